From an optimization exercise on the open Yosys and OpenROAD flow, aimed at small area and a short achievable clock period; shortcuts taken in it are not production practice. RTL that was checked went through simulation tests only; none was proved equivalent to the original. The runs stand in the order in which they began. Some may have run side by side, so a run need not build on the results above it, and the first need not be the original design. The series may have gaps, and a smaller design here may also do less where the tests do not look. No functional check of the RTL was part of runs 2, 7, 8, 14 and 15.

File: run.sh
#!/bin/bash
# synth_recipe.tcl (not shown) runs the flow's synth.tcl, then flattens the netlist and writes it again
# the make line also repeats each setting of config.mk as NAME=value (left out here)
make -C /OpenROAD-flow-scripts/flow DESIGN_CONFIG=/design/flow/config.mk WORK_HOME=/design/flow/orfs CLKGATE_MAP_FILE= SYNTH_SCRIPT=/design/flow/synth_recipe.tcl finish
File: config.mk
export PLATFORM = sky130hd
export DESIGN_NAME = spi_slave_mem_burst
export DESIGN_NICKNAME = spi_slave_mem_burst
export VERILOG_FILES = /design/flow/design.v
export SDC_FILE = /design/flow/constraint.sdc
export NUM_CORES = 4
export LEC_CHECK = 0
export CAP_MARGIN = 20
export CORE_MARGIN = 2
export CORE_UTILIZATION = 40
export SLEW_MARGIN = 20
File: constraint.sdc
create_clock -name core_clock -period 4.5 [get_ports {clk}]
set_input_delay 0.9000 -clock core_clock [delete_from_list [all_inputs] [get_ports {clk}]]
set_output_delay 0.9000 -clock core_clock [all_outputs]
set_load 0.01 [all_outputs]
File: design.v
module spi_slave_mem_burst #(
  parameter int ADDR_W   = 8,
  parameter int DATA_W   = 8,
  parameter int AUTO_INC = 1
) (
  input  logic clk,
  input  logic rst_n,
  input  logic ss_n,
  input  logic MOSI,
  output logic MISO,
  output logic valid_MISO,
  output logic sready
);
  localparam int MAX_W = (ADDR_W > DATA_W) ? ADDR_W : DATA_W;
  localparam int CNT_W = $clog2(MAX_W);
  localparam logic [ADDR_W-1:0] PTR_STEP = (AUTO_INC != 0) ? ADDR_W'(1) : '0;
  typedef enum logic [2:0] {
    IDLE, CMD, ADDR, WDATA, RD_WAIT, RDATA, DRAIN
  } state_t;
  state_t state, state_nxt;
  logic [DATA_W-1:0] mem [0:(1<<ADDR_W)-1];
  logic              cmd_hi;
  logic [CNT_W-1:0]  bit_cnt;
  logic [ADDR_W-2:0] addr_shift;
  logic [DATA_W-2:0] data_shift;
  logic [DATA_W-1:0] tx_shift;
  logic [ADDR_W-1:0] waddr;
  logic [ADDR_W-1:0] raddr;
  logic [ADDR_W-1:0] addr_word;
  logic [DATA_W-1:0] data_word;
  logic              addr_last;
  logic              data_last;
  logic              wr_en;
  assign addr_word = {addr_shift, MOSI};
  assign data_word = {data_shift, MOSI};
  assign addr_last = (bit_cnt == CNT_W'(ADDR_W - 1));
  assign data_last = (bit_cnt == CNT_W'(DATA_W - 1));
  assign wr_en     = (state == WDATA) && !ss_n && data_last;
  always_ff @(posedge clk or negedge rst_n) begin
    if (!rst_n) state <= IDLE;
    else        state <= state_nxt;
  end
  always_comb begin
    state_nxt = state;
    if (state == IDLE) begin
      if (!ss_n) state_nxt = CMD;
    end else if (ss_n) begin
      state_nxt = IDLE;
    end else begin
      case (state)
        CMD: begin
          case ({cmd_hi, MOSI})
            2'b01:   state_nxt = WDATA;
            2'b11:   state_nxt = RD_WAIT;
            default: state_nxt = ADDR;
          endcase
        end
        ADDR:    if (addr_last) state_nxt = DRAIN;
        RD_WAIT: state_nxt = RDATA;
        default: state_nxt = state;
      endcase
    end
  end
  always_comb begin
    sready     = 1'b0;
    valid_MISO = 1'b0;
    MISO       = 1'b0;
    case (state)
      IDLE:  sready = 1'b1;
      RDATA: begin
        valid_MISO = 1'b1;
        MISO       = tx_shift[DATA_W-1];
      end
      default: ;
    endcase
  end
  always_ff @(posedge clk or negedge rst_n) begin
    if (!rst_n) begin
      cmd_hi     <= 1'b0;
      bit_cnt    <= '0;
      addr_shift <= '0;
      data_shift <= '0;
      tx_shift   <= '0;
      waddr      <= '0;
      raddr      <= '0;
    end else if (ss_n) begin
      bit_cnt <= '0;
    end else begin
      case (state)
        IDLE: begin
          cmd_hi  <= MOSI;
          bit_cnt <= '0;
        end
        ADDR: begin
          addr_shift <= addr_word[ADDR_W-2:0];
          if (addr_last) begin
            bit_cnt <= '0;
            if (cmd_hi) raddr <= addr_word;
            else        waddr <= addr_word;
          end else begin
            bit_cnt <= bit_cnt + CNT_W'(1);
          end
        end
        WDATA: begin
          data_shift <= data_word[DATA_W-2:0];
          if (data_last) begin
            bit_cnt <= '0;
            waddr   <= waddr + PTR_STEP;
          end else begin
            bit_cnt <= bit_cnt + CNT_W'(1);
          end
        end
        RD_WAIT: begin
          tx_shift <= mem[raddr];
          raddr    <= raddr + PTR_STEP;
          bit_cnt  <= '0;
        end
        RDATA: begin
          if (data_last) begin
            tx_shift <= mem[raddr];
            raddr    <= raddr + PTR_STEP;
            bit_cnt  <= '0;
          end else begin
            tx_shift <= {tx_shift[DATA_W-2:0], 1'b0};
            bit_cnt  <= bit_cnt + CNT_W'(1);
          end
        end
        default: ;
      endcase
    end
  end
  always_ff @(posedge clk) begin
    if (wr_en) mem[waddr] <= data_word;
  end
endmodule
==> results of run 1 <==
## path summary, 6_finish.rpt
path | slack, ns | endpoint | cells after the start | start
max | 0.54 | tx_shift[6] | 9 | raddr[1]
min | 0.18 | data_shift[3] | 1 | rst_n
max reg2reg | 0.54 | tx_shift[6] | 9 | raddr[1]
min reg2reg | 0.49 | tx_shift[0] | 2 | tx_shift[0]
max in group asynchronous | 3.53 | raddr[0] | 2 | rst_n
min in group core_clock | 0.49 | tx_shift[0] | 2 | tx_shift[0]
## registers in the layout (all words and copies together), names as in the netlist, 3 cells and up
name / cells
mem: 2048
raddr: 8
tx_shift: 8
waddr: 8
addr_shift: 7
data_shift: 7
bit_cnt: 3
state: 3
## cell type report
type                       instances  area share, %
multi-input combinational       1675           19.1
antenna                            1        0.00264
sequential                      2093           66.1
timing repair buffer             434           3.91
tap                             2688           3.55
inverter                          13         0.0594
clock inverter                   141           1.68
clock buffer                     243           5.63
## worst register-to-register path, cell delays in order, from the launching register on
cell	delay, ns
dfrtp_4	0.98
buf_12	0.39
buf_4	0.30
mux4_2	0.38
mux2i_1	0.32
o22ai_1	0.12
a211oi_1	0.60
o31ai_1	0.37
a21boi_0	0.27
nor4_1	0.08
## placed cells by master (no fill, tap or decap), types with 37 or more instances in the layout
master        n
a221oi_1     37
clkbuf_16   208
a21oi_1      92
o21ai_0      70
clkinv_1     50
edfxtp_1   2048
nor2_1      313
o22ai_1      41
mux2i_1     221
nand2_1     132
mux4_2      443
clkinv_2     40
buf_4       393
## cells by family after synthesis
| logic type | share of synthesized area (%) |
|---|---|
| fa+ha+maj | 0.107 |
| mux | 15.7 |
| compound gates | 3.18 |
| simple gates | 2.89 |
| flops | 76.2 |
| buf+inv | 1.88 |
## stage by stage
step / hold slack (ns) / util (%) / instance area [um2] / worst slack [ns]
after global placement: 0.483 / 43.0 / 87900 / 0.285
final: 0.185 / 46.4 / 94800 / 0.544
after global routing: 0.192 / 46.4 / 94800 / 0.428
after detailed placement: 0.476 / 43.0 / 87900 / 0.339
after CTS: 0.155 / 46.4 / 94800 / 0.527
after floorplan: 0.443 / - / 82100 / 0.504
## Yosys cell counts (11+ instances only)
| master | number |
|---|---|
| dfrtp_1 | 45 |
| a211oi_1 | 25 |
| mux2i_1 | 221 |
| nor2_1 | 317 |
| buf_4 | 35 |
| a21oi_1 | 92 |
| mux4_2 | 443 |
| buf_6 | 32 |
| nand2_1 | 144 |
| nor3_1 | 22 |
| inv_1 | 11 |
| clkbuf_1 | 88 |
| a22oi_1 | 27 |
| a221oi_1 | 37 |
| o221ai_1 | 36 |
| o21ai_0 | 70 |
| o22ai_1 | 41 |
| buf_2 | 57 |
| mux4_1 | 14 |
| nand3_1 | 24 |
| mux2_2 | 31 |
| buf_1 | 11 |
| nor2b_1 | 11 |
| edfxtp_1 | 2048 |
## routing by layer
metal  global-route usage, %  up-vias  routed length, um  share of wire [%]
met1                    30.3    22356              92700                 41
met5                       0        -                 13             0.0058
met4                    7.25        2               7840                3.5
met2                    33.0     2116             104000                 46
met3                    4.69      405              20600                9.1
li1                        -    17446                  -                  -
==> impl_metrics.env, run 1 <==
export IMPL_first_global_vias=42168
export IMPL_io_pins=7
export IMPL_synth_warnings=1
export IMPL_fin_crit_ns=3.96
export IMPL_cp_start_kind="flop"
export IMPL_drt_initial_drc_count=5456
export IMPL_hp_class="in2async"
export IMPL_initial_core_util_pct=40.2
export IMPL_synth_distinct_cells=69
export IMPL_synthCells=4018
export IMPL_fp_dieW_um=457
export IMPL_synth_top_area_share_pct=74.9
export IMPL_insertion_delay_ns=0.87
export IMPL_path_buf_inv=2
export IMPL_hpwl_mm=139
export IMPL_h_tree_depth=4
export IMPL_fin_cells=7288
export IMPL_placedCellCount=6902
export IMPL_antenna_found_initial=3
export IMPL_wl_per_cell_um=30.9
export IMPL_grt_use_total_pct=21.4
export IMPL_vias=42325
export IMPL_core_area_mm2=0.204
export IMPL_clkTransAtPathRegs_ns=0.06
export IMPL_path_cells="buf_12, buf_4, mux4_2, mux2i_1, o22ai_1, a211oi_1, o31ai_1, a21boi_0, nor4_1"
export IMPL_crit_path_max_incr_delay_ns=0.98
export IMPL_final_antenna_net_count=0
export IMPL_fillers=17020
export IMPL_cts_setup_buffers=0
export IMPL_multi_input_area_mm2=0.0181
export IMPL_final_nets=4436
export IMPL_crit_path_top_delay_cell="dfrtp_4"
export IMPL_endpoint_kind="flop"
export IMPL_rsz0062_at_grt="no"
export IMPL_report_final_slew_viol_count=0
export IMPL_grt_max_degree=177
export IMPL_ys_seq_area_share_pct=76.2
export IMPL_rows=166
export IMPL_clk_path_buf_depth=3
export IMPL_drv_cap=0
export IMPL_wl_mm=225
export IMPL_cp_max_fo=42
export IMPL_period_share_pct=87.9
export IMPL_port_buffers=6
export IMPL_drive_gt1_share_pct=27.3
export IMPL_status="no timing/DRC/antenna violations"
export IMPL_dr_pass1_iters=6
export IMPL_finalSetupViolCount=0
export IMPL_avgSynthCellArea_um2=20.4
export IMPL_place_congestion=0.888
export IMPL_cts_resized=0
export IMPL_setup_tns_ns=0
export IMPL_ys_ff_latch=2093
export IMPL_cts_sinks=2093
export IMPL_die_area_mm2=0.209
export IMPL_grt_ovfl_total=0
export IMPL_crit_family="compound AO/OA/AOI/OAI gates"
export IMPL_clock_skew_ns=0.0651
export IMPL_synthArstFlopShare_pct=2.15
export IMPL_finalHoldViolCount=0
export IMPL_synth_area_leaders="edfxtp_1 (75%), mux4_2 (12%), mux2i_1 (2.7%), nor2_1 (1.4%), dfrtp_1 (1.4%)"
export IMPL_grt_pass1_wl_mm=321
export IMPL_holdBufCountCts=0
export IMPL_syn_area_mm2=0.0821
export IMPL_critical_path_class="reg2reg"
export IMPL_syn_to_final_growth_pct=15.4
export IMPL_drt_vias_per_instance=5.81
export IMPL_cts_root_buf="clkbuf_16"
export IMPL_cp_data_arrival_time_ns=4.67
export IMPL_drc=0
export IMPL_synthesis_nets=4029
export IMPL_cts_tree="done"
export IMPL_max_freq_mhz=253
export IMPL_ff_latch_area_mm2=0.0627
export IMPL_worst_pin_slew_ns=1.18
export IMPL_cts_made_buffers=208
export IMPL_maxSlewHeadroom_pct=21.1
export IMPL_synth_edf_count=2048
export IMPL_synth_ff_type="edfxtp_1"
export IMPL_die_h_um=457
export IMPL_synth_top_area_cell="edfxtp_1"
export IMPL_worstPathRequired_ns=5.21
Power of run 1 is not shown: the default activity estimate is doubtful for this run.
==> run 2: changes to the inputs <==
==> design.v (replaced) <==
module spi_slave_mem_burst #(
  parameter int ADDR_W   = 8,
  parameter int DATA_W   = 8,
  parameter int AUTO_INC = 1
) (
  input  logic clk,
  input  logic rst_n,
  input  logic ss_n,
  input  logic MOSI,
  output logic MISO,
  output logic valid_MISO,
  output logic sready
);
  localparam int WORDS = 256;
  localparam int G     = 4;              
  localparam int GW    = WORDS / G;      
  logic       st_cmd, st_addr_w, st_addr_r, st_wdata, st_rd_wait;
  logic       miso_q, valid_q, idle_q;
  logic [2:0] cnt;
  logic [6:0] sh;
  logic [6:0] tx;
  logic [7:0] waddr, raddr;
  logic [7:0] mem [0:WORDS-1];
  logic [7:0] rd_grp [0:G-1];
  logic [7:0] word_in;
  logic       at2, at3, go;
  logic       addr_done_w, addr_done_r, wr_en, rd_load;
  logic       rdata_nxt;
  logic [7:0] rd_word;
  assign word_in     = {sh, MOSI};
  assign go          = !ss_n;
  assign at2         = (cnt == 3'd2);
  assign at3         = (cnt == 3'd3);
  assign addr_done_w = go && st_addr_w && at2;
  assign addr_done_r = go && st_addr_r && at2;
  assign wr_en       = go && st_wdata && at2;
  assign rd_load     = go && (st_rd_wait || (valid_q && at3));
  assign rdata_nxt   = go && (st_rd_wait || valid_q);
  always_ff @(posedge clk or negedge rst_n) begin
    if (!rst_n) begin
      idle_q     <= 1'b1;
      st_cmd     <= 1'b0;
      st_addr_w  <= 1'b0;
      st_addr_r  <= 1'b0;
      st_wdata   <= 1'b0;
      st_rd_wait <= 1'b0;
      valid_q    <= 1'b0;
      miso_q     <= 1'b0;
    end else begin
      idle_q     <= ss_n;
      st_cmd     <= go && idle_q;
      st_addr_w  <= go && ((st_cmd && !sh[0] && !MOSI) || (st_addr_w && !at2));
      st_addr_r  <= go && ((st_cmd &&  sh[0] && !MOSI) || (st_addr_r && !at2));
      st_wdata   <= go && ((st_cmd && !sh[0] &&  MOSI) || st_wdata);
      st_rd_wait <= go && st_cmd && sh[0] && MOSI;
      valid_q    <= rdata_nxt;
      miso_q     <= rdata_nxt && (rd_load ? rd_word[7] : tx[6]);
    end
  end
  always_ff @(posedge clk) begin
    sh  <= word_in[6:0];
    cnt <= idle_q ? 3'd2 : cnt + 3'd1;
    tx  <= rd_load ? rd_word[6:0] : {tx[5:0], 1'b0};
  end
  always_ff @(posedge clk or negedge rst_n) begin
    if (!rst_n) begin
      waddr <= '0;
      raddr <= '0;
    end else begin
      if (addr_done_w)  waddr <= word_in;
      else if (wr_en)   waddr <= waddr + 8'd1;
      if (addr_done_r)  raddr <= word_in;
      else if (rd_load) raddr <= raddr + 8'd1;
    end
  end
  logic [WORDS-1:0] wsel, rsel;
  always_comb begin
    wsel = '0;
    rsel = '0;
    wsel[waddr] = wr_en;
    rsel[raddr] = 1'b1;
  end
  for (genvar w = 0; w < WORDS; w++) begin : g_row
    always_ff @(posedge clk) begin
      if (wsel[w]) mem[w] <= word_in;
    end
  end
  for (genvar g = 0; g < G; g++) begin : g_grp
    logic [7:0] acc;
    always_comb begin
      acc = '0;
      for (int i = 0; i < GW; i++)
        acc = acc | (mem[g*GW + i] & {8{rsel[g*GW + i]}});
    end
    always_ff @(posedge clk) rd_grp[g] <= acc;
  end
  always_comb begin
    rd_word = '0;
    for (int g = 0; g < G; g++) rd_word = rd_word | rd_grp[g];
  end
  assign sready     = idle_q;
  assign valid_MISO = valid_q;
  assign MISO       = miso_q;
endmodule
==> run 2 against run 1 <==
Compared with the run above: clock skew up 0.0027 ns; design area shrank 1.9%; the layout now fails its checks (negative setup slack); critical endpoint is now rd_grp[0][1]; sequential share of layout area grew 1.7 points; setup slack worse by 0.72 ns; maximum frequency is 15% lower; critical path type unchanged.
==> impl_metrics.env, run 2 <==
export IMPL_synth_area_leaders="edfxtp_1 (77%), a22oi_1 (4.3%), nor2_1 (1.6%), a22o_1 (1.5%), a221oi_1 (1.4%)"
export IMPL_holdBufCountCts=0
export IMPL_mostFrequentLayoutCells="edfxtp_1 (2048), buf_4 (487), a22oi_1 (454)"
export IMPL_die_h_um=450
export IMPL_clk_path_buf_depth=3
export IMPL_max_freq_mhz=214
export IMPL_multi_input_area_mm2=0.0154
export IMPL_worstPathRequired_ns=5.24
export IMPL_synth_edf_count=2048
export IMPL_first_global_vias=49294
export IMPL_cts_made_buffers=204
export IMPL_core_area_mm2=0.197
export IMPL_insertion_delay_ns=0.91
export IMPL_cts_sinks=2121
export IMPL_maxSlewHeadroom_pct=14.8
export IMPL_period_share_pct=104
export IMPL_so_faults="negative setup slack"
export IMPL_worst_slack_ns=-0.171
export IMPL_fillers=16726
export IMPL_synth_distinct_cells=89
export IMPL_synth_warnings=3
export IMPL_dr_pass1_iters=8
export IMPL_antenna_found_initial=15
export IMPL_avgSynthCellArea_um2=16.8
export IMPL_grt_use_total_pct=30.0
export IMPL_grt_ovfl_total=0
export IMPL_clock_skew_ns=0.0679
export IMPL_port_buffers=6
export IMPL_top_register="mem"
export IMPL_synthesis_nets=4736
export IMPL_final_nets=5187
export IMPL_critical_path_class="reg2reg"
export IMPL_drc=0
export IMPL_grt_pass1_wl_mm=420
export IMPL_hp_class="in2async"
export IMPL_final_antenna_net_count=0
export IMPL_syn_area_mm2=0.0794
export IMPL_wl_mm=311
export IMPL_dp_slack_ns=0.0406
export IMPL_cp_data_arrival_time_ns=5.41
export IMPL_vias=53239
export IMPL_rsz0062_at_grt="no"
export IMPL_ff_latch_area_mm2=0.0631
export IMPL_synthArstFlopShare_pct=1.13
export IMPL_drt_initial_drc_count=10744
export IMPL_cts_tree="done"
export IMPL_yosys_top_cells_count="edfxtp_1 (2048), a22oi_1 (454), nor2_1 (338), nand2_1 (244), clkbuf_1 (166)"
export IMPL_synth_ff_type="edfxtp_1"
export IMPL_grt_max_degree=149
export IMPL_wl_per_cell_um=38.8
export IMPL_syn_to_final_growth_pct=17.2
export IMPL_status="finished with violations"
export IMPL_path_cells="inv_1, ha_1, nor2_4, buf_4, a222oi_1, o32ai_1, a221oi_1, nand4_1, o21ai_0, nand3_1"
export IMPL_synthCells=4722
export IMPL_fp_dieW_um=450
export IMPL_crit_path_top_delay_cell="a222oi_1"
export IMPL_io_pins=7
export IMPL_largest_reg_flops=2048
export IMPL_initial_core_util_pct=40.3
export IMPL_synth_top_area_cell="edfxtp_1"
export IMPL_drive_gt1_share_pct=17.6
export IMPL_ys_ff_latch=2121
export IMPL_finalSetupViolCount=1
export IMPL_cts_root_buf="clkbuf_16"
export IMPL_cp_start_kind="flop"
export IMPL_place_congestion=0.960
export IMPL_drv_cap=0
export IMPL_final_common_cell="edfxtp_1"
export IMPL_endpoint_kind="flop"
export IMPL_synth_most_common_cell="edfxtp_1"
export IMPL_finalHoldViolCount=0
export IMPL_cts_resized=0
export IMPL_crit_path_max_incr_delay_ns=1.08
export IMPL_drt_vias_per_instance=6.65
export IMPL_hpwl_mm=201
export IMPL_die_area_mm2=0.202
export IMPL_h_tree_depth=4
export IMPL_reg_top3="mem: 2048 flops, rd_grp: 32 flops"
export IMPL_report_final_slew_viol_count=0
export IMPL_ys_seq_area_share_pct=79.5
export IMPL_synth_top_area_share_pct=77.5
export IMPL_rows=163
export IMPL_worst_pin_slew_ns=1.28
export IMPL_clkTransAtPathRegs_ns=0.06
export IMPL_fin_crit_ns=4.67
export IMPL_cp_max_fo=7
[run 2: changes by cell type after synthesis, moves of 38 or more]
cell      before  now
nand4_1        4   71
nand3_1       24   90
clkbuf_1      88  166
mux4_2       443    0
a222oi_1       0  103
dfxtp_1        0   49
mux2i_1      221   29
a22o_1         2  140
nand2_1      144  244
buf_2         57   99
nor3_1        22   60
a22oi_1       27  454
a221oi_1      37  128
[run 2: timing repair]
action                                  4_1_cts  5_1_grt
endpoints found under the hold margin         0        0
endpoints found under the setup margin        0        1
setup buffers                                 0        0
[run 2: worst max-delay path, delay by kind of cell, from the launching register on]
family                     cells  cell delay, ns
and+or+nand+nor                3            0.66
AOI/OAI and AO/OA              4            2.65
DFF                            1            0.34
buffers and inverters          2            0.39
adders and majority gates      1            0.47
[run 2: area by class of cell]
type                    count  share of cell area, %
diodes                     22                 0.0592
clock buffers             269                   5.89
clock inverters           106                  0.889
inverters                  18                 0.0726
multi-input cells        2279                   16.5
flip-flops and latches   2121                   67.8
well taps                2640                   3.55
repair buffers            549                   5.18
[run 2: cells by family (layout without fill, tap and decap cells)]
group / count (synthesis) / after routing / synth area share (%)
adder cells (fa/ha/maj): 10 / 10 / 0.158
XOR/XNOR: 13 / 13 / 0.143
AO/OA/AOI/OAI: 1298 / 1298 / 12.7
buffers and inverters: 322 / 942 / 1.71
multiplexers: 49 / 49 / 0.649
AND/OR/NAND/NOR: 909 / 909 / 5.23
flip-flops: 2121 / 2121 / 79.5
other: 0 / 22 / 0
[run 2: worst paths after layout]
check | start | to | slack [ns] | cells after the start
max reg2reg | raddr[0] | rd_grp[0][1] | -0.17 | 10
min | rst_n | waddr[2] | 0.38 | 2
min reg2reg | cnt[0] | cnt[0] | 0.44 | 1
max | raddr[0] | rd_grp[0][1] | -0.17 | 10
min in group core_clock | cnt[0] | cnt[0] | 0.44 | 1
max in group asynchronous | rst_n | idle_q | 3.78 | 2
[run 2: routing by layer]
| layer | up-vias | part of all wire, % | GRT usage [%] |
|---|---|---|---|
| li1 | 20400 | - | - |
| met1 | 26990 | 36 | 40.1 |
| met2 | 4935 | 43 | 43.2 |
| met3 | 906 | 15 | 9.94 |
| met4 | 8 | 6.4 | 16.2 |
| met5 | - | 0.016 | 0 |
[run 2: through the flow]
step	std cells	TNS, ns	cell area (um2)	hold slack, ns	utilization (%)
after floorplan	4722	0	79400	0.417	-
after global placement	7605	-3.84	86600	0.428	43.9
after detailed placement	7607	0	86700	0.440	44.0
after CTS	7982	0	93000	0.387	47.1
after global routing	7983	0	93000	0.409	47.2
final	8004	-0.171	93100	0.382	47.2
Power of run 2 is not shown: the default activity estimate is doubtful for this run.
==> run 3: changes to the inputs <==
--- a/design.v
+++ b/design.v
@@ -16,9 +16,10 @@
   localparam int GW    = WORDS / G;      
   logic       st_cmd, st_addr_w, st_addr_r, st_wdata, st_rd_wait;
-  logic       miso_q, valid_q, idle_q;
+  logic       miso_q, valid_q, busy_q, idle_q;
   logic [2:0] cnt;
   logic [6:0] sh;
   logic [6:0] tx;
-  logic [7:0] waddr, raddr;
+  logic [15:0] wlo, whi;    
+  logic [15:0] rlo, rhi;    
   logic [7:0] mem [0:WORDS-1];
   logic [7:0] rd_grp [0:G-1];
@@ -28,4 +29,5 @@
   logic       rdata_nxt;
   logic [7:0] rd_word;
+  assign idle_q      = !busy_q;
   assign word_in     = {sh, MOSI};
   assign go          = !ss_n;
@@ -39,5 +41,5 @@
   always_ff @(posedge clk or negedge rst_n) begin
     if (!rst_n) begin
-      idle_q     <= 1'b1;
+      busy_q     <= 1'b0;
       st_cmd     <= 1'b0;
       st_addr_w  <= 1'b0;
@@ -48,5 +50,5 @@
       miso_q     <= 1'b0;
     end else begin
-      idle_q     <= ss_n;
+      busy_q     <= go;
       st_cmd     <= go && idle_q;
       st_addr_w  <= go && ((st_cmd && !sh[0] && !MOSI) || (st_addr_w && !at2));
@@ -65,11 +67,23 @@
   always_ff @(posedge clk or negedge rst_n) begin
     if (!rst_n) begin
-      waddr <= '0;
-      raddr <= '0;
+      wlo   <= 16'd1;
+      whi   <= 16'd1;
+      rlo   <= 16'd1;
+      rhi   <= 16'd1;
     end else begin
-      if (addr_done_w)  waddr <= word_in;
-      else if (wr_en)   waddr <= waddr + 8'd1;
-      if (addr_done_r)  raddr <= word_in;
-      else if (rd_load) raddr <= raddr + 8'd1;
+      if (addr_done_w) begin
+        wlo <= 16'd1 << word_in[3:0];
+        whi <= 16'd1 << word_in[7:4];
+      end else if (wr_en) begin
+        wlo <= {wlo[14:0], wlo[15]};
+        if (wlo[15]) whi <= {whi[14:0], whi[15]};
+      end
+      if (addr_done_r) begin
+        rlo <= 16'd1 << word_in[3:0];
+        rhi <= 16'd1 << word_in[7:4];
+      end else if (rd_load) begin
+        rlo <= {rlo[14:0], rlo[15]};
+        if (rlo[15]) rhi <= {rhi[14:0], rhi[15]};
+      end
     end
   end
@@ -78,6 +92,10 @@
     wsel = '0;
     rsel = '0;
-    wsel[waddr] = wr_en;
-    rsel[raddr] = 1'b1;
+    for (int i = 0; i < 16; i++)
+      for (int j = 0; j < 16; j++)
+        wsel[i*16 + j] = whi[i] & (wlo[j] & wr_en);
+    for (int i = 0; i < 16; i++)
+      for (int j = 0; j < 16; j++)
+        rsel[i*16 + j] = rhi[i] & rlo[j];
   end
   for (genvar w = 0; w < WORDS; w++) begin : g_row
--- a/config.mk
+++ b/config.mk
@@ -8,4 +8,5 @@
 export CAP_MARGIN = 20
 export CORE_MARGIN = 2
-export CORE_UTILIZATION = 40
+export CORE_UTILIZATION = 60
+export SETUP_SLACK_MARGIN = 2.0
 export SLEW_MARGIN = 20
==> run 3 against run 2 <==
Compared with the run above: now clean on timing, DRC and antenna; non-clock buffer count is 344 lower; maximum frequency is 79% higher; register-to-register slack better by 2.1 ns; global-route usage is 6.4 points higher; wire length is 19% lower; clock skew is 0.035 ns lower.
==> impl_metrics.env, run 3 <==
export IMPL_status="no timing/DRC/antenna violations"
export IMPL_mostFrequentLayoutCells="edfxtp_1 (2048), a22oi_1 (740), a22o_1 (250)"
export IMPL_cts_root_buf="clkbuf_16"
export IMPL_drc=0
export IMPL_final_common_cell="edfxtp_1"
export IMPL_cp_data_arrival_time_ns=3.23
export IMPL_antenna_found_initial=24
export IMPL_final_antenna_net_count=0
export IMPL_fin_crit_ns=2.61
export IMPL_path_cells="buf_4, buf_4, a22oi_1, nand4_1, a222oi_1, nand4_1"
export IMPL_clk_path_buf_depth=3
export IMPL_dr_pass1_iters=8
export IMPL_die_h_um=371
export IMPL_hp_class="reg2reg"
export IMPL_die_area_mm2=0.138
export IMPL_min_from="cnt[0]"
export IMPL_period_share_pct=58.0
export IMPL_h_tree_depth=4
export IMPL_largest_reg_flops=2048
export IMPL_whs_endpoint="cnt[0]"
export IMPL_r2r_start="rlo[4]"
export IMPL_drt_initial_drc_count=9157
export IMPL_synth_area_leaders="edfxtp_1 (76%), a22oi_1 (6.9%), a22o_1 (2.7%), dfrtp_1 (2.1%), and3_1 (1.9%)"
export IMPL_hold_path_depth=1
export IMPL_synth_edf_count=2048
export IMPL_avgSynthCellArea_um2=17.2
export IMPL_crit_path_max_incr_delay_ns=0.62
export IMPL_cts_made_buffers=208
export IMPL_synthesis_nets=4715
export IMPL_clock_skew_ns=0.0332
export IMPL_drt_vias_per_instance=7.26
export IMPL_synth_top_area_cell="edfxtp_1"
export IMPL_insertion_delay_ns=0.85
export IMPL_max_freq_mhz=383
export IMPL_grt_max_degree=153
export IMPL_port_buffers=6
export IMPL_grt_pass1_wl_mm=350
export IMPL_ys_seq_area_share_pct=79.4
export IMPL_synth_ff_type="edfxtp_1"
export IMPL_placedCellCount=6223
export IMPL_rsz0062_at_grt="yes"
export IMPL_endpoint_kind="flop"
export IMPL_ys_ff_latch=2169
export IMPL_cp_max_fo=25
export IMPL_vias=48784
export IMPL_initial_core_util_pct=60.5
export IMPL_finalHoldViolCount=0
export IMPL_wl_mm=251
export IMPL_synthCells=4708
export IMPL_synthArstFlopShare_pct=3.32
export IMPL_syn_area_mm2=0.0810
export IMPL_hpwl_mm=137
export IMPL_first_global_vias=45853
export IMPL_grt_use_total_pct=36.4
export IMPL_cts_sinks=2169
export IMPL_drv_cap=0
export IMPL_report_final_slew_viol_count=0
export IMPL_drive_gt1_share_pct=14.4
export IMPL_worst_pin_slew_ns=1.30
export IMPL_synth_most_common_cell="edfxtp_1"
export IMPL_finalSetupViolCount=0
export IMPL_fp_dieW_um=371
export IMPL_synth_top_area_share_pct=75.9
export IMPL_rows=134
export IMPL_core_area_mm2=0.134
export IMPL_cts_tree="done"
export IMPL_crit_path_top_delay_cell="a222oi_1"
export IMPL_place_congestion=0.891
export IMPL_fillers=8855
export IMPL_top_register="mem"
export IMPL_synth_warnings=3
export IMPL_critical_path_class="reg2reg"
export IMPL_wl_per_cell_um=37.4
export IMPL_io_pins=7
export IMPL_grt_ovfl_total=0
export IMPL_clkTransAtPathRegs_ns=0.06
export IMPL_synth_distinct_cells=52
export IMPL_fin_cells=6722
export IMPL_cp_start_kind="flop"
export IMPL_rr_endpoint="rd_grp[0][5]"
export IMPL_setup_tns_ns=0
export IMPL_final_nets=4754
export IMPL_reg_top3="mem: 2048 flops, rd_grp: 32 flops"
export IMPL_worstPathRequired_ns=5.12
export IMPL_final_util_pct=68.5
export IMPL_syn_to_final_growth_pct=13.2
export IMPL_crit_family="compound AO/OA/AOI/OAI gates"
export IMPL_rrSetupSlack_ns=1.89
export IMPL_yosys_top_cells_count="edfxtp_1 (2048), a22oi_1 (748), a22o_1 (250), and3_1 (250), clkbuf_1 (209)"
export IMPL_path_buf_inv=2
export IMPL_maxSlewHeadroom_pct=13.6
export IMPL_r2r_cells=6
[run 3: cell types whose count changed after synthesis, moves of 45 or more]
cell | before | now
dfrtp_1 | 23 | 68
a222oi_1 | 103 | 38
nand2_1 | 244 | 197
a21oi_1 | 128 | 17
a22oi_1 | 454 | 748
nand4_1 | 71 | 168
nor2_1 | 338 | 33
and3_1 | 6 | 250
o22ai_1 | 63 | 7
a22o_1 | 140 | 250
[run 3: metrics by stage]
stage               instance area [um2]  hold slack (ns)  setup WS (ns)
floorplan                         81000            0.415           2.16
finish                            91700            0.452           1.89
detailed placement                82800            0.442          0.886
global route                      91600            0.469           1.98
global placement                  82800            0.432          0.961
CTS                               91200            0.454           2.00
[run 3: what timing repair did]
item	CTS	global route
setup buffers	58	20
endpoints found under the hold margin	1	0
cloned	3	0
hold buffers	1	0
endpoints found under the setup margin	1223	681
pin swaps	14	16
resized for setup	62	105
[run 3: worst max path at each step]
stage | cells past startpoint | to | startpoint
2_1_floorplan | 6 | mem[103][0] | ss_n
3_3_place_gp | 5 | mem[194][3] | ss_n
3_5_place_dp | 5 | mem[215][4] | ss_n
4_1_cts | 6 | rd_grp[3][3] | rlo[4]
5_1_grt | 7 | rd_grp[0][5] | rlo[4]
6_report | 6 | rd_grp[0][5] | rlo[4]
[run 3: logic make-up after synthesis]
family | count (synthesis) | synth area share, %
flip-flops | 2169 | 79.4
AO/OA/AOI/OAI | 1291 | 12.5
AND/OR/NAND/NOR | 818 | 5.46
buffers and inverters | 386 | 2.16
multiplexers | 41 | 0.507
adder cells (fa/ha/maj) | 3 | 0.0463
[run 3: per-layer routing]
| metal | share of wire, % | global-route usage, % |
|---|---|---|
| met5 | 0.024 | 0 |
| met2 | 46 | 54.5 |
| met1 | 39 | 53.8 |
| met4 | 3.6 | 13.9 |
| met3 | 11 | 7.17 |
[run 3: final cells by class]
cell class	instances	area (um2)	share of cell area, %
antenna	25	62.6	0.0683
inverter	8	30.0	0.0328
tap	1768	2210	2.41
clock buffer	252	5410	5.90
sequential	2169	64400	70.3
multi-input combinational	2155	15400	16.8
timing repair buffer	205	2360	2.58
clock inverter	140	1830	2.00
Power of run 3 is not shown: the default activity estimate is doubtful for this run.
==> run 4: changes to the inputs <==
==> flow/run.sh (new file) <==
#!/bin/bash
# Standard ORFS layout (standard.sh, standard synthesis unchanged) with two changes:
#  - ports are buffered with buf_4 instead of the cell buffer_ports picks by default
#    (a delay cell on sky130hd), so the port buffers can be resized like any buffer;
#  - repair_timing/repair_design may resize across cell footprints.
set -euo pipefail
bash standard.sh MATCH_CELL_FOOTPRINT=0 "BUFFER_PORTS_ARGS=-buffer_cell sky130_fd_sc_hd__buf_4" finish > make_finish.log 2>&1
==> standard.sh (new file) <==
#!/bin/bash
# synth_recipe.tcl (not shown) runs the flow's synth.tcl, then flattens the netlist and writes it again
# the make line also repeats each setting of config.mk as NAME=value (left out here)
make -C /OpenROAD-flow-scripts/flow DESIGN_CONFIG=/design/flow/config.mk WORK_HOME=/design/flow/orfs CLKGATE_MAP_FILE= SYNTH_SCRIPT=/design/flow/synth_recipe.tcl "${@:-finish}"
--- a/config.mk
+++ b/config.mk
@@ -9,4 +9,4 @@
 export CORE_MARGIN = 2
 export CORE_UTILIZATION = 60
-export SETUP_SLACK_MARGIN = 2.0
+export SETUP_SLACK_MARGIN = 2.3
 export SLEW_MARGIN = 20
removed: run.sh
==> run 4 against run 3 <==
Compared with the run above: still clean on timing, DRC and antenna; sequential share of layout area fell by 1.8 points; worst hold slack worse by 0.18 ns; cell count grew 1.2%; global-route usage up 0.25 points; critical path depth is 1 higher; maximum frequency up 11%; design area is 2.6% higher; die area unchanged; utilization is 1.8 points higher; count of clock-buffer cells in the layout is 13 higher; synthesized cell count unchanged; wire length up 3.3%; critical path type unchanged.
==> impl_metrics.env, run 4 <==
export IMPL_worstPathRequired_ns=5.11
export IMPL_crit_path_frequent_cell="nand4_1"
export IMPL_cp_start_kind="flop"
export IMPL_rrSetupSlack_ns=2.14
export IMPL_drt_vias_per_instance=7.26
export IMPL_crit_path_max_incr_delay_ns=0.51
export IMPL_cp_data_arrival_time_ns=2.96
export IMPL_finalSetupViolCount=0
export IMPL_largest_reg_flops=2048
export IMPL_max_freq_mhz=424
export IMPL_rows=134
export IMPL_crit_path_top_delay_cell="dfrtp_4"
export IMPL_rsz0062_at_grt="yes"
export IMPL_r2r_cells=7
export IMPL_synth_most_common_cell="edfxtp_1"
export IMPL_finalHoldViolCount=0
export IMPL_core_area_mm2=0.134
export IMPL_endpoint="rd_grp[1][0]"
export IMPL_cp_startpoint="rlo[12]"
export IMPL_wl_per_cell_um=38.2
export IMPL_ys_seq_area_share_pct=79.4
export IMPL_period_share_pct=52.4
export IMPL_grt_max_degree=155
export IMPL_final_nets=4835
export IMPL_avgSynthCellArea_um2=17.2
export IMPL_io_pins=7
export IMPL_fin_crit_ns=2.36
export IMPL_synth_ff_type="edfxtp_1"
export IMPL_final_util_pct=70.3
export IMPL_drv_cap=0
export IMPL_worst_pin_slew_ns=1.24
export IMPL_synth_area_leaders="edfxtp_1 (76%), a22oi_1 (6.9%), a22o_1 (2.7%), dfrtp_1 (2.1%), and3_1 (1.9%)"
export IMPL_rr_endpoint="rd_grp[1][0]"
export IMPL_initial_core_util_pct=60.5
export IMPL_first_global_vias=46111
export IMPL_mostFrequentLayoutCells="edfxtp_1 (2048), a22oi_1 (639), a22o_1 (243)"
export IMPL_die_area_mm2=0.138
export IMPL_clk_path_buf_depth=3
export IMPL_synth_warnings=3
export IMPL_synthCells=4708
export IMPL_hp_class="in2async"
export IMPL_ys_ff_latch=2169
export IMPL_cts_made_buffers=206
export IMPL_reg_top3="mem: 2048 flops, rd_grp: 32 flops"
export IMPL_die_h_um=371
export IMPL_dr_pass1_iters=7
export IMPL_synth_distinct_cells=52
export IMPL_endpoint_kind="flop"
export IMPL_insertion_delay_ns=0.83
export IMPL_synth_edf_count=2048
export IMPL_vias=49379
export IMPL_cts_sinks=2169
export IMPL_top_register="mem"
export IMPL_synth_top_area_cell="edfxtp_1"
export IMPL_wl_mm=260
export IMPL_synthArstFlopShare_pct=3.32
export IMPL_place_congestion=0.876
export IMPL_report_final_slew_viol_count=0
export IMPL_synth_top_area_share_pct=75.9
export IMPL_status="no timing/DRC/antenna violations"
export IMPL_port_buffers=6
export IMPL_drive_gt1_share_pct=21.3
export IMPL_drt_initial_drc_count=8925
export IMPL_grt_pass1_wl_mm=352
export IMPL_path_cells="buf_12, buf_16, a22oi_2, nand4_1, a22o_4, a221oi_4, nand4_1"
export IMPL_syn_to_final_growth_pct=16.1
export IMPL_yosys_top_cells_count="edfxtp_1 (2048), a22oi_1 (748), a22o_1 (250), and3_1 (250), clkbuf_1 (209)"
export IMPL_clock_skew_ns=0.0368
export IMPL_cts_root_buf="clkbuf_16"
export IMPL_grt_ovfl_total=0
export IMPL_clkTransAtPathRegs_ns=0.07
export IMPL_final_antenna_net_count=0
export IMPL_grt_use_total_pct=36.7
export IMPL_critical_path_class="reg2reg"
export IMPL_maxSlewHeadroom_pct=17.3
export IMPL_cp_max_fo=13
export IMPL_h_tree_depth=4
export IMPL_syn_area_mm2=0.0810
export IMPL_synthesis_nets=4715
export IMPL_fp_dieW_um=371
export IMPL_drc=0
export IMPL_antenna_found_initial=24
export IMPL_cts_tree="done"
export IMPL_final_common_cell="edfxtp_1"
export IMPL_hpwl_mm=138
export IMPL_setup_tns_ns=0
export IMPL_r2r_start="rlo[12]"
-- run 4: cell count changes in the layout (fill, tap and decap cells not counted), moves of 26 or more --
cell / change
clkbuf_16: +31
buf_6: +26
a22oi_1: -101
and3_2: +128
and3_1: -131
a22oi_2: +101
-- run 4: worst max-delay path, delay by kind of cell, from the launching register on --
family | cells | cell delay, ns
compound gates | 3 | 0.78
flops | 1 | 0.51
simple gates | 2 | 0.49
buf+inv | 2 | 0.36
-- run 4: cell type report --
type / instances / area [um2]
well taps: 1768 / 2210
clock inverters: 118 / 1250
fillers: 8492 / 39800
flip-flops and latches: 2169 / 64400
inverters: 8 / 33.8
repair buffers: 286 / 3980
clock buffers: 265 / 5650
diodes: 31 / 77.6
multi-input cells: 2157 / 16400
-- run 4: worst min-delay path by stage --
stage,startpoint,to,cells after the start
final,rst_n,valid_q,1
after global routing,rst_n,valid_q,1
after CTS,rst_n,rlo[3],1
after detailed placement,cnt[0],cnt[0],1
after global placement,cnt[0],cnt[0],1
after floorplan,busy_q,st_cmd,1
-- run 4: logic make-up after synthesis --
group | synth area share (%)
AO/OA/AOI/OAI | 12.5
adder cells (fa/ha/maj) | 0.0463
AND/OR/NAND/NOR | 5.46
multiplexers | 0.507
flip-flops | 79.4
buffers and inverters | 2.16
-- run 4: layer usage --
layer | up-vias | track usage [%] | part of all wire (%)
li1 | 19913 | - | -
met1 | 25262 | 53.0 | 38
met2 | 3650 | 56.0 | 46
met3 | 540 | 7.74 | 12
met4 | 14 | 13.4 | 4.3
met5 | - | 0 | 0.034
-- run 4: timing repair --
item / 4_1_cts / 5_1_grt
hold buffers: 0 / 0
setup buffers: 89 / 42
cloned: 11 / 20
pin swaps: 56 / 90
setup endpoints to repair: 2074 / 1845
resized for setup: 311 / 240
-- run 4: stage by stage --
stage / hold slack, ns / cell area [um2] / cells / setup slack, ns
2_1_floorplan: 0.415 / 81000 / 4708 / 2.16
3_3_place_gp: 0.431 / 82700 / 6226 / 1.25
3_5_place_dp: 0.438 / 82800 / 6226 / 1.23
4_1_cts: 0.265 / 92300 / 6709 / 2.12
5_1_grt: 0.321 / 94000 / 6774 / 2.13
6_report: 0.270 / 94000 / 6802 / 2.14
Power of run 4 is not shown: the default activity estimate is doubtful for this run.
==> run 5: changes to the inputs <==
--- a/design.v
+++ b/design.v
@@ -13,5 +13,5 @@
 );
   localparam int WORDS = 256;
-  localparam int G     = 4;              
+  localparam int G     = 8;              
   localparam int GW    = WORDS / G;      
   logic       st_cmd, st_addr_w, st_addr_r, st_wdata, st_rd_wait;
--- a/config.mk
+++ b/config.mk
@@ -8,5 +8,7 @@
 export CAP_MARGIN = 20
 export CORE_MARGIN = 2
-export CORE_UTILIZATION = 60
+export CORE_UTILIZATION = 70
+export CTS_CLUSTER_DIAMETER = 100
+export CTS_CLUSTER_SIZE = 28
 export SETUP_SLACK_MARGIN = 2.3
 export SLEW_MARGIN = 20
==> run 5 against run 4 <==
Compared with the run above: worst hold slack worse by 0.11 ns; clock skew down 0.0072 ns; setup slack improved by 0.092 ns; cell count decreased by 11%; global-route usage rose by 1.1 points; via count shrank 6.3%; design area down 7.4%; largest cell class unchanged; area after synthesis is 0.17% lower; still clean on timing, DRC and antenna; critical endpoint is now sready; die area is 14% lower; first-iteration DRC count decreased by 1.3%; register-to-register slack better by 0.12 ns; highest routed layer unchanged.
==> impl_metrics.env, run 5 <==
export IMPL_status="no timing/DRC/antenna violations"
export IMPL_die_area_mm2=0.118
export IMPL_synth_top_area_share_pct=76.1
export IMPL_clk_path_buf_depth=3
export IMPL_avgSynthCellArea_um2=17.9
export IMPL_report_final_slew_viol_count=0
export IMPL_cp_data_arrival_time_ns=1.36
export IMPL_crit_path_top_delay_cell="dfrtp_1"
export IMPL_die_h_um=344
export IMPL_worstPathRequired_ns=3.60
export IMPL_holdBufCountCts=0
export IMPL_finalHoldViolCount=0
export IMPL_grt_ovfl_total=0
export IMPL_dr_pass1_iters=10
export IMPL_hpwl_mm=120
export IMPL_synth_top_area_cell="edfxtp_1"
export IMPL_fp_dieW_um=344
export IMPL_largest_reg_flops=2048
export IMPL_cp_start_kind="flop"
export IMPL_port_buffers=6
export IMPL_worst_slack_ns=2.24
export IMPL_synth_warnings=3
export IMPL_synthArstFlopShare_pct=3.27
export IMPL_synth_distinct_cells=40
export IMPL_grt_max_degree=131
export IMPL_cts_made_buffers=88
export IMPL_period_share_pct=50.3
export IMPL_mostFrequentLayoutCells="edfxtp_1 (2048), a22oi_1 (448), a22o_1 (384)"
export IMPL_rr_endpoint="rd_grp[6][4]"
export IMPL_crit_family="flip-flops"
export IMPL_syn_area_mm2=0.0809
export IMPL_synthesis_nets=4513
export IMPL_first_global_vias=43169
export IMPL_top_register="mem"
export IMPL_r2r_cells=4
export IMPL_final_antenna_net_count=0
export IMPL_final_common_cell="edfxtp_1"
export IMPL_antenna_found_initial=22
export IMPL_hp_class="in2async"
export IMPL_place_congestion=0.858
export IMPL_synth_most_common_cell="edfxtp_1"
export IMPL_r2r_start="rlo[13]"
export IMPL_synthCells=4506
export IMPL_io_pins=7
export IMPL_endpoint_kind="output port"
export IMPL_dp_slack_ns=1.49
export IMPL_path_cells="inv_2, buf_6"
export IMPL_synth_edf_count=2048
export IMPL_yosys_top_cells_count="edfxtp_1 (2048), a22oi_1 (450), a22o_1 (384), and3_1 (321), clkbuf_1 (267)"
export IMPL_rrSetupSlack_ns=2.26
export IMPL_worst_pin_slew_ns=1.30
export IMPL_drc=0
export IMPL_cts_tree="done"
export IMPL_cts_sinks=2201
export IMPL_vias=46290
export IMPL_synth_area_leaders="edfxtp_1 (76%), a22oi_1 (4.2%), a22o_1 (4.2%), and3_1 (2.5%), dfrtp_1 (2.1%)"
export IMPL_h_tree_depth=3
export IMPL_grt_use_total_pct=37.8
export IMPL_ys_seq_area_share_pct=80.3
export IMPL_insertion_delay_ns=0.73
export IMPL_initial_core_util_pct=70.6
export IMPL_synth_ff_type="edfxtp_1"
export IMPL_setup_tns_ns=0
export IMPL_cp_max_fo=2
export IMPL_finalSetupViolCount=0
export IMPL_max_freq_mhz=442
export IMPL_reg_top3="mem: 2048 flops, rd_grp: 64 flops"
export IMPL_core_area_mm2=0.115
export IMPL_syn_to_final_growth_pct=7.63
export IMPL_path_buf_inv=2
export IMPL_maxSlewHeadroom_pct=12.7
export IMPL_ys_ff_latch=2201
export IMPL_wl_per_cell_um=37.4
export IMPL_final_nets=4407
export IMPL_rsz0062_at_grt="yes"
export IMPL_clock_skew_ns=0.0296
export IMPL_fin_crit_ns=2.26
export IMPL_fillers=6453
export IMPL_grt_pass1_wl_mm=313
export IMPL_clkTransAtPathRegs_ns=0.11
export IMPL_cts_root_buf="clkbuf_16"
export IMPL_drv_cap=0
export IMPL_critical_path_class="reg2out"
export IMPL_drive_gt1_share_pct=13.4
export IMPL_crit_path_max_incr_delay_ns=0.41
export IMPL_drt_vias_per_instance=7.68
export IMPL_wl_mm=225
export IMPL_rows=124
export IMPL_drt_initial_drc_count=8809
[run 5: changes by cell type in the layout (fill, tap and decap cells not counted), moves of 60 or more]
cell	delta
a22oi_1	-191
nand2_1	-99
a22oi_2	-107
buf_4	-60
and3_1	+63
nand4_1	-101
a221o_1	+64
a222oi_1	+90
clkbuf_16	-141
a22o_1	+141
[run 5: area by class of cell]
cell class | count | area [um2] | share of cell area [%]
multi-input cells | 1940 | 15100 | 17.4
diodes | 41 | 103 | 0.118
inverters | 4 | 15.0 | 0.0173
well taps | 1512 | 1890 | 2.17
clock inverters | 4 | 42.5 | 0.0489
repair buffers | 165 | 2300 | 2.65
flip-flops and latches | 2201 | 65000 | 74.7
clock buffers | 161 | 2540 | 2.92
[run 5: how the worst max path moves through the flow]
stage	start	endpoint	slack (ns)	depth (start not counted)
after CTS	cnt[0]	whi[9]	2.17	7
final	busy_q	sready	2.24	2
after detailed placement	ss_n	whi[5]	1.49	6
after global placement	ss_n	whi[6]	1.48	6
after global routing	busy_q	sready	2.20	2
after floorplan	ss_n	mem[100][0]	2.01	6
[run 5: what timing repair did]
item                       in CTS  in global routing
pin swaps                       9                 30
gates cloned                    2                  6
setup endpoints to repair    1861               1995
gates resized for setup       143                218
setup buffers                  54                 12
[run 5: routing by layer]
metal,up-vias,share of wire (%),global-route usage (%)
li1,18753,-,-
met1,23402,36,55.3
met2,3624,46,55.9
met3,495,13,8.38
met4,16,4.3,16.7
met5,-,0.053,0
[run 5: stage by stage]
step / instances / instance area (um2) / utilization (%) / hold slack [ns]
floorplan: 4506 / 80900 / - / 0.417
global placement: 5747 / 82300 / 71.8 / 0.431
detailed placement: 5747 / 82300 / 71.8 / 0.440
CTS: 5968 / 86100 / 75.2 / 0.148
global route: 5992 / 86900 / 75.9 / 0.147
finish: 6028 / 87000 / 76.0 / 0.157
[run 5: logic make-up after synthesis]
kind of cell,Yosys count,share of synthesized area (%)
DFF,2201,80.3
AOI/OAI and AO/OA,1258,12.9
and+or+nand+nor,645,4.44
buffers and inverters,365,1.85
muxes,34,0.421
adders and majority gates,3,0.0464
Power of run 5 is not shown: the default activity estimate is doubtful for this run.
==> run 6: changes to the inputs <==
--- a/config.mk
+++ b/config.mk
@@ -8,5 +8,5 @@
 export CAP_MARGIN = 20
 export CORE_MARGIN = 2
-export CORE_UTILIZATION = 70
+export CORE_UTILIZATION = 60
 export CTS_CLUSTER_DIAMETER = 100
 export CTS_CLUSTER_SIZE = 28
==> run 6 against run 5 <==
Compared with the run above: die area is 16% higher; via count decreased by 1.1%; worst hold slack lost 0.020 ns; clock skew down 0.0018 ns; largest cell class unchanged; wire length is 4.4% higher; design area is 0.30% higher; flip-flop and latch count did not move; first-iteration DRC count is 5.4% lower.
==> impl_metrics.env, run 6 <==
export IMPL_synth_top_area_share_pct=76.1
export IMPL_period_share_pct=50.0
export IMPL_synth_ff_type="edfxtp_1"
export IMPL_grt_max_degree=168
export IMPL_final_nets=4420
export IMPL_top_register="mem"
export IMPL_syn_to_final_growth_pct=7.96
export IMPL_hp_class="in2async"
export IMPL_maxSlewHeadroom_pct=13.7
export IMPL_critical_path_class="reg2reg"
export IMPL_wl_mm=235
export IMPL_rsz0062_at_grt="yes"
export IMPL_drv_cap=0
export IMPL_largest_reg_flops=2048
export IMPL_io_pins=7
export IMPL_drt_initial_drc_count=8331
export IMPL_syn_area_mm2=0.0809
export IMPL_cp_startpoint="rlo[0]"
export IMPL_reg_top3="mem: 2048 flops, rd_grp: 64 flops"
export IMPL_grt_use_total_pct=33.7
export IMPL_grt_ovfl_total=0
export IMPL_ys_seq_area_share_pct=80.3
export IMPL_port_buffers=6
export IMPL_drt_vias_per_instance=7.27
export IMPL_clkTransAtPathRegs_ns=0.11
export IMPL_cp_max_fo=11
export IMPL_drc=0
export IMPL_dr_pass1_iters=9
export IMPL_synth_top_area_cell="edfxtp_1"
export IMPL_cts_made_buffers=88
export IMPL_synth_area_leaders="edfxtp_1 (76%), a22oi_1 (4.2%), a22o_1 (4.2%), and3_1 (2.5%), dfrtp_1 (2.1%)"
export IMPL_hpwl_mm=125
export IMPL_synth_edf_count=2048
export IMPL_cts_tree="done"
export IMPL_avgSynthCellArea_um2=17.9
export IMPL_finalSetupViolCount=0
export IMPL_synthCells=4506
export IMPL_status="no timing/DRC/antenna violations"
export IMPL_synthesis_nets=4513
export IMPL_final_common_cell="edfxtp_1"
export IMPL_ys_ff_latch=2201
export IMPL_yosys_top_cells_count="edfxtp_1 (2048), a22oi_1 (450), a22o_1 (384), and3_1 (321), clkbuf_1 (267)"
export IMPL_synth_most_common_cell="edfxtp_1"
export IMPL_first_global_vias=43058
export IMPL_cts_root_buf="clkbuf_16"
export IMPL_cts_sinks=2201
export IMPL_r2r_start="rlo[0]"
export IMPL_core_area_mm2=0.134
export IMPL_clock_skew_ns=0.0278
export IMPL_fin_crit_ns=2.25
export IMPL_worstPathRequired_ns=5.12
export IMPL_r2r_cells=5
export IMPL_wl_per_cell_um=37.4
export IMPL_fp_dieW_um=371
export IMPL_antenna_found_initial=25
export IMPL_drive_gt1_share_pct=12.8
export IMPL_rr_endpoint="rd_grp[1][0]"
export IMPL_synth_warnings=3
export IMPL_h_tree_depth=3
export IMPL_synthArstFlopShare_pct=3.27
export IMPL_final_antenna_net_count=0
export IMPL_fillers=9005
export IMPL_insertion_delay_ns=0.74
export IMPL_max_freq_mhz=444
export IMPL_endpoint_kind="flop"
export IMPL_worst_pin_slew_ns=1.29
export IMPL_cp_start_kind="flop"
export IMPL_endpoint="rd_grp[1][0]"
export IMPL_place_congestion=0.826
export IMPL_initial_core_util_pct=60.5
export IMPL_vias=45788
export IMPL_rrSetupSlack_ns=2.25
export IMPL_clk_path_buf_depth=3
export IMPL_rows=134
export IMPL_die_area_mm2=0.138
export IMPL_finalHoldViolCount=0
export IMPL_setup_tns_ns=0
export IMPL_synth_distinct_cells=40
export IMPL_die_h_um=371
export IMPL_mostFrequentLayoutCells="edfxtp_1 (2048), a22oi_1 (449), a22o_1 (384)"
export IMPL_cp_data_arrival_time_ns=2.87
export IMPL_grt_pass1_wl_mm=325
export IMPL_report_final_slew_viol_count=0
## run 6: cell count changes in the layout (fill, tap and decap cells not counted), sizes merged
cell and delta:
inv +1, buf +12, clkbuf -2
## run 6: worst min path at each step
stage                 from      to  slack (ns)  depth (start not counted)
floorplan           cnt[0]  cnt[0]        0.42                          1
global placement    cnt[0]  cnt[0]        0.43                          1
detailed placement  busy_q  st_cmd        0.44                          1
CTS                  rst_n  whi[9]         0.1                          1
global route         rst_n  whi[9]        0.13                          1
finish               rst_n  whi[9]        0.14                          1
## run 6: kinds of logic (layout without fill, tap and decap cells)
group	count (synthesis)	in the layout	share of synthesized area (%)
and+or+nand+nor	645	645	4.44
other	0	41	0
adders and majority gates	3	3	0.0464
DFF	2201	2201	80.3
AOI/OAI and AO/OA	1258	1258	12.9
muxes	34	34	0.421
buffers and inverters	365	345	1.85
## run 6: cell type report
cell class,instances,area (um2),area share [%]
Sequential cell,2201,65000,74.5
Multi-Input combinational cell,1940,15100,17.2
Clock buffer,158,2490,2.85
Timing Repair Buffer,178,2350,2.69
Tap cell,1768,2210,2.53
Antenna cell,41,103,0.118
Clock inverter,5,51.3,0.0588
Inverter,4,15.0,0.0172
## run 6: metal layers
layer	global-route usage [%]	part of all wire (%)	up-vias
li1	-	-	18792
met1	49.7	39	23843
met2	51.2	47	2792
met3	6.25	11	357
met4	12.0	3.2	4
met5	0	0.014	-
## run 6: what timing repair did
item                       4_1_cts  5_1_grt
resized for setup              140      170
setup buffers                   59       15
hold buffers                     0        0
pin swaps                       17       25
setup endpoints to repair     1383     1952
gates cloned                     3        5
## run 6: stage by stage
| stage | instance area [um2] | setup slack (ns) | util [%] | hold WS [ns] | std cells |
|---|---|---|---|---|---|
| 4_1_cts | 86500 | 2.23 | 64.7 | 0.0992 | 6234 |
| 2_1_floorplan | 80900 | 2.01 | - | 0.417 | 4506 |
| 6_report | 87300 | 2.25 | 65.3 | 0.137 | 6295 |
| 3_3_place_gp | 82600 | 1.56 | 61.8 | 0.429 | 6009 |
| 5_1_grt | 87200 | 2.23 | 65.3 | 0.131 | 6254 |
| 3_5_place_dp | 82600 | 1.56 | 61.8 | 0.435 | 6009 |
## run 6: worst max-delay path, stage by stage, from the launching register on
cell and delay (ns):
dfstp_4 0.58, buf_12 0.19, a222oi_1 0.51, and3_4 0.31, nand4_1 0.17, a221o_1 0.36
Power of run 6 is not shown: the default activity estimate is doubtful for this run.
==> run 7: changes to the inputs <==
--- a/design.v
+++ b/design.v
@@ -20,5 +20,5 @@
   logic [6:0] sh;
   logic [6:0] tx;
-  logic [15:0] wlo, whi;    
+  logic [15:0] wlo_n, whi_n;  
   logic [15:0] rlo, rhi;    
   logic [7:0] mem [0:WORDS-1];
@@ -67,15 +67,15 @@
   always_ff @(posedge clk or negedge rst_n) begin
     if (!rst_n) begin
-      wlo   <= 16'd1;
-      whi   <= 16'd1;
+      wlo_n <= ~16'd1;
+      whi_n <= ~16'd1;
       rlo   <= 16'd1;
       rhi   <= 16'd1;
     end else begin
       if (addr_done_w) begin
-        wlo <= 16'd1 << word_in[3:0];
-        whi <= 16'd1 << word_in[7:4];
+        wlo_n <= ~(16'd1 << word_in[3:0]);
+        whi_n <= ~(16'd1 << word_in[7:4]);
       end else if (wr_en) begin
-        wlo <= {wlo[14:0], wlo[15]};
-        if (wlo[15]) whi <= {whi[14:0], whi[15]};
+        wlo_n <= {wlo_n[14:0], wlo_n[15]};
+        if (!wlo_n[15]) whi_n <= {whi_n[14:0], whi_n[15]};
       end
       if (addr_done_r) begin
@@ -88,14 +88,10 @@
     end
   end
-  logic [WORDS-1:0] wsel, rsel;
+  logic [WORDS-1:0] wsel;
   always_comb begin
     wsel = '0;
-    rsel = '0;
     for (int i = 0; i < 16; i++)
       for (int j = 0; j < 16; j++)
-        wsel[i*16 + j] = whi[i] & (wlo[j] & wr_en);
-    for (int i = 0; i < 16; i++)
-      for (int j = 0; j < 16; j++)
-        rsel[i*16 + j] = rhi[i] & rlo[j];
+        wsel[i*16 + j] = !(whi_n[i] | !(!wlo_n[j] & wr_en));
   end
   for (genvar w = 0; w < WORDS; w++) begin : g_row
@@ -104,10 +100,18 @@
     end
   end
+  logic [7:0] blk [0:15];
+  always_comb begin
+    for (int i = 0; i < 16; i++) begin
+      blk[i] = '0;
+      for (int j = 0; j < 16; j++)
+        blk[i] = blk[i] | (mem[i*16 + j] & {8{rlo[j]}});
+    end
+  end
   for (genvar g = 0; g < G; g++) begin : g_grp
     logic [7:0] acc;
     always_comb begin
       acc = '0;
-      for (int i = 0; i < GW; i++)
-        acc = acc | (mem[g*GW + i] & {8{rsel[g*GW + i]}});
+      for (int i = 0; i < 16 / G; i++)
+        acc = acc | (blk[g*(16/G) + i] & {8{rhi[g*(16/G) + i]}});
     end
     always_ff @(posedge clk) rd_grp[g] <= acc;
==> run 7 against run 6 <==
Compared with the run above: setup slack lost 0.085 ns; synthesized cell count shrank 4.2%; worst hold slack gained 0.16 ns; count of clock-buffer cells in the layout shrank 16; die area shrank 1.6%; utilization grew 2.5 points; critical path depth shrank 3; flip-flop and latch count is the same; maximum frequency shrank 3.6%; area after synthesis shrank 1.6%; non-clock buffer count grew 47; critical endpoint is now sready; largest cell class unchanged.
==> impl_metrics.env, run 7 <==
export IMPL_status="no timing/DRC/antenna violations"
export IMPL_wl_mm=232
export IMPL_vias=44122
export IMPL_synth_area_leaders="edfxtp_1 (77%), a22o_1 (6.3%), a221oi_1 (5.6%), dfxtp_1 (2.0%), nor2_1 (1.4%)"
export IMPL_path_cells="inv_2, buf_6"
export IMPL_place_congestion=0.868
export IMPL_fin_cells=6116
export IMPL_worst_slack_ns=2.17
export IMPL_grt_ovfl_total=0
export IMPL_grt_use_total_pct=33.4
export IMPL_final_common_cell="edfxtp_1"
export IMPL_clk_path_buf_depth=3
export IMPL_synthCells=4319
export IMPL_core_area_mm2=0.131
export IMPL_r2r_cells=7
export IMPL_drt_vias_per_instance=7.21
export IMPL_met1_length_mm=91.5
export IMPL_synthArstFlopShare_pct=3.27
export IMPL_setup_tns_ns=0
export IMPL_initial_core_util_pct=60.5
export IMPL_h_tree_depth=3
export IMPL_design_area_mm2=0.0891
export IMPL_cts_root_buf="clkbuf_16"
export IMPL_synth_edf_count=2048
export IMPL_first_global_vias=41616
export IMPL_placedCellCount=5840
export IMPL_reg_top3="mem: 2048 flops, rd_grp: 64 flops"
export IMPL_cts_sinks=2201
export IMPL_drv_cap=0
export IMPL_syn_to_final_growth_pct=12.0
export IMPL_highest_layer="met5"
export IMPL_worst_pin_slew_ns=1.12
export IMPL_synth_warnings=4
export IMPL_endpoint_kind="output port"
export IMPL_insertion_delay_ns=0.75
export IMPL_final_nets=4305
export IMPL_dr_pass1_iters=5
export IMPL_synth_top_area_cell="edfxtp_1"
export IMPL_dp_slack_ns=0.662
export IMPL_report_final_slew_viol_count=0
export IMPL_path_buf_inv=2
export IMPL_synth_distinct_cells=35
export IMPL_top_register="mem"
export IMPL_worstPathRequired_ns=3.60
export IMPL_cts_tree="done"
export IMPL_synth_top_area_share_pct=77.3
export IMPL_mostFrequentLayoutCells="edfxtp_1 (2048), a22o_1 (555), a221oi_1 (334)"
export IMPL_die_h_um=368
export IMPL_cp_data_arrival_time_ns=1.43
export IMPL_rr_endpoint="rd_grp[7][3]"
export IMPL_max_freq_mhz=428
export IMPL_cts_made_buffers=88
export IMPL_clkTransAtPathRegs_ns=0.12
export IMPL_critical_path_class="reg2out"
export IMPL_drt_initial_drc_count=6206
export IMPL_syn_area_mm2=0.0795
export IMPL_wl_per_cell_um=37.9
export IMPL_ys_seq_area_share_pct=81.7
export IMPL_wl_met3_mm=23.1
export IMPL_rows=133
export IMPL_io_pins=7
export IMPL_cp_start_kind="flop"
export IMPL_port_buffers=6
export IMPL_die_area_mm2=0.135
export IMPL_crit_path_max_incr_delay_ns=0.42
export IMPL_avgSynthCellArea_um2=18.4
export IMPL_drive_gt1_share_pct=19.3
export IMPL_synth_most_common_cell="edfxtp_1"
export IMPL_cp_max_fo=2
export IMPL_wl_met2_mm=107
export IMPL_holdBufCountCts=0
export IMPL_final_antenna_net_count=0
export IMPL_grt_pass1_wl_mm=317
export IMPL_maxSlewHeadroom_pct=25.5
export IMPL_ys_ff_latch=2201
export IMPL_largest_reg_flops=2048
export IMPL_hp_class="in2async"
export IMPL_finalHoldViolCount=0
export IMPL_crit_path_top_delay_cell="dfrtp_1"
export IMPL_period_share_pct=51.9
export IMPL_hpwl_mm=126
export IMPL_synthesis_nets=4326
export IMPL_placed_area_mm2=0.0815
export IMPL_finalSetupViolCount=0
export IMPL_fin_crit_ns=2.33
export IMPL_fp_dieW_um=368
export IMPL_clock_skew_ns=0.0358
export IMPL_grt_max_degree=128
export IMPL_crit_family="flip-flops"
export IMPL_rrSetupSlack_ns=2.18
export IMPL_rsz0062_at_grt="yes"
export IMPL_r2r_start="rlo[5]"
export IMPL_antenna_found_initial=11
export IMPL_synth_ff_type="edfxtp_1"
export IMPL_yosys_top_cells_count="edfxtp_1 (2048), a22o_1 (576), a221oi_1 (512), nor2_1 (303), clkbuf_1 (254)"
export IMPL_drc=0
[run 7: worst max-delay path by stage]
stage           start          end  cells after the start
6_report       busy_q       sready                      2
2_1_floorplan    ss_n    mem[0][0]                      6
3_3_place_gp     ss_n  mem[108][1]                      6
5_1_grt        miso_q         MISO                      1
4_1_cts        busy_q       sready                      2
3_5_place_dp     ss_n   mem[76][5]                      6
[run 7: layer usage]
metal | GRT usage, % | vias to the layer above
li1 | - | 18127
met1 | 48.7 | 23141
met2 | 51.5 | 2421
met3 | 6.47 | 421
met4 | 11.4 | 12
met5 | 0 | -
[run 7: cells by family after synthesis]
family | after synthesis | synth area share (%)
mux | 45 | 0.568
flops | 2201 | 81.7
simple gates | 563 | 3.37
compound gates | 1167 | 12.6
fa+ha+maj | 3 | 0.0472
buf+inv | 340 | 1.77
[run 7: cell type report]
class,instances,area (um2)
tap,1755,2200
antenna,6,15.0
sequential,2201,65100
inverter,4,15.0
timing repair buffer,225,3070
clock inverter,5,51.3
clock buffer,142,2430
multi-input combinational,1778,16300
fill,8496,42400
[run 7: through the flow]
stage,hold slack (ns),utilization [%]
floorplan,0.417,-
global placement,0.432,62.0
detailed placement,0.439,62.0
CTS,0.297,66.7
global route,0.323,67.8
finish,0.295,67.8
[run 7: what timing repair did]
action / in CTS / in global routing
pin swaps: 37 / 67
endpoints found under the setup margin: 2147 / 1509
resized for setup: 555 / 189
gates cloned: 3 / 11
setup buffers: 94 / 14
Power of run 7 is not shown: the default activity estimate is doubtful for this run.
==> run 8: changes to the inputs <==
--- a/design.v
+++ b/design.v
@@ -88,10 +88,14 @@
     end
   end
-  logic [WORDS-1:0] wsel;
+  logic [WORDS-1:0] wsel, rsel;
   always_comb begin
     wsel = '0;
+    rsel = '0;
     for (int i = 0; i < 16; i++)
       for (int j = 0; j < 16; j++)
         wsel[i*16 + j] = !(whi_n[i] | !(!wlo_n[j] & wr_en));
+    for (int i = 0; i < 16; i++)
+      for (int j = 0; j < 16; j++)
+        rsel[i*16 + j] = rhi[i] & rlo[j];
   end
   for (genvar w = 0; w < WORDS; w++) begin : g_row
@@ -100,18 +104,10 @@
     end
   end
-  logic [7:0] blk [0:15];
-  always_comb begin
-    for (int i = 0; i < 16; i++) begin
-      blk[i] = '0;
-      for (int j = 0; j < 16; j++)
-        blk[i] = blk[i] | (mem[i*16 + j] & {8{rlo[j]}});
-    end
-  end
   for (genvar g = 0; g < G; g++) begin : g_grp
     logic [7:0] acc;
     always_comb begin
       acc = '0;
-      for (int i = 0; i < 16 / G; i++)
-        acc = acc | (blk[g*(16/G) + i] & {8{rhi[g*(16/G) + i]}});
+      for (int i = 0; i < GW; i++)
+        acc = acc | (mem[g*GW + i] & {8{rsel[g*GW + i]}});
     end
     always_ff @(posedge clk) rd_grp[g] <= acc;
==> run 8 against run 7 <==
Compared with the run above: maximum frequency is 1.8% lower; cell count is 4.0% higher; register-to-register slack worse by 0.06 ns; first-iteration DRC count is 17% higher; setup slack worse by 0.043 ns; critical path depth is 5 higher; sequential share of layout area is 0.26 points lower; synthesized cell count is 5.1% higher; critical path type is now reg2reg; wire length is 1.6% higher; global-route usage hardly changed; die area is 1.1% higher; design area is 0.35% higher; critical endpoint is now rd_grp[5][3].
==> impl_metrics.env, run 8 <==
export IMPL_crit_path_top_delay_cell="dfstp_4"
export IMPL_report_final_slew_viol_count=0
export IMPL_ys_ff_latch=2201
export IMPL_drt_vias_per_instance=7.14
export IMPL_grt_ovfl_total=0
export IMPL_io_pins=7
export IMPL_status="no timing/DRC/antenna violations"
export IMPL_holdBufCountCts=0
export IMPL_finalHoldViolCount=0
export IMPL_final_antenna_net_count=0
export IMPL_synth_edf_count=2048
export IMPL_maxSlewHeadroom_pct=20.7
export IMPL_drc=0
export IMPL_dr_pass1_iters=7
export IMPL_top_register="mem"
export IMPL_finalSetupViolCount=0
export IMPL_fp_dieW_um=370
export IMPL_cts_sinks=2201
export IMPL_initial_core_util_pct=60.4
export IMPL_max_freq_mhz=420
export IMPL_rsz0062_at_grt="yes"
export IMPL_endpoint_kind="flop"
export IMPL_cts_made_buffers=88
export IMPL_final_nets=4523
export IMPL_cts_root_buf="clkbuf_16"
export IMPL_vias=45402
export IMPL_final_common_cell="edfxtp_1"
export IMPL_cts_tree="done"
export IMPL_cp_max_fo=5
export IMPL_hpwl_mm=127
export IMPL_largest_reg_flops=2048
export IMPL_crit_path_frequent_cell="buf_16"
export IMPL_grt_pass1_wl_mm=320
export IMPL_wl_per_cell_um=37.0
export IMPL_hp_class="in2async"
export IMPL_antenna_found_initial=5
export IMPL_synth_distinct_cells=39
export IMPL_synthArstFlopShare_pct=3.27
export IMPL_synth_most_common_cell="edfxtp_1"
export IMPL_path_buf_inv=3
export IMPL_worst_pin_slew_ns=1.18
export IMPL_h_tree_depth=3
export IMPL_path_cells="buf_12, buf_16, buf_16, a222oi_1, and3_1, nand4_1, a221o_2"
export IMPL_syn_to_final_growth_pct=11.2
export IMPL_synthesis_nets=4547
export IMPL_die_h_um=370
export IMPL_grt_max_degree=119
export IMPL_worst_slack_ns=2.12
export IMPL_mostFrequentLayoutCells="edfxtp_1 (2048), a22oi_1 (444), a22o_1 (383)"
export IMPL_ys_seq_area_share_pct=80.8
export IMPL_syn_area_mm2=0.0804
export IMPL_clk_path_buf_depth=3
export IMPL_clkTransAtPathRegs_ns=0.12
export IMPL_synth_top_area_cell="edfxtp_1"
export IMPL_crit_family="compound AO/OA/AOI/OAI gates"
export IMPL_cp_data_arrival_time_ns=2.97
export IMPL_port_buffers=6
export IMPL_first_global_vias=42539
export IMPL_synth_warnings=3
export IMPL_crit_path_max_incr_delay_ns=0.50
export IMPL_insertion_delay_ns=0.76
export IMPL_reg_top3="mem: 2048 flops, rd_grp: 64 flops"
export IMPL_yosys_top_cells_count="edfxtp_1 (2048), a22oi_1 (450), a22o_1 (384), nor2_1 (306), clkbuf_1 (303)"
export IMPL_synth_ff_type="edfxtp_1"
export IMPL_rows=134
export IMPL_drive_gt1_share_pct=16.5
export IMPL_place_congestion=0.848
export IMPL_avgSynthCellArea_um2=17.7
export IMPL_clock_skew_ns=0.0449
export IMPL_fin_crit_ns=2.38
export IMPL_worstPathRequired_ns=5.10
export IMPL_wl_mm=235
export IMPL_cp_start_kind="flop"
export IMPL_fin_hold_ws_ns=0.0465
export IMPL_synthCells=4540
export IMPL_synth_top_area_share_pct=76.5
export IMPL_die_area_mm2=0.137
export IMPL_critical_path_class="reg2reg"
export IMPL_dp_slack_ns=0.781
export IMPL_setup_tns_ns=0
export IMPL_grt_use_total_pct=33.5
export IMPL_core_area_mm2=0.133
export IMPL_drv_cap=0
export IMPL_period_share_pct=52.9
export IMPL_drt_initial_drc_count=7263
export IMPL_synth_area_leaders="edfxtp_1 (76%), a22oi_1 (4.2%), a22o_1 (4.2%), dfxtp_1 (2.0%), a222oi_1 (1.6%)"
## run 8: cell count changes in the layout (fill, tap and decap cells not counted), moves of 23 or more
cell | before | now
a221oi_2 | 162 | 47
o21ai_0 | 17 | 41
a22o_1 | 555 | 383
nor2_4 | 189 | 147
a22oi_1 | 2 | 444
a221o_1 | 0 | 60
nand4_1 | 137 | 70
and3_1 | 0 | 62
a222oi_1 | 0 | 128
nand2_1 | 16 | 70
nand3_1 | 36 | 67
o21ai_1 | 0 | 23
nor2_2 | 51 | 104
a221oi_1 | 334 | 80
## run 8: worst paths after layout
check | endpoint | slack, ns | startpoint | depth (start not counted)
setup / recovery | rd_grp[5][3] | 2.12 | rlo[0] | 7
hold / removal | rlo[1] | 0.05 | rst_n | 1
setup reg to reg | rd_grp[5][3] | 2.12 | rlo[0] | 7
hold reg to reg | cnt[0] | 0.43 | cnt[0] | 1
max in group asynchronous | wlo_n[8] | 3.77 | rst_n | 2
min in group core_clock | cnt[0] | 0.43 | cnt[0] | 1
## run 8: cell type report
class	count	area, um2
antenna	1	2.50
clock buffer	160	2510
clock inverter	4	50.0
fill	8874	43900
inverter	4	15.0
multi-input combinational	1965	15900
sequential	2201	65100
tap	1768	2210
timing repair buffer	256	3640
## run 8: stage by stage
| step | std cells | instance area (um2) | utilization (%) |
|---|---|---|---|
| after floorplan | 4540 | 80500 | - |
| after global placement | 6041 | 82400 | 61.8 |
| after detailed placement | 6041 | 82400 | 61.8 |
| after CTS | 6321 | 88500 | 66.4 |
| after global routing | 6359 | 89400 | 67.1 |
| final | 6359 | 89400 | 67.1 |
## run 8: metal layers
layer | GRT usage, % | part of all wire (%)
met1 | 49.0 | 39
met2 | 51.8 | 46
met3 | 6.53 | 11
met5 | 0 | 0.023
met4 | 9.73 | 3.6
## run 8: repair_timing
item,CTS,global route
setup buffers,102,22
pin swaps,82,82
gates cloned,14,14
resized for setup,469,95
endpoints found under the setup margin,2155,659
## run 8: cells by family (layout without fill, tap and decap cells)
logic type	Yosys count	after routing	synth area share, %
flip-flops	2201	2201	80.8
AO/OA/AOI/OAI	1260	1260	12.9
other	0	1	0
adder cells (fa/ha/maj)	3	3	0.0467
buffers and inverters	375	424	1.85
AND/OR/NAND/NOR	642	643	3.73
multiplexers	59	59	0.734
Power of run 8 is not shown: the default activity estimate is doubtful for this run.
==> run 9: changes to the inputs <==
--- a/design.v
+++ b/design.v
@@ -20,5 +20,5 @@
   logic [6:0] sh;
   logic [6:0] tx;
-  logic [15:0] wlo_n, whi_n;  
+  logic [15:0] wlo, whi;    
   logic [15:0] rlo, rhi;    
   logic [7:0] mem [0:WORDS-1];
@@ -67,15 +67,15 @@
   always_ff @(posedge clk or negedge rst_n) begin
     if (!rst_n) begin
-      wlo_n <= ~16'd1;
-      whi_n <= ~16'd1;
+      wlo   <= 16'd1;
+      whi   <= 16'd1;
       rlo   <= 16'd1;
       rhi   <= 16'd1;
     end else begin
       if (addr_done_w) begin
-        wlo_n <= ~(16'd1 << word_in[3:0]);
-        whi_n <= ~(16'd1 << word_in[7:4]);
+        wlo <= 16'd1 << word_in[3:0];
+        whi <= 16'd1 << word_in[7:4];
       end else if (wr_en) begin
-        wlo_n <= {wlo_n[14:0], wlo_n[15]};
-        if (!wlo_n[15]) whi_n <= {whi_n[14:0], whi_n[15]};
+        wlo <= {wlo[14:0], wlo[15]};
+        if (wlo[15]) whi <= {whi[14:0], whi[15]};
       end
       if (addr_done_r) begin
@@ -94,5 +94,5 @@
     for (int i = 0; i < 16; i++)
       for (int j = 0; j < 16; j++)
-        wsel[i*16 + j] = !(whi_n[i] | !(!wlo_n[j] & wr_en));
+        wsel[i*16 + j] = whi[i] & (wlo[j] & wr_en);
     for (int i = 0; i < 16; i++)
       for (int j = 0; j < 16; j++)
--- a/config.mk
+++ b/config.mk
@@ -13,2 +13,3 @@
 export SETUP_SLACK_MARGIN = 2.3
 export SLEW_MARGIN = 20
+export TNS_END_PERCENT = 20
==> run 9 against run 8 <==
Compared with the run above: count of clock-buffer cells in the layout decreased by 2; die area rose by 0.51%; critical path type unchanged; non-clock buffer count shrank 89; synthesized cell count down 0.75%; clock skew is 0.013 ns lower; largest cell class unchanged; flip-flop and latch count unchanged; area after synthesis is 0.52% higher.
==> impl_metrics.env, run 9 <==
export IMPL_fin_crit_ns=2.31
export IMPL_first_global_vias=43058
export IMPL_synth_top_area_cell="edfxtp_1"
export IMPL_rsz0062_at_grt="yes"
export IMPL_die_area_mm2=0.138
export IMPL_endpoint_kind="flop"
export IMPL_grt_use_total_pct=33.7
export IMPL_grt_max_degree=168
export IMPL_initial_core_util_pct=60.5
export IMPL_synth_ff_type="edfxtp_1"
export IMPL_insertion_delay_ns=0.75
export IMPL_critical_path_class="reg2reg"
export IMPL_synthesis_nets=4513
export IMPL_synth_edf_count=2048
export IMPL_core_area_mm2=0.134
export IMPL_yosys_top_cells_count="edfxtp_1 (2048), a22oi_1 (450), a22o_1 (384), and3_1 (321), clkbuf_1 (267)"
export IMPL_cts_made_buffers=88
export IMPL_rows=134
export IMPL_final_nets=4409
export IMPL_worstPathRequired_ns=4.90
export IMPL_synth_most_common_cell="edfxtp_1"
export IMPL_clkTransAtPathRegs_ns=0.11
export IMPL_largest_reg_flops=2048
export IMPL_synthCells=4506
export IMPL_final_common_cell="edfxtp_1"
export IMPL_place_congestion=0.826
export IMPL_antenna_found_initial=24
export IMPL_dr_pass1_iters=8
export IMPL_cp_data_arrival_time_ns=2.71
export IMPL_status="no timing/DRC/antenna violations"
export IMPL_final_antenna_net_count=0
export IMPL_cts_sinks=2201
export IMPL_port_buffers=6
export IMPL_cts_root_buf="clkbuf_16"
export IMPL_synth_warnings=3
export IMPL_vias=45645
export IMPL_drt_initial_drc_count=8205
export IMPL_top_register="mem"
export IMPL_synthArstFlopShare_pct=3.27
export IMPL_finalSetupViolCount=0
export IMPL_wl_per_cell_um=37.1
export IMPL_grt_pass1_wl_mm=325
export IMPL_grt_ovfl_total=0
export IMPL_h_tree_depth=3
export IMPL_setup_tns_ns=0
export IMPL_reg_top3="mem: 2048 flops, rd_grp: 64 flops"
export IMPL_maxSlewHeadroom_pct=14.3
export IMPL_max_freq_mhz=433
export IMPL_ys_ff_latch=2201
export IMPL_syn_to_final_growth_pct=7.39
export IMPL_hp_class="in2async"
export IMPL_avgSynthCellArea_um2=17.9
export IMPL_drt_vias_per_instance=7.25
export IMPL_finalHoldViolCount=0
export IMPL_hpwl_mm=125
export IMPL_wl_mm=234
export IMPL_drc=0
export IMPL_fin_cells=6298
export IMPL_die_h_um=371
export IMPL_report_final_slew_viol_count=0
export IMPL_cp_startpoint="cnt[0]"
export IMPL_r2r_start="cnt[0]"
export IMPL_io_pins=7
export IMPL_ys_seq_area_share_pct=80.3
export IMPL_clk_path_buf_depth=3
export IMPL_drv_cap=0
export IMPL_mostFrequentLayoutCells="edfxtp_1 (2048), a22oi_1 (450), a22o_1 (384)"
export IMPL_cp_max_fo=98
export IMPL_period_share_pct=51.3
export IMPL_drive_gt1_share_pct=9.39
export IMPL_synth_area_leaders="edfxtp_1 (76%), a22oi_1 (4.2%), a22o_1 (4.2%), and3_1 (2.5%), dfrtp_1 (2.1%)"
export IMPL_placedCellCount=6009
export IMPL_holdBufCountCts=0
export IMPL_cts_tree="done"
export IMPL_synth_top_area_share_pct=76.1
export IMPL_clock_skew_ns=0.0318
export IMPL_syn_area_mm2=0.0809
export IMPL_worst_pin_slew_ns=1.29
export IMPL_fp_dieW_um=371
export IMPL_synth_distinct_cells=40
export IMPL_cp_start_kind="flop"
run 9: cell types whose count changed after synthesis, moves of 14 or more:
cell      change
a32oi_1      +14
nand2b_1     -19
dfstp_2      -28
mux2i_1      -25
and3_1      +257
a21oi_1      +15
o21ai_1      -23
dfrtp_1      +28
nor2_1      -264
clkbuf_2     +20
clkbuf_1     -36
nand2_1      +27
run 9: cell type report:
cell class                 count  area (um2)
tap                         1768        2210
timing repair buffer         167        2160
multi-input combinational   1940       14700
antenna                       55         138
sequential                  2201       65000
fill                        9079       46800
inverter                       4        15.0
clock buffer                 158        2490
clock inverter                 5        51.3
run 9: through the flow:
stage	hold WS, ns	util (%)	setup slack (ns)	instance area (um2)
after floorplan	0.417	-	2.01	80900
after global placement	0.429	61.8	1.56	82600
after detailed placement	0.435	61.8	1.56	82600
after CTS	0.0992	64.6	2.20	86400
after global routing	0.131	64.9	2.14	86700
final	0.139	65.0	2.19	86800
run 9: worst paths after layout:
kind / endpoint / slack [ns] / depth (start not counted)
worst max-delay path: mem[254][4] / 2.19 / 5
worst min-delay path: whi[9] / 0.14 / 1
worst max register to register: mem[254][4] / 2.19 / 5
worst min register to register: cnt[0] / 0.47 / 1
max in group asynchronous: rlo[0] / 3.50 / 2
min in group core_clock: cnt[0] / 0.47 / 1
run 9: timing repair:
item,in CTS,in global routing
cloned,3,3
pin swaps,17,1
setup buffers,58,7
endpoints found under the setup margin,1383,2138
resized for setup,68,81
hold endpoints to repair,0,0
run 9: logic make-up (layout without fill, tap and decap cells):
logic type               after synthesis  in the layout  share of synthesized area [%]
multiplexers                          34             34                          0.421
AND/OR/NAND/NOR                      645            645                           4.44
flip-flops                          2201           2201                           80.3
other                                  0             55                              0
buffers and inverters                365            334                           1.85
AO/OA/AOI/OAI                       1258           1258                           12.9
adder cells (fa/ha/maj)                3              3                         0.0464
run 9: metal layers:
metal | track usage [%] | share of wire [%] | routed length [um] | up-vias
li1 | - | - | - | 18775
met3 | 5.99 | 11 | 25200 | 363
met1 | 50.0 | 39 | 92300 | 23746
met2 | 51.1 | 46 | 108000 | 2751
met4 | 11.9 | 3.5 | 8290 | 10
met5 | 0 | 0.026 | 60 | -
run 9: worst max-delay path, cell delays in order, from the launching register on:
cell      delay (ns)
dfxtp_1         0.34
inv_1           0.06
ha_1            0.24
and4bb_4        0.36
buf_16          0.40
and3_1          0.47
Power of run 9 is not shown: the default activity estimate is doubtful for this run.
==> run 10: changes to the inputs <==
--- a/config.mk
+++ b/config.mk
@@ -11,5 +11,5 @@
 export CTS_CLUSTER_DIAMETER = 100
 export CTS_CLUSTER_SIZE = 28
+export PLACE_DENSITY = 0.8
 export SETUP_SLACK_MARGIN = 2.3
 export SLEW_MARGIN = 20
-export TNS_END_PERCENT = 20
==> run 10 against run 9 <==
Compared with the run above: non-clock buffer count rose by 18; synthesized cell count is the same; die area is the same; register-to-register slack worse by 0.03 ns; sequential share of layout area is 0.59 points lower; area after synthesis unchanged; clock skew increased by 0.011 ns; design area up 0.80%; via count grew 4.8%.
==> impl_metrics.env, run 10 <==
export IMPL_holdBufCountCts=0
export IMPL_fillers=8302
export IMPL_cts_root_buf="clkbuf_16"
export IMPL_rrSetupSlack_ns=2.16
export IMPL_synth_warnings=3
export IMPL_drt_vias_per_instance=7.58
export IMPL_fin_crit_ns=2.34
export IMPL_synth_top_area_share_pct=76.1
export IMPL_insertion_delay_ns=0.75
export IMPL_synthCells=4506
export IMPL_synth_distinct_cells=40
export IMPL_crit_path_top_delay_cell="dfrtp_1"
export IMPL_rr_endpoint="mem[102][2]"
export IMPL_drt_initial_drc_count=11271
export IMPL_dr_pass1_iters=7
export IMPL_crit_family="flip-flops"
export IMPL_initial_core_util_pct=60.5
export IMPL_grt_max_degree=159
export IMPL_synth_top_area_cell="edfxtp_1"
export IMPL_r2r_start="wlo[6]"
export IMPL_cts_sinks=2201
export IMPL_h_tree_depth=3
export IMPL_path_cells="buf_4, and3_1"
export IMPL_io_pins=7
export IMPL_syn_area_mm2=0.0809
export IMPL_wl_mm=231
export IMPL_cp_startpoint="wlo[6]"
export IMPL_worstPathRequired_ns=4.89
export IMPL_synth_most_common_cell="edfxtp_1"
export IMPL_port_buffers=6
export IMPL_max_freq_mhz=428
export IMPL_status="no timing/DRC/antenna violations"
export IMPL_setup_tns_ns=0
export IMPL_drv_cap=0
export IMPL_cp_data_arrival_time_ns=2.73
export IMPL_final_common_cell="edfxtp_1"
export IMPL_placed_area_mm2=0.0826
export IMPL_drive_gt1_share_pct=12.4
export IMPL_finalHoldViolCount=0
export IMPL_synth_edf_count=2048
export IMPL_cts_tree="done"
export IMPL_ys_ff_latch=2201
export IMPL_cp_depth=2
export IMPL_report_final_slew_viol_count=0
export IMPL_endpoint_kind="flop"
export IMPL_cp_max_fo=19
export IMPL_syn_to_final_growth_pct=8.25
export IMPL_rsz0062_at_grt="yes"
export IMPL_design_area_mm2=0.0875
export IMPL_hpwl_mm=120
export IMPL_avgSynthCellArea_um2=17.9
export IMPL_ff_latch_area_mm2=0.0650
export IMPL_wl_per_cell_um=36.6
export IMPL_grt_use_total_pct=32.0
export IMPL_reg_top3="mem: 2048 flops, rd_grp: 64 flops"
export IMPL_final_antenna_net_count=0
export IMPL_largest_reg_flops=2048
export IMPL_drc=0
export IMPL_yosys_top_cells_count="edfxtp_1 (2048), a22oi_1 (450), a22o_1 (384), and3_1 (321), clkbuf_1 (267)"
export IMPL_synthArstFlopShare_pct=3.27
export IMPL_synth_ff_type="edfxtp_1"
export IMPL_path_buf_inv=1
export IMPL_multi_input_area_mm2=0.0150
export IMPL_fp_dieW_um=371
export IMPL_cp_start_kind="flop"
export IMPL_synth_area_leaders="edfxtp_1 (76%), a22oi_1 (4.2%), a22o_1 (4.2%), and3_1 (2.5%), dfrtp_1 (2.1%)"
export IMPL_finalSetupViolCount=0
export IMPL_grt_ovfl_total=0
export IMPL_synthesis_nets=4513
export IMPL_clk_path_buf_depth=3
export IMPL_core_area_mm2=0.134
export IMPL_clkTransAtPathRegs_ns=0.11
export IMPL_place_congestion=0.931
export IMPL_maxSlewHeadroom_pct=15.3
export IMPL_die_h_um=371
export IMPL_die_area_mm2=0.138
export IMPL_period_share_pct=52.0
export IMPL_crit_path_max_incr_delay_ns=0.83
export IMPL_cts_made_buffers=89
export IMPL_vias=47856
export IMPL_first_global_vias=44670
export IMPL_clock_skew_ns=0.0430
export IMPL_final_nets=4429
export IMPL_hp_class="in2async"
export IMPL_r2r_cells=2
export IMPL_worst_pin_slew_ns=1.26
export IMPL_rows=134
export IMPL_grt_pass1_wl_mm=314
export IMPL_antenna_found_initial=20
export IMPL_ys_seq_area_share_pct=80.3
export IMPL_critical_path_class="reg2reg"
export IMPL_top_register="mem"
export IMPL_mostFrequentLayoutCells="edfxtp_1 (2048), a22oi_1 (446), a22o_1 (384)"
==> run 10: cell types whose count changed in the layout (fill, tap and decap cells not counted), sizes merged <==
cell    change
and4bb      +1
clkbuf     +14
inv         -3
diode      -11
buf         +9
clkinv      +2
==> run 10: cells by family (layout without fill, tap and decap cells) <==
family	Yosys count	count (layout)	synth area share, %
AOI/OAI and AO/OA	1258	1258	12.9
adders and majority gates	3	3	0.0464
buffers and inverters	365	356	1.85
DFF	2201	2201	80.3
muxes	34	34	0.421
other	0	44	0
and+or+nand+nor	645	646	4.44
==> run 10: timing repair <==
item | in CTS | in global routing
endpoints found under the setup margin | 2108 | 1923
resized for setup | 226 | 83
gates cloned | 6 | 10
pin swaps | 30 | 51
setup buffers | 52 | 20
==> run 10: how the worst max path moves through the flow <==
| stage | to | slack [ns] |
|---|---|---|
| final | mem[102][2] | 2.16 |
| after global routing | sready | 2.20 |
| after CTS | rd_grp[2][0] | 2.22 |
| after detailed placement | mem[143][0] | 1.47 |
| after global placement | whi[8] | 1.53 |
| after floorplan | mem[100][0] | 2.01 |
==> run 10: final cells by class <==
cell class,count,area share (%)
sequential,2201,74.3
multi-input combinational,1941,17.1
clock buffer,163,2.98
timing repair buffer,185,2.86
tap,1768,2.53
antenna,44,0.126
clock inverter,4,0.0743
inverter,4,0.0172
==> run 10: per-layer routing <==
metal | vias to the layer above | part of all wire (%) | track usage, %
met5 | - | 0.14 | 0.594
li1 | 18794 | - | -
met4 | 12 | 6.3 | 16.7
met1 | 23692 | 33 | 42.7
met2 | 4545 | 46 | 48.2
met3 | 813 | 15 | 9.41
==> run 10: metrics by stage <==
| stage | setup slack, ns | instances | hold slack (ns) | util (%) |
|---|---|---|---|---|
| detailed placement | 1.47 | 6008 | 0.453 | 61.8 |
| CTS | 2.22 | 6233 | 0.327 | 64.8 |
| global route | 2.20 | 6278 | 0.386 | 65.4 |
| global placement | 1.53 | 6008 | 0.430 | 61.8 |
| finish | 2.16 | 6310 | 0.326 | 65.5 |
| floorplan | 2.01 | 4506 | 0.417 | - |
Power of run 10 is not shown: the default activity estimate is doubtful for this run.
==> run 11: changes to the inputs <==
--- a/config.mk
+++ b/config.mk
@@ -9,7 +9,6 @@
 export CORE_MARGIN = 2
 export CORE_UTILIZATION = 60
-export CTS_CLUSTER_DIAMETER = 100
-export CTS_CLUSTER_SIZE = 28
-export PLACE_DENSITY = 0.8
+export CTS_CLUSTER_DIAMETER = 80
+export CTS_CLUSTER_SIZE = 20
 export SETUP_SLACK_MARGIN = 2.3
 export SLEW_MARGIN = 20
==> run 11 against run 10 <==
Compared with the run above: synthesized cell count did not move; still clean; flip-flop and latch count unchanged; clock skew is 0.013 ns lower; critical path depth shrank 1; critical path type is now reg2out; area after synthesis is the same; wire length up 2.1%.
==> impl_metrics.env, run 11 <==
export IMPL_status="no timing/DRC/antenna violations"
export IMPL_fillers=8917
export IMPL_avgSynthCellArea_um2=17.9
export IMPL_use_met2_pct=51.1
export IMPL_maxSlewHeadroom_pct=11.8
export IMPL_synth_area_leaders="edfxtp_1 (76%), a22oi_1 (4.2%), a22o_1 (4.2%), and3_1 (2.5%), dfrtp_1 (2.1%)"
export IMPL_rr_endpoint="rd_grp[7][4]"
export IMPL_synth_top_area_cell="edfxtp_1"
export IMPL_path_cells="buf_6"
export IMPL_port_buffers=6
export IMPL_dr_pass1_iters=6
export IMPL_worst_pin_slew_ns=1.32
export IMPL_synthArstFlopShare_pct=3.27
export IMPL_cts_root_buf="clkbuf_16"
export IMPL_drt_initial_drc_count=7890
export IMPL_cts_tree="done"
export IMPL_cp_data_arrival_time_ns=1.38
export IMPL_hpwl_mm=125
export IMPL_synth_top_area_share_pct=76.1
export IMPL_ff_latch_area_mm2=0.0650
export IMPL_clkTransAtPathRegs_ns=0.08
export IMPL_synth_most_common_cell="edfxtp_1"
export IMPL_crit_path_max_incr_delay_ns=0.45
export IMPL_ys_ff_latch=2201
export IMPL_rows=134
export IMPL_h_tree_depth=3
export IMPL_syn_area_mm2=0.0809
export IMPL_top_usage_layer="met2"
export IMPL_rsz0062_at_grt="yes"
export IMPL_multi_input_area_mm2=0.0152
export IMPL_drc=0
export IMPL_vias=46183
export IMPL_r2r_start="rlo[0]"
export IMPL_reg_top3="mem: 2048 flops, rd_grp: 64 flops"
export IMPL_core_area_mm2=0.134
export IMPL_r2r_cells=7
export IMPL_yosys_top_cells_count="edfxtp_1 (2048), a22oi_1 (450), a22o_1 (384), and3_1 (321), clkbuf_1 (267)"
export IMPL_initial_core_util_pct=60.5
export IMPL_die_h_um=371
export IMPL_synthCells=4506
export IMPL_finalHoldViolCount=0
export IMPL_grt_pass1_wl_mm=326
export IMPL_syn_to_final_growth_pct=9.45
export IMPL_synth_edf_count=2048
export IMPL_insertion_delay_ns=0.77
export IMPL_critical_path_class="reg2out"
export IMPL_io_pins=7
export IMPL_max_freq_mhz=439
export IMPL_ys_seq_area_share_pct=80.3
export IMPL_final_antenna_net_count=0
export IMPL_antenna_found_initial=23
export IMPL_wl_per_cell_um=37.1
export IMPL_drive_gt1_share_pct=14.7
export IMPL_final_nets=4452
export IMPL_crit_path_top_delay_cell="dfrtp_1"
export IMPL_cts_sinks=2201
export IMPL_endpoint_kind="output port"
export IMPL_final_common_cell="edfxtp_1"
export IMPL_worstPathRequired_ns=3.60
export IMPL_die_area_mm2=0.138
export IMPL_period_share_pct=50.6
export IMPL_synth_warnings=3
export IMPL_grt_use_total_pct=33.8
export IMPL_finalSetupViolCount=0
export IMPL_met1_usage_pct=49.8
export IMPL_fin_crit_ns=2.28
export IMPL_path_buf_inv=1
export IMPL_hp_class="in2async"
export IMPL_setup_tns_ns=0
export IMPL_grt_max_degree=168
export IMPL_crit_family="flip-flops"
export IMPL_drv_cap=0
export IMPL_synth_ff_type="edfxtp_1"
export IMPL_top_register="mem"
export IMPL_clock_skew_ns=0.0298
export IMPL_drt_vias_per_instance=7.26
export IMPL_largest_reg_flops=2048
export IMPL_cp_start_kind="flop"
export IMPL_cts_made_buffers=120
export IMPL_grt_util_met3_pct=6.19
export IMPL_mostFrequentLayoutCells="edfxtp_1 (2048), a22oi_1 (449), a22o_1 (384)"
export IMPL_synthesis_nets=4513
export IMPL_place_congestion=0.826
export IMPL_first_global_vias=43223
export IMPL_grt_ovfl_total=0
export IMPL_clk_path_buf_depth=3
export IMPL_wl_mm=236
export IMPL_rrSetupSlack_ns=2.24
export IMPL_report_final_slew_viol_count=0
export IMPL_fp_dieW_um=371
export IMPL_cp_max_fo=1
export IMPL_synth_distinct_cells=40
## run 11: final cells by class
class	instances	share of cell area, %
clock inverter	5	0.0551
antenna	41	0.116
tap	1768	2.50
sequential	2201	73.5
clock buffer	223	3.90
inverter	4	0.0170
timing repair buffer	178	2.71
multi-input combinational	1940	17.2
## run 11: how the worst max path moves through the flow
stage / startpoint / endpoint / slack (ns) / depth (start not counted)
2_1_floorplan: ss_n / mem[100][0] / 2.01 / 6
3_3_place_gp: ss_n / whi[5] / 1.56 / 6
3_5_place_dp: ss_n / mem[127][2] / 1.56 / 4
4_1_cts: miso_q / MISO / 2.18 / 1
5_1_grt: busy_q / sready / 2.17 / 2
6_report: miso_q / MISO / 2.22 / 1
## run 11: repair_timing
item / 4_1_cts / 5_1_grt
pin swaps: 16 / 34
setup endpoints to repair: 1641 / 2096
gates cloned: 1 / 8
resized for setup: 173 / 232
hold endpoints to repair: 0 / 0
setup buffers: 58 / 15
hold buffers: 0 / 0
## run 11: cell families after synthesis
family / count (synthesis) / share of synthesized area, %
DFF: 2201 / 80.3
AOI/OAI and AO/OA: 1258 / 12.9
and+or+nand+nor: 645 / 4.44
buffers and inverters: 365 / 1.85
muxes: 34 / 0.421
adders and majority gates: 3 / 0.0464
## run 11: per-layer routing
metal  part of all wire [%]  vias to the layer above  routed length (um)
met5                  0.039                        -                  92
met1                     39                    23893               91800
li1                       -                    18903                   -
met4                    3.7                        6                8820
met3                     11                      411               26300
met2                     46                     2970              109000
## run 11: stage by stage
stage	utilization, %	hold WS (ns)	cells	instance area [um2]	worst slack, ns
final	66.2	0.115	6360	88500	2.22
after CTS	65.4	0.0804	6296	87400	2.18
after floorplan	-	0.417	4506	80900	2.01
after global placement	61.8	0.429	6009	82600	1.56
after global routing	66.2	0.104	6320	88400	2.17
after detailed placement	61.8	0.435	6009	82600	1.56
Power of run 11 is not shown: the default activity estimate is doubtful for this run.
==> run 12: changes to the inputs <==
--- a/config.mk
+++ b/config.mk
@@ -8,7 +8,7 @@
 export CAP_MARGIN = 20
 export CORE_MARGIN = 2
-export CORE_UTILIZATION = 60
-export CTS_CLUSTER_DIAMETER = 80
-export CTS_CLUSTER_SIZE = 20
+export CORE_UTILIZATION = 65
+export CTS_CLUSTER_DIAMETER = 100
+export CTS_CLUSTER_SIZE = 28
 export SETUP_SLACK_MARGIN = 2.3
 export SLEW_MARGIN = 20
==> run 12 against run 11 <==
Compared with the run above: register-to-register slack got worse by 0.098 ns; synthesized cell count is the same; non-clock buffer count fell by 1; area after synthesis unchanged; count of clock-buffer cells in the layout is 64 lower; clock skew is 0.013 ns higher; cell count fell by 2.9%; setup slack got worse by 0.081 ns; first-iteration DRC count up 15%; flip-flop and latch count unchanged.
==> impl_metrics.env, run 12 <==
export IMPL_status="no timing/DRC/antenna violations"
export IMPL_crit_path_top_delay_cell="dfstp_4"
export IMPL_clock_skew_ns=0.0433
export IMPL_synth_top_area_cell="edfxtp_1"
export IMPL_crit_family="compound AO/OA/AOI/OAI gates"
export IMPL_synth_distinct_cells=40
export IMPL_synthCells=4506
export IMPL_synthArstFlopShare_pct=3.27
export IMPL_path_cells="buf_12, buf_12, a222oi_1, and3_1, nand4_1, a221o_1"
export IMPL_syn_area_mm2=0.0809
export IMPL_dr_pass1_iters=9
export IMPL_critical_path_class="reg2reg"
export IMPL_place_congestion=0.855
export IMPL_clkTransAtPathRegs_ns=0.12
export IMPL_cts_sinks=2201
export IMPL_grt_use_total_pct=36.5
export IMPL_cts_root_buf="clkbuf_16"
export IMPL_ys_seq_area_share_pct=80.3
export IMPL_mostFrequentLayoutCells="edfxtp_1 (2048), a22oi_1 (448), a22o_1 (384)"
export IMPL_design_area_mm2=0.0873
export IMPL_avgSynthCellArea_um2=17.9
export IMPL_period_share_pct=52.4
export IMPL_wl_per_cell_um=38.0
export IMPL_synth_most_common_cell="edfxtp_1"
export IMPL_endpoint_kind="flop"
export IMPL_insertion_delay_ns=0.74
export IMPL_synth_comb_area_leader="compound AO/OA/AOI/OAI gates"
export IMPL_cts_tree="done"
export IMPL_synth_area_leaders="edfxtp_1 (76%), a22oi_1 (4.2%), a22o_1 (4.2%), and3_1 (2.5%), dfrtp_1 (2.1%)"
export IMPL_die_area_mm2=0.127
export IMPL_crit_path_max_incr_delay_ns=0.56
export IMPL_port_buffers=6
export IMPL_rsz0062_at_grt="yes"
export IMPL_final_common_cell="edfxtp_1"
export IMPL_wl_met2_mm=108
export IMPL_cp_max_fo=10
export IMPL_synthesis_nets=4513
export IMPL_max_freq_mhz=424
export IMPL_hpwl_mm=122
export IMPL_clk_path_buf_depth=3
export IMPL_crit_path_frequent_cell="buf_12"
export IMPL_setup_tns_ns=0
export IMPL_report_final_slew_viol_count=0
export IMPL_synth_fa_ha_area_share_pct=0.0464
export IMPL_grt_ovfl_total=0
export IMPL_initial_core_util_pct=65.4
export IMPL_cts_made_buffers=88
export IMPL_fp_dieW_um=357
export IMPL_fin_crit_ns=2.36
export IMPL_synth_warnings=3
export IMPL_grt_pass1_wl_mm=324
export IMPL_drv_cap=0
export IMPL_h_tree_depth=3
export IMPL_rows=129
export IMPL_worst_slack_ns=2.14
export IMPL_first_global_vias=43621
export IMPL_synth_simple_area_share_pct=4.44
export IMPL_cp_data_arrival_time_ns=2.95
export IMPL_wl_met3_mm=29.8
export IMPL_drt_initial_drc_count=9094
export IMPL_final_nets=4419
export IMPL_io_pins=7
export IMPL_dp_slack_ns=1.50
export IMPL_reg_top3="mem: 2048 flops, rd_grp: 64 flops"
export IMPL_finalHoldViolCount=0
export IMPL_synth_xor_area_share_pct=0
export IMPL_finalSetupViolCount=0
export IMPL_wl_mm=235
export IMPL_drt_vias_per_instance=7.60
export IMPL_drive_gt1_share_pct=12.2
export IMPL_path_buf_inv=2
export IMPL_met1_length_mm=86.3
export IMPL_drc=0
export IMPL_worst_pin_slew_ns=1.29
export IMPL_synth_top_area_share_pct=76.1
export IMPL_placed_area_mm2=0.0824
export IMPL_synth_edf_count=2048
export IMPL_holdBufCountCts=0
export IMPL_top_register="mem"
export IMPL_synth_ff_type="edfxtp_1"
export IMPL_cp_depth=6
export IMPL_cp_start_kind="flop"
export IMPL_yosys_top_cells_count="edfxtp_1 (2048), a22oi_1 (450), a22o_1 (384), and3_1 (321), clkbuf_1 (267)"
export IMPL_muxShareOfSynthArea_pct=0.421
export IMPL_syn_to_final_growth_pct=7.95
export IMPL_highest_layer="met5"
export IMPL_largest_reg_flops=2048
export IMPL_core_area_mm2=0.124
export IMPL_ys_ff_latch=2201
export IMPL_vias=46917
export IMPL_r2r_cells=6
export IMPL_final_antenna_net_count=0
export IMPL_hp_class="in2async"
export IMPL_antenna_found_initial=23
export IMPL_synth_compound_area_share_pct=12.9
export IMPL_maxSlewHeadroom_pct=13.7
export IMPL_die_h_um=357
export IMPL_worstPathRequired_ns=5.09
export IMPL_grt_max_degree=177
run 12: cell types whose count changed in the layout (fill, tap and decap cells not counted), moves of 5 or more:
cell / delta
diode_2: +17
buf_12: +16
clkbuf_1: -29
and3_2: -45
buf_8: -5
clkbuf_16: -29
a221oi_2: -5
buf_4: -16
and3_4: -39
and3_1: +84
a221oi_1: +5
run 12: cells by family (layout without fill, tap and decap cells):
kind of cell | count (synthesis) | in the layout
multiplexers | 34 | 34
adder cells (fa/ha/maj) | 3 | 3
AND/OR/NAND/NOR | 645 | 645
flip-flops | 2201 | 2201
buffers and inverters | 365 | 341
AO/OA/AOI/OAI | 1258 | 1258
other | 0 | 58
run 12: worst paths after layout:
path,start,end,slack [ns]
max,rlo[0],rd_grp[3][0],2.14
min,rst_n,rhi[15],0.24
max reg2reg,rlo[0],rd_grp[3][0],2.14
min reg2reg,cnt[0],cnt[0],0.46
max in group asynchronous,rst_n,rlo[15],3.38
min in group core_clock,cnt[0],cnt[0],0.46
run 12: layout make-up:
| type | instances | area, um2 |
|---|---|---|
| inverter | 4 | 15.0 |
| multi-input combinational | 1940 | 15000 |
| clock inverter | 1 | 16.3 |
| tap | 1637 | 2050 |
| clock buffer | 159 | 2490 |
| timing repair buffer | 177 | 2570 |
| fill | 7738 | 36400 |
| sequential | 2201 | 65000 |
| antenna | 58 | 145 |
run 12: per-layer routing:
layer | track usage [%] | vias up
met5 | 0 | -
li1 | - | 18822
met1 | 53.1 | 23869
met4 | 15.2 | 12
met3 | 7.24 | 579
met2 | 54.9 | 3635
run 12: worst register-to-register path: stages (launching register included):
cell and delay (ns):
dfstp_4 0.56, buf_12 0.17, buf_12 0.17, a222oi_1 0.44, and3_1 0.28, nand4_1 0.20, a221o_1 0.41
run 12: timing repair:
| item | in CTS | in global routing |
|---|---|---|
| pin swaps | 35 | 69 |
| gates cloned | 7 | 3 |
| endpoints found under the hold margin | 0 | 0 |
| endpoints found under the setup margin | 2173 | 1922 |
| setup buffers | 63 | 16 |
| resized for setup | 178 | 95 |
run 12: stage by stage:
stage               cells  util [%]  hold slack [ns]
global route         6121      70.5            0.241
CTS                  6100      70.0            0.225
detailed placement   5870      66.7            0.437
finish               6177      70.6            0.243
global placement     5870      66.7            0.434
floorplan            4506         -            0.417
Power of run 12 is not shown: the default activity estimate is doubtful for this run.
==> run 13: changes to the inputs <==
--- a/config.mk
+++ b/config.mk
@@ -8,7 +8,7 @@
 export CAP_MARGIN = 20
 export CORE_MARGIN = 2
-export CORE_UTILIZATION = 65
+export CORE_UTILIZATION = 60
 export CTS_CLUSTER_DIAMETER = 100
 export CTS_CLUSTER_SIZE = 28
-export SETUP_SLACK_MARGIN = 2.3
+export SETUP_SLACK_MARGIN = 2.2
 export SLEW_MARGIN = 20
==> run 13 against run 12 <==
Compared with the run above: design area is 0.66% lower; via count decreased by 3.3%; synthesized cell count unchanged; register-to-register slack better by 0.03 ns; non-clock buffer count shrank 18; utilization decreased by 5.7 points; cell count grew 1.4%; count of clock-buffer cells in the layout is 1 lower; setup slack gained 0.026 ns; global-route usage decreased by 3.0 points; wire length decreased by 1.7%; sequential share of layout area is 0.48 points higher; highest routed layer unchanged.
==> impl_metrics.env, run 13 <==
export IMPL_synthCells=4506
export IMPL_crit_path_max_incr_delay_ns=0.47
export IMPL_synth_xor_area_share_pct=0
export IMPL_clk_path_buf_depth=3
export IMPL_clkTransAtPathRegs_ns=0.11
export IMPL_drt_vias_per_instance=7.24
export IMPL_die_area_mm2=0.138
export IMPL_antenna_found_initial=21
export IMPL_largest_reg_flops=2048
export IMPL_drc=0
export IMPL_period_share_pct=51.8
export IMPL_finalHoldViolCount=0
export IMPL_top_register="mem"
export IMPL_final_util_pct=64.9
export IMPL_max_freq_mhz=429
export IMPL_muxShareOfSynthArea_pct=0.421
export IMPL_endpoint_kind="flop"
export IMPL_synth_area_leaders="edfxtp_1 (76%), a22oi_1 (4.2%), a22o_1 (4.2%), and3_1 (2.5%), dfrtp_1 (2.1%)"
export IMPL_insertion_delay_ns=0.74
export IMPL_synth_top_area_cell="edfxtp_1"
export IMPL_final_common_cell="edfxtp_1"
export IMPL_avgSynthCellArea_um2=17.9
export IMPL_grt_ovfl_total=0
export IMPL_crit_path_top_delay_cell="and3_1"
export IMPL_synth_warnings=3
export IMPL_report_final_slew_viol_count=0
export IMPL_hpwl_mm=125
export IMPL_clock_skew_ns=0.0308
export IMPL_placed_area_mm2=0.0826
export IMPL_met1_length_mm=91.2
export IMPL_cp_startpoint="cnt[0]"
export IMPL_synth_comb_area_leader="compound AO/OA/AOI/OAI gates"
export IMPL_cts_sinks=2201
export IMPL_worst_pin_slew_ns=1.25
export IMPL_finalSetupViolCount=0
export IMPL_place_congestion=0.826
export IMPL_wl_mm=231
export IMPL_yosys_top_cells_count="edfxtp_1 (2048), a22oi_1 (450), a22o_1 (384), and3_1 (321), clkbuf_1 (267)"
export IMPL_synth_ff_type="edfxtp_1"
export IMPL_ys_ff_latch=2201
export IMPL_holdBufCountCts=0
export IMPL_synth_edf_count=2048
export IMPL_core_area_mm2=0.134
export IMPL_cts_tree="done"
export IMPL_rsz0062_at_grt="yes"
export IMPL_fp_dieW_um=371
export IMPL_synthesis_nets=4513
export IMPL_worstPathRequired_ns=4.92
export IMPL_syn_to_final_growth_pct=7.23
export IMPL_maxSlewHeadroom_pct=15.8
export IMPL_mostFrequentLayoutCells="edfxtp_1 (2048), a22oi_1 (450), a22o_1 (384)"
export IMPL_design_area_mm2=0.0867
export IMPL_cp_start_kind="flop"
export IMPL_wl_met2_mm=108
export IMPL_synth_top_area_share_pct=76.1
export IMPL_drive_gt1_share_pct=12.3
export IMPL_io_pins=7
export IMPL_dp_slack_ns=1.56
export IMPL_synth_fa_ha_area_share_pct=0.0464
export IMPL_drv_cap=0
export IMPL_synth_most_common_cell="edfxtp_1"
export IMPL_grt_max_degree=168
export IMPL_rows=134
export IMPL_path_cells="inv_1, ha_1, and4bb_4, buf_16, and3_1"
export IMPL_die_h_um=371
export IMPL_vias=45346
export IMPL_wl_met3_mm=24.4
export IMPL_cp_data_arrival_time_ns=2.75
export IMPL_worst_slack_ns=2.17
export IMPL_cts_made_buffers=88
export IMPL_fin_crit_ns=2.33
export IMPL_dr_pass1_iters=8
export IMPL_highest_layer="met5"
export IMPL_ys_seq_area_share_pct=80.3
export IMPL_wl_per_cell_um=36.8
export IMPL_synthArstFlopShare_pct=3.27
export IMPL_r2r_start="cnt[0]"
export IMPL_synth_simple_area_share_pct=4.44
export IMPL_status="no timing/DRC/antenna violations"
export IMPL_syn_area_mm2=0.0809
export IMPL_final_nets=4401
export IMPL_grt_use_total_pct=33.4
export IMPL_first_global_vias=42955
export IMPL_critical_path_class="reg2reg"
export IMPL_grt_pass1_wl_mm=323
export IMPL_synth_distinct_cells=40
export IMPL_drt_initial_drc_count=7708
export IMPL_fillers=9066
export IMPL_port_buffers=6
export IMPL_cp_max_fo=98
export IMPL_reg_top3="mem: 2048 flops, rd_grp: 64 flops"
export IMPL_initial_core_util_pct=60.5
export IMPL_final_antenna_net_count=0
export IMPL_setup_tns_ns=0
export IMPL_hp_class="in2async"
export IMPL_cts_root_buf="clkbuf_16"
export IMPL_synth_compound_area_share_pct=12.9
export IMPL_h_tree_depth=3
## run 13: cell counts after synthesis
No cell type changed its count.
## run 13: what timing repair did
action / 4_1_cts / 5_1_grt
cloned: 1 / 0
gates resized for setup: 34 / 234
pin swaps: 4 / 12
setup buffers: 45 / 17
endpoints found under the setup margin: 164 / 1725
## run 13: worst max-delay path: cells and delay by family, from the launching register on
family,cells,cell delay [ns]
fa+ha+maj,1,0.23
flops,1,0.34
simple gates,2,0.84
buf+inv,2,0.39
## run 13: worst paths after layout
check	endpoint	slack [ns]	cells after the start
worst max-delay path	mem[231][0]	2.17	5
worst min-delay path	whi[9]	0.13	1
worst max register to register	mem[231][0]	2.17	5
worst min register to register	cnt[0]	0.47	1
max in group asynchronous	rlo[0]	3.53	2
min in group core_clock	st_cmd	0.46	2
## run 13: final cells by class
type / instances / area, um2 / share of cell area (%)
Antenna cell: 30 / 75.1 / 0.0866
Clock buffer: 158 / 2490 / 2.87
Clock inverter: 5 / 51.3 / 0.0592
Inverter: 4 / 15.0 / 0.0173
Multi-Input combinational cell: 1940 / 14900 / 17.2
Sequential cell: 2201 / 65000 / 75.0
Tap cell: 1768 / 2210 / 2.55
Timing Repair Buffer: 159 / 1950 / 2.25
## run 13: kinds of logic (layout without fill, tap and decap cells)
group	count (synthesis)	after routing
other	0	30
and+or+nand+nor	645	645
DFF	2201	2201
muxes	34	34
adders and majority gates	3	3
buffers and inverters	365	326
AOI/OAI and AO/OA	1258	1258
## run 13: routing by layer
metal / up-vias / global-route usage (%)
met1: 23569 / 49.0
met3: 353 / 6.29
met5: - / 0
met2: 2702 / 50.8
li1: 18720 / -
met4: 2 / 12.0
## run 13: through the flow
stage	std cells	hold slack, ns
3_5_place_dp	6009	0.435
3_3_place_gp	6009	0.429
4_1_cts	6218	0.0992
5_1_grt	6237	0.131
2_1_floorplan	4506	0.417
6_report	6265	0.134
Power of run 13 is not shown: the default activity estimate is doubtful for this run.
==> run 14: changes to the inputs <==
--- a/design.v
+++ b/design.v
@@ -13,6 +13,4 @@
 );
   localparam int WORDS = 256;
-  localparam int G     = 8;              
-  localparam int GW    = WORDS / G;      
   logic       st_cmd, st_addr_w, st_addr_r, st_wdata, st_rd_wait;
   logic       miso_q, valid_q, busy_q, idle_q;
@@ -23,5 +21,4 @@
   logic [15:0] rlo, rhi;    
   logic [7:0] mem [0:WORDS-1];
-  logic [7:0] rd_grp [0:G-1];
   logic [7:0] word_in;
   logic       at2, at3, go;
@@ -88,14 +85,10 @@
     end
   end
-  logic [WORDS-1:0] wsel, rsel;
+  logic [WORDS-1:0] wsel;
   always_comb begin
     wsel = '0;
-    rsel = '0;
     for (int i = 0; i < 16; i++)
       for (int j = 0; j < 16; j++)
         wsel[i*16 + j] = whi[i] & (wlo[j] & wr_en);
-    for (int i = 0; i < 16; i++)
-      for (int j = 0; j < 16; j++)
-        rsel[i*16 + j] = rhi[i] & rlo[j];
   end
   for (genvar w = 0; w < WORDS; w++) begin : g_row
@@ -104,16 +97,17 @@
     end
   end
-  for (genvar g = 0; g < G; g++) begin : g_grp
+  logic [7:0] rd_blk [0:15];
+  for (genvar i = 0; i < 16; i++) begin : g_blk
     logic [7:0] acc;
     always_comb begin
       acc = '0;
-      for (int i = 0; i < GW; i++)
-        acc = acc | (mem[g*GW + i] & {8{rsel[g*GW + i]}});
+      for (int j = 0; j < 16; j++)
+        acc = acc | (mem[i*16 + j] & {8{rlo[j]}});
     end
-    always_ff @(posedge clk) rd_grp[g] <= acc;
+    always_ff @(posedge clk) rd_blk[i] <= acc;
   end
   always_comb begin
     rd_word = '0;
-    for (int g = 0; g < G; g++) rd_word = rd_word | rd_grp[g];
+    for (int i = 0; i < 16; i++) rd_word = rd_word | (rd_blk[i] & {8{rhi[i]}});
   end
   assign sready     = idle_q;
==> flow/run.sh (replaced) <==
#!/bin/bash
# Standard ORFS layout (standard.sh, standard synthesis unchanged) with three changes:
#  - ports are buffered with buf_4 instead of the cell buffer_ports picks by default
#    (a delay cell on sky130hd), so the port buffers can be resized like any buffer;
#  - repair_timing/repair_design may resize across cell footprints;
#  - before detailed placement, the flip-flop driving each output port is moved next to
#    that port's buffer (flow/near_pins.tcl).
set -euo pipefail
bash standard.sh MATCH_CELL_FOOTPRINT=0 "BUFFER_PORTS_ARGS=-buffer_cell sky130_fd_sc_hd__buf_4" \
  "PRE_DETAIL_PLACE_TCL=$PWD/flow/near_pins.tcl" finish > make_finish.log 2>&1
==> flow/near_pins.tcl (new file) <==
# PRE_DETAIL_PLACE hook: move the flip-flop that launches each output port (and an
# inverter between it and the port buffer, if there is one) onto the port buffer's
# location, so no output path has to cross the die. Detailed placement then legalizes.
set block [ord::get_db_block]
proc signal_inputs {inst} {
  set r {}
  foreach it [$inst getITerms] {
    if {[$it isInputSignal] && [$it getNet] ne "NULL" && [[$it getNet] getSigType] eq "SIGNAL"} { lappend r $it }
  }
  return $r
}
proc net_driver {net} {
  foreach it [$net getITerms] { if {[$it isOutputSignal]} { return [$it getInst] } }
  return ""
}
foreach bt [$block getBTerms] {
  if {[$bt getIoType] ne "OUTPUT"} continue
  set buf [net_driver [$bt getNet]]
  if {$buf eq ""} continue
  set loc [$buf getLocation]
  set cur $buf
  for {set k 0} {$k < 3} {incr k} {
    set ins [signal_inputs $cur]
    if {[llength $ins] != 1} break
    set prev [net_driver [[lindex $ins 0] getNet]]
    if {$prev eq ""} break
    set m [[$prev getMaster] getName]
    puts "near_pins: [$bt getName]: moving [$prev getName] ($m) to the port buffer [$buf getName]"
    $prev setLocation [lindex $loc 0] [lindex $loc 1]
    if {[string match "*__df*" $m]} break
    set cur $prev
  }
}
--- a/config.mk
+++ b/config.mk
@@ -11,4 +11,4 @@
 export CTS_CLUSTER_DIAMETER = 100
 export CTS_CLUSTER_SIZE = 28
-export SETUP_SLACK_MARGIN = 2.2
+export SETUP_SLACK_MARGIN = 2.3
 export SLEW_MARGIN = 20
==> run 14 against run 13 <==
Compared with the run above: synthesized cell count shrank 3.0%; area after synthesis grew 0.34%; non-clock buffer count rose by 13; still clean; count of clock-buffer cells in the layout up 7; flip-flop and latch count increased by 64; critical endpoint is now mem[101][7]; cell count is 1.2% lower; register-to-register slack improved by 0.05 ns; maximum frequency increased by 2.0%; first-iteration DRC count rose by 27%; die area up 0.34%.
==> impl_metrics.env, run 14 <==
export IMPL_final_nets=4306
export IMPL_top_register="mem"
export IMPL_cp_data_arrival_time_ns=2.72
export IMPL_wl_per_cell_um=43.4
export IMPL_ys_seq_area_share_pct=81.6
export IMPL_r2r_start="wlo[5]"
export IMPL_core_area_mm2=0.134
export IMPL_grt_ovfl_total=0
export IMPL_mostFrequentLayoutCells="edfxtp_1 (2048), a22o_1 (536), a221oi_1 (507)"
export IMPL_clock_skew_ns=0.0397
export IMPL_finalSetupViolCount=0
export IMPL_hpwl_mm=144
export IMPL_design_area_mm2=0.0877
export IMPL_ys_ff_latch=2265
export IMPL_clkTransAtPathRegs_ns=0.11
export IMPL_finalHoldViolCount=0
export IMPL_first_global_vias=44277
export IMPL_r2r_cells=2
export IMPL_avgSynthCellArea_um2=18.6
export IMPL_drt_vias_per_instance=7.75
export IMPL_hp_class="in2async"
export IMPL_antenna_found_initial=32
export IMPL_worstPathRequired_ns=4.93
export IMPL_dr_pass1_iters=6
export IMPL_io_pins=7
export IMPL_place_congestion=0.910
export IMPL_drt_initial_drc_count=9772
export IMPL_status="no timing/DRC/antenna violations"
export IMPL_die_area_mm2=0.138
export IMPL_maxSlewHeadroom_pct=15.8
export IMPL_clk_path_buf_depth=3
export IMPL_endpoint_kind="flop"
export IMPL_synth_area_leaders="edfxtp_1 (76%), a221oi_1 (5.8%), a22o_1 (5.8%), dfxtp_1 (3.6%), dfrtp_1 (2.1%)"
export IMPL_largest_reg_flops=2048
export IMPL_initial_core_util_pct=60.6
export IMPL_grt_pass1_wl_mm=365
export IMPL_cp_startpoint="wlo[5]"
export IMPL_drv_cap=0
export IMPL_insertion_delay_ns=0.76
export IMPL_drive_gt1_share_pct=12.7
export IMPL_holdBufCountCts=0
export IMPL_synth_edf_count=2048
export IMPL_final_antenna_net_count=0
export IMPL_grt_max_degree=128
export IMPL_vias=47954
export IMPL_h_tree_depth=3
export IMPL_synth_distinct_cells=38
export IMPL_period_share_pct=50.8
export IMPL_critical_path_class="reg2reg"
export IMPL_synthArstFlopShare_pct=3.18
export IMPL_synthCells=4373
export IMPL_cts_sinks=2265
export IMPL_reg_top3="mem: 2048 flops, rd_blk: 128 flops"
export IMPL_grt_use_total_pct=38.6
export IMPL_fin_crit_ns=2.29
export IMPL_cts_tree="done"
export IMPL_endpoint="mem[101][7]"
export IMPL_cp_start_kind="flop"
export IMPL_cts_root_buf="clkbuf_16"
export IMPL_rrSetupSlack_ns=2.21
export IMPL_placed_area_mm2=0.0832
export IMPL_rows=134
export IMPL_cp_max_fo=11
export IMPL_setup_tns_ns=0
export IMPL_worst_pin_slew_ns=1.26
export IMPL_synthesis_nets=4380
export IMPL_syn_area_mm2=0.0811
export IMPL_yosys_top_cells_count="edfxtp_1 (2048), a221oi_1 (536), a22o_1 (536), clkbuf_1 (273), and3_1 (246)"
export IMPL_syn_to_final_growth_pct=8.12
export IMPL_report_final_slew_viol_count=0
export IMPL_port_buffers=6
export IMPL_cts_made_buffers=90
export IMPL_synth_ff_type="edfxtp_1"
export IMPL_synth_warnings=3
export IMPL_drc=0
export IMPL_synth_top_area_share_pct=75.8
export IMPL_rsz0062_at_grt="yes"
export IMPL_die_h_um=372
export IMPL_wl_mm=268
export IMPL_final_common_cell="edfxtp_1"
export IMPL_synth_most_common_cell="edfxtp_1"
export IMPL_rr_endpoint="mem[101][7]"
export IMPL_fp_dieW_um=372
export IMPL_max_freq_mhz=437
export IMPL_synth_top_area_cell="edfxtp_1"
[run 14: changes by cell type after synthesis, moves of 40 or more]
cell      change
a22oi_1     -428
a221oi_1    +421
a22o_1      +152
a222oi_1    -128
and3_1       -75
nand4_1      +70
a221o_1      -64
dfxtp_1      +64
nand3_1      -62
nand2_1      -40
[run 14: worst max-delay path, cell delays in order, from the launching register on]
cell	delay (ns)
dfrtp_1	1.05
buf_4	0.45
and3_1	0.45
[run 14: final cells by class]
| class | count | area (um2) |
|---|---|---|
| Clock inverter | 3 | 22.5 |
| Inverter | 20 | 97.6 |
| Clock buffer | 165 | 2600 |
| Sequential cell | 2265 | 66300 |
| Multi-Input combinational cell | 1750 | 14000 |
| Antenna cell | 45 | 113 |
| Timing Repair Buffer | 172 | 2310 |
| Tap cell | 1768 | 2210 |
| Fill cell | 9010 | 46100 |
[run 14: per-stage QoR]
step                util, %  worst slack [ns]  hold WS (ns)  std cells
floorplan                 -              2.08         0.417       4373
global placement       62.2              1.35         0.438       5904
detailed placement     62.2              1.31         0.445       5904
CTS                    65.1              2.23         0.257       6128
global route           65.5              2.22         0.285       6148
finish                 65.6              2.21         0.276       6188
[run 14: worst min-delay path by stage]
stage	startpoint	endpoint	depth (start not counted)
final	rst_n	rhi[12]	1
after global routing	rst_n	miso_q	1
after floorplan	busy_q	st_cmd	1
after CTS	rst_n	miso_q	1
after global placement	cnt[0]	cnt[0]	1
after detailed placement	cnt[0]	cnt[0]	1
[run 14: cells by family after synthesis]
kind of cell | count (synthesis) | synth area share [%]
flops | 2265 | 81.6
compound gates | 1194 | 12.5
simple gates | 533 | 3.82
buf+inv | 358 | 1.75
mux | 20 | 0.247
fa+ha+maj | 3 | 0.0463
[run 14: repair_timing]
item,4_1_cts,5_1_grt
endpoints found under the setup margin,2183,1389
pin swaps,9,8
endpoints found under the hold margin,0,0
gates cloned,3,4
resized for setup,217,77
setup buffers,53,11
[run 14: routing by layer]
layer	wire, um	part of all wire [%]	global-route usage (%)
met1	101000	38	57.2
met2	118000	44	55.3
met3	37200	14	10.0
met4	11600	4.3	15.2
met5	92	0.034	0
Power of run 14 is not shown: the default activity estimate is doubtful for this run.
==> run 15: changes to the inputs <==
==> flow/run.sh (replaced) <==
#!/bin/bash
# Standard ORFS layout (standard.sh, standard synthesis unchanged) with two changes:
#  - ports are buffered with buf_4 instead of the cell buffer_ports picks by default
#    (a delay cell on sky130hd), so the port buffers can be resized like any buffer;
#  - repair_timing/repair_design may resize across cell footprints.
set -euo pipefail
bash standard.sh MATCH_CELL_FOOTPRINT=0 "BUFFER_PORTS_ARGS=-buffer_cell sky130_fd_sc_hd__buf_4" finish > make_finish.log 2>&1
removed: flow/near_pins.tcl
==> run 15 against run 14 <==
Compared with the run above: count of clock-buffer cells in the layout is 6 lower; synthesized cell count unchanged; die area stayed put; cell count fell by 0.18%; design area hardly changed; maximum frequency decreased by 4.8%; register-to-register slack about the same; area after synthesis unchanged; largest cell class unchanged.
==> impl_metrics.env, run 15 <==
export IMPL_synth_warnings=3
export IMPL_synthesis_nets=4380
export IMPL_fp_dieW_um=372
export IMPL_ys_seq_area_share_pct=81.6
export IMPL_cp_max_fo=3
export IMPL_port_buffers=6
export IMPL_synthArstFlopShare_pct=3.18
export IMPL_grt_ovfl_total=0
export IMPL_initial_core_util_pct=60.6
export IMPL_h_tree_depth=3
export IMPL_holdBufCountCts=0
export IMPL_fin_crit_ns=2.40
export IMPL_placed_area_mm2=0.0832
export IMPL_reg_top3="mem: 2048 flops, rd_blk: 128 flops"
export IMPL_mostFrequentLayoutCells="edfxtp_1 (2048), a22o_1 (536), a221oi_1 (508)"
export IMPL_largest_reg_flops=2048
export IMPL_worstPathRequired_ns=3.60
export IMPL_final_util_pct=65.6
export IMPL_cts_root_buf="clkbuf_16"
export IMPL_syn_to_final_growth_pct=8.22
export IMPL_final_antenna_net_count=0
export IMPL_die_h_um=372
export IMPL_rows=134
export IMPL_syn_area_mm2=0.0811
export IMPL_hp_class="in2async"
export IMPL_avgSynthCellArea_um2=18.6
export IMPL_synth_area_leaders="edfxtp_1 (76%), a221oi_1 (5.8%), a22o_1 (5.8%), dfxtp_1 (3.6%), dfrtp_1 (2.1%)"
export IMPL_synth_top_area_share_pct=75.8
export IMPL_die_area_mm2=0.138
export IMPL_met1_usage_pct=56.8
export IMPL_grt_max_degree=128
export IMPL_drt_vias_per_instance=7.70
export IMPL_grt_util_met3_pct=10.7
export IMPL_drv_cap=0
export IMPL_finalSetupViolCount=0
export IMPL_max_freq_mhz=416
export IMPL_rsz0062_at_grt="yes"
export IMPL_first_global_vias=44289
export IMPL_critical_path_class="reg2out"
export IMPL_use_met2_pct=54.9
export IMPL_cts_made_buffers=90
export IMPL_period_share_pct=53.4
export IMPL_synth_distinct_cells=38
export IMPL_worst_pin_slew_ns=1.20
export IMPL_synth_top_area_cell="edfxtp_1"
export IMPL_drt_initial_drc_count=9445
export IMPL_cts_sinks=2265
export IMPL_top_usage_layer="met1"
export IMPL_clk_path_buf_depth=3
export IMPL_design_area_mm2=0.0878
export IMPL_synth_most_common_cell="edfxtp_1"
export IMPL_dr_pass1_iters=6
export IMPL_wl_mm=266
export IMPL_synthCells=4373
export IMPL_vias=47591
export IMPL_cp_startpoint="busy_q"
export IMPL_place_congestion=0.910
export IMPL_drive_gt1_share_pct=13.0
export IMPL_yosys_top_cells_count="edfxtp_1 (2048), a221oi_1 (536), a22o_1 (536), clkbuf_1 (273), and3_1 (246)"
export IMPL_grt_use_total_pct=38.5
export IMPL_final_nets=4311
export IMPL_report_final_slew_viol_count=0
export IMPL_drc=0
export IMPL_setup_tns_ns=0
export IMPL_core_area_mm2=0.134
export IMPL_io_pins=7
export IMPL_synth_edf_count=2048
export IMPL_hpwl_mm=143
export IMPL_grt_pass1_wl_mm=364
export IMPL_status="no timing/DRC/antenna violations"
export IMPL_synth_ff_type="edfxtp_1"
export IMPL_ys_ff_latch=2265
export IMPL_wl_per_cell_um=43.1
export IMPL_maxSlewHeadroom_pct=19.7
export IMPL_top_register="mem"
export IMPL_rrSetupSlack_ns=2.21
export IMPL_antenna_found_initial=29
export IMPL_clock_skew_ns=0.0439
export IMPL_cts_tree="done"
export IMPL_cp_start_kind="flop"
export IMPL_final_common_cell="edfxtp_1"
export IMPL_r2r_start="rlo[0]"
export IMPL_finalHoldViolCount=0
export IMPL_insertion_delay_ns=0.77
export IMPL_endpoint_kind="output port"
export IMPL_cp_data_arrival_time_ns=1.50
export IMPL_clkTransAtPathRegs_ns=0.12
-- run 15: cell counts after synthesis --
Identical to the previous run, type by type.
-- run 15: cells by family after synthesis --
logic type / count (synthesis) / synth area share (%)
flip-flops: 2265 / 81.6
multiplexers: 20 / 0.247
AND/OR/NAND/NOR: 533 / 3.82
AO/OA/AOI/OAI: 1194 / 12.5
adder cells (fa/ha/maj): 3 / 0.0463
buffers and inverters: 358 / 1.75
-- run 15: through the flow --
stage,hold slack [ns],instances,worst slack (ns)
2_1_floorplan,0.417,4373,2.08
3_3_place_gp,0.438,5904,1.35
3_5_place_dp,0.440,5904,1.35
4_1_cts,0.232,6129,2.10
5_1_grt,0.269,6144,2.07
6_report,0.238,6177,2.10
-- run 15: area by class of cell --
type,instances,area (um2)
Clock buffer,159,2620
Fill cell,8959,46000
Multi-Input combinational cell,1750,14100
Tap cell,1768,2210
Inverter,20,82.6
Antenna cell,36,90.1
Clock inverter,2,13.8
Sequential cell,2265,66300
Timing Repair Buffer,177,2350
-- run 15: critical path, cell delays in order, from the launching register on --
cell	delay, ns
dfrtp_1	0.45
inv_2	0.16
buf_6	0.12
-- run 15: per-layer routing --
metal  wire length (um)  part of all wire (%)  vias up
met1             101000                    38    24588
met2             117000                    44     4034
met4              11300                   4.3       24
met3              36200                    14      570
met5                166                 0.062        -
li1                   -                     -    18375
-- run 15: path summary, 6_finish.rpt --
kind | cells after the start | end
setup / recovery | 2 | sready
hold / removal | 1 | miso_q
setup reg to reg | 4 | rd_blk[5][7]
hold reg to reg | 1 | cnt[0]
max in group asynchronous | 2 | wlo[0]
min in group core_clock | 2 | st_wdata
-- run 15: timing repair --
item	in CTS	in global routing
endpoints found under the setup margin	2188	1709
hold endpoints to repair	0	0
cloned	4	1
setup buffers	60	11
resized for setup	131	180
pin swaps	8	12
Power of run 15 is not shown: the default activity estimate is doubtful for this run.
==> run 16: changes to the inputs <==
--- a/design.v
+++ b/design.v
@@ -13,4 +13,6 @@
 );
   localparam int WORDS = 256;
+  localparam int G     = 8;              
+  localparam int GW    = WORDS / G;      
   logic       st_cmd, st_addr_w, st_addr_r, st_wdata, st_rd_wait;
   logic       miso_q, valid_q, busy_q, idle_q;
@@ -21,4 +23,5 @@
   logic [15:0] rlo, rhi;    
   logic [7:0] mem [0:WORDS-1];
+  logic [7:0] rd_grp [0:G-1];
   logic [7:0] word_in;
   logic       at2, at3, go;
@@ -85,10 +88,14 @@
     end
   end
-  logic [WORDS-1:0] wsel;
+  logic [WORDS-1:0] wsel, rsel;
   always_comb begin
     wsel = '0;
+    rsel = '0;
     for (int i = 0; i < 16; i++)
       for (int j = 0; j < 16; j++)
         wsel[i*16 + j] = whi[i] & (wlo[j] & wr_en);
+    for (int i = 0; i < 16; i++)
+      for (int j = 0; j < 16; j++)
+        rsel[i*16 + j] = rhi[i] & rlo[j];
   end
   for (genvar w = 0; w < WORDS; w++) begin : g_row
@@ -97,17 +104,16 @@
     end
   end
-  logic [7:0] rd_blk [0:15];
-  for (genvar i = 0; i < 16; i++) begin : g_blk
+  for (genvar g = 0; g < G; g++) begin : g_grp
     logic [7:0] acc;
     always_comb begin
       acc = '0;
-      for (int j = 0; j < 16; j++)
-        acc = acc | (mem[i*16 + j] & {8{rlo[j]}});
+      for (int i = 0; i < GW; i++)
+        acc = acc | (mem[g*GW + i] & {8{rsel[g*GW + i]}});
     end
-    always_ff @(posedge clk) rd_blk[i] <= acc;
+    always_ff @(posedge clk) rd_grp[g] <= acc;
   end
   always_comb begin
     rd_word = '0;
-    for (int i = 0; i < 16; i++) rd_word = rd_word | (rd_blk[i] & {8{rhi[i]}});
+    for (int g = 0; g < G; g++) rd_word = rd_word | rd_grp[g];
   end
   assign sready     = idle_q;
==> flow/run.sh (replaced) <==
#!/bin/bash
# Standard ORFS layout (standard.sh, standard synthesis unchanged) with three changes:
#  - ports are buffered with buf_4 instead of the cell buffer_ports picks by default
#    (a delay cell on sky130hd), so the port buffers can be resized like any buffer;
#  - repair_timing/repair_design may resize across cell footprints;
#  - before detailed placement, the flip-flop driving each output port is moved next to
#    that port's buffer (flow/near_pins.tcl).
set -euo pipefail
bash standard.sh MATCH_CELL_FOOTPRINT=0 "BUFFER_PORTS_ARGS=-buffer_cell sky130_fd_sc_hd__buf_4" \
  "PRE_DETAIL_PLACE_TCL=$PWD/flow/near_pins.tcl" finish > make_finish.log 2>&1
==> flow/near_pins.tcl (new file) <==
# PRE_DETAIL_PLACE hook: move the flip-flop that launches each output port (and an
# inverter between it and the port buffer, if there is one) onto the port buffer's
# location, so no output path has to cross the die. Detailed placement then legalizes.
set block [ord::get_db_block]
proc signal_inputs {inst} {
  set r {}
  foreach it [$inst getITerms] {
    if {[$it isInputSignal] && [$it getNet] ne "NULL" && [[$it getNet] getSigType] eq "SIGNAL"} { lappend r $it }
  }
  return $r
}
proc net_driver {net} {
  foreach it [$net getITerms] { if {[$it isOutputSignal]} { return [$it getInst] } }
  return ""
}
foreach bt [$block getBTerms] {
  if {[$bt getIoType] ne "OUTPUT"} continue
  set buf [net_driver [$bt getNet]]
  if {$buf eq ""} continue
  set loc [$buf getLocation]
  set cur $buf
  for {set k 0} {$k < 3} {incr k} {
    set ins [signal_inputs $cur]
    if {[llength $ins] != 1} break
    set prev [net_driver [[lindex $ins 0] getNet]]
    if {$prev eq ""} break
    set m [[$prev getMaster] getName]
    puts "near_pins: [$bt getName]: moving [$prev getName] ($m) to the port buffer [$buf getName]"
    $prev setLocation [lindex $loc 0] [lindex $loc 1]
    if {[string match "*__df*" $m]} break
    set cur $prev
  }
}
==> run 16 against run 15 <==
Compared with the run above: non-clock buffer count is 15 higher; clock skew down 0.013 ns; still clean; setup slack gained 0.14 ns.
==> impl_metrics.env, run 16 <==
export IMPL_ys_seq_area_share_pct=80.3
export IMPL_dr_pass1_iters=8
export IMPL_crit_family="compound AO/OA/AOI/OAI gates"
export IMPL_clkTransAtPathRegs_ns=0.11
export IMPL_h_tree_depth=3
export IMPL_finalHoldViolCount=0
export IMPL_fin_crit_ns=2.26
export IMPL_synthesis_nets=4513
export IMPL_wl_per_cell_um=37.6
export IMPL_die_area_mm2=0.138
export IMPL_status="no timing/DRC/antenna violations"
export IMPL_synth_ff_type="edfxtp_1"
export IMPL_worstPathRequired_ns=5.12
export IMPL_rrSetupSlack_ns=2.24
export IMPL_largest_reg_flops=2048
export IMPL_cp_max_fo=21
export IMPL_synth_warnings=3
export IMPL_drt_initial_drc_count=8338
export IMPL_path_buf_inv=3
export IMPL_first_global_vias=43012
export IMPL_holdBufCountCts=0
export IMPL_grt_use_total_pct=33.5
export IMPL_yosys_top_cells_count="edfxtp_1 (2048), a22oi_1 (450), a22o_1 (384), and3_1 (321), clkbuf_1 (267)"
export IMPL_cp_depth=7
export IMPL_fp_dieW_um=371
export IMPL_period_share_pct=50.3
export IMPL_ys_ff_latch=2201
export IMPL_insertion_delay_ns=0.74
export IMPL_grt_max_degree=168
export IMPL_final_nets=4435
export IMPL_initial_core_util_pct=60.5
export IMPL_endpoint_kind="flop"
export IMPL_core_area_mm2=0.134
export IMPL_hp_class="in2async"
export IMPL_synth_distinct_cells=40
export IMPL_die_h_um=371
export IMPL_hpwl_mm=125
export IMPL_syn_area_mm2=0.0809
export IMPL_place_congestion=0.826
export IMPL_cp_data_arrival_time_ns=2.88
export IMPL_io_pins=7
export IMPL_cts_made_buffers=88
export IMPL_crit_path_max_incr_delay_ns=0.52
export IMPL_cp_start_kind="flop"
export IMPL_top_register="mem"
export IMPL_reg_top3="mem: 2048 flops, rd_grp: 64 flops"
export IMPL_crit_path_top_delay_cell="dfstp_4"
export IMPL_port_buffers=6
export IMPL_final_antenna_net_count=0
export IMPL_cts_root_buf="clkbuf_16"
export IMPL_mostFrequentLayoutCells="edfxtp_1 (2048), a22oi_1 (448), a22o_1 (384)"
export IMPL_critical_path_class="reg2reg"
export IMPL_fillers=9002
export IMPL_drv_cap=0
export IMPL_synthCells=4506
export IMPL_grt_ovfl_total=0
export IMPL_path_cells="buf_4, buf_12, clkbuf_16, a22o_1, a221oi_1, nand3_1, a221o_1"
export IMPL_wl_mm=237
export IMPL_rsz0062_at_grt="yes"
export IMPL_report_final_slew_viol_count=0
export IMPL_synthArstFlopShare_pct=3.27
export IMPL_grt_pass1_wl_mm=323
export IMPL_maxSlewHeadroom_pct=13.9
export IMPL_avgSynthCellArea_um2=17.9
export IMPL_cts_tree="done"
export IMPL_finalSetupViolCount=0
export IMPL_clk_path_buf_depth=3
export IMPL_worst_pin_slew_ns=1.29
export IMPL_antenna_found_initial=25
export IMPL_synth_top_area_share_pct=76.1
export IMPL_synth_top_area_cell="edfxtp_1"
export IMPL_synth_area_leaders="edfxtp_1 (76%), a22oi_1 (4.2%), a22o_1 (4.2%), and3_1 (2.5%), dfrtp_1 (2.1%)"
export IMPL_final_common_cell="edfxtp_1"
export IMPL_r2r_cells=7
export IMPL_rows=134
export IMPL_drive_gt1_share_pct=13.2
export IMPL_synth_edf_count=2048
export IMPL_synth_most_common_cell="edfxtp_1"
export IMPL_clock_skew_ns=0.0306
export IMPL_max_freq_mhz=442
export IMPL_setup_tns_ns=0
export IMPL_drt_vias_per_instance=7.30
export IMPL_vias=46013
export IMPL_cts_sinks=2201
export IMPL_syn_to_final_growth_pct=8.55
export IMPL_drc=0
[run 16: cell count changes after synthesis, moves of 62 or more]
cell	before	now
and3_1	246	321
a221oi_1	536	115
nand3_1	17	79
dfxtp_1	145	81
a221o_1	0	64
a22o_1	536	384
nand4_1	137	67
a222oi_1	0	128
a22oi_1	22	450
[run 16: area by class of cell]
class	count	area, um2	area share (%)
tap	1768	2210	2.52
timing repair buffer	192	2610	2.97
multi-input combinational	1941	15200	17.3
clock buffer	162	2590	2.95
antenna	29	72.6	0.0827
sequential	2201	65000	74.1
clock inverter	3	33.8	0.0385
inverter	4	15.0	0.0171
[run 16: final timing paths]
kind	startpoint	end
min in group core_clock	cnt[0]	cnt[0]
hold / removal	rst_n	whi[14]
setup / recovery	rlo[0]	rd_grp[0][4]
max in group asynchronous	rst_n	wlo[0]
hold reg to reg	cnt[0]	cnt[0]
setup reg to reg	rlo[0]	rd_grp[0][4]
[run 16: timing repair]
action,4_1_cts,5_1_grt
pin swaps,26,63
setup buffers,70,14
cloned,1,12
gates resized for setup,128,231
setup endpoints to repair,1134,2032
[run 16: worst reg2reg max path, delay by kind of cell, from the launching register on]
family / cells / cell delay (ns)
flip-flops: 1 / 0.52
AND/OR/NAND/NOR: 1 / 0.19
buffers and inverters: 3 / 0.52
AO/OA/AOI/OAI: 3 / 0.92
[run 16: kinds of logic after synthesis]
| family | Yosys count | synth area share [%] |
|---|---|---|
| AOI/OAI and AO/OA | 1258 | 12.9 |
| buffers and inverters | 365 | 1.85 |
| and+or+nand+nor | 645 | 4.44 |
| DFF | 2201 | 80.3 |
| adders and majority gates | 3 | 0.0464 |
| muxes | 34 | 0.421 |
[run 16: metrics by stage]
| stage | cells | hold slack [ns] | instance area, um2 | setup slack [ns] | util (%) |
|---|---|---|---|---|---|
| final | 6300 | 0.153 | 87800 | 2.24 | 65.7 |
| after global routing | 6274 | 0.145 | 87700 | 2.18 | 65.6 |
| after CTS | 6245 | 0.117 | 86700 | 2.24 | 64.9 |
| after detailed placement | 6009 | 0.441 | 82600 | 1.56 | 61.8 |
| after global placement | 6009 | 0.429 | 82600 | 1.56 | 61.8 |
| after floorplan | 4506 | 0.417 | 80900 | 2.01 | - |
[run 16: metal layers]
metal / up-vias / part of all wire, % / GRT usage [%]
met1: 23910 / 39 / 49.5
li1: 18802 / - / -
met4: 20 / 3.6 / 12.1
met5: - / 0.097 / 0
met2: 2885 / 46 / 50.6
met3: 396 / 11 / 6.35
Power of run 16 is not shown: the default activity estimate is doubtful for this run.
==> run 17: changes to the inputs <==
--- a/config.mk
+++ b/config.mk
@@ -11,4 +11,4 @@
 export CTS_CLUSTER_DIAMETER = 100
 export CTS_CLUSTER_SIZE = 28
-export SETUP_SLACK_MARGIN = 2.3
+export SETUP_SLACK_MARGIN = 2.4
 export SLEW_MARGIN = 20
==> run 17 against run 16 <==
Compared with the run above: still clean; register-to-register slack got worse by 0.08 ns; first-iteration DRC count rose by 0.13%; clock skew rose by 0.013 ns; area after synthesis did not move; worst hold slack improved by 0.075 ns; via count rose by 1.4%; count of clock-buffer cells in the layout rose by 1; setup slack got worse by 0.078 ns; wire length rose by 4.5%; critical path depth fell by 2; maximum frequency fell by 3.3%; cell count rose by 0.48%; critical endpoint is now rd_grp[0][7].
==> impl_metrics.env, run 17 <==
export IMPL_status="no timing/DRC/antenna violations"
export IMPL_report_final_slew_viol_count=0
export IMPL_yosys_top_cells_count="edfxtp_1 (2048), a22oi_1 (450), a22o_1 (384), and3_1 (321), clkbuf_1 (267)"
export IMPL_synth_top_area_share_pct=76.1
export IMPL_hp_class="in2async"
export IMPL_synth_warnings=3
export IMPL_r2r_start="rlo[7]"
export IMPL_insertion_delay_ns=0.77
export IMPL_largest_reg_flops=2048
export IMPL_first_global_vias=43437
export IMPL_cts_tree="done"
export IMPL_synth_area_leaders="edfxtp_1 (76%), a22oi_1 (4.2%), a22o_1 (4.2%), and3_1 (2.5%), dfrtp_1 (2.1%)"
export IMPL_grt_pass1_wl_mm=336
export IMPL_crit_family="compound AO/OA/AOI/OAI gates"
export IMPL_grt_ovfl_total=0
export IMPL_io_pins=7
export IMPL_cp_start_kind="flop"
export IMPL_cp_data_arrival_time_ns=2.99
export IMPL_cp_max_fo=9
export IMPL_drt_vias_per_instance=7.37
export IMPL_cts_root_buf="clkbuf_16"
export IMPL_rows=134
export IMPL_place_congestion=0.859
export IMPL_crit_path_max_incr_delay_ns=0.63
export IMPL_dr_pass1_iters=9
export IMPL_grt_max_degree=117
export IMPL_finalSetupViolCount=0
export IMPL_finalHoldViolCount=0
export IMPL_endpoint_kind="flop"
export IMPL_cts_made_buffers=88
export IMPL_worst_pin_slew_ns=1.18
export IMPL_max_freq_mhz=427
export IMPL_syn_to_final_growth_pct=10.7
export IMPL_design_area_mm2=0.0895
export IMPL_reg_top3="mem: 2048 flops, rd_grp: 64 flops"
export IMPL_avgSynthCellArea_um2=17.9
export IMPL_path_cells="buf_12, a222oi_1, and3_1, nand4_1, a221o_1"
export IMPL_clkTransAtPathRegs_ns=0.11
export IMPL_core_area_mm2=0.134
export IMPL_drive_gt1_share_pct=16.3
export IMPL_synthesis_nets=4513
export IMPL_final_common_cell="edfxtp_1"
export IMPL_synth_ff_type="edfxtp_1"
export IMPL_hpwl_mm=127
export IMPL_h_tree_depth=3
export IMPL_maxSlewHeadroom_pct=21.3
export IMPL_synth_edf_count=2048
export IMPL_final_util_pct=67.0
export IMPL_die_area_mm2=0.138
export IMPL_clock_skew_ns=0.0438
export IMPL_mostFrequentLayoutCells="edfxtp_1 (2048), a22oi_1 (445), a22o_1 (382)"
export IMPL_drv_cap=0
export IMPL_clk_path_buf_depth=3
export IMPL_drc=0
export IMPL_final_nets=4479
export IMPL_cts_sinks=2201
export IMPL_initial_core_util_pct=60.5
export IMPL_fp_dieW_um=371
export IMPL_placed_area_mm2=0.0827
export IMPL_vias=46677
export IMPL_path_buf_inv=1
export IMPL_fin_crit_ns=2.34
export IMPL_critical_path_class="reg2reg"
export IMPL_final_antenna_net_count=0
export IMPL_syn_area_mm2=0.0809
export IMPL_top_register="mem"
export IMPL_antenna_found_initial=15
export IMPL_rrSetupSlack_ns=2.16
export IMPL_drt_initial_drc_count=8349
export IMPL_synthCells=4506
export IMPL_synth_top_area_cell="edfxtp_1"
export IMPL_wl_per_cell_um=39.1
export IMPL_holdBufCountCts=0
export IMPL_worst_slack_ns=2.16
export IMPL_die_h_um=371
export IMPL_worstPathRequired_ns=5.15
export IMPL_ys_seq_area_share_pct=80.3
export IMPL_port_buffers=6
export IMPL_dp_slack_ns=1.32
export IMPL_synth_most_common_cell="edfxtp_1"
export IMPL_ys_ff_latch=2201
export IMPL_r2r_cells=5
export IMPL_wl_mm=247
export IMPL_grt_use_total_pct=35.0
export IMPL_period_share_pct=52.1
export IMPL_setup_tns_ns=0
export IMPL_crit_path_top_delay_cell="dfrtp_4"
export IMPL_rsz0062_at_grt="yes"
export IMPL_synth_distinct_cells=40
export IMPL_synthArstFlopShare_pct=3.27
export IMPL_rr_endpoint="rd_grp[0][7]"
run 17: changes by cell type in the layout (fill, tap and decap cells not counted), sizes merged:
cell and delta:
and3 +2, and4bb +1, buf +27, clkbuf +15, clkinv -1, diode -15
inv +1
run 17: cell type report:
| cell class | count | area (um2) |
|---|---|---|
| Tap cell | 1768 | 2210 |
| Clock inverter | 3 | 28.8 |
| Inverter | 4 | 15.0 |
| Clock buffer | 163 | 2590 |
| Sequential cell | 2201 | 65000 |
| Multi-Input combinational cell | 1944 | 16100 |
| Timing Repair Buffer | 233 | 3480 |
| Fill cell | 8832 | 44100 |
| Antenna cell | 14 | 35.0 |
run 17: kinds of logic after synthesis:
group | share of synthesized area [%]
buffers and inverters | 1.85
muxes | 0.421
DFF | 80.3
AOI/OAI and AO/OA | 12.9
adders and majority gates | 0.0464
and+or+nand+nor | 4.44
run 17: metal layers:
layer	GRT usage, %	routed length (um)	part of all wire (%)
met5	0	40	0.016
met4	11.9	10300	4.1
met3	6.46	28800	12
met2	53.5	114000	46
met1	51.4	94200	38
run 17: timing repair:
| action | 4_1_cts | 5_1_grt |
|---|---|---|
| gates resized for setup | 462 | 133 |
| setup buffers | 68 | 32 |
| endpoints found under the setup margin | 2336 | 1831 |
| pin swaps | 63 | 76 |
| cloned | 14 | 22 |
run 17: per-stage QoR:
step | hold slack, ns | cells
finish | 0.228 | 6330
global route | 0.270 | 6317
CTS | 0.233 | 6261
detailed placement | 0.449 | 6013
global placement | 0.431 | 6013
floorplan | 0.417 | 4506
run 17: worst max path at each step:
stage	from	end	slack, ns	cells past startpoint
2_1_floorplan	ss_n	mem[100][0]	2.01	6
3_3_place_gp	ss_n	mem[34][7]	1.38	4
3_5_place_dp	ss_n	mem[144][3]	1.32	4
4_1_cts	busy_q	sready	2.25	2
5_1_grt	busy_q	sready	2.21	2
6_report	rlo[7]	rd_grp[0][7]	2.16	5
run 17: worst reg2reg max path: stages, from the launching register on:
cell	delay, ns
dfrtp_4	0.63
buf_12	0.22
a222oi_1	0.53
and3_1	0.31
nand4_1	0.18
a221o_1	0.38
Power of run 17 is not shown: the default activity estimate is doubtful for this run.

## re-timing with driven ports
No port has a modelled driver above. Below, the same layouts with a new extraction and two added sets of constraints.
Step 1: set_driving_cell puts a clkbuf_16 on clk and a buf_2 on each other input, an assumption about the parent block.
Step 2, shift: input delay + t, output delay - t, t = (earliest + latest rising clock arrival at the registers) / 2. This alone moves slack from input paths to output paths.
Slacks: ideal / step 1 / step 2; pairs: ideal / step 1.
run	t, ns	setup WS [ns]	hold WS [ns]	slew at the worst register clock pin (ns)
run 1	0.919	0.544 / 0.544 / 0.267	0.185 / 0.131 / 0.490	0.07 / 0.07
run 2	0.961	-0.171 / -0.171 / -0.309	0.382 / 0.323 / 0.445	0.07 / 0.07
run 3	0.917	1.889 / 1.889 / 1.075	0.452 / 0.452 / 0.452	0.07 / 0.07
run 4	0.897	2.144 / 2.082 / 1.499	0.270 / 0.303 / 0.459	0.07 / 0.07
run 5	0.799	2.236 / 2.158 / 1.712	0.157 / 0.107 / 0.452	0.11 / 0.11
run 6	0.819	2.250 / 2.172 / 1.723	0.137 / 0.077 / 0.465	0.11 / 0.11
run 7	0.820	2.165 / 2.080 / 1.623	0.295 / 0.348 / 0.482	0.12 / 0.12
run 8	0.810	2.122 / 2.122 / 1.605	0.047 / 0.071 / 0.431	0.12 / 0.12
run 9	0.817	2.190 / 2.187 / 1.630	0.139 / 0.081 / 0.465	0.12 / 0.12
run 10	0.810	2.162 / 2.147 / 1.666	0.326 / 0.330 / 0.461	0.12 / 0.12
run 11	0.844	2.223 / 2.136 / 1.766	0.115 / 0.056 / 0.458	0.09 / 0.09
run 12	0.790	2.142 / 2.142 / 1.704	0.243 / 0.266 / 0.462	0.12 / 0.12
run 13	0.817	2.167 / 2.161 / 1.607	0.134 / 0.076 / 0.470	0.12 / 0.12
run 14	0.823	2.213 / 2.183 / 1.656	0.276 / 0.303 / 0.469	0.12 / 0.12
run 15	0.836	2.096 / 2.006 / 1.750	0.238 / 0.262 / 0.458	0.12 / 0.12
run 16	0.811	2.235 / 2.204 / 1.742	0.153 / 0.101 / 0.451	0.12 / 0.12
run 17	0.825	2.158 / 2.158 / 1.764	0.228 / 0.202 / 0.477	0.12 / 0.12
The setup slack of run 3, which loses most, moves by 0.000 ns with the drivers and by -0.814 ns with both steps.
